From an optimization exercise on the open Yosys and OpenROAD flow, aimed at small area; shortcuts taken in it are not production practice.
Where RTL was checked, it was by simulation tests only, not by an equivalence proof against the original.
Runs are listed by start time; runs that overlapped did not see each other's results, and the first one shown may already differ from the original design.
The series may have gaps, and a smaller design here may also do less where the tests do not look.
Only the layout flow was run in runs 9 to 13; the RTL was not checked for function there. The clock port is modelled as an ideal driver; clocking choices that lean on that would not hold on a real chip.

--- design/flow/config.mk ---
export PLATFORM = sky130hd
export DESIGN_NAME = modbus_rtu_register_slave
export DESIGN_NICKNAME = modbus_rtu_register_slave
export VERILOG_FILES = /design/flow/design.v
export SDC_FILE = /design/flow/constraint.sdc
export NUM_CORES = 4
export LEC_CHECK = 0
export CAP_MARGIN = 20
export CORE_MARGIN = 2
export CORE_UTILIZATION = 40
export SLEW_MARGIN = 20
--- design/flow/constraint.sdc ---
create_clock -name core_clock -period 10.0 [get_ports {i_clk}]
set_input_delay 2.0000 -clock core_clock [delete_from_list [all_inputs] [get_ports {i_clk}]]
set_output_delay 2.0000 -clock core_clock [all_outputs]
set_load 0.01 [all_outputs]
--- design/flow/design.v ---
package mbrs_pkg;
    localparam logic [1:0] OP_RX_BYTE = 2'd0;
    localparam logic [1:0] OP_HOST_RD = 2'd1;
    localparam logic [1:0] OP_HOST_WR = 2'd2;
    localparam logic [7:0] FN_READ_REGS  = 8'h03;
    localparam logic [7:0] FN_WRITE_REGS = 8'h10;
    localparam logic [7:0] FN_EXC_FLAG   = 8'h80;
    localparam logic [7:0] EXC_ILLEGAL_FUNC  = 8'h01;
    localparam logic [7:0] EXC_ILLEGAL_ADDR  = 8'h02;
    localparam logic [7:0] EXC_ILLEGAL_VALUE = 8'h03;
    localparam logic [7:0]  BCAST_ADDR   = 8'h00;
    localparam logic [7:0]  SID_RESET    = 8'h01;
    localparam logic [15:0] CRC_INIT     = 16'hFFFF;
    localparam logic [15:0] CRC_POLY     = 16'hA001;
    localparam int          MIN_FRAME    = 8;
    localparam int          WR_DATA_OFS  = 7;
    localparam int          WR_OVERHEAD  = 9;
    localparam int          HDR_BYTES    = 7;
    localparam int          EXC_BYTES    = 3;
    localparam int          ECHO_BYTES   = 6;
    localparam logic KIND_TX   = 1'b0;
    localparam logic KIND_HOST = 1'b1;
    typedef enum logic [8:0] {
        S_IDLE  = 9'b000000001,
        S_CHECK = 9'b000000010,
        S_TX    = 9'b000000100,
        S_FETCH = 9'b000001000,
        S_HOUT  = 9'b000010000,
        S_WRA   = 9'b000100000,
        S_WRB   = 9'b001000000,
        S_WRC   = 9'b010000000,
        S_DONE  = 9'b100000000
    } t_state;
    typedef enum logic [1:0] {
        M_EXC  = 2'd0,
        M_ECHO = 2'd1,
        M_READ = 2'd2,
        M_HOST = 2'd3
    } t_mode;
    typedef struct packed {
        logic       init;
        logic       en;
        logic [7:0] data;
    } t_crc_ctl;
endpackage
module mbrs_crc (
    input  logic              i_clk,
    input  logic              i_rst_n,
    input  mbrs_pkg::t_crc_ctl i_ctl,
    output logic [15:0]       o_crc
);
    logic [15:0] r_crc;
    logic [15:0] n_crc;
    always_comb begin
        n_crc = r_crc ^ {8'h00, i_ctl.data};
        for (int k = 0; k < 8; k++) begin
            if (n_crc[0]) begin
                n_crc = (n_crc >> 1) ^ mbrs_pkg::CRC_POLY;
            end else begin
                n_crc = n_crc >> 1;
            end
        end
    end
    always_ff @(posedge i_clk) begin
        if (!i_rst_n) begin
            r_crc <= mbrs_pkg::CRC_INIT;
        end else if (i_ctl.init) begin
            r_crc <= mbrs_pkg::CRC_INIT;
        end else if (i_ctl.en) begin
            r_crc <= n_crc;
        end
    end
    assign o_crc = r_crc;
endmodule
module modbus_rtu_register_slave #(
    parameter int FRAME_BYTES = 64,
    parameter int REG_COUNT   = 16
) (
    input  logic        i_clk,
    input  logic        i_rst_n,
    input  logic        i_cfg_wr_en,
    input  logic [7:0]  i_cfg_wr_data,
    input  logic        i_valid,
    output logic        o_ready,
    input  logic [1:0]  i_func,
    input  logic [7:0]  i_rx_byte,
    input  logic        i_frame_end,
    input  logic [3:0]  i_host_index,
    input  logic [15:0] i_host_value,
    output logic        o_valid,
    input  logic        i_ready,
    output logic        o_kind,
    output logic [7:0]  o_tx_byte,
    output logic        o_last,
    output logic [15:0] o_read_value
);
    localparam int BIW = $clog2(FRAME_BYTES);
    localparam int LW  = $clog2(FRAME_BYTES + 1);
    localparam int RIW = (REG_COUNT > 1) ? $clog2(REG_COUNT) : 1;
    localparam int CW  = $clog2(REG_COUNT + 1);
    localparam int PW  = $clog2(2 * REG_COUNT + 6);
    mbrs_pkg::t_state r_state;
    mbrs_pkg::t_mode  r_mode;
    logic [LW-1:0]  r_len;
    logic           r_ovf;
    logic [7:0]     r_sid;
    logic [7:0]     r_hdr [mbrs_pkg::HDR_BYTES];
    logic [7:0]     r_code;
    logic [PW-1:0]  r_pos;
    logic [PW-1:0]  r_n;
    logic [RIW-1:0] r_ridx;
    logic [15:0]    r_rdata;
    logic           r_rvld;
    logic           r_hoob;
    logic [BIW-1:0] r_bidx;
    logic [7:0]     r_bdata;
    logic [7:0]     r_hi;
    logic [CW-1:0]  r_k;
    logic [7:0]     r_buf [FRAME_BYTES];
    logic [15:0]    r_mem [REG_COUNT];
    logic           r_vld [REG_COUNT];
    logic           r_ovalid;
    logic           r_okind;
    logic [7:0]     r_otx;
    logic           r_olast;
    logic [15:0]    r_oval;
    mbrs_pkg::t_crc_ctl w_crc_ctl;
    logic [15:0]        w_crc;
    logic        w_accept;
    logic        w_slot_free;
    logic        w_store;
    logic [7:0]  w_hidx;
    logic        w_host_in;
    logic [7:0]  w_addr;
    logic [7:0]  w_fn;
    logic [15:0] w_start;
    logic [15:0] w_cnt;
    logic [7:0]  w_bc;
    logic        w_bcast;
    logic        w_frame_ok;
    logic        w_bad_start;
    logic        w_bad_cnt;
    logic        w_bc_bad;
    logic        w_read_ok;
    logic [15:0] w_rdata;
    logic [7:0]  w_txb;
    logic        w_tx_go;
    logic        w_tx_last;
    logic        w_fetch_next;
    logic        w_we;
    logic [RIW-1:0] w_waddr;
    logic [15:0] w_wdata;
    assign o_ready     = (r_state == mbrs_pkg::S_IDLE);
    assign w_accept    = i_valid && o_ready;
    assign w_slot_free = !r_ovalid || i_ready;
    assign w_store     = w_accept && (i_func == mbrs_pkg::OP_RX_BYTE) && !r_ovf
                         && (r_len != LW'(FRAME_BYTES));
    assign w_hidx      = {4'h0, i_host_index};
    assign w_host_in   = (w_hidx < 8'(REG_COUNT));
    assign w_addr      = r_hdr[0];
    assign w_fn        = r_hdr[1];
    assign w_start     = {r_hdr[2], r_hdr[3]};
    assign w_cnt       = {r_hdr[4], r_hdr[5]};
    assign w_bc        = r_hdr[6];
    assign w_bcast     = (w_addr == mbrs_pkg::BCAST_ADDR);
    assign w_frame_ok  = (r_len >= LW'(mbrs_pkg::MIN_FRAME)) && (r_len != LW'(FRAME_BYTES))
                         && ((w_addr == r_sid) || w_bcast) && (w_crc == 16'h0000);
    assign w_bad_start = (w_start >= 16'(REG_COUNT));
    assign w_bad_cnt   = (w_cnt == 16'h0000)
                         || (({1'b0, w_start} + {1'b0, w_cnt}) > 17'(REG_COUNT));
    assign w_bc_bad    = ((10'(w_bc) + 10'(mbrs_pkg::WR_OVERHEAD)) != 10'(r_len))
                         || (17'(w_bc) != {w_cnt, 1'b0});
    assign w_read_ok   = (w_fn == mbrs_pkg::FN_READ_REGS) && !w_bcast
                         && !w_bad_start && !w_bad_cnt;
    assign w_rdata   = (r_rvld && !r_hoob) ? r_rdata : 16'h0000;
    assign w_tx_go   = (r_state == mbrs_pkg::S_TX) && w_slot_free;
    assign w_tx_last = (r_pos == r_n + PW'(1));
    assign w_fetch_next = (r_mode == mbrs_pkg::M_READ) && !r_pos[0]
                          && (r_pos >= PW'(2)) && ((r_pos + PW'(1)) < r_n);
    always_comb begin
        if (r_pos == r_n) begin
            w_txb = w_crc[7:0];
        end else if (w_tx_last) begin
            w_txb = w_crc[15:8];
        end else begin
            case (r_mode)
                mbrs_pkg::M_EXC: begin
                    if (r_pos == PW'(0)) begin
                        w_txb = r_sid;
                    end else if (r_pos == PW'(1)) begin
                        w_txb = w_fn | mbrs_pkg::FN_EXC_FLAG;
                    end else begin
                        w_txb = r_code;
                    end
                end
                mbrs_pkg::M_ECHO: begin
                    w_txb = r_hdr[r_pos[2:0]];
                end
                mbrs_pkg::M_READ: begin
                    if (r_pos == PW'(0)) begin
                        w_txb = r_sid;
                    end else if (r_pos == PW'(1)) begin
                        w_txb = w_fn;
                    end else if (r_pos == PW'(2)) begin
                        w_txb = {r_hdr[5][6:0], 1'b0};
                    end else if (r_pos[0]) begin
                        w_txb = w_rdata[15:8];
                    end else begin
                        w_txb = w_rdata[7:0];
                    end
                end
                default: begin
                    w_txb = 8'h00;
                end
            endcase
        end
    end
    always_comb begin
        w_crc_ctl.init = (r_state == mbrs_pkg::S_CHECK) || (r_state == mbrs_pkg::S_DONE);
        w_crc_ctl.en   = w_store || (w_tx_go && (r_pos < r_n));
        w_crc_ctl.data = (r_state == mbrs_pkg::S_IDLE) ? i_rx_byte : w_txb;
    end
    mbrs_crc u_crc (
        .i_clk   (i_clk),
        .i_rst_n (i_rst_n),
        .i_ctl   (w_crc_ctl),
        .o_crc   (w_crc)
    );
    always_comb begin
        if (r_state == mbrs_pkg::S_WRC) begin
            w_we    = 1'b1;
            w_waddr = r_ridx;
            w_wdata = {r_hi, r_bdata};
        end else begin
            w_we    = w_accept && (i_func == mbrs_pkg::OP_HOST_WR) && w_host_in;
            w_waddr = w_hidx[RIW-1:0];
            w_wdata = i_host_value;
        end
    end
    always_ff @(posedge i_clk) begin
        if (w_we) begin
            r_mem[w_waddr] <= w_wdata;
        end
        if (r_state == mbrs_pkg::S_FETCH) begin
            r_rdata <= r_mem[r_ridx];
        end
    end
    always_ff @(posedge i_clk) begin
        if (!i_rst_n) begin
            for (int i = 0; i < REG_COUNT; i++) begin
                r_vld[i] <= 1'b0;
            end
        end else if (w_we) begin
            r_vld[w_waddr] <= 1'b1;
        end
    end
    always_ff @(posedge i_clk) begin
        if (r_state == mbrs_pkg::S_FETCH) begin
            r_rvld <= r_vld[r_ridx];
        end
    end
    always_ff @(posedge i_clk) begin
        if (w_store) begin
            r_buf[r_len[BIW-1:0]] <= i_rx_byte;
        end
        if ((r_state == mbrs_pkg::S_WRA) || (r_state == mbrs_pkg::S_WRB)) begin
            r_bdata <= r_buf[r_bidx];
        end
    end
    always_ff @(posedge i_clk) begin
        for (int i = 0; i < mbrs_pkg::HDR_BYTES; i++) begin
            if (w_store && (r_len == LW'(i))) begin
                r_hdr[i] <= i_rx_byte;
            end
        end
    end
    always_ff @(posedge i_clk) begin
        if (!i_rst_n) begin
            r_sid <= mbrs_pkg::SID_RESET;
        end else if (i_cfg_wr_en) begin
            r_sid <= i_cfg_wr_data;
        end
    end
    always_ff @(posedge i_clk) begin
        if (!i_rst_n) begin
            r_ovalid <= 1'b0;
        end else if (w_tx_go || ((r_state == mbrs_pkg::S_HOUT) && w_slot_free)) begin
            r_ovalid <= 1'b1;
        end else if (i_ready) begin
            r_ovalid <= 1'b0;
        end
    end
    always_ff @(posedge i_clk) begin
        if (w_tx_go) begin
            r_okind <= mbrs_pkg::KIND_TX;
            r_otx   <= w_txb;
            r_olast <= w_tx_last;
            r_oval  <= 16'h0000;
        end else if ((r_state == mbrs_pkg::S_HOUT) && w_slot_free) begin
            r_okind <= mbrs_pkg::KIND_HOST;
            r_otx   <= 8'h00;
            r_olast <= 1'b1;
            r_oval  <= w_rdata;
        end
    end
    always_ff @(posedge i_clk) begin
        if (!i_rst_n) begin
            r_state <= mbrs_pkg::S_IDLE;
            r_len   <= '0;
            r_ovf   <= 1'b0;
            r_mode  <= mbrs_pkg::M_EXC;
        end else begin
            case (r_state)
                mbrs_pkg::S_IDLE: begin
                    if (w_accept) begin
                        case (i_func)
                            mbrs_pkg::OP_RX_BYTE: begin
                                if (w_store) begin
                                    r_len <= r_len + LW'(1);
                                end else if (!r_ovf) begin
                                    r_ovf <= 1'b1;
                                end
                                if (i_frame_end) begin
                                    r_state <= mbrs_pkg::S_CHECK;
                                end
                            end
                            mbrs_pkg::OP_HOST_RD: begin
                                r_mode  <= mbrs_pkg::M_HOST;
                                r_ridx  <= w_hidx[RIW-1:0];
                                r_hoob  <= !w_host_in;
                                r_state <= mbrs_pkg::S_FETCH;
                            end
                            default: begin
                            end
                        endcase
                    end
                end
                mbrs_pkg::S_CHECK: begin
                    r_pos  <= '0;
                    r_hoob <= 1'b0;
                    r_mode <= w_read_ok ? mbrs_pkg::M_READ : mbrs_pkg::M_EXC;
                    r_n    <= w_read_ok ? (PW'(mbrs_pkg::EXC_BYTES)
                                           + PW'({w_cnt[CW-1:0], 1'b0}))
                                        : PW'(mbrs_pkg::EXC_BYTES);
                    if (!w_frame_ok) begin
                        r_state <= mbrs_pkg::S_DONE;
                    end else begin
                        case (w_fn)
                            mbrs_pkg::FN_READ_REGS: begin
                                if (w_bcast) begin
                                    r_state <= mbrs_pkg::S_DONE;
                                end else if (w_bad_start) begin
                                    r_code  <= mbrs_pkg::EXC_ILLEGAL_ADDR;
                                    r_state <= mbrs_pkg::S_TX;
                                end else if (w_bad_cnt) begin
                                    r_code  <= mbrs_pkg::EXC_ILLEGAL_VALUE;
                                    r_state <= mbrs_pkg::S_TX;
                                end else begin
                                    r_ridx  <= w_start[RIW-1:0];
                                    r_state <= mbrs_pkg::S_TX;
                                end
                            end
                            mbrs_pkg::FN_WRITE_REGS: begin
                                if (w_bc_bad) begin
                                    r_state <= mbrs_pkg::S_DONE;
                                end else if (w_bad_start) begin
                                    r_code  <= mbrs_pkg::EXC_ILLEGAL_ADDR;
                                    r_state <= w_bcast ? mbrs_pkg::S_DONE : mbrs_pkg::S_TX;
                                end else if (w_bad_cnt) begin
                                    r_code  <= mbrs_pkg::EXC_ILLEGAL_VALUE;
                                    r_state <= w_bcast ? mbrs_pkg::S_DONE : mbrs_pkg::S_TX;
                                end else begin
                                    r_ridx  <= w_start[RIW-1:0];
                                    r_k     <= w_cnt[CW-1:0];
                                    r_bidx  <= BIW'(mbrs_pkg::WR_DATA_OFS);
                                    r_state <= mbrs_pkg::S_WRA;
                                end
                            end
                            default: begin
                                r_code  <= mbrs_pkg::EXC_ILLEGAL_FUNC;
                                r_state <= w_bcast ? mbrs_pkg::S_DONE : mbrs_pkg::S_TX;
                            end
                        endcase
                    end
                end
                mbrs_pkg::S_TX: begin
                    if (w_slot_free) begin
                        r_pos <= r_pos + PW'(1);
                        if (w_tx_last) begin
                            r_state <= mbrs_pkg::S_DONE;
                        end else if (w_fetch_next) begin
                            r_state <= mbrs_pkg::S_FETCH;
                        end
                    end
                end
                mbrs_pkg::S_FETCH: begin
                    r_ridx  <= RIW'(r_ridx + RIW'(1));
                    r_state <= (r_mode == mbrs_pkg::M_HOST) ? mbrs_pkg::S_HOUT
                                                            : mbrs_pkg::S_TX;
                end
                mbrs_pkg::S_HOUT: begin
                    if (w_slot_free) begin
                        r_state <= mbrs_pkg::S_IDLE;
                    end
                end
                mbrs_pkg::S_WRA: begin
                    r_bidx  <= r_bidx + BIW'(1);
                    r_state <= mbrs_pkg::S_WRB;
                end
                mbrs_pkg::S_WRB: begin
                    r_hi    <= r_bdata;
                    r_bidx  <= r_bidx + BIW'(1);
                    r_state <= mbrs_pkg::S_WRC;
                end
                mbrs_pkg::S_WRC: begin
                    r_ridx <= RIW'(r_ridx + RIW'(1));
                    r_k    <= r_k - CW'(1);
                    if (r_k != CW'(1)) begin
                        r_state <= mbrs_pkg::S_WRA;
                    end else if (w_bcast) begin
                        r_state <= mbrs_pkg::S_DONE;
                    end else begin
                        r_mode  <= mbrs_pkg::M_ECHO;
                        r_n     <= PW'(mbrs_pkg::ECHO_BYTES);
                        r_state <= mbrs_pkg::S_TX;
                    end
                end
                mbrs_pkg::S_DONE: begin
                    r_len   <= '0;
                    r_ovf   <= 1'b0;
                    r_state <= mbrs_pkg::S_IDLE;
                end
                default: begin
                    r_state <= mbrs_pkg::S_IDLE;
                end
            endcase
        end
    end
    assign o_valid      = r_ovalid;
    assign o_kind       = r_okind;
    assign o_tx_byte    = r_otx;
    assign o_last       = r_olast;
    assign o_read_value = r_oval;
endmodule
--- design/flow/run.sh ---
#!/bin/bash
# synth_recipe.tcl (not shown) runs the flow's synth.tcl, then flattens the netlist and writes it again
# the make line also repeats each setting of config.mk as NAME=value (left out here)
make -C /OpenROAD-flow-scripts/flow DESIGN_CONFIG=/design/flow/config.mk WORK_HOME=/design/flow/orfs CLKGATE_MAP_FILE= SYNTH_SCRIPT=/design/flow/synth_recipe.tcl finish
==> run summary, run 1 <==
outcome - timing/DRC/antenna clean
Starting Density - 40.3%
initial antenna violation count - 0
setup_tns - 0 ns
max-slew violation count - 0
WHS - 0.451 ns
Worst Hold Class - register to register
fin area - 46600 um2
final wirelength - 108 mm
synthesized instance count - 2490
total grt overflow - 0
clock skew - 0.0405 ns
critical path endpoint category - output pin
vias in the first global route - 22539
Max-Cap Viols - 0
max reg flops - 512
CP max FO - 23
# nets final - 2663
reg2reg start - r_state[3]
Hold Vio Cnt, Final - 0
number of H-tree levels - 3
setup bufs post-CTS - 0
Yosys warning count - 3
Crit path arrival time - 3.56 ns
Core ar. - 102000 um2
DR WL/cell - 26.8 um
actual slew at the worst max-slew pin - 1.02 ns
Top Ports - 72
die area - 105000 um2
Setup crit end - o_ready
Syn-to-layout area delta - 13.6%
Register Area - 28600 um2
r2r setup slk - 4.84 ns
Clock Sink Count - 978
TritonCTS Buffers - 97
CTS tree - built
Setup WS post-layout - 4.44 ns
1st-pass router iterations - 6
Max Freq - 0.180 GHz
Reg2Reg Capture Point - r_hdr[3][1]
Die W - 324 um
Worst Setup SP - r_state[3]
CP required - 8.00 ns
most frequent cells in the layout - 901 x edfxtp_1, 202 x mux4_2, 197 x nand2_1
Post-synth top flop - edfxtp_1
sequential share of the synthesized area - 69.7%
fillers - 8664
Avg Cell Area, Syn - 16.5 um2
Mapped Area - 41000 um2
DRC violation count after routing - 0
Netlist cell types - 82
root buffer cell - clkbuf_16
reg2reg path depth - 10
RSZ-0062 raised after global routing - no
DP Worst Slack - 4.54 ns
Max clock buf depth - 3
min Tclk post-route - 5.56 ns
HPWL after detailed placement - 71.1 mm
largest net degree at the start of global routing - 88
number of diodes - 0
CP startpoint kind - register
Final period util - 55.6%
worst-skew pair later-pin latency - 0.69 ns
GP Congestion - 0.906
Synth Register Bits - 978
cts hold-fix bufs - 0
initial drt markers - 2864
first-pass GRT wire length - 157 mm
Clock transition at path regs - 0.06 ns
cts repair resizes - 0
Vias - 23282
area post-placement - 43300 um2
met2 Use GR - 32.9%
syn nets - 2580
ys async rst share - 0%
GRT Total Usage - 20.5%
vias per cell - 5.79
met3 GRT Util - 3.83%
# setup viols final - 0
post-route ant nets - 0
share of cells above drive strength 1 - 16.6%
area of the multi-input gates - 11800 um2
commonest non-fill, non-tap cell in the layout - edfxtp_1
Rows - 117
grt met1 use - 28.9%
number of synthesized flops with an enable pin - 901
Die Ht - 324 um
Most Crowded Layer GR - met2
# port buffers - 71
relative slew slack - 31.0%
critical path class - register to output pin
[metal layers]
metal	share of wire [%]	up-vias
met1	42	12042
met2	48	1073
met3	7.6	149
met5	0	-
li1	-	10018
met4	2.3	0
[kinds of logic (layout without fill, tap and decap cells)]
kind of cell             count (synthesis)  count (layout)  share of synthesized area [%]
AO/OA/AOI/OAI                          312             312                           5.20
XOR/XNOR                                73              73                           1.64
adder cells (fa/ha/maj)                 46              46                           1.42
buffers and inverters                  175             337                           1.65
flip-flops                             978             978                           69.7
multiplexers                           301             301                           13.6
AND/OR/NAND/NOR                        605             605                           6.76
[stage by stage]
stage | cells | util, %
after global routing | 4020 | 45.8
after floorplan | 2490 | -
after CTS | 4019 | 45.8
final | 4020 | 45.8
after detailed placement | 3841 | 42.5
after global placement | 3840 | 42.5
[synth_stat cells, types with 8 or more instances]
| cell | instances | area [um2] |
|---|---|---|
| o21bai_1 | 8 | 60.1 |
| a211oi_1 | 13 | 97.6 |
| xor2_1 | 30 | 263 |
| nand2_1 | 197 | 739 |
| a221oi_1 | 26 | 228 |
| buf_1 | 24 | 90.1 |
| a31oi_1 | 12 | 75.1 |
| a21oi_1 | 69 | 345 |
| clkbuf_1 | 96 | 360 |
| and3_1 | 8 | 50.1 |
| nor2b_1 | 16 | 100 |
| inv_1 | 45 | 169 |
| mux4_2 | 202 | 4550 |
| ha_1 | 45 | 563 |
| o21a_1 | 10 | 75.1 |
| o21ai_0 | 65 | 325 |
| a22oi_1 | 20 | 150 |
| mux2_2 | 17 | 191 |
| xnor2_1 | 40 | 350 |
| mux2i_1 | 81 | 811 |
| nand4_1 | 11 | 68.8 |
| o211ai_1 | 11 | 82.6 |
| dfxtp_1 | 77 | 1540 |
| edfxtp_1 | 901 | 27100 |
| or3_1 | 11 | 68.8 |
| nor3_1 | 29 | 145 |
| nor2_1 | 197 | 739 |
| nor4_1 | 21 | 131 |
| nand3_1 | 56 | 280 |
| and2_1 | 16 | 100 |
[layout make-up]
| cell class | instances | area share (%) |
|---|---|---|
| flip-flops and latches | 978 | 61.4 |
| multi-input cells | 1337 | 25.3 |
| clock buffers | 114 | 5.35 |
| well taps | 1368 | 3.67 |
| repair buffers | 113 | 2.17 |
| clock inverters | 64 | 1.73 |
| inverters | 46 | 0.371 |
[worst min path at each step]
stage / from / endpoint / slack [ns] / cells after the start
after CTS: r_oval[1] / r_oval[1] / 0.45 / 2
after global routing: r_oval[1] / r_oval[1] / 0.47 / 2
after floorplan: r_bdata[0] / r_hi[0] / 0.43 / 0
after detailed placement: r_oval[3] / r_oval[3] / 0.44 / 2
final: r_oval[1] / r_oval[1] / 0.45 / 2
after global placement: r_oval[3] / r_oval[3] / 0.44 / 2
[critical path: stages (launching register included)]
cell and delay, ns:
dfxtp_1 0.36, nor4_1 0.37, nand4b_1 0.63, inv_1 0.84, clkdlybuf4s50_1 0.67
Power of run 1 is not shown: the default activity estimate is doubtful for this run.
==> run 2: changes to the inputs <==
==> design/flow/design.v (replaced) <==
package mbrs_pkg;
    localparam logic [1:0] OP_RX_BYTE = 2'd0;
    localparam logic [1:0] OP_HOST_RD = 2'd1;
    localparam logic [1:0] OP_HOST_WR = 2'd2;
    localparam logic [7:0] FN_READ_REGS  = 8'h03;
    localparam logic [7:0] FN_WRITE_REGS = 8'h10;
    localparam logic [15:0] CRC_INIT = 16'hFFFF;
    localparam logic [15:0] CRC_POLY = 16'hA001;
    localparam logic [3:0] S_CLR  = 4'd0;    
    localparam logic [3:0] S_IDLE = 4'd1;    
    localparam logic [3:0] S_RXC  = 4'd2;    
    localparam logic [3:0] S_RXW  = 4'd3;    
    localparam logic [3:0] S_ACC  = 4'd4;    
    localparam logic [3:0] S_JDG  = 4'd5;    
    localparam logic [3:0] S_CMT  = 4'd6;    
    localparam logic [3:0] S_TXL  = 4'd7;    
    localparam logic [3:0] S_TXW  = 4'd8;    
    localparam logic [3:0] S_TXC  = 4'd9;    
    localparam logic [1:0] M_EXC  = 2'd0;
    localparam logic [1:0] M_ECHO = 2'd1;
    localparam logic [1:0] M_READ = 2'd2;
endpackage
module mbrs_crc (
    input  logic        i_clk,
    input  logic        i_init,
    input  logic        i_step,
    input  logic        i_bit,
    output logic [15:0] o_crc
);
    logic [15:0] r_crc;
    always_ff @(posedge i_clk) begin
        if (i_init) begin
            r_crc <= mbrs_pkg::CRC_INIT;
        end else if (i_step) begin
            r_crc <= {1'b0, r_crc[15:1]} ^ ((r_crc[0] ^ i_bit) ? mbrs_pkg::CRC_POLY : 16'h0000);
        end
    end
    assign o_crc = r_crc;
endmodule
module modbus_rtu_register_slave (
    input  logic        i_clk,
    input  logic        i_rst_n,
    input  logic        i_cfg_wr_en,
    input  logic [7:0]  i_cfg_wr_data,
    input  logic        i_valid,
    output logic        o_ready,
    input  logic [1:0]  i_func,
    input  logic [7:0]  i_rx_byte,
    input  logic        i_frame_end,
    input  logic [3:0]  i_host_index,
    input  logic [15:0] i_host_value,
    output logic        o_valid,
    input  logic        i_ready,
    output logic        o_kind,
    output logic [7:0]  o_tx_byte,
    output logic        o_last,
    output logic [15:0] o_read_value
);
    logic [3:0]  r_st;
    logic [3:0]  r_pos;
    logic [15:0] r_reg [16];
    logic [15:0] r_buf [16];
    logic [5:0]  r_len;
    logic        r_full;
    logic [7:0]  r_sid;
    logic        r_aok;      
    logic        r_abc;      
    logic [7:0]  r_fn;
    logic        r_bs;       
    logic [3:0]  r_start;
    logic        r_ch;       
    logic [4:0]  r_cnt;
    logic        r_bcq;      
    logic [1:0]  r_mode;
    logic [1:0]  r_code;
    logic        r_ovalid;
    logic        r_kind;
    logic        r_last;
    logic [15:0] r_d;
    logic [15:0] w_crc;
    logic        w_crc_init;
    logic        w_crc_step;
    logic        w_crc_bit;
    logic [15:0] w_rhead;
    logic [15:0] w_rnew;
    logic [15:0] w_bnew;
    logic        w_bwr;
    logic        w_slot_free;
    logic        w_store;
    logic [3:0]  w_idx;
    logic        w_aligned;
    logic        w_hit;
    logic        w_ph7;
    logic        w_rx_data;
    logic        w_is_rd;
    logic        w_is_wr;
    logic        w_frame_ok;
    logic        w_bad_cnt;
    logic        w_len_ok;
    logic        w_cnt_end;
    logic        w_tx_lo;
    logic        w_tx_hi;
    logic        w_tx_need;
    logic        w_tx_load;
    logic [7:0]  w_txb;
    logic        w_host_load;
    assign w_rhead     = r_reg[0];
    assign w_slot_free = !r_ovalid || i_ready;
    assign w_store     = !r_full && (r_len != 6'd63);
    assign w_idx       = r_start + r_len[4:1] + (r_len[0] ? 4'd13 : 4'd12);
    assign w_aligned   = (r_pos == w_idx);
    assign w_hit       = (r_pos == i_host_index);
    assign w_ph7       = (r_pos[2:0] == 3'd7);
    assign w_rx_data   = (r_len >= 6'd7) && (r_len <= 6'd38);
    assign w_is_rd    = (r_fn == mbrs_pkg::FN_READ_REGS);
    assign w_is_wr    = (r_fn == mbrs_pkg::FN_WRITE_REGS);
    assign w_frame_ok = !r_full && (r_len >= 6'd8) && r_aok && (w_crc == 16'h0000);
    assign w_bad_cnt  = r_ch || (r_cnt == 5'd0) || (({2'b00, r_start} + {1'b0, r_cnt}) > 6'd16);
    assign w_len_ok   = r_bcq && ({1'b0, r_len} == ({1'b0, r_cnt, 1'b0} + 7'd9));
    assign w_cnt_end  = ({1'b0, r_len} == ({1'b0, r_cnt, 1'b0} + 7'd7));
    always_comb begin
        case (r_mode)
            mbrs_pkg::M_READ: w_tx_lo = w_cnt_end;
            mbrs_pkg::M_ECHO: w_tx_lo = (r_len == 6'd10);
            default:          w_tx_lo = (r_len == 6'd7);
        endcase
        case (r_mode)
            mbrs_pkg::M_READ: w_tx_hi = ({1'b0, r_len} == ({1'b0, r_cnt, 1'b0} + 7'd8));
            mbrs_pkg::M_ECHO: w_tx_hi = (r_len == 6'd11);
            default:          w_tx_hi = (r_len == 6'd8);
        endcase
    end
    assign w_tx_need = (r_mode == mbrs_pkg::M_READ) && (r_len >= 6'd7) && !w_tx_lo && !w_tx_hi;
    always_comb begin
        if (w_tx_lo) begin
            w_txb = w_crc[7:0];
        end else if (w_tx_hi) begin
            w_txb = w_crc[15:8];
        end else if (r_len == 6'd4) begin
            w_txb = r_sid;
        end else if (r_len == 6'd5) begin
            w_txb = {r_fn[7] | (r_mode == mbrs_pkg::M_EXC), r_fn[6:0]};
        end else if (r_len == 6'd6) begin
            case (r_mode)
                mbrs_pkg::M_EXC:  w_txb = {6'd0, r_code};
                mbrs_pkg::M_READ: w_txb = {2'b00, r_cnt, 1'b0};
                default:          w_txb = 8'h00;
            endcase
        end else if (r_mode == mbrs_pkg::M_READ) begin
            w_txb = r_len[0] ? w_rhead[15:8] : w_rhead[7:0];
        end else begin
            case (r_len[1:0])
                2'd3:    w_txb = {4'd0, r_start};
                2'd1:    w_txb = {3'd0, r_cnt};
                default: w_txb = 8'h00;
            endcase
        end
    end
    assign w_tx_load   = (r_st == mbrs_pkg::S_TXL) && w_slot_free && (!w_tx_need || w_aligned);
    assign w_host_load = (r_st == mbrs_pkg::S_IDLE) && i_valid && (i_func == mbrs_pkg::OP_HOST_RD)
                         && w_hit && w_slot_free;
    assign w_crc_init = (r_st == mbrs_pkg::S_CLR) || (r_st == mbrs_pkg::S_JDG)
                        || (w_tx_load && w_tx_hi);
    assign w_crc_step = (r_st == mbrs_pkg::S_RXC) || (r_st == mbrs_pkg::S_TXC);
    assign w_crc_bit  = (r_st == mbrs_pkg::S_RXC) ? i_rx_byte[r_pos[2:0]] : r_d[{1'b0, r_pos[2:0]}];
    mbrs_crc u_crc (
        .i_clk  (i_clk),
        .i_init (w_crc_init),
        .i_step (w_crc_step),
        .i_bit  (w_crc_bit),
        .o_crc  (w_crc)
    );
    always_comb begin
        if (r_st == mbrs_pkg::S_CLR) begin
            w_rnew = 16'h0000;
        end else if ((r_st == mbrs_pkg::S_CMT) && w_aligned && r_len[0] && !w_cnt_end) begin
            w_rnew = r_buf[0];
        end else if ((r_st == mbrs_pkg::S_IDLE) && i_valid && (i_func == mbrs_pkg::OP_HOST_WR)
                     && w_hit) begin
            w_rnew = i_host_value;
        end else begin
            w_rnew = w_rhead;
        end
    end
    assign w_bwr  = (r_st == mbrs_pkg::S_RXW) && w_aligned;
    assign w_bnew = {(w_bwr && r_len[0])  ? i_rx_byte : r_buf[0][15:8],
                     (w_bwr && !r_len[0]) ? i_rx_byte : r_buf[0][7:0]};
    always_ff @(posedge i_clk) begin
        for (int i = 0; i < 15; i++) begin
            r_reg[i] <= r_reg[i + 1];
            r_buf[i] <= r_buf[i + 1];
        end
        r_reg[15] <= w_rnew;
        r_buf[15] <= w_bnew;
    end
    always_ff @(posedge i_clk) begin
        if ((r_st == mbrs_pkg::S_ACC) && (i_func == mbrs_pkg::OP_RX_BYTE) && w_store) begin
            case (r_len)
                6'd0: begin
                    r_aok <= (i_rx_byte == r_sid) || (i_rx_byte == 8'h00);
                    r_abc <= (i_rx_byte == 8'h00);
                end
                6'd1: r_fn <= i_rx_byte;
                6'd2: r_bs <= (i_rx_byte != 8'h00);
                6'd3: begin
                    r_bs    <= r_bs || (i_rx_byte[7:4] != 4'h0);
                    r_start <= i_rx_byte[3:0];
                end
                6'd4: r_ch <= (i_rx_byte != 8'h00);
                6'd5: begin
                    r_ch  <= r_ch || (i_rx_byte[7:5] != 3'd0);
                    r_cnt <= i_rx_byte[4:0];
                end
                6'd6: r_bcq <= !r_ch && (i_rx_byte == {2'b00, r_cnt, 1'b0});
                default: begin
                end
            endcase
        end
    end
    always_ff @(posedge i_clk) begin
        if (!i_rst_n) begin
            r_sid <= 8'h01;
        end else if (i_cfg_wr_en) begin
            r_sid <= i_cfg_wr_data;
        end
    end
    always_ff @(posedge i_clk) begin
        if (!i_rst_n) begin
            r_ovalid <= 1'b0;
        end else if (w_tx_load || w_host_load) begin
            r_ovalid <= 1'b1;
        end else if (i_ready) begin
            r_ovalid <= 1'b0;
        end
    end
    always_ff @(posedge i_clk) begin
        if (w_host_load) begin
            r_kind <= 1'b1;
            r_last <= 1'b1;
            r_d    <= w_rhead;
        end else if (w_tx_load) begin
            r_kind    <= 1'b0;
            r_last    <= w_tx_hi;
            r_d[7:0]  <= w_txb;
        end
    end
    assign o_valid      = r_ovalid;
    assign o_kind       = r_kind;
    assign o_last       = r_last;
    assign o_tx_byte    = r_kind ? 8'h00 : r_d[7:0];
    assign o_read_value = r_kind ? r_d : 16'h0000;
    assign o_ready = ((r_st == mbrs_pkg::S_IDLE) && !i_valid) || (r_st == mbrs_pkg::S_ACC);
    always_ff @(posedge i_clk) begin
        if (!i_rst_n) begin
            r_pos <= 4'd0;
        end else begin
            r_pos <= r_pos + 4'd1;
        end
    end
    always_ff @(posedge i_clk) begin
        if (!i_rst_n) begin
            r_st <= mbrs_pkg::S_CLR;
        end else begin
            case (r_st)
                mbrs_pkg::S_CLR: begin
                    r_len  <= 6'd0;
                    r_full <= 1'b0;
                    if (r_pos == 4'd15) begin
                        r_st <= mbrs_pkg::S_IDLE;
                    end
                end
                mbrs_pkg::S_IDLE: begin
                    if (i_valid) begin
                        case (i_func)
                            mbrs_pkg::OP_RX_BYTE: begin
                                if (!w_store) begin
                                    r_st <= mbrs_pkg::S_ACC;
                                end else if (w_ph7) begin
                                    r_st <= mbrs_pkg::S_RXC;
                                end
                            end
                            mbrs_pkg::OP_HOST_RD: begin
                                if (w_host_load) begin
                                    r_st <= mbrs_pkg::S_ACC;
                                end
                            end
                            mbrs_pkg::OP_HOST_WR: begin
                                if (w_hit) begin
                                    r_st <= mbrs_pkg::S_ACC;
                                end
                            end
                            default: begin
                                r_st <= mbrs_pkg::S_ACC;
                            end
                        endcase
                    end
                end
                mbrs_pkg::S_RXC: begin
                    if (w_ph7) begin
                        r_st <= w_rx_data ? mbrs_pkg::S_RXW : mbrs_pkg::S_ACC;
                    end
                end
                mbrs_pkg::S_RXW: begin
                    if (w_aligned) begin
                        r_st <= mbrs_pkg::S_ACC;
                    end
                end
                mbrs_pkg::S_ACC: begin
                    r_st <= mbrs_pkg::S_IDLE;
                    if (i_func == mbrs_pkg::OP_RX_BYTE) begin
                        if (w_store) begin
                            r_len <= r_len + 6'd1;
                        end else begin
                            r_full <= 1'b1;
                        end
                        if (i_frame_end) begin
                            r_st <= mbrs_pkg::S_JDG;
                        end
                    end
                end
                mbrs_pkg::S_JDG: begin
                    r_st   <= mbrs_pkg::S_IDLE;
                    r_len  <= 6'd0;
                    r_full <= 1'b0;
                    r_mode <= mbrs_pkg::M_EXC;
                    if (w_frame_ok) begin
                        if (w_is_rd) begin
                            if (!r_abc) begin
                                r_st  <= mbrs_pkg::S_TXL;
                                r_len <= 6'd4;
                                if (r_bs) begin
                                    r_code <= 2'd2;
                                end else if (w_bad_cnt) begin
                                    r_code <= 2'd3;
                                end else begin
                                    r_mode <= mbrs_pkg::M_READ;
                                end
                            end
                        end else if (w_is_wr) begin
                            if (w_len_ok) begin
                                if (r_bs) begin
                                    r_code <= 2'd2;
                                    if (!r_abc) begin
                                        r_st  <= mbrs_pkg::S_TXL;
                                        r_len <= 6'd4;
                                    end
                                end else if (w_bad_cnt) begin
                                    r_code <= 2'd3;
                                    if (!r_abc) begin
                                        r_st  <= mbrs_pkg::S_TXL;
                                        r_len <= 6'd4;
                                    end
                                end else begin
                                    r_st  <= mbrs_pkg::S_CMT;
                                    r_len <= 6'd7;
                                end
                            end
                        end else begin
                            r_code <= 2'd1;
                            if (!r_abc) begin
                                r_st  <= mbrs_pkg::S_TXL;
                                r_len <= 6'd4;
                            end
                        end
                    end
                end
                mbrs_pkg::S_CMT: begin
                    if (w_cnt_end) begin
                        r_mode <= mbrs_pkg::M_ECHO;
                        if (r_abc) begin
                            r_len  <= 6'd0;
                            r_full <= 1'b0;
                            r_st   <= mbrs_pkg::S_IDLE;
                        end else begin
                            r_len <= 6'd4;
                            r_st  <= mbrs_pkg::S_TXL;
                        end
                    end else if (w_aligned) begin
                        r_len <= r_len + 6'd1;
                    end
                end
                mbrs_pkg::S_TXL: begin
                    if (w_tx_load) begin
                        if (w_tx_hi) begin
                            r_len  <= 6'd0;
                            r_full <= 1'b0;
                            r_st   <= mbrs_pkg::S_IDLE;
                        end else if (w_tx_lo) begin
                            r_len <= r_len + 6'd1;
                        end else begin
                            r_st <= mbrs_pkg::S_TXW;
                        end
                    end
                end
                mbrs_pkg::S_TXW: begin
                    if (w_ph7) begin
                        r_st <= mbrs_pkg::S_TXC;
                    end
                end
                mbrs_pkg::S_TXC: begin
                    if (w_ph7) begin
                        r_len <= r_len + 6'd1;
                        r_st  <= mbrs_pkg::S_TXL;
                    end
                end
                default: begin
                    r_st <= mbrs_pkg::S_CLR;
                end
            endcase
        end
    end
endmodule
==> run 2 against run 1 <==
Net effect: critical path type is now input port to output pin; design area fell by 58%; via count fell by 62%; wire length fell by 68%; maximum frequency rose by 2.4%; global-route usage fell by 4.7 points; clock-buffer cell count fell by 37; still clean on timing, DRC and antenna; largest cell class unchanged.
==> run summary, run 2 <==
outcome - timing/DRC/antenna clean
top-area cell type share of the netlist area - 66.1% (+0.089 points)
initial antenna violation count - 0 (unchanged)
# nets final - 1371 (-49%)
number of H-tree levels - 2 (-1)
Die W - 208 um (-36%)
syn nets - 1282 (-50%)
Netlist cell types - 73 (-11%)
RSZ-0062 raised after global routing - no
setup_tns - 0 ns (unchanged)
CP startpoint kind - input port
area of the multi-input gates - 3870 um2 (-67%)
largest net degree at the start of global routing - 33 (-63%)
Synth Register Bits - 596 (-39%)
Top Ports - 72 (unchanged)
Die Ht - 208 um (-36%)
count leader, synth - dfxtp_1
TritonCTS Buffers - 54 (-44%)
Worst Hold Class - register to register
synthesized instance count - 1215 (-51%)
sequential share of the synthesized area - 75.0% (+5.2 points)
Slowest-stage cell, CP - clkdlybuf4s50_1
CTS tree - built
max-slew violation count - 0 (unchanged)
CP top delay family - buffers and inverters
total grt overflow - 0 (unchanged)
Buf/Inv on CP - 2 (unchanged)
final wirelength - 34.0 mm (-68%)
Register Area - 12400 um2 (-57%)
relative slew slack - 26.9% (-4.1 points)
synth top area cells - dfxtp_1 66%, edfxtp_1 8.9%, mux2i_1 2.1%
initial drt markers - 498 (-83%)
cts hold-fix bufs - 0 (unchanged)
Core ar. - 40800 um2 (-60%)
Hold Vio Cnt, Final - 0 (unchanged)
Clock Sink Count - 596 (-39%)
Max clock buf depth - 3 (unchanged)
Final period util - 54.3% (-1.3 points)
Avg Cell Area, Syn - 13.6 um2 (-17%)
1st-pass router iterations - 5 (-1)
GRT Total Usage - 15.8% (-4.7 points)
setup bufs post-CTS - 0 (unchanged)
CP max FO - 5 (-78%)
Mapped Area - 16600 um2 (-60%)
commonest non-fill, non-tap cell in the layout - dfxtp_1
Critical Path Max Stage Delay - 0.56 ns (-0.28 ns)
root buffer cell - clkbuf_16
Clock transition at path regs - 0.06 ns (about the same)
critical path endpoint category - output pin
# setup viols final - 0 (unchanged)
die area - 43100 um2 (-59%)
Cell Chain, Critical Path - clkdlybuf4s50_1 -> nor3_1 -> a21oi_1 -> nor3_1 -> clkdlybuf4s50_1
critical path class - input port to output pin
HPWL after detailed placement - 23.2 mm (-67%)
Vias - 8963 (-62%)
actual slew at the worst max-slew pin - 1.10 ns (+0.0726 ns)
Crit path arrival time - 3.43 ns (-0.13 ns)
vias per cell - 4.77 (-18%)
most frequent cells in the layout - 547 x dfxtp_1, 71 x clkdlybuf4s50_1, 67 x nor2_1
Yosys warning count - 4 (+1)
post-route ant nets - 0 (unchanged)
number of synthesized flops with an enable pin - 49 (-95%)
DRC violation count after routing - 0 (unchanged)
Starting Density - 40.6% (+0.29 points)
min Tclk post-route - 5.43 ns (-0.133 ns)
cts repair resizes - 0 (unchanged)
# port buffers - 71 (unchanged)
Syn-to-layout area delta - 18.6%
share of cells above drive strength 1 - 10.3% (-6.3 points)
DR WL/cell - 18.1 um (-32%)
GP Congestion - 0.860 (-5.1%)
worst-skew pair later-pin latency - 0.63 ns (-0.06 ns)
Max-Cap Viols - 0 (unchanged)
clock skew - 0.0644 ns (+0.0238 ns)
Max Freq - 0.184 GHz (+2.4%)
first-pass GRT wire length - 52.2 mm (-67%)
Synth top cells by count - 547 x dfxtp_1, 67 x nor2_1, 65 x nand2_1
Post-synth top flop - dfxtp_1
Yosys top cell by area - dfxtp_1
CP required - 8.00 ns (about the same)
vias in the first global route - 8821 (-61%)
Rows - 74 (-37%)
ys async rst share - 0% (unchanged)
number of diodes - 0 (unchanged)
fillers - 3553 (-59%)
## run 2: final timing paths
path / start / to / slack, ns / cells past startpoint
worst max register to register: r_len[1] / r_len[5] / 5.97 / 10
worst min-delay path: r_buf[3][11] / r_buf[2][11] / 0.28 / 0
worst max-delay path: i_valid / o_ready / 4.57 / 5
worst min register to register: r_buf[3][11] / r_buf[2][11] / 0.28 / 0
## run 2: logic make-up after synthesis
group | Yosys count | share of synthesized area (%)
flops | 596 | 75.0
simple gates | 267 | 8.41
compound gates | 159 | 6.72
buf+inv | 72 | 1.80
mux | 58 | 3.95
xor+xnor | 40 | 2.29
fa+ha+maj | 23 | 1.87
## run 2: final cells by class
type                            instances  share of cell area (%)
Clock inverter                         21                    1.34
Clock buffer                           77                    8.03
Multi-Input combinational cell        547                    19.7
Tap cell                              532                    3.39
Timing Repair Buffer                   76                    3.81
Inverter                               29                   0.554
Sequential cell                       596                    63.2
## run 2: through the flow
stage                     hold slack [ns]  cell area, um2  worst slack, ns  util, %  instances
after floorplan                     0.310           16600             5.56        -       1215
after global placement              0.310           17800             4.54     43.6       1780
after detailed placement            0.312           17800             4.58     43.6       1780
after CTS                           0.284           19700             4.57     48.1       1878
after global routing                0.288           19700             4.45     48.1       1878
final                               0.284           19700             4.57     48.1       1878
## run 2: routing by layer
| metal | part of all wire, % | global-route usage (%) | wire, um | up-vias |
|---|---|---|---|---|
| met4 | 3.4 | 6.50 | 1170 | 0 |
| met1 | 47 | 21.4 | 15800 | 4317 |
| met5 | 0 | 0 | 0 | - |
| li1 | - | - | - | 4341 |
| met2 | 45 | 24.2 | 15200 | 237 |
| met3 | 5.4 | 3.99 | 1820 | 68 |
## run 2: worst reg2reg max path, cell delays in order, from the launching register on
cell and delay (ns):
edfxtp_1 0.59, fa_1 0.47, ha_1 0.20, fa_1 0.40, xnor3_1 0.36, xnor2_1 0.15
nor2_1 0.32, nor2_1 0.17, a31oi_2 0.37, o221ai_2 0.18, nor2_1 0.46
Power of run 2 is not shown: the default activity estimate is doubtful for this run.
==> run 3: changes to the inputs <==
==> design/flow/design.v (replaced) <==
package mbrs_pkg;
    localparam logic [1:0] OP_RX_BYTE = 2'd0;
    localparam logic [1:0] OP_HOST_RD = 2'd1;
    localparam logic [1:0] OP_HOST_WR = 2'd2;
    localparam logic [7:0] FN_READ_REGS  = 8'h03;
    localparam logic [7:0] FN_WRITE_REGS = 8'h10;
    localparam logic [15:0] CRC_INIT = 16'hFFFF;
    localparam logic [15:0] CRC_POLY = 16'hA001;
    localparam logic [5:0] C_FRAME = 6'd57;
    localparam logic [5:0] C_OVF   = 6'd56;    
    localparam logic [5:0] C_REPLY = 6'd61;    
    localparam logic [5:0] C_ECHO  = 6'd62;    
    localparam logic [3:0] S_CLR  = 4'd0;    
    localparam logic [3:0] S_IDLE = 4'd1;    
    localparam logic [3:0] S_RXC  = 4'd2;    
    localparam logic [3:0] S_RXW  = 4'd3;    
    localparam logic [3:0] S_ACC  = 4'd4;    
    localparam logic [3:0] S_JDG  = 4'd5;    
    localparam logic [3:0] S_CMT  = 4'd6;    
    localparam logic [3:0] S_TXL  = 4'd7;    
    localparam logic [3:0] S_TXW  = 4'd8;    
    localparam logic [3:0] S_TXC  = 4'd9;    
endpackage
module mbrs_crc (
    input  logic        i_clk,
    input  logic        i_init,
    input  logic        i_step,
    input  logic        i_bit,
    output logic [15:0] o_crc
);
    logic [15:0] r_crc;
    always_ff @(posedge i_clk) begin
        if (i_init) begin
            r_crc <= mbrs_pkg::CRC_INIT;
        end else if (i_step) begin
            r_crc <= {1'b0, r_crc[15:1]} ^ ((r_crc[0] ^ i_bit) ? mbrs_pkg::CRC_POLY : 16'h0000);
        end
    end
    assign o_crc = r_crc;
endmodule
module modbus_rtu_register_slave (
    input  logic        i_clk,
    input  logic        i_rst_n,
    input  logic        i_cfg_wr_en,
    input  logic [7:0]  i_cfg_wr_data,
    input  logic        i_valid,
    output logic        o_ready,
    input  logic [1:0]  i_func,
    input  logic [7:0]  i_rx_byte,
    input  logic        i_frame_end,
    input  logic [3:0]  i_host_index,
    input  logic [15:0] i_host_value,
    output logic        o_valid,
    input  logic        i_ready,
    output logic        o_kind,
    output logic [7:0]  o_tx_byte,
    output logic        o_last,
    output logic [15:0] o_read_value
);
    logic [3:0]  r_st;
    logic [3:0]  r_pos;
    logic [15:0] r_reg [16];
    logic [15:0] r_buf [16];
    logic [5:0]  r_c;        
    logic        r_full;
    logic [7:0]  r_sid;
    logic        r_aok;      
    logic        r_abc;      
    logic [7:0]  r_fn;
    logic        r_bs;       
    logic [3:0]  r_start;
    logic        r_ch;       
    logic [4:0]  r_cnt;
    logic        r_bcq;      
    logic        r_lenhit;   
    logic [1:0]  r_code;     
    logic        r_echo;     
    logic        r_ovalid;
    logic        r_kind;
    logic        r_last;
    logic [15:0] r_d;
    logic [15:0] w_crc;
    logic        w_crc_init;
    logic        w_crc_step;
    logic        w_crc_bit;
    logic [15:0] w_rhead;
    logic        w_sel_b;
    logic        w_sel_h;
    logic        w_sel_r;
    logic        w_bwr;
    logic        w_slot_free;
    logic        w_store;
    logic [3:0]  w_idx;
    logic        w_aligned;
    logic        w_hit;
    logic        w_ph7;
    logic [4:0]  w_k;
    logic        w_eqk;
    logic        w_exc;
    logic        w_read;
    logic        w_is_rd;
    logic        w_is_wr;
    logic        w_frame_ok;
    logic        w_bad_cnt;
    logic        w_cmt_end;
    logic        w_tx_lo;
    logic        w_tx_hi;
    logic        w_tx_need;
    logic        w_tx_load;
    logic [7:0]  w_txb;
    logic        w_host_load;
    logic        w_rx_acc;
    logic        w_to_idle;
    assign w_rhead     = r_reg[0];
    assign w_slot_free = !r_ovalid || i_ready;
    assign w_store     = !r_full && (r_c != mbrs_pkg::C_OVF);
    assign w_idx       = r_start + r_c[4:1];
    assign w_aligned   = (r_pos == w_idx);
    assign w_hit       = (r_pos == i_host_index);
    assign w_ph7       = (r_pos[2:0] == 3'd7);
    assign w_k         = w_exc ? 5'd0 : (r_echo ? 5'd2 : r_cnt);
    assign w_eqk       = (r_c[5:1] == {1'b0, w_k});
    assign w_exc       = (r_code != 2'd0);
    assign w_read      = !w_exc && !r_echo;
    assign w_is_rd    = (r_fn == mbrs_pkg::FN_READ_REGS);
    assign w_is_wr    = (r_fn == mbrs_pkg::FN_WRITE_REGS);
    assign w_frame_ok = !r_full && (r_c != 6'd0) && (r_c <= mbrs_pkg::C_OVF) && r_aok
                        && (w_crc == 16'h0000);
    assign w_bad_cnt  = r_ch || (r_cnt == 5'd0) || (({2'b00, r_start} + {1'b0, r_cnt}) > 6'd16);
    assign w_tx_lo   = w_eqk && !r_c[0];
    assign w_tx_hi   = w_eqk && r_c[0];
    assign w_tx_need = w_read && !r_c[5] && !w_eqk;
    always_comb begin
        if (w_tx_lo) begin
            w_txb = w_crc[7:0];
        end else if (w_tx_hi) begin
            w_txb = w_crc[15:8];
        end else if (r_c == (r_echo ? 6'd62 : 6'd61)) begin
            w_txb = r_sid;
        end else if (r_c == (r_echo ? 6'd63 : 6'd62)) begin
            w_txb = {r_fn[7] | w_exc, r_fn[6:0]};
        end else if (r_c == 6'd63) begin
            w_txb = w_exc ? {6'd0, r_code} : {2'b00, r_cnt, 1'b0};
        end else if (!r_echo) begin
            w_txb = r_c[0] ? w_rhead[7:0] : w_rhead[15:8];
        end else begin
            case (r_c[1:0])
                2'd1:    w_txb = {4'd0, r_start};
                2'd3:    w_txb = {3'd0, r_cnt};
                default: w_txb = 8'h00;
            endcase
        end
    end
    assign w_tx_load   = (r_st == mbrs_pkg::S_TXL) && w_slot_free && (!w_tx_need || w_aligned);
    assign w_host_load = (r_st == mbrs_pkg::S_IDLE) && i_valid && (i_func == mbrs_pkg::OP_HOST_RD)
                         && w_hit && w_slot_free;
    assign w_crc_init = (r_st == mbrs_pkg::S_CLR) || (r_st == mbrs_pkg::S_JDG)
                        || (w_tx_load && w_tx_hi);
    assign w_crc_step = (r_st == mbrs_pkg::S_RXC) || (r_st == mbrs_pkg::S_TXC);
    assign w_crc_bit  = (r_st == mbrs_pkg::S_RXC) ? i_rx_byte[r_pos[2:0]]
                                                  : r_d[{1'b0, r_pos[2:0]}];
    mbrs_crc u_crc (
        .i_clk  (i_clk),
        .i_init (w_crc_init),
        .i_step (w_crc_step),
        .i_bit  (w_crc_bit),
        .o_crc  (w_crc)
    );
    assign w_cmt_end = w_eqk && !r_c[0];
    assign w_sel_b   = (r_st == mbrs_pkg::S_CMT) && w_aligned && !r_c[0] && !w_cmt_end;
    assign w_sel_h   = (r_st == mbrs_pkg::S_IDLE) && i_valid && (i_func == mbrs_pkg::OP_HOST_WR)
                       && w_hit;
    assign w_sel_r   = (r_st != mbrs_pkg::S_CLR) && !w_sel_b && !w_sel_h;
    assign w_bwr     = (r_st == mbrs_pkg::S_RXW) && w_aligned;
    always_ff @(posedge i_clk) begin
        for (int i = 0; i < 15; i++) begin
            r_reg[i] <= r_reg[i + 1];
            r_buf[i] <= r_buf[i + 1];
        end
        r_reg[15] <= (r_buf[0] & {16{w_sel_b}}) | (i_host_value & {16{w_sel_h}})
                     | (w_rhead & {16{w_sel_r}});
        r_buf[15] <= {(w_bwr && !r_c[0]) ? i_rx_byte : r_buf[0][15:8],
                      (w_bwr && r_c[0])  ? i_rx_byte : r_buf[0][7:0]};
    end
    assign w_rx_acc = (r_st == mbrs_pkg::S_ACC) && (i_func == mbrs_pkg::OP_RX_BYTE) && w_store;
    always_ff @(posedge i_clk) begin
        if (w_rx_acc) begin
            r_lenhit <= w_eqk && r_c[0];
            case (r_c)
                6'd57: begin
                    r_aok <= (i_rx_byte == r_sid) || (i_rx_byte == 8'h00);
                    r_abc <= (i_rx_byte == 8'h00);
                end
                6'd58: r_fn <= i_rx_byte;
                6'd59: r_bs <= (i_rx_byte != 8'h00);
                6'd60: begin
                    r_bs    <= r_bs || (i_rx_byte[7:4] != 4'h0);
                    r_start <= i_rx_byte[3:0];
                end
                6'd61: r_ch <= (i_rx_byte != 8'h00);
                6'd62: begin
                    r_ch  <= r_ch || (i_rx_byte[7:5] != 3'd0);
                    r_cnt <= i_rx_byte[4:0];
                end
                6'd63: r_bcq <= !r_ch && (i_rx_byte == {2'b00, r_cnt, 1'b0});
                default: begin
                end
            endcase
        end
    end
    always_ff @(posedge i_clk) begin
        if (!i_rst_n) begin
            r_sid <= 8'h01;
        end else if (i_cfg_wr_en) begin
            r_sid <= i_cfg_wr_data;
        end
    end
    always_ff @(posedge i_clk) begin
        if (!i_rst_n) begin
            r_ovalid <= 1'b0;
        end else if (w_tx_load || w_host_load) begin
            r_ovalid <= 1'b1;
        end else if (i_ready) begin
            r_ovalid <= 1'b0;
        end
    end
    always_ff @(posedge i_clk) begin
        if (w_host_load) begin
            r_kind <= 1'b1;
            r_last <= 1'b1;
            r_d    <= w_rhead;
        end else if (w_tx_load) begin
            r_kind   <= 1'b0;
            r_last   <= w_tx_hi;
            r_d[7:0] <= w_txb;
        end
    end
    assign o_valid      = r_ovalid;
    assign o_kind       = r_kind;
    assign o_last       = r_last;
    assign o_tx_byte    = r_kind ? 8'h00 : r_d[7:0];
    assign o_read_value = r_kind ? r_d : 16'h0000;
    assign o_ready = ((r_st == mbrs_pkg::S_IDLE) && !i_valid) || (r_st == mbrs_pkg::S_ACC);
    always_ff @(posedge i_clk) begin
        if (!i_rst_n) begin
            r_pos <= 4'd0;
        end else begin
            r_pos <= r_pos + 4'd1;
        end
    end
    always_comb begin
        w_to_idle = 1'b0;
        case (r_st)
            mbrs_pkg::S_CLR: w_to_idle = 1'b1;
            mbrs_pkg::S_JDG: w_to_idle = 1'b1;
            mbrs_pkg::S_CMT: w_to_idle = w_cmt_end && r_abc;
            mbrs_pkg::S_TXL: w_to_idle = w_tx_load && w_tx_hi;
            default: begin
            end
        endcase
    end
    always_ff @(posedge i_clk) begin
        if (w_to_idle) begin
            r_c    <= mbrs_pkg::C_FRAME;
            r_full <= 1'b0;
            r_echo <= 1'b0;
            r_code <= 2'd0;
        end
        if (!i_rst_n) begin
            r_st <= mbrs_pkg::S_CLR;
        end else begin
            case (r_st)
                mbrs_pkg::S_CLR: begin
                    if (r_pos == 4'd15) begin
                        r_st <= mbrs_pkg::S_IDLE;
                    end
                end
                mbrs_pkg::S_IDLE: begin
                    if (i_valid) begin
                        case (i_func)
                            mbrs_pkg::OP_RX_BYTE: begin
                                if (!w_store) begin
                                    r_st <= mbrs_pkg::S_ACC;
                                end else if (w_ph7) begin
                                    r_st <= mbrs_pkg::S_RXC;
                                end
                            end
                            mbrs_pkg::OP_HOST_RD: begin
                                if (w_host_load) begin
                                    r_st <= mbrs_pkg::S_ACC;
                                end
                            end
                            mbrs_pkg::OP_HOST_WR: begin
                                if (w_hit) begin
                                    r_st <= mbrs_pkg::S_ACC;
                                end
                            end
                            default: begin
                                r_st <= mbrs_pkg::S_ACC;
                            end
                        endcase
                    end
                end
                mbrs_pkg::S_RXC: begin
                    if (w_ph7) begin
                        r_st <= r_c[5] ? mbrs_pkg::S_ACC : mbrs_pkg::S_RXW;
                    end
                end
                mbrs_pkg::S_RXW: begin
                    if (w_aligned) begin
                        r_st <= mbrs_pkg::S_ACC;
                    end
                end
                mbrs_pkg::S_ACC: begin
                    r_st <= mbrs_pkg::S_IDLE;
                    if (i_func == mbrs_pkg::OP_RX_BYTE) begin
                        if (w_store) begin
                            r_c <= r_c + 6'd1;
                        end else begin
                            r_full <= 1'b1;
                        end
                        if (i_frame_end) begin
                            r_st <= mbrs_pkg::S_JDG;
                        end
                    end
                end
                mbrs_pkg::S_JDG: begin
                    r_st <= mbrs_pkg::S_IDLE;
                    if (w_frame_ok) begin
                        if (w_is_wr && r_bcq && r_lenhit && !r_bs && !w_bad_cnt) begin
                            r_c  <= 6'd0;
                            r_st <= mbrs_pkg::S_CMT;
                        end else if (!r_abc && (!w_is_wr || (r_bcq && r_lenhit))) begin
                            r_st <= mbrs_pkg::S_TXL;
                            r_c  <= mbrs_pkg::C_REPLY;
                            if (!w_is_rd && !w_is_wr) begin
                                r_code <= 2'd1;
                            end else if (r_bs) begin
                                r_code <= 2'd2;
                            end else if (w_bad_cnt) begin
                                r_code <= 2'd3;
                            end
                        end
                    end
                end
                mbrs_pkg::S_CMT: begin
                    if (w_cmt_end) begin
                        r_echo <= 1'b1;
                        r_c    <= mbrs_pkg::C_ECHO;
                        r_st   <= r_abc ? mbrs_pkg::S_IDLE : mbrs_pkg::S_TXL;
                        if (r_abc) begin
                            r_c    <= mbrs_pkg::C_FRAME;
                            r_echo <= 1'b0;
                        end
                    end else if (w_aligned) begin
                        r_c <= r_c + 6'd1;
                    end
                end
                mbrs_pkg::S_TXL: begin
                    if (w_tx_load) begin
                        if (w_tx_hi) begin
                            r_st <= mbrs_pkg::S_IDLE;
                        end else if (w_tx_lo) begin
                            r_c <= r_c + 6'd1;
                        end else begin
                            r_st <= mbrs_pkg::S_TXW;
                        end
                    end
                end
                mbrs_pkg::S_TXW: begin
                    if (w_ph7) begin
                        r_st <= mbrs_pkg::S_TXC;
                    end
                end
                mbrs_pkg::S_TXC: begin
                    if (w_ph7) begin
                        r_c  <= r_c + 6'd1;
                        r_st <= mbrs_pkg::S_TXL;
                    end
                end
                default: begin
                    r_st <= mbrs_pkg::S_CLR;
                end
            endcase
        end
    end
endmodule
--- a/design/flow/config.mk
+++ b/design/flow/config.mk
@@ -8,4 +8,7 @@
 export CAP_MARGIN = 20
 export CORE_MARGIN = 2
 export CORE_UTILIZATION = 40
+export CTS_BUF_LIST = sky130_fd_sc_hd__clkbuf_8
+export CTS_CLUSTER_DIAMETER = 60
+export CTS_CLUSTER_SIZE = 16
 export SLEW_MARGIN = 20
==> run 3 against run 2 <==
Net effect: still clean on timing, DRC and antenna; die area is 0.66% lower; wire length is 1.5% lower; synthesized cell count is 0.41% lower; sequential share of layout area is 3.3 points higher; critical endpoint unchanged; largest cell class unchanged; highest routed layer unchanged.
==> run summary, run 3 <==
syn nets - 1269 (-1.0%)
Buf/Inv on CP - 2 (unchanged)
# port buffers - 71 (unchanged)
# setup viols final - 0 (unchanged)
clock skew - 0.0387 ns (-0.0257 ns)
number of synthesized flops with an enable pin - 39 (-20%)
Setup WS post-layout - 4.83 ns (+0.251 ns)
Avg Cell Area, Syn - 13.6 um2 (-0.26%)
vias per cell - 4.85 (+1.5%)
commonest non-fill, non-tap cell in the layout - dfxtp_1
synthesized instance count - 1210 (-0.41%)
critical path class - input port to output pin
min Tclk post-route - 5.17 ns (-0.251 ns)
Synth top cells by count - 557 x dfxtp_1, 73 x nand2_1, 52 x nor2_1
CTS tree - built
Worst path depth - 3 (-2)
Syn-to-layout area delta - 12.6%
vias in the first global route - 8721 (-1.1%)
outcome - timing/DRC/antenna clean
Post-synth top flop - dfxtp_1
Netlist cell types - 75 (+2.7%)
Worst Hold Launch - r_reg[3][8]
Synth Register Bits - 596 (unchanged)
Final period util - 51.7% (-2.5 points)
CP required - 8.00 ns (about the same)
cts hold-fix bufs - 0 (unchanged)
Reg2Reg Capture Point - r_c[0]
DR WL/cell - 18.2 um (+0.50%)
r2r setup slk - 6.05 ns (+0.08 ns)
Hold Vio Cnt, Final - 0 (unchanged)
root buffer cell - clkbuf_8
CP max FO - 3 (-2)
top-area cell type share of the netlist area - 67.7% (+1.7 points)
Slowest-stage cell, CP - clkdlybuf4s50_1
Max clock buf depth - 3 (unchanged)
hold endpoint - r_reg[2][8]
Rows - 74 (unchanged)
# nets final - 1353 (-1.3%)
actual slew at the worst max-slew pin - 1.02 ns (-0.0750 ns)
final wirelength - 33.5 mm (-1.5%)
largest net degree at the start of global routing - 30 (-9.1%)
ys async rst share - 0% (unchanged)
DRC violation count after routing - 0 (unchanged)
Top Ports - 72 (unchanged)
WL met1 - 15.7 mm (-0.72%)
Clock transition at path regs - 0.09 ns (+0.03 ns)
Critical Path Max Stage Delay - 0.56 ns (about the same)
WHS - 0.305 ns (+0.0213 ns)
1st-pass router iterations - 5 (unchanged)
initial drt markers - 674 (+35%)
Clock Sink Count - 596 (unchanged)
critical path endpoint category - output pin
CP top delay family - buffers and inverters
Die Ht - 207 um (-0.33%)
Vias - 8916 (-0.52%)
share of cells above drive strength 1 - 8.33% (-2.0 points)
RSZ-0062 raised after global routing - no
met2 WL - 14.8 mm (-2.5%)
number of H-tree levels - 2 (unchanged)
CP startpoint kind - input port
cts repair resizes - 0 (unchanged)
Yosys top cell by area - dfxtp_1
Mapped Area - 16500 um2 (-0.67%)
Worst Hold Class - register to register
most frequent cell on the critical path - clkdlybuf4s50_1
max-slew violation count - 0 (unchanged)
sequential share of the synthesized area - 74.9% (-0.10 points)
Crit path arrival time - 3.17 ns (-0.26 ns)
total grt overflow - 0 (unchanged)
Max-Cap Viols - 0 (unchanged)
Core ar. - 40700 um2 (-0.23%)
number of diodes - 0 (unchanged)
relative slew slack - 31.9% (+5.0 points)
Cell Chain, Critical Path - clkdlybuf4s50_1 -> o21ai_0 -> clkdlybuf4s50_1
post-route ant nets - 0 (unchanged)
setup bufs post-CTS - 0 (unchanged)
hold depth - 0 (unchanged)
HPWL after detailed placement - 23.6 mm (+1.9%)
count leader, synth - dfxtp_1
worst-skew pair later-pin latency - 0.63 ns (about the same)
DP Worst Slack - 4.63 ns (+0.0568 ns)
Yosys warning count - 4 (unchanged)
synth top area cells - dfxtp_1 68%, edfxtp_1 7.1%, nand2_1 1.7%
WL met3 - 1.73 mm (-5.2%)
initial antenna violation count - 0 (unchanged)
Max Freq - 0.193 GHz (+4.9%)
top layer in use - met4
setup_tns - 0 ns (unchanged)
GP Congestion - 0.885 (+3.0%)
Starting Density - 40.4% (-0.18 points)
Final Util - 45.5% (-2.7 points)
GRT Total Usage - 16.1% (+0.33 points)
fillers - 3687 (+3.8%)
first-pass GRT wire length - 51.2 mm (-1.9%)
reg2reg start - r_c[0]
Die W - 207 um (-0.33%)
reg2reg path depth - 10 (unchanged)
most frequent cells in the layout - 557 x dfxtp_1, 73 x nand2_1, 71 x clkdlybuf4s50_1
TritonCTS Buffers - 47 (-13%)
die area - 42800 um2 (-0.66%)
## run 3: cell types whose count changed after synthesis, sizes merged, moves of 11 or more
cell	before	now
a21o	7	25
a22o	0	21
nand3	23	37
inv	27	15
nor2	68	53
o21ai	33	22
## run 3: cell type report
cell class	count	area (um2)	area share [%]
flip-flops and latches	596	12300	66.5
well taps	532	666	3.59
multi-input cells	554	3870	20.9
clock inverters	16	186	1.01
repair buffers	80	778	4.20
clock buffers	47	647	3.49
inverters	15	56.3	0.304
## run 3: worst register-to-register path, cell delays in order, from the launching register on
cell and delay, ns:
dfxtp_1 0.32, buf_4 0.37, inv_1 0.41, ha_1 0.40
nor2b_1 0.21, nor4b_1 0.21, or4_1 0.57, a2111oi_2 0.56
o211ai_1 0.27, nor4_1 0.37, o22ai_1 0.12
## run 3: cells by family after synthesis
kind of cell    after synthesis  synth area share, %
flops                       596                 74.9
simple gates                278                 8.98
compound gates              176                 7.84
buf+inv                      60                 1.60
mux                          48                 3.44
xor+xnor                     37                 2.05
fa+ha+maj                    15                 1.23
## run 3: layer usage
| layer | GRT usage, % | vias to the layer above |
|---|---|---|
| li1 | - | 4310 |
| met1 | 22.3 | 4322 |
| met2 | 24.7 | 218 |
| met3 | 3.53 | 66 |
| met4 | 6.61 | 0 |
| met5 | 0 | - |
## run 3: worst max path at each step
stage,from,endpoint,slack (ns)
after floorplan,i_valid,o_ready,5.72
after global placement,i_host_index[1],r_d[6],4.72
after detailed placement,i_host_index[1],r_d[6],4.63
after CTS,i_valid,o_ready,4.82
after global routing,i_valid,o_ready,4.76
final,i_valid,o_ready,4.83
## run 3: stage by stage
stage / area, um2 / cells
after floorplan: 16500 / 1210
after global placement: 17700 / 1777
after detailed placement: 17700 / 1777
after CTS: 18500 / 1840
after global routing: 18500 / 1840
final: 18500 / 1840
Power of run 3 is not shown: the default activity estimate is doubtful for this run.
==> run 4: changes to the inputs <==
--- a/design/flow/config.mk
+++ b/design/flow/config.mk
@@ -8,7 +8,7 @@
 export CAP_MARGIN = 20
 export CORE_MARGIN = 2
 export CORE_UTILIZATION = 40
-export CTS_BUF_LIST = sky130_fd_sc_hd__clkbuf_8
-export CTS_CLUSTER_DIAMETER = 60
-export CTS_CLUSTER_SIZE = 16
+export CTS_BUF_LIST = sky130_fd_sc_hd__clkbuf_16
+export CTS_CLUSTER_DIAMETER = 100
+export CTS_CLUSTER_SIZE = 30
 export SLEW_MARGIN = 20
==> run 4 against run 3 <==
Net effect: still clean on timing, DRC and antenna; non-clock buffer count is the same; final cell count is 1.6% lower; worst setup slack better by 0.0019 ns; critical path depth is the same; maximum frequency about the same; critical path type unchanged.
==> run summary, run 4 <==
Die Ht - 207 um (unchanged)
CP required - 8.00 ns (about the same)
# port buffers - 71 (unchanged)
count leader, synth - dfxtp_1
Post-synth top flop - dfxtp_1
total grt overflow - 0 (unchanged)
vias in the first global route - 8494 (-2.6%)
Mapped Area - 16500 um2 (unchanged)
Vias - 8749 (-1.9%)
clock skew - 0.0537 ns (+0.0150 ns)
number of diodes - 0 (unchanged)
number of synthesized flops with an enable pin - 39 (unchanged)
outcome - timing/DRC/antenna clean
CTS tree - built
Reg2Reg Capture Point - r_c[4]
worst-skew pair later-pin latency - 0.59 ns (-0.04 ns)
top-area cell type share of the netlist area - 67.7% (unchanged)
Slowest-stage cell, CP - clkdlybuf4s50_1
post-synthesis compound-gate area fraction - 7.84% (unchanged)
Worst Hold Class - register to register
initial antenna violation count - 0 (unchanged)
simple-gate share of the synthesized area - 8.98% (unchanged)
number of H-tree levels - 1 (-1)
max-slew violation count - 0 (unchanged)
XOR/XNOR Fraction of Synth Area - 2.05% (unchanged)
ys async rst share - 0% (unchanged)
Max clock buf depth - 3 (unchanged)
min Tclk post-route - 5.17 ns (-0.00188 ns)
fillers - 3716 (+0.79%)
final wirelength - 33.0 mm (-1.4%)
GRT Total Usage - 15.7% (-0.47 points)
CP startpoint kind - input port
CP max FO - 3 (unchanged)
critical path endpoint category - output pin
Netlist cell types - 75 (unchanged)
Critical Path Max Stage Delay - 0.56 ns (about the same)
Avg Cell Area, Syn - 13.6 um2 (unchanged)
synthesized instance count - 1210 (unchanged)
hold endpoint - r_reg[0][5]
Worst Hold Launch - r_reg[1][5]
Starting Density - 40.4% (unchanged)
1st-pass router iterations - 5 (unchanged)
Die W - 207 um (unchanged)
mux cell area share after synthesis - 3.44% (unchanged)
reg2reg start - r_c[0]
Top Ports - 72 (unchanged)
sequential share of the synthesized area - 74.9% (unchanged)
TritonCTS Buffers - 24 (-49%)
setup bufs post-CTS - 0 (unchanged)
vias per cell - 4.83 (-0.30%)
cts repair resizes - 0 (unchanged)
setup_tns - 0 ns (unchanged)
# setup viols final - 0 (unchanged)
Final period util - 51.7% (about the same)
Final Util - 45.1% (-0.38 points)
hold depth - 0 (unchanged)
Rows - 74 (unchanged)
largest net degree at the start of global routing - 32 (+6.7%)
# nets final - 1330 (-1.7%)
critical path class - input port to output pin
Max-Cap Viols - 0 (unchanged)
Register Area - 12300 um2 (unchanged)
Clock transition at path regs - 0.11 ns (+0.02 ns)
syn nets - 1269 (unchanged)
Synth Register Bits - 596 (unchanged)
adder-cell share of the synthesized area - 1.23% (unchanged)
DR WL/cell - 18.2 um (+0.22%)
Core ar. - 40700 um2 (unchanged)
Synth top cells by count - 557 x dfxtp_1, 73 x nand2_1, 52 x nor2_1
post-route ant nets - 0 (unchanged)
first-pass GRT wire length - 50.4 mm (-1.5%)
Yosys top cell by area - dfxtp_1
Hold Vio Cnt, Final - 0 (unchanged)
largest family of logic cells by synthesized area - simple AND/OR/NAND/NOR gates
initial drt markers - 639 (-5.2%)
Max Freq - 0.193 GHz (about the same)
area of the multi-input gates - 3870 um2 (unchanged)
Clock Sink Count - 596 (unchanged)
die area - 42800 um2 (unchanged)
most frequent cells in the layout - 557 x dfxtp_1, 73 x nand2_1, 71 x clkdlybuf4s50_1
Cell Chain, Critical Path - clkdlybuf4s50_1 -> o21ai_0 -> clkdlybuf4s50_1
relative slew slack - 31.7% (-0.13 points)
Yosys warning count - 4 (unchanged)
commonest non-fill, non-tap cell in the layout - dfxtp_1
actual slew at the worst max-slew pin - 1.02 ns (+0.00198 ns)
root buffer cell - clkbuf_16
DRC violation count after routing - 0 (unchanged)
GP Congestion - 0.885 (unchanged)
Syn-to-layout area delta - 11.6%
Crit path arrival time - 3.17 ns (about the same)
r2r setup slk - 6.06 ns (about the same)
reg2reg path depth - 10 (unchanged)
HPWL after detailed placement - 23.6 mm (unchanged)
RSZ-0062 raised after global routing - no
synth top area cells - dfxtp_1 68%, edfxtp_1 7.1%, nand2_1 1.7%
most frequent cell on the critical path - clkdlybuf4s50_1
share of cells above drive strength 1 - 6.25% (-2.1 points)
cts hold-fix bufs - 0 (unchanged)
## run 4: cell counts after synthesis
Identical to the previous run, type by type.
## run 4: cells by family after synthesis
| kind of cell | after synthesis |
|---|---|
| AO/OA/AOI/OAI | 176 |
| flip-flops | 596 |
| XOR/XNOR | 37 |
| buffers and inverters | 60 |
| adder cells (fa/ha/maj) | 15 |
| multiplexers | 48 |
| AND/OR/NAND/NOR | 278 |
## run 4: stage by stage
step                instance area (um2)  setup WS, ns  cells  hold slack, ns
global route                      18400          4.76   1811           0.312
global placement                  17700          4.72   1777           0.310
floorplan                         16500          5.72   1210           0.310
detailed placement                17700          4.63   1777           0.312
finish                            18400          4.83   1811           0.303
CTS                               18400          4.82   1811           0.307
## run 4: worst max path at each step
stage,startpoint,to,slack (ns),cells past startpoint
finish,i_valid,o_ready,4.83,3
global route,i_valid,o_ready,4.76,3
CTS,i_valid,o_ready,4.82,3
detailed placement,i_host_index[1],r_d[6],4.63,7
global placement,i_host_index[1],r_d[6],4.72,7
floorplan,i_valid,o_ready,5.72,1
## run 4: layout make-up
cell class,instances,area share [%]
flip-flops and latches,596,67.1
clock inverters,10,0.429
repair buffers,80,4.24
well taps,532,3.62
clock buffers,24,3.27
inverters,15,0.306
multi-input cells,554,21.1
## run 4: worst max-delay path: cells and delay by family
family	cells	cell delay [ns]
buffers and inverters	2	1.00
AO/OA/AOI/OAI	1	0.18
## run 4: per-layer routing
layer | share of wire (%) | track usage, % | wire, um
met3 | 5.0 | 2.07 | 1650
met1 | 48 | 22.5 | 15700
met4 | 2.9 | 4.99 | 949
met2 | 45 | 24.7 | 14700
met5 | 0 | 0 | 0
Power of run 4 is not shown: the default activity estimate is doubtful for this run.
==> run 5: changes to the inputs <==
==> design/flow/flow/run.sh (new file) <==
#!/bin/bash
# Own layout flow: the standard synthesis, then an area-oriented re-mapping of the
# combinational cells (registers kept as they are, same instances and names), then the
# standard ORFS layout with smaller port buffers and a coarser clock tree without dummy loads.
# Each tool writes its full output to its own log file in the work folder.
set -euo pipefail
WORK=$(pwd)
RES=$WORK/orfs/results/$FLOW_PLATFORM/modbus_rtu_register_slave/base
LIB=$FLOW_HOME/platforms/$FLOW_PLATFORM/lib/sky130_fd_sc_hd__tt_025C_1v80.lib

bash standard.sh synth > "$WORK/flow_synth.log" 2>&1

# re-map combinational logic only if the netlist holds no register type the stubs lack
cp "$RES/1_2_yosys.v" "$WORK/synth_standard.v"
if ! grep -oE "sky130_fd_sc_hd__[a-z0-9_]+" "$WORK/synth_standard.v" | sort -u \
      | grep -E "__(df|edf|sdf|dl|sedf)" | grep -qvE "__(dfxtp_1|edfxtp_1)$"; then
  sed -e "s#@LIB@#$LIB#g" -e "s#@IN@#$WORK/synth_standard.v#g" -e "s#@OUT@#$WORK/synth_remap.v#g" \
      -e "s#@FLOW@#$WORK/flow#g" "$WORK/flow/remap.ys" > "$WORK/remap_run.ys"
  if timeout 1800 yosys -s "$WORK/remap_run.ys" > "$WORK/flow_remap.log" 2>&1 \
      && [[ -s "$WORK/synth_remap.v" ]]; then
    before=$(grep "Chip area" "$WORK/flow_remap.log" | head -1 | awk '{print $NF}')
    after=$(grep "Chip area" "$WORK/flow_remap.log" | tail -1 | awk '{print $NF}')
    echo "remap: $before -> $after" >> "$WORK/flow_remap.log"
    cp "$WORK/synth_remap.v" "$RES/1_2_yosys.v"
    rm -f "$RES/1_synth.odb" "$RES/1_synth.sdc"
  fi
fi

bash standard.sh \
  "BUFFER_PORTS_ARGS=-buffer_cell sky130_fd_sc_hd__buf_1" \
  "CTS_ARGS=-sink_clustering_enable -repair_clock_nets -sink_clustering_size 16 -sink_clustering_max_diameter 60 -buf_list sky130_fd_sc_hd__clkbuf_8 -dont_use_dummy_load" \
  finish > "$WORK/flow_layout.log" 2>&1
==> design/flow/flow/remap.abc (new file) <==
strash
&get -n
&deepsyn -T 150
&put
dch
amap
topo
dnsize
==> design/flow/flow/remap.ys (new file) <==
# Re-map the combinational cells of the standard synthesis for area; registers are
# blackboxes here, so their instances, names and cell types stay as synthesis made them.
read_verilog @FLOW@/stubs.v
read_liberty -ignore_redef -ignore_miss_func @LIB@
read_verilog @IN@
hierarchy -top modbus_rtu_register_slave
flatten
opt_clean
stat -liberty @LIB@
abc -liberty @LIB@ -script @FLOW@/remap.abc -dont_use sky130_fd_sc_hd__probe_p_8 -dont_use sky130_fd_sc_hd__probec_p_8 -dont_use sky130_fd_sc_hd__lpflow_bleeder_1 -dont_use sky130_fd_sc_hd__lpflow_clkbufkapwr_1 -dont_use sky130_fd_sc_hd__lpflow_clkbufkapwr_16 -dont_use sky130_fd_sc_hd__lpflow_clkbufkapwr_2 -dont_use sky130_fd_sc_hd__lpflow_clkbufkapwr_4 -dont_use sky130_fd_sc_hd__lpflow_clkbufkapwr_8 -dont_use sky130_fd_sc_hd__lpflow_clkinvkapwr_1 -dont_use sky130_fd_sc_hd__lpflow_clkinvkapwr_16 -dont_use sky130_fd_sc_hd__lpflow_clkinvkapwr_2 -dont_use sky130_fd_sc_hd__lpflow_clkinvkapwr_4 -dont_use sky130_fd_sc_hd__lpflow_clkinvkapwr_8 -dont_use sky130_fd_sc_hd__lpflow_decapkapwr_12 -dont_use sky130_fd_sc_hd__lpflow_decapkapwr_3 -dont_use sky130_fd_sc_hd__lpflow_decapkapwr_4 -dont_use sky130_fd_sc_hd__lpflow_decapkapwr_6 -dont_use sky130_fd_sc_hd__lpflow_decapkapwr_8 -dont_use sky130_fd_sc_hd__lpflow_inputiso0n_1 -dont_use sky130_fd_sc_hd__lpflow_inputiso0p_1 -dont_use sky130_fd_sc_hd__lpflow_inputiso1n_1 -dont_use sky130_fd_sc_hd__lpflow_inputiso1p_1 -dont_use sky130_fd_sc_hd__lpflow_inputisolatch_1 -dont_use sky130_fd_sc_hd__lpflow_isobufsrc_1 -dont_use sky130_fd_sc_hd__lpflow_isobufsrc_16 -dont_use sky130_fd_sc_hd__lpflow_isobufsrc_2 -dont_use sky130_fd_sc_hd__lpflow_isobufsrc_4 -dont_use sky130_fd_sc_hd__lpflow_isobufsrc_8 -dont_use sky130_fd_sc_hd__lpflow_isobufsrckapwr_16 -dont_use sky130_fd_sc_hd__lpflow_lsbuf_lh_hl_isowell_tap_1 -dont_use sky130_fd_sc_hd__lpflow_lsbuf_lh_hl_isowell_tap_2 -dont_use sky130_fd_sc_hd__lpflow_lsbuf_lh_hl_isowell_tap_4 -dont_use sky130_fd_sc_hd__lpflow_lsbuf_lh_isowell_4 -dont_use sky130_fd_sc_hd__lpflow_lsbuf_lh_isowell_tap_1 -dont_use sky130_fd_sc_hd__lpflow_lsbuf_lh_isowell_tap_2 -dont_use sky130_fd_sc_hd__lpflow_lsbuf_lh_isowell_tap_4 
splitnets
opt_clean -purge
hilomap -singleton -hicell sky130_fd_sc_hd__conb_1 HI -locell sky130_fd_sc_hd__conb_1 LO
insbuf -buf sky130_fd_sc_hd__buf_4 A X
hierarchy -top modbus_rtu_register_slave
check -assert
stat -liberty @LIB@
write_verilog -noattr -nohex -nodec @OUT@
==> design/flow/flow/stubs.v (new file) <==
(* blackbox *) module sky130_fd_sc_hd__dfxtp_1(input CLK, input D, output Q); endmodule
(* blackbox *) module sky130_fd_sc_hd__edfxtp_1(input CLK, input D, input DE, output Q); endmodule
==> design/flow/standard.sh (new file) <==
#!/bin/bash
# synth_recipe.tcl (not shown) runs the flow's synth.tcl, then flattens the netlist and writes it again
# the make line also repeats each setting of config.mk as NAME=value (left out here)
make -C /OpenROAD-flow-scripts/flow DESIGN_CONFIG=/design/flow/config.mk WORK_HOME=/design/flow/orfs CLKGATE_MAP_FILE= SYNTH_SCRIPT=/design/flow/synth_recipe.tcl "${@:-finish}"
--- a/design/flow/config.mk
+++ b/design/flow/config.mk
@@ -8,7 +8,4 @@
 export CAP_MARGIN = 20
 export CORE_MARGIN = 2
 export CORE_UTILIZATION = 40
-export CTS_BUF_LIST = sky130_fd_sc_hd__clkbuf_16
-export CTS_CLUSTER_DIAMETER = 100
-export CTS_CLUSTER_SIZE = 30
 export SLEW_MARGIN = 20
removed: design/flow/run.sh
==> run 5 against run 4 <==
Net effect: register-to-register slack improved by 0.28 ns; non-clock buffer count increased by 2; design area decreased by 2.5%; synthesized area unchanged; first-iteration DRC count decreased by 25%; sequential cell count unchanged; worst hold slack got worse by 0.013 ns; final cell count increased by 0.83%; critical path depth unchanged; critical endpoint unchanged; largest cell class unchanged.
==> run summary, run 5 <==
HPWL after detailed placement - 23.5 mm (-0.36%)
root buffer cell - clkbuf_8
setup bufs post-CTS - 0 (unchanged)
Rows - 74 (unchanged)
Synth Register Bits - 596 (unchanged)
setup_tns - 0 ns (unchanged)
outcome - timing/DRC/antenna clean
vias in the first global route - 8646 (+1.8%)
r2r setup slk - 6.34 ns (+0.28 ns)
sequential share of the synthesized area - 74.9% (unchanged)
reg2reg path depth - 10 (unchanged)
count leader, synth - dfxtp_1
Crit path arrival time - 2.45 ns (-0.72 ns)
Synth top cells by count - 557 x dfxtp_1, 73 x nand2_1, 52 x nor2_1
most frequent cell on the critical path - buf_1
commonest non-fill, non-tap cell in the layout - dfxtp_1
number of H-tree levels - 2 (+1)
1st-pass router iterations - 5 (unchanged)
GRT Total Usage - 15.9% (+0.25 points)
fillers - 3772 (+1.5%)
Yosys top cell by area - dfxtp_1
# nets final - 1355 (+1.9%)
worst-skew pair later-pin latency - 0.61 ns (+0.02 ns)
CP max FO - 3 (unchanged)
Starting Density - 40.4% (unchanged)
Die W - 207 um (unchanged)
Worst Hold Launch - r_reg[13][0]
Syn-to-layout area delta - 8.86%
reg2reg start - r_c[0]
RSZ-0062 raised after global routing - no
max-slew violation count - 0 (unchanged)
cts hold-fix bufs - 0 (unchanged)
Die Ht - 207 um (unchanged)
GP Congestion - 0.891 (+0.59%)
Max Freq - 0.225 GHz (+16%)
Netlist cell types - 75 (unchanged)
cts repair resizes - 0 (unchanged)
Slowest-stage cell, CP - o21ai_0
Register Area - 12300 um2 (unchanged)
# setup viols final - 0 (unchanged)
Vias - 8803 (+0.62%)
synthesized instance count - 1210 (unchanged)
Clock transition at path regs - 0.09 ns (-0.02 ns)
Mapped Area - 16500 um2 (unchanged)
DR WL/cell - 18.3 um (+0.30%)
WHS - 0.290 ns (-0.0129 ns)
CP startpoint kind - input port
synth top area cells - dfxtp_1 68%, edfxtp_1 7.1%, nand2_1 1.7%
Reg2Reg Capture Point - r_c[0]
Cell Chain, Critical Path - buf_1 -> o21ai_0 -> buf_1
Worst Hold Class - register to register
CTS tree - built
Max clock buf depth - 3 (unchanged)
area of the multi-input gates - 3880 um2 (about the same)
Final period util - 44.5% (-7.2 points)
critical path endpoint category - output pin
Critical Path Max Stage Delay - 0.18 ns (-0.38 ns)
share of cells above drive strength 1 - 7.81% (+1.6 points)
critical path class - input port to output pin
number of diodes - 0 (unchanged)
die area - 42800 um2 (unchanged)
Post-synth top flop - dfxtp_1
actual slew at the worst max-slew pin - 1.00 ns (-0.0214 ns)
hold depth - 0 (unchanged)
clock skew - 0.0562 ns (+0.00250 ns)
TritonCTS Buffers - 47 (+96%)
number of synthesized flops with an enable pin - 39 (unchanged)
syn nets - 1269 (unchanged)
CP required - 8.00 ns (about the same)
# port buffers - 71 (unchanged)
initial antenna violation count - 1 (+1)
hold endpoint - r_reg[12][0]
Yosys warning count - 4 (unchanged)
top-area cell type share of the netlist area - 67.7% (unchanged)
first-pass GRT wire length - 50.5 mm (+0.25%)
most frequent cells in the layout - 557 x dfxtp_1, 73 x nand2_1, 71 x buf_1
initial drt markers - 477 (-25%)
relative slew slack - 33.2% (+1.4 points)
Top Ports - 72 (unchanged)
largest net degree at the start of global routing - 30 (-6.3%)
Hold Vio Cnt, Final - 0 (unchanged)
DRC violation count after routing - 0 (unchanged)
Core ar. - 40700 um2 (unchanged)
post-route ant nets - 0 (unchanged)
final wirelength - 33.4 mm (+1.1%)
Clock Sink Count - 596 (unchanged)
total grt overflow - 0 (unchanged)
Avg Cell Area, Syn - 13.6 um2 (unchanged)
vias per cell - 4.82 (-0.21%)
ys async rst share - 0% (unchanged)
min Tclk post-route - 4.45 ns (-0.722 ns)
Max-Cap Viols - 0 (unchanged)
run 5: logic make-up (layout without fill, tap and decap cells):
group | Yosys count | after routing | synth area share [%]
compound gates | 176 | 176 | 7.84
simple gates | 278 | 278 | 8.98
buf+inv | 60 | 144 | 1.60
mux | 48 | 48 | 3.44
flops | 596 | 596 | 74.9
xor+xnor | 37 | 37 | 2.05
fa+ha+maj | 15 | 15 | 1.23
run 5: per-layer routing:
| layer | GRT usage (%) | share of wire, % | up-vias |
|---|---|---|---|
| met2 | 24.5 | 44 | 236 |
| met5 | 0 | 0.021 | - |
| li1 | - | - | 4297 |
| met1 | 21.9 | 48 | 4208 |
| met4 | 5.98 | 3.1 | 2 |
| met3 | 3.64 | 5.7 | 60 |
run 5: worst max path at each step:
stage	from	to	slack, ns	depth (start not counted)
after global placement	i_host_index[1]	r_d[3]	5.03	7
after detailed placement	i_host_index[1]	r_d[7]	5.00	7
after floorplan	i_valid	o_ready	5.72	1
after global routing	i_host_index[1]	r_d[6]	5.40	7
after CTS	i_valid	o_ready	5.56	3
final	i_valid	o_ready	5.55	3
run 5: worst max-delay path, delay by kind of cell:
kind / cells / cell delay [ns]
buf+inv: 2 / 0.27
compound gates: 1 / 0.18
run 5: final cells by class:
cell class / instances / area share [%]
timing repair buffer: 82 / 1.95
clock buffer: 47 / 3.61
multi-input combinational: 554 / 21.6
tap: 532 / 3.71
sequential: 596 / 68.8
inverter: 15 / 0.314
run 5: through the flow:
step	util [%]	cell area [um2]	setup slack, ns	std cells
2_1_floorplan	-	16500	5.72	1210
3_3_place_gp	42.4	17300	5.03	1779
3_5_place_dp	42.4	17300	5.00	1779
4_1_cts	44.0	17900	5.56	1826
5_1_grt	44.0	17900	5.40	1826
6_report	44.0	17900	5.55	1826
Power of run 5 is not shown: the default activity estimate is doubtful for this run.
==> run 6: changes to the inputs <==
--- a/design/flow/flow/run.sh
+++ b/design/flow/flow/run.sh
@@ -28,5 +28,5 @@
 
 bash standard.sh \
   "BUFFER_PORTS_ARGS=-buffer_cell sky130_fd_sc_hd__buf_1" \
-  "CTS_ARGS=-sink_clustering_enable -repair_clock_nets -sink_clustering_size 16 -sink_clustering_max_diameter 60 -buf_list sky130_fd_sc_hd__clkbuf_8 -dont_use_dummy_load" \
+  "CTS_ARGS=-sink_clustering_enable -repair_clock_nets -sink_clustering_size 22 -sink_clustering_max_diameter 70 -buf_list sky130_fd_sc_hd__clkbuf_8 -dont_use_dummy_load" \
   finish > "$WORK/flow_layout.log" 2>&1
--- a/design/flow/flow/remap.ys
+++ b/design/flow/flow/remap.ys
@@ -8,6 +8,7 @@
 opt_clean
 stat -liberty @LIB@
 abc -liberty @LIB@ -script @FLOW@/remap.abc -dont_use sky130_fd_sc_hd__probe_p_8 -dont_use sky130_fd_sc_hd__probec_p_8 -dont_use sky130_fd_sc_hd__lpflow_bleeder_1 -dont_use sky130_fd_sc_hd__lpflow_clkbufkapwr_1 -dont_use sky130_fd_sc_hd__lpflow_clkbufkapwr_16 -dont_use sky130_fd_sc_hd__lpflow_clkbufkapwr_2 -dont_use sky130_fd_sc_hd__lpflow_clkbufkapwr_4 -dont_use sky130_fd_sc_hd__lpflow_clkbufkapwr_8 -dont_use sky130_fd_sc_hd__lpflow_clkinvkapwr_1 -dont_use sky130_fd_sc_hd__lpflow_clkinvkapwr_16 -dont_use sky130_fd_sc_hd__lpflow_clkinvkapwr_2 -dont_use sky130_fd_sc_hd__lpflow_clkinvkapwr_4 -dont_use sky130_fd_sc_hd__lpflow_clkinvkapwr_8 -dont_use sky130_fd_sc_hd__lpflow_decapkapwr_12 -dont_use sky130_fd_sc_hd__lpflow_decapkapwr_3 -dont_use sky130_fd_sc_hd__lpflow_decapkapwr_4 -dont_use sky130_fd_sc_hd__lpflow_decapkapwr_6 -dont_use sky130_fd_sc_hd__lpflow_decapkapwr_8 -dont_use sky130_fd_sc_hd__lpflow_inputiso0n_1 -dont_use sky130_fd_sc_hd__lpflow_inputiso0p_1 -dont_use sky130_fd_sc_hd__lpflow_inputiso1n_1 -dont_use sky130_fd_sc_hd__lpflow_inputiso1p_1 -dont_use sky130_fd_sc_hd__lpflow_inputisolatch_1 -dont_use sky130_fd_sc_hd__lpflow_isobufsrc_1 -dont_use sky130_fd_sc_hd__lpflow_isobufsrc_16 -dont_use sky130_fd_sc_hd__lpflow_isobufsrc_2 -dont_use sky130_fd_sc_hd__lpflow_isobufsrc_4 -dont_use sky130_fd_sc_hd__lpflow_isobufsrc_8 -dont_use sky130_fd_sc_hd__lpflow_isobufsrckapwr_16 -dont_use sky130_fd_sc_hd__lpflow_lsbuf_lh_hl_isowell_tap_1 -dont_use sky130_fd_sc_hd__lpflow_lsbuf_lh_hl_isowell_tap_2 -dont_use sky130_fd_sc_hd__lpflow_lsbuf_lh_hl_isowell_tap_4 -dont_use sky130_fd_sc_hd__lpflow_lsbuf_lh_isowell_4 -dont_use sky130_fd_sc_hd__lpflow_lsbuf_lh_isowell_tap_1 -dont_use sky130_fd_sc_hd__lpflow_lsbuf_lh_isowell_tap_2 -dont_use sky130_fd_sc_hd__lpflow_lsbuf_lh_isowell_tap_4 
+read_liberty -lib -ignore_redef @LIB@
 splitnets
 opt_clean -purge
 hilomap -singleton -hicell sky130_fd_sc_hd__conb_1 HI -locell sky130_fd_sc_hd__conb_1 LO
==> run 6 against run 5 <==
Net effect: highest routed layer unchanged; worst hold slack worse by 0.027 ns; critical path type unchanged; clock-buffer cell count decreased by 12; via count decreased by 3.8%; global-route usage is 0.77 points lower; maximum frequency shrank 1.0%; synthesized cell count fell by 3.0%; sequential share of layout area grew 5.6 points; still clean.
==> run summary, run 6 <==
Max clock buf depth - 3 (unchanged)
first-pass GRT wire length - 45.0 mm (-11%)
actual slew at the worst max-slew pin - 0.923 ns (-0.0792 ns)
RSZ-0062 raised after global routing - no
setup_tns - 0 ns (unchanged)
Cell Chain, Critical Path - buf_1 -> o21a_1 -> nor2_1 -> buf_1
Buf/Inv on CP - 2 (unchanged)
cts hold-fix bufs - 0 (unchanged)
largest net degree at the start of global routing - 23 (-23%)
outcome - timing/DRC/antenna clean
CP max FO - 2 (-1)
Worst Hold Launch - r_reg[2][15]
CP startpoint kind - input port
Reg2Reg Capture Point - r_c[5]
HPWL after detailed placement - 21.3 mm (-9.3%)
final wirelength - 29.9 mm (-11%)
min Tclk post-route - 4.50 ns (+0.0447 ns)
root buffer cell - clkbuf_8
Vias - 8470 (-3.8%)
syn nets - 1218 (-4.0%)
die area - 39900 um2 (-6.8%)
fillers - 3509 (-7.0%)
Hold Vio Cnt, Final - 0 (unchanged)
GRT Total Usage - 15.2% (-0.77 points)
max-slew violation count - 0 (unchanged)
Final period util - 45.0% (+0.45 points)
reg2reg path depth - 15 (+5)
vias in the first global route - 7854 (-9.2%)
hold endpoint - r_reg[1][15]
Slowest-stage cell, CP - o21a_1
Core ar. - 37700 um2 (-7.5%)
total grt overflow - 0 (unchanged)
Top Ports - 72 (unchanged)
Max-Cap Viols - 0 (unchanged)
DR WL/cell - 16.9 um (-7.8%)
relative slew slack - 37.9% (+4.8 points)
CP required - 8.00 ns (about the same)
hold depth - 0 (unchanged)
reg2reg start - r_c[0]
Rows - 71 (-4.1%)
number of H-tree levels - 2 (unchanged)
share of cells above drive strength 1 - 3.33% (-4.5 points)
critical path endpoint category - output pin
vias per cell - 4.78 (-0.85%)
Die Ht - 200 um (-3.4%)
Clock Sink Count - 596 (unchanged)
Avg Cell Area, Syn - 13.1 um2 (-4.0%)
critical path class - input port to output pin
synthesized instance count - 1174 (-3.0%)
most frequent cells in the layout - 557 x dfxtp_1, 132 x nor2_1, 100 x clkinv_1
Die W - 200 um (-3.4%)
Syn-to-layout area delta - 8.17%
TritonCTS Buffers - 35 (-26%)
Crit path arrival time - 2.50 ns (+0.05 ns)
# setup viols final - 0 (unchanged)
Critical Path Max Stage Delay - 0.18 ns (about the same)
# port buffers - 71 (unchanged)
1st-pass router iterations - 5 (unchanged)
post-route ant nets - 0 (unchanged)
worst-skew pair later-pin latency - 0.58 ns (-0.03 ns)
clock skew - 0.0555 ns (-0.000639 ns)
setup bufs post-CTS - 0 (unchanged)
CP top delay family - buffers and inverters
most frequent cell on the critical path - buf_1
# nets final - 1306 (-3.6%)
Clock transition at path regs - 0.11 ns (+0.02 ns)
r2r setup slk - 5.91 ns (-0.43 ns)
Mapped Area - 15300 um2 (-6.9%)
initial drt markers - 598 (+25%)
Starting Density - 40.7% (+0.28 points)
cts repair resizes - 0 (unchanged)
CTS tree - built
commonest non-fill, non-tap cell in the layout - dfxtp_1
initial antenna violation count - 1 (unchanged)
DRC violation count after routing - 0 (unchanged)
GP Congestion - 0.946 (+6.2%)
Worst Hold Class - register to register
Yosys warning count - 4 (unchanged)
Max Freq - 0.222 GHz (-1.0%)
run 6: how the worst max path moves through the flow:
stage,endpoint,startpoint,depth (start not counted)
after floorplan,r_d[2],i_host_index[2],11
after global placement,r_fn[2],i_func[0],7
after detailed placement,r_d[2],i_host_index[2],13
after CTS,o_ready,i_valid,4
after global routing,r_reg[15][5],r_c[2],11
final,o_ready,i_valid,4
run 6: layout make-up:
class | instances | area, um2 | share of cell area [%]
diodes | 1 | 2.50 | 0.0151
clock buffers | 35 | 482 | 2.91
inverters | 100 | 375 | 2.26
multi-input cells | 454 | 2460 | 14.8
flip-flops and latches | 596 | 12300 | 74.3
well taps | 511 | 639 | 3.86
repair buffers | 75 | 297 | 1.79
run 6: per-layer routing:
layer	GRT usage [%]	routed length, um	part of all wire, %
met3	3.01	1890	6.3
met1	21.9	14500	48
met2	22.4	12600	42
met4	6.06	904	3.0
met5	0	8	0.027
run 6: stage by stage:
step                      std cells  hold slack, ns  util (%)  cell area, um2  setup WS [ns]
after global routing           1771           0.266      44.0           16600           5.41
final                          1772           0.263      44.0           16600           5.50
after detailed placement       1736           0.312      42.7           16100           5.28
after global placement         1736           0.309      42.7           16100           5.50
after floorplan                1174           0.310         -           15300           5.00
after CTS                      1771           0.258      44.0           16600           5.50
Power of run 6 is not shown: the default activity estimate is doubtful for this run.
==> run 7: changes to the inputs <==
--- a/design/flow/flow/run.sh
+++ b/design/flow/flow/run.sh
@@ -28,5 +28,5 @@
 
 bash standard.sh \
   "BUFFER_PORTS_ARGS=-buffer_cell sky130_fd_sc_hd__buf_1" \
-  "CTS_ARGS=-sink_clustering_enable -repair_clock_nets -sink_clustering_size 22 -sink_clustering_max_diameter 70 -buf_list sky130_fd_sc_hd__clkbuf_8 -dont_use_dummy_load" \
+  "CTS_ARGS=-sink_clustering_enable -repair_clock_nets -sink_clustering_size 16 -sink_clustering_max_diameter 60 -buf_list sky130_fd_sc_hd__clkbuf_8 -dont_use_dummy_load" \
   finish > "$WORK/flow_layout.log" 2>&1
==> run 7 against run 6 <==
Net effect: final cell count increased by 0.51%; synthesized area is the same; die area unchanged; design area increased by 0.81%; synthesized cell count is the same; sequential share of layout area is 0.60 points lower; clock-buffer cell count up 10.
==> run summary, run 7 <==
number of diodes - 0 (-1)
cts hold-fix bufs - 0 (unchanged)
GP Congestion - 0.946 (unchanged)
Max Freq - 0.223 GHz (about the same)
die area - 39900 um2 (unchanged)
Die Ht - 200 um (unchanged)
Core ar. - 37700 um2 (unchanged)
GRT Total Usage - 15.2% (+0.032 points)
most frequent cells in the layout - 557 x dfxtp_1, 132 x nor2_1, 100 x clkinv_1
largest net degree at the start of global routing - 18 (-22%)
actual slew at the worst max-slew pin - 0.912 ns (-0.0111 ns)
CP startpoint kind - input port
max-slew violation count - 0 (unchanged)
initial antenna violation count - 1 (unchanged)
fillers - 3492 (-0.48%)
outcome - timing/DRC/antenna clean
Final period util - 44.9% (about the same)
Max clock buf depth - 3 (unchanged)
Rows - 71 (unchanged)
1st-pass router iterations - 5 (unchanged)
initial drt markers - 614 (+2.7%)
DR WL/cell - 16.7 um (-0.98%)
Setup crit end - o_ready
Clock Sink Count - 596 (unchanged)
commonest non-fill, non-tap cell in the layout - dfxtp_1
Register Area - 12300 um2 (unchanged)
HPWL after detailed placement - 21.3 mm (unchanged)
TritonCTS Buffers - 45 (+29%)
Clock transition at path regs - 0.08 ns (-0.03 ns)
CP required - 8.00 ns (about the same)
Die W - 200 um (unchanged)
cts repair resizes - 0 (unchanged)
number of H-tree levels - 2 (unchanged)
Hold Vio Cnt, Final - 0 (unchanged)
Crit path arrival time - 2.49 ns (about the same)
final wirelength - 29.7 mm (-0.47%)
# setup viols final - 0 (unchanged)
Worst Setup SP - i_valid
Worst Hold Class - register to register
clock skew - 0.0470 ns (-0.00854 ns)
syn nets - 1218 (unchanged)
Vias - 8515 (+0.53%)
setup bufs post-CTS - 0 (unchanged)
Mapped Area - 15300 um2 (unchanged)
min Tclk post-route - 4.49 ns (-0.00328 ns)
critical path endpoint category - output pin
total grt overflow - 0 (unchanged)
reg2reg path depth - 15 (unchanged)
setup_tns - 0 ns (unchanged)
RSZ-0062 raised after global routing - no
# port buffers - 71 (unchanged)
synthesized instance count - 1174 (unchanged)
Final Util - 44.4% (+0.36 points)
root buffer cell - clkbuf_8
reg2reg start - r_c[0]
post-route ant nets - 0 (unchanged)
Reg2Reg Capture Point - r_c[5]
relative slew slack - 37.6% (-0.30 points)
Starting Density - 40.7% (unchanged)
# nets final - 1316 (+0.77%)
DRC violation count after routing - 0 (unchanged)
Yosys warning count - 4 (unchanged)
CTS tree - built
vias in the first global route - 7904 (+0.64%)
first-pass GRT wire length - 45.2 mm (+0.32%)
Avg Cell Area, Syn - 13.1 um2 (unchanged)
critical path class - input port to output pin
CP max FO - 2 (unchanged)
vias per cell - 4.78 (about the same)
Top Ports - 72 (unchanged)
r2r setup slk - 5.91 ns (about the same)
worst-skew pair later-pin latency - 0.59 ns (about the same)
Max-Cap Viols - 0 (unchanged)
area of the multi-input gates - 2460 um2 (unchanged)
Syn-to-layout area delta - 9.05%
share of cells above drive strength 1 - 4.09% (+0.76 points)
-- run 7: cell types whose count changed in the layout (fill, tap and decap cells not counted) --
cell	delta
clkbuf_8	+10
diode_2	-1
-- run 7: worst max-delay path, cell delays in order --
cell,delay (ns)
buf_1,0.08
o21a_1,0.18
nor2_1,0.08
buf_1,0.15
-- run 7: worst min-delay path by stage --
stage | startpoint | cells past startpoint | endpoint | slack (ns)
2_1_floorplan | r_buf[1][0] | 0 | r_buf[0][0] | 0.31
3_3_place_gp | r_reg[6][14] | 0 | r_reg[5][14] | 0.31
3_5_place_dp | r_buf[15][6] | 0 | r_buf[14][6] | 0.31
4_1_cts | r_reg[2][15] | 0 | r_reg[1][15] | 0.30
5_1_grt | r_reg[3][13] | 0 | r_reg[2][13] | 0.31
6_report | r_reg[2][15] | 0 | r_reg[1][15] | 0.30
-- run 7: area by class of cell --
class | instances | share of cell area (%)
multi-input cells | 454 | 14.7
clock buffers | 45 | 3.71
well taps | 511 | 3.83
repair buffers | 75 | 1.77
flip-flops and latches | 596 | 73.7
inverters | 100 | 2.25
-- run 7: metrics by stage --
| step | worst slack, ns | cells | hold slack (ns) | cell area, um2 |
|---|---|---|---|---|
| floorplan | 5.00 | 1174 | 0.310 | 15300 |
| global placement | 5.50 | 1736 | 0.309 | 16100 |
| detailed placement | 5.28 | 1736 | 0.312 | 16100 |
| CTS | 5.50 | 1781 | 0.299 | 16700 |
| global route | 5.45 | 1781 | 0.307 | 16700 |
| finish | 5.51 | 1781 | 0.301 | 16700 |
-- run 7: metal layers --
| layer | vias to the layer above | global-route usage, % | wire [um] |
|---|---|---|---|
| li1 | 4126 | - | - |
| met3 | 68 | 3.26 | 1890 |
| met5 | - | 0 | 18 |
| met4 | 2 | 6.34 | 945 |
| met2 | 293 | 22.2 | 12500 |
| met1 | 4026 | 21.9 | 14400 |
Power of run 7 is not shown: the default activity estimate is doubtful for this run.
==> run 8: changes to the inputs <==
--- a/design/flow/flow/run.sh
+++ b/design/flow/flow/run.sh
@@ -28,5 +28,5 @@
 
 bash standard.sh \
   "BUFFER_PORTS_ARGS=-buffer_cell sky130_fd_sc_hd__buf_1" \
-  "CTS_ARGS=-sink_clustering_enable -repair_clock_nets -sink_clustering_size 16 -sink_clustering_max_diameter 60 -buf_list sky130_fd_sc_hd__clkbuf_8 -dont_use_dummy_load" \
+  "CTS_ARGS=-sink_clustering_enable -repair_clock_nets -sink_clustering_size 32 -sink_clustering_max_diameter 100 -buf_list sky130_fd_sc_hd__clkbuf_16 -dont_use_dummy_load" \
   finish > "$WORK/flow_layout.log" 2>&1
==> run 8 against run 7 <==
Net effect: synthesized area unchanged; clock skew down 0.020 ns; design area down 0.41%; critical endpoint unchanged.
==> run summary, run 8 <==
outcome - timing/DRC/antenna clean
Yosys warning count - 4 (unchanged)
# setup viols final - 0 (unchanged)
number of H-tree levels - 1 (-1)
post-route ant nets - 0 (unchanged)
DR WL/cell - 16.6 um (-0.45%)
Worst Setup SP - i_valid
vias in the first global route - 7678 (-2.9%)
initial drt markers - 626 (+2.0%)
synthesized instance count - 1174 (unchanged)
setup_tns - 0 ns (unchanged)
largest net degree at the start of global routing - 33 (+15)
# nets final - 1293 (-1.7%)
relative slew slack - 36.5% (-1.1 points)
max-slew violation count - 0 (unchanged)
actual slew at the worst max-slew pin - 0.953 ns (+0.0403 ns)
syn nets - 1218 (unchanged)
CTS tree - built
r2r setup slk - 5.88 ns (-0.03 ns)
Final period util - 44.9% (about the same)
critical path class - input port to output pin
Die W - 200 um (unchanged)
reg2reg start - r_c[0]
Worst Hold Launch - r_reg[9][5]
Starting Density - 40.7% (unchanged)
most frequent cells in the layout - 557 x dfxtp_1, 132 x nor2_1, 100 x clkinv_1
min Tclk post-route - 4.49 ns (+0.0000700 ns)
setup bufs post-CTS - 0 (unchanged)
cts hold-fix bufs - 0 (unchanged)
Clock transition at path regs - 0.11 ns (+0.03 ns)
Core ar. - 37700 um2 (unchanged)
Top Ports - 72 (unchanged)
die area - 39900 um2 (unchanged)
hold depth - 0 (unchanged)
vias per cell - 4.77 (-0.33%)
1st-pass router iterations - 6 (+1)
Worst Hold Class - register to register
total grt overflow - 0 (unchanged)
Clock Sink Count - 596 (unchanged)
CP max FO - 2 (unchanged)
GRT Total Usage - 14.7% (-0.48 points)
CP startpoint kind - input port
critical path endpoint category - output pin
CP required - 8.00 ns (about the same)
# port buffers - 71 (unchanged)
DRC violation count after routing - 0 (unchanged)
reg2reg path depth - 15 (unchanged)
commonest non-fill, non-tap cell in the layout - dfxtp_1
Rows - 71 (unchanged)
Vias - 8377 (-1.6%)
Die Ht - 200 um (unchanged)
GP Congestion - 0.946 (unchanged)
HPWL after detailed placement - 21.3 mm (unchanged)
clock skew - 0.0265 ns (-0.0205 ns)
Avg Cell Area, Syn - 13.1 um2 (unchanged)
Syn-to-layout area delta - 8.60%
worst-skew pair later-pin latency - 0.54 ns (-0.05 ns)
final wirelength - 29.2 mm (-1.7%)
Max clock buf depth - 3 (unchanged)
first-pass GRT wire length - 44.2 mm (-2.2%)
TritonCTS Buffers - 22 (-51%)
initial antenna violation count - 1 (unchanged)
share of cells above drive strength 1 - 2.33% (-1.8 points)
number of diodes - 0 (unchanged)
fillers - 3490 (-0.057%)
cts repair resizes - 0 (unchanged)
Max Freq - 0.223 GHz (about the same)
Hold Vio Cnt, Final - 0 (unchanged)
root buffer cell - clkbuf_16
Mapped Area - 15300 um2 (unchanged)
Max-Cap Viols - 0 (unchanged)
RSZ-0062 raised after global routing - no
Crit path arrival time - 2.49 ns (about the same)
==> run 8: metrics by stage <==
stage	hold WS, ns	cells	setup slack [ns]	cell area [um2]	util [%]
2_1_floorplan	0.310	1174	5.00	15300	-
3_3_place_gp	0.309	1736	5.50	16100	42.7
3_5_place_dp	0.312	1736	5.28	16100	42.7
4_1_cts	0.323	1758	5.50	16600	44.2
5_1_grt	0.326	1758	5.39	16600	44.2
6_report	0.322	1758	5.51	16600	44.2
==> run 8: area by class of cell <==
| class | instances | area (um2) | area share (%) |
|---|---|---|---|
| Inverter | 100 | 375 | 2.26 |
| Multi-Input combinational cell | 454 | 2460 | 14.8 |
| Sequential cell | 596 | 12300 | 74.0 |
| Tap cell | 511 | 639 | 3.84 |
| Timing Repair Buffer | 75 | 297 | 1.78 |
| Clock buffer | 22 | 551 | 3.31 |
==> run 8: path summary, 6_finish.rpt <==
check	to
max	o_ready
min	r_reg[8][5]
max reg2reg	r_c[5]
min reg2reg	r_reg[8][5]
==> run 8: worst max-delay path, cell delays in order <==
cell and delay (ns):
buf_1 0.08, o21a_1 0.18, nor2_1 0.08, buf_1 0.15
==> run 8: layer usage <==
| metal | global-route usage, % | share of wire [%] |
|---|---|---|
| met1 | 21.6 | 49 |
| met2 | 22.1 | 42 |
| met3 | 2.27 | 6.4 |
| met4 | 5.08 | 3.0 |
| met5 | 0 | 0.027 |
Power of run 8 is not shown: the default activity estimate is doubtful for this run.
==> run 9: changes to the inputs <==
--- a/design/flow/design.v
+++ b/design/flow/design.v
@@ -58,9 +58,9 @@
     output logic [15:0] o_read_value
 );
     logic [3:0]  r_st;
-    logic [3:0]  r_pos;
+    logic [4:0]  r_pos;      
     logic [15:0] r_reg [16];
-    logic [15:0] r_buf [16];
+    logic [7:0]  r_buf [32];  
     logic [5:0]  r_c;        
     logic        r_full;
     logic [7:0]  r_sid;
@@ -92,6 +92,7 @@
     logic        w_store;
     logic [3:0]  w_idx;
     logic        w_aligned;
+    logic        w_bslot;
     logic        w_hit;
     logic        w_ph7;
     logic [4:0]  w_k;
@@ -115,8 +116,9 @@
     assign w_slot_free = !r_ovalid || i_ready;
     assign w_store     = !r_full && (r_c != mbrs_pkg::C_OVF);
     assign w_idx       = r_start + r_c[4:1];
-    assign w_aligned   = (r_pos == w_idx);
-    assign w_hit       = (r_pos == i_host_index);
+    assign w_aligned   = (r_pos[3:0] == w_idx);
+    assign w_bslot     = w_aligned && (r_pos[4] == r_c[0]);
+    assign w_hit       = (r_pos[3:0] == i_host_index);
     assign w_ph7       = (r_pos[2:0] == 3'd7);
     assign w_k         = w_exc ? 5'd0 : (r_echo ? 5'd2 : r_cnt);
     assign w_eqk       = (r_c[5:1] == {1'b0, w_k});
@@ -167,20 +169,21 @@
         .o_crc  (w_crc)
     );
     assign w_cmt_end = w_eqk && !r_c[0];
-    assign w_sel_b   = (r_st == mbrs_pkg::S_CMT) && w_aligned && !r_c[0] && !w_cmt_end;
+    assign w_sel_b   = (r_st == mbrs_pkg::S_CMT) && w_bslot && !r_c[0] && !w_cmt_end;
     assign w_sel_h   = (r_st == mbrs_pkg::S_IDLE) && i_valid && (i_func == mbrs_pkg::OP_HOST_WR)
                        && w_hit;
     assign w_sel_r   = (r_st != mbrs_pkg::S_CLR) && !w_sel_b && !w_sel_h;
-    assign w_bwr     = (r_st == mbrs_pkg::S_RXW) && w_aligned;
+    assign w_bwr     = (r_st == mbrs_pkg::S_RXW) && w_bslot;
     always_ff @(posedge i_clk) begin
         for (int i = 0; i < 15; i++) begin
             r_reg[i] <= r_reg[i + 1];
+        end
+        for (int i = 0; i < 31; i++) begin
             r_buf[i] <= r_buf[i + 1];
         end
-        r_reg[15] <= (r_buf[0] & {16{w_sel_b}}) | (i_host_value & {16{w_sel_h}})
+        r_reg[15] <= ({r_buf[0], r_buf[16]} & {16{w_sel_b}}) | (i_host_value & {16{w_sel_h}})
                      | (w_rhead & {16{w_sel_r}});
-        r_buf[15] <= {(w_bwr && !r_c[0]) ? i_rx_byte : r_buf[0][15:8],
-                      (w_bwr && r_c[0])  ? i_rx_byte : r_buf[0][7:0]};
+        r_buf[31] <= w_bwr ? i_rx_byte : r_buf[0];
     end
     assign w_rx_acc = (r_st == mbrs_pkg::S_ACC) && (i_func == mbrs_pkg::OP_RX_BYTE) && w_store;
     always_ff @(posedge i_clk) begin
@@ -243,9 +246,9 @@
     assign o_ready = ((r_st == mbrs_pkg::S_IDLE) && !i_valid) || (r_st == mbrs_pkg::S_ACC);
     always_ff @(posedge i_clk) begin
         if (!i_rst_n) begin
-            r_pos <= 4'd0;
+            r_pos <= 5'd0;
         end else begin
-            r_pos <= r_pos + 4'd1;
+            r_pos <= r_pos + 5'd1;
         end
     end
     always_comb begin
@@ -271,7 +274,7 @@
         end else begin
             case (r_st)
                 mbrs_pkg::S_CLR: begin
-                    if (r_pos == 4'd15) begin
+                    if (r_pos[3:0] == 4'd15) begin
                         r_st <= mbrs_pkg::S_IDLE;
                     end
                 end
@@ -307,7 +310,7 @@
                     end
                 end
                 mbrs_pkg::S_RXW: begin
-                    if (w_aligned) begin
+                    if (w_bslot) begin
                         r_st <= mbrs_pkg::S_ACC;
                     end
                 end
@@ -352,7 +355,7 @@
                             r_c    <= mbrs_pkg::C_FRAME;
                             r_echo <= 1'b0;
                         end
-                    end else if (w_aligned) begin
+                    end else if (w_bslot) begin
                         r_c <= r_c + 6'd1;
                     end
                 end
==> design/flow/flow/run.sh (replaced) <==
#!/bin/bash
# Own layout flow: the standard synthesis, then an area-oriented re-mapping of the
# combinational cells (registers kept as they are, same instances and names), then the
# standard ORFS layout with smaller port buffers and a coarser clock tree without dummy loads.
# Each tool writes its full output to its own log file in the work folder.
set -euo pipefail
WORK=$(pwd)
RES=$WORK/orfs/results/$FLOW_PLATFORM/modbus_rtu_register_slave/base
LIB=$FLOW_HOME/platforms/$FLOW_PLATFORM/lib/sky130_fd_sc_hd__tt_025C_1v80.lib
CTS_SET=$(cat "$WORK/flow/cts.args")

bash standard.sh synth > "$WORK/flow_synth.log" 2>&1

cp "$RES/1_2_yosys.v" "$WORK/synth_standard.v"
if ! grep -oE "sky130_fd_sc_hd__[a-z0-9_]+" "$WORK/synth_standard.v" | sort -u \
      | grep -E "__(df|edf|sdf|dl|sedf)" | grep -qvE "__(dfxtp_1|edfxtp_1)$"; then
  best=""
  best_area=""
  for seed in 1 2 3 4; do
    sed -e "s#@SEED@#$seed#g" "$WORK/flow/remap.abc" > "$WORK/remap_$seed.abc"
    sed -e "s#@LIB@#$LIB#g" -e "s#@IN@#$WORK/synth_standard.v#g" -e "s#@OUT@#$WORK/synth_remap_$seed.v#g" \
        -e "s#@FLOW@#$WORK/flow#g" -e "s#@ABC@#$WORK/remap_$seed.abc#g" \
        "$WORK/flow/remap.ys" > "$WORK/remap_$seed.ys"
    (timeout 1800 yosys -s "$WORK/remap_$seed.ys" > "$WORK/flow_remap_$seed.log" 2>&1 || true) &
  done
  wait
  for seed in 1 2 3 4; do
    if [[ -s "$WORK/synth_remap_$seed.v" ]] && grep -q "Found and reported 0 problems" "$WORK/flow_remap_$seed.log"; then
      area=$(grep "Chip area" "$WORK/flow_remap_$seed.log" | tail -1 | awk '{print $NF}')
      echo "seed $seed: $area" >> "$WORK/flow_remap_pick.log"
      if [[ -z "$best" ]] || awk -v a="$area" -v b="$best_area" 'BEGIN{exit !(a < b)}'; then
        best=$seed
        best_area=$area
      fi
    fi
  done
  if [[ -n "$best" ]]; then
    echo "picked seed $best: $best_area" >> "$WORK/flow_remap_pick.log"
    cp "$WORK/synth_remap_$best.v" "$RES/1_2_yosys.v"
    rm -f "$RES/1_synth.odb" "$RES/1_synth.sdc"
  fi
fi

bash standard.sh \
  "BUFFER_PORTS_ARGS=-buffer_cell sky130_fd_sc_hd__buf_1" \
  "CTS_ARGS=-sink_clustering_enable -repair_clock_nets -dont_use_dummy_load $CTS_SET" \
  finish > "$WORK/flow_layout.log" 2>&1
==> design/flow/flow/README.md (new file) <==
Own layout flow. run.sh: standard synthesis (standard.sh synth); the combinational cells are
re-mapped for area with yosys/ABC (remap.ys, remap.abc; registers are blackboxes via stubs.v so
they keep their instances, names and cell types) using four ABC seeds, keeping the smallest;
then standard.sh finish with buf_1 port buffers and the clock-tree settings in cts.args.
==> design/flow/flow/cts.args (new file) <==
-sink_clustering_size 32 -sink_clustering_max_diameter 100 -buf_list sky130_fd_sc_hd__clkbuf_16
==> design/flow/flow/remap.abc (replaced) <==
strash
&get -n
&deepsyn -T 200 -S @SEED@
&put
dch
amap
mfs3 -ae
topo
dnsize
==> design/flow/flow/remap.ys (replaced) <==
# Re-map the combinational cells of the standard synthesis for area; registers are
# blackboxes here, so their instances, names and cell types stay as synthesis made them.
read_verilog @FLOW@/stubs.v
read_liberty -ignore_redef -ignore_miss_func @LIB@
read_verilog @IN@
hierarchy -top modbus_rtu_register_slave
flatten
opt_clean
stat -liberty @LIB@
abc -liberty @LIB@ -script @ABC@ -dont_use sky130_fd_sc_hd__probe_p_8 -dont_use sky130_fd_sc_hd__probec_p_8 -dont_use sky130_fd_sc_hd__lpflow_bleeder_1 -dont_use sky130_fd_sc_hd__lpflow_clkbufkapwr_1 -dont_use sky130_fd_sc_hd__lpflow_clkbufkapwr_16 -dont_use sky130_fd_sc_hd__lpflow_clkbufkapwr_2 -dont_use sky130_fd_sc_hd__lpflow_clkbufkapwr_4 -dont_use sky130_fd_sc_hd__lpflow_clkbufkapwr_8 -dont_use sky130_fd_sc_hd__lpflow_clkinvkapwr_1 -dont_use sky130_fd_sc_hd__lpflow_clkinvkapwr_16 -dont_use sky130_fd_sc_hd__lpflow_clkinvkapwr_2 -dont_use sky130_fd_sc_hd__lpflow_clkinvkapwr_4 -dont_use sky130_fd_sc_hd__lpflow_clkinvkapwr_8 -dont_use sky130_fd_sc_hd__lpflow_decapkapwr_12 -dont_use sky130_fd_sc_hd__lpflow_decapkapwr_3 -dont_use sky130_fd_sc_hd__lpflow_decapkapwr_4 -dont_use sky130_fd_sc_hd__lpflow_decapkapwr_6 -dont_use sky130_fd_sc_hd__lpflow_decapkapwr_8 -dont_use sky130_fd_sc_hd__lpflow_inputiso0n_1 -dont_use sky130_fd_sc_hd__lpflow_inputiso0p_1 -dont_use sky130_fd_sc_hd__lpflow_inputiso1n_1 -dont_use sky130_fd_sc_hd__lpflow_inputiso1p_1 -dont_use sky130_fd_sc_hd__lpflow_inputisolatch_1 -dont_use sky130_fd_sc_hd__lpflow_isobufsrc_1 -dont_use sky130_fd_sc_hd__lpflow_isobufsrc_16 -dont_use sky130_fd_sc_hd__lpflow_isobufsrc_2 -dont_use sky130_fd_sc_hd__lpflow_isobufsrc_4 -dont_use sky130_fd_sc_hd__lpflow_isobufsrc_8 -dont_use sky130_fd_sc_hd__lpflow_isobufsrckapwr_16 -dont_use sky130_fd_sc_hd__lpflow_lsbuf_lh_hl_isowell_tap_1 -dont_use sky130_fd_sc_hd__lpflow_lsbuf_lh_hl_isowell_tap_2 -dont_use sky130_fd_sc_hd__lpflow_lsbuf_lh_hl_isowell_tap_4 -dont_use sky130_fd_sc_hd__lpflow_lsbuf_lh_isowell_4 -dont_use sky130_fd_sc_hd__lpflow_lsbuf_lh_isowell_tap_1 -dont_use sky130_fd_sc_hd__lpflow_lsbuf_lh_isowell_tap_2 -dont_use sky130_fd_sc_hd__lpflow_lsbuf_lh_isowell_tap_4 
read_liberty -lib -ignore_redef @LIB@
splitnets
opt_clean -purge
hilomap -singleton -hicell sky130_fd_sc_hd__conb_1 HI -locell sky130_fd_sc_hd__conb_1 LO
insbuf -buf sky130_fd_sc_hd__buf_4 A X
hierarchy -top modbus_rtu_register_slave
check -assert
stat -liberty @LIB@
write_verilog -noattr -nohex -nodec @OUT@
==> run 9 against run 8 <==
Net effect: via count down 2.1%; clock-buffer cell count unchanged; worst setup slack got worse by 0.18 ns; critical path depth is 15 higher; sequential share of layout area is 0.053 points higher; wire length rose by 3.3%; synthesized cell count down 3.2%; clock skew increased by 0.044 ns; register-to-register slack got worse by 0.55 ns; sequential cell count is 1 higher; worst hold slack got worse by 0.026 ns; largest cell class unchanged.
==> run summary, run 9 <==
first-pass GRT wire length - 45.6 mm (+3.2%)
CP max FO - 9 (+7)
initial drt markers - 529 (-15%)
GRT Total Usage - 15.3% (+0.58 points)
synthesized instance count - 1137 (-3.2%)
Clock transition at path regs - 0.11 ns (about the same)
actual slew at the worst max-slew pin - 0.951 ns (-0.00180 ns)
syn nets - 1181 (-3.0%)
commonest non-fill, non-tap cell in the layout - dfxtp_1
Vias - 8198 (-2.1%)
HPWL after detailed placement - 21.9 mm (+2.9%)
die area - 39800 um2 (-0.16%)
post-route ant nets - 0 (unchanged)
Inst Count DP - 1701 (-2.0%)
Max Freq - 0.214 GHz (-3.8%)
largest net degree at the start of global routing - 33 (unchanged)
cts repair resizes - 0 (unchanged)
Rows - 71 (unchanged)
Max clock buf depth - 3 (unchanged)
max-slew violation count - 0 (unchanged)
outcome - timing/DRC/antenna clean
vias in the first global route - 7653 (-0.33%)
CTS tree - built
relative slew slack - 36.1% (-0.37 points)
critical path class - register to register
DR WL/cell - 17.5 um (+5.4%)
# setup viols final - 0 (unchanged)
Top Ports - 72 (unchanged)
number of diodes - 0 (unchanged)
Hold Vio Cnt, Final - 0 (unchanged)
share of cells above drive strength 1 - 2.72% (+0.40 points)
setup_tns - 0 ns (unchanged)
worst-skew pair later-pin latency - 0.56 ns (+0.02 ns)
DRC violation count after routing - 0 (unchanged)
number of H-tree levels - 1 (unchanged)
vias per cell - 4.76 (-0.15%)
RSZ-0062 raised after global routing - no
Avg Cell Area, Syn - 13.5 um2 (+3.1%)
final wirelength - 30.2 mm (+3.3%)
setup bufs post-CTS - 0 (unchanged)
# nets final - 1258 (-2.7%)
Starting Density - 40.6% (-0.066 points)
# port buffers - 71 (unchanged)
CP required - 10.42 ns (+2.42 ns)
min Tclk post-route - 4.67 ns (+0.176 ns)
clock skew - 0.0703 ns (+0.0438 ns)
critical path endpoint category - register
Mapped Area - 15300 um2 (-0.16%)
total grt overflow - 0 (unchanged)
Die Ht - 200 um (about the same)
TritonCTS Buffers - 22 (unchanged)
initial antenna violation count - 5 (+4)
Clock Sink Count - 597 (+0.17%)
Final period util - 46.7% (+1.8 points)
GP Congestion - 0.934 (-1.2%)
Die W - 200 um (about the same)
Yosys warning count - 4 (unchanged)
root buffer cell - clkbuf_16
1st-pass router iterations - 5 (-1)
most frequent cells in the layout - 558 x dfxtp_1, 112 x nor2_1, 90 x clkinv_1
Crit path arrival time - 5.08 ns (+2.59 ns)
cts hold-fix bufs - 0 (unchanged)
Syn-to-layout area delta - 8.88%
CP startpoint kind - register
final cell count without fillers - 1723 (-2.0%)
Max-Cap Viols - 0 (unchanged)
Worst Hold Class - register to register
Core ar. - 37700 um2 (unchanged)
==> run 9: routing by layer <==
layer,part of all wire (%),up-vias,global-route usage (%)
met5,0.22,-,0
met4,1.8,10,3.21
met3,7.1,44,3.36
met2,40,248,22.6
met1,51,3868,23.0
li1,-,4028,-
==> run 9: worst max-delay path, cell delays in order (launching register included) <==
cell and delay [ns]:
edfxtp_1 0.49, clkinv_1 0.20, a2111oi_0 0.53, a21oi_1 0.22, clkinv_1 0.07, o211ai_1 0.13, o21ai_0 0.23, clkinv_1 0.25
nor2_1 0.32, clkinv_1 0.37, nor2_1 0.28, clkinv_1 0.11, o21ai_0 0.55, clkinv_1 0.25, nand2_1 0.19, nor2_1 0.10
clkinv_1 0.05, a21oi_1 0.06, nand2_1 0.08, o21ai_0 0.06
==> run 9: path summary, 6_finish.rpt <==
path	to	slack, ns	cells past startpoint	from
worst max register to register	r_c[5]	5.33	19	r_cnt[4]
worst max-delay path	r_c[5]	5.33	19	r_cnt[4]
worst min register to register	r_buf[6][0]	0.30	0	r_buf[7][0]
worst min-delay path	r_buf[6][0]	0.30	0	r_buf[7][0]
==> run 9: final cells by class <==
type,instances,area (um2)
clock buffers,22,551
fillers,3456,21000
inverters,90,338
multi-input cells,426,2470
flip-flops and latches,597,12300
well taps,511,639
repair buffers,77,319
==> run 9: metrics by stage <==
stage	instance area, um2	util [%]	hold slack, ns	worst slack (ns)
after floorplan	15300	-	0.310	4.93
after global placement	16100	42.7	0.310	5.06
after detailed placement	16100	42.8	0.312	5.11
after CTS	16700	44.2	0.289	5.44
after global routing	16700	44.2	0.301	4.77
final	16700	44.2	0.295	5.33
Power of run 9 is not shown: the default activity estimate is doubtful for this run.
==> run 10: changes to the inputs <==
==> design/flow/flow/cts.args (replaced) <==
-sink_clustering_size 12 -sink_clustering_max_diameter 40 -buf_list sky130_fd_sc_hd__clkbuf_4
==> run 10 against run 9 <==
Net effect: maximum frequency hardly changed; worst hold slack got worse by 0.024 ns; wire length grew 2.2%; critical path type unchanged; sequential share of layout area rose by 0.19 points; largest cell class unchanged; first-iteration DRC count grew 1.1%; utilization shrank 0.11 points; highest routed layer unchanged; still clean on timing, DRC and antenna; critical path depth unchanged.
==> run summary, run 10 <==
CP required - 10.51 ns (+0.09 ns)
synthesized instance count - 1137 (unchanged)
die area - 39800 um2 (unchanged)
GRT Total Usage - 16.0% (+0.68 points)
Max Freq - 0.214 GHz (about the same)
largest net degree at the start of global routing - 18 (-45%)
syn nets - 1181 (unchanged)
setup bufs post-CTS - 0 (unchanged)
DR WL/cell - 17.4 um (-0.49%)
Rows - 71 (unchanged)
RSZ-0062 raised after global routing - no
TritonCTS Buffers - 67 (+200%)
WL met1 - 15.3 mm (about the same)
Max clock buf depth - 3 (unchanged)
Hold Vio Cnt, Final - 0 (unchanged)
Yosys warning count - 4 (unchanged)
# port buffers - 71 (unchanged)
critical path endpoint category - register
vias in the first global route - 8071 (+5.5%)
worst-skew pair later-pin latency - 0.70 ns (+0.14 ns)
Mapped Area - 15300 um2 (unchanged)
cts hold-fix bufs - 0 (unchanged)
Final Util - 44.1% (-0.11 points)
CP max FO - 9 (unchanged)
cts repair resizes - 0 (unchanged)
r2r setup slk - 5.33 ns (about the same)
actual slew at the worst max-slew pin - 1.02 ns (+0.0701 ns)
Die Ht - 200 um (unchanged)
fillers - 3497 (+1.2%)
reg2reg start - r_cnt[4]
clock skew - 0.0854 ns (+0.0151 ns)
Worst Hold Class - register to register
reg2reg path depth - 19 (unchanged)
Worst Setup SP - r_cnt[4]
Crit path arrival time - 5.18 ns (+0.10 ns)
Clock transition at path regs - 0.11 ns (about the same)
1st-pass router iterations - 6 (+1)
Max-Cap Viols - 0 (unchanged)
Top Ports - 72 (unchanged)
# setup viols final - 0 (unchanged)
final wirelength - 30.9 mm (+2.2%)
met2 WL - 12.5 mm (+3.1%)
Die W - 200 um (unchanged)
max-slew violation count - 0 (unchanged)
Setup crit end - r_c[5]
number of H-tree levels - 3 (+2)
GP Congestion - 0.934 (unchanged)
top layer in use - met5
critical path class - register to register
DRC violation count after routing - 0 (unchanged)
Syn-to-layout area delta - 8.60%
Final period util - 46.7% (about the same)
outcome - timing/DRC/antenna clean
WL met3 - 2.38 mm (+11%)
HPWL after detailed placement - 21.9 mm (unchanged)
relative slew slack - 31.4% (-4.7 points)
min Tclk post-route - 4.67 ns (-0.000860 ns)
Starting Density - 40.6% (unchanged)
first-pass GRT wire length - 47.0 mm (+3.0%)
root buffer cell - clkbuf_4
initial antenna violation count - 7 (+2)
initial drt markers - 535 (+1.1%)
commonest non-fill, non-tap cell in the layout - dfxtp_1
CTS tree - built
Reg2Reg Capture Point - r_c[5]
Clock Sink Count - 597 (unchanged)
post-route ant nets - 0 (unchanged)
total grt overflow - 0 (unchanged)
share of cells above drive strength 1 - 6.21% (+3.5 points)
Vias - 8424 (+2.8%)
# nets final - 1303 (+3.6%)
Avg Cell Area, Syn - 13.5 um2 (unchanged)
setup_tns - 0 ns (unchanged)
most frequent cells in the layout - 558 x dfxtp_1, 112 x nor2_1, 90 x clkinv_1
Core ar. - 37700 um2 (unchanged)
vias per cell - 4.76 (about the same)
CP startpoint kind - register
[run 10: final cells by class]
class / instances / area [um2] / share of cell area, %
antenna: 2 / 5.00 / 0.0301
clock buffer: 67 / 503 / 3.03
inverter: 90 / 338 / 2.03
multi-input combinational: 426 / 2470 / 14.9
sequential: 597 / 12300 / 74.3
tap: 511 / 639 / 3.85
timing repair buffer: 77 / 319 / 1.92
[run 10: how the worst min path moves through the flow]
stage | startpoint | endpoint | depth (start not counted)
floorplan | r_buf[1][0] | r_buf[0][0] | 0
global placement | r_buf[23][4] | r_buf[22][4] | 0
detailed placement | r_buf[27][5] | r_buf[26][5] | 0
CTS | r_buf[17][7] | r_buf[16][7] | 0
global route | r_buf[17][7] | r_buf[16][7] | 0
finish | r_buf[17][7] | r_buf[16][7] | 0
[run 10: per-stage QoR]
stage                     hold slack (ns)  std cells  worst slack (ns)  area [um2]
final                               0.271       1770              5.33       16600
after global routing                0.277       1770              4.73       16600
after CTS                           0.272       1768              5.40       16600
after detailed placement            0.312       1701              5.11       16100
after global placement              0.310       1700              5.06       16100
after floorplan                     0.310       1137              4.93       15300
[run 10: per-layer routing]
layer  vias up  GRT usage, %
met5         -             0
met4        10          5.19
met3        57          4.95
met2       257          22.7
met1      3979          23.1
li1       4121             -
[run 10: worst max-delay path, stage by stage (launching register included)]
cell and delay (ns):
edfxtp_1 0.47, clkinv_1 0.20, a2111oi_0 0.52, a21oi_1 0.22, clkinv_1 0.07, o211ai_1 0.13
o21ai_0 0.23, clkinv_1 0.25, nor2_1 0.32, clkinv_1 0.37, nor2_1 0.28, clkinv_1 0.11
o21ai_0 0.54, clkinv_1 0.24, nand2_1 0.19, nor2_1 0.10, clkinv_1 0.05, a21oi_1 0.06
nand2_1 0.08, o21ai_0 0.06
Power of run 10 is not shown: the default activity estimate is doubtful for this run.
==> run 11: changes to the inputs <==
==> design/flow/flow/cts.args (replaced) <==
-sink_clustering_size 18 -sink_clustering_max_diameter 50 -buf_list sky130_fd_sc_hd__clkbuf_8
==> run 11 against run 10 <==
Net effect: worst hold slack gained 0.017 ns; sequential cell count is the same; utilization up 0.26 points; wire length is 1.2% lower; critical path type unchanged; critical endpoint unchanged; largest cell class unchanged.
==> run summary, run 11 <==
reg2reg start - r_cnt[4]
Die Ht - 200 um (unchanged)
TritonCTS Buffers - 44 (-34%)
hold depth - 0 (unchanged)
met3 GRT Util - 3.95% (-1.0 points)
most frequent cells in the layout - 558 x dfxtp_1, 112 x nor2_1, 90 x clkinv_1
number of diodes - 0 (-2)
total grt overflow - 0 (unchanged)
GP Congestion - 0.934 (unchanged)
cts hold-fix bufs - 0 (unchanged)
Inst Count DP - 1701 (unchanged)
# port buffers - 71 (unchanged)
Final period util - 46.5% (-0.16 points)
grt met1 use - 22.9% (-0.16 points)
# setup viols final - 0 (unchanged)
actual slew at the worst max-slew pin - 1.01 ns (-0.0110 ns)
root buffer cell - clkbuf_8
CP startpoint kind - register
r2r setup slk - 5.35 ns (+0.02 ns)
synthesized instance count - 1137 (unchanged)
DRC violation count after routing - 0 (unchanged)
vias per cell - 4.78 (+0.34%)
share of cells above drive strength 1 - 4.46% (-1.7 points)
fin area - 16700 um2 (+0.59%)
Starting Density - 40.6% (unchanged)
Syn-to-layout area delta - 9.24%
Max-Cap Viols - 0 (unchanged)
post-route ant nets - 0 (unchanged)
final cell count without fillers - 1745 (-1.4%)
critical path endpoint category - register
Die W - 200 um (unchanged)
Top Ports - 72 (unchanged)
first-pass GRT wire length - 46.2 mm (-1.7%)
Clock transition at path regs - 0.10 ns (about the same)
clock skew - 0.0656 ns (-0.0198 ns)
RSZ-0062 raised after global routing - no
DR WL/cell - 17.5 um (+0.26%)
GRT Total Usage - 15.7% (-0.33 points)
final wirelength - 30.5 mm (-1.2%)
max-slew violation count - 0 (unchanged)
Worst Hold Launch - r_buf[20][4]
min Tclk post-route - 4.65 ns (-0.0157 ns)
initial antenna violation count - 5 (-2)
die area - 39800 um2 (unchanged)
Worst Hold Class - register to register
Hold Vio Cnt, Final - 0 (unchanged)
Max clock buf depth - 3 (unchanged)
HPWL after detailed placement - 21.9 mm (unchanged)
CTS tree - built
Core ar. - 37700 um2 (unchanged)
Max Freq - 0.215 GHz (+0.34%)
area of the multi-input gates - 2470 um2 (unchanged)
met2 Use GR - 22.5% (-0.21 points)
Vias - 8333 (-1.1%)
CP required - 10.42 ns (-0.09 ns)
vias in the first global route - 7854 (-2.7%)
Mapped Area - 15300 um2 (unchanged)
setup bufs post-CTS - 0 (unchanged)
area post-placement - 16100 um2 (unchanged)
Final Util - 44.4% (+0.26 points)
cts repair resizes - 0 (unchanged)
syn nets - 1181 (unchanged)
reg2reg path depth - 19 (unchanged)
Rows - 71 (unchanged)
1st-pass router iterations - 5 (-1)
fillers - 3464 (-0.94%)
CP max FO - 9 (unchanged)
Worst Setup SP - r_cnt[4]
outcome - timing/DRC/antenna clean
Register Area - 12300 um2 (unchanged)
worst-skew pair later-pin latency - 0.59 ns (-0.11 ns)
relative slew slack - 32.2% (+0.74 points)
Yosys warning count - 4 (unchanged)
initial drt markers - 450 (-16%)
commonest non-fill, non-tap cell in the layout - dfxtp_1
Most Crowded Layer GR - met1
Clock Sink Count - 597 (unchanged)
largest net degree at the start of global routing - 19 (+1)
hold endpoint - r_buf[19][4]
critical path class - register to register
number of H-tree levels - 2 (-1)
Avg Cell Area, Syn - 13.5 um2 (unchanged)
setup_tns - 0 ns (unchanged)
# nets final - 1280 (-1.8%)
Crit path arrival time - 5.07 ns (-0.11 ns)
Reg2Reg Capture Point - r_c[5]
[run 11: area by class of cell]
type                            count  share of cell area (%)
Clock buffer                       44                    3.62
Inverter                           90                    2.02
Multi-Input combinational cell    426                    14.8
Sequential cell                   597                    73.8
Tap cell                          511                    3.83
Timing Repair Buffer               77                    1.91
[run 11: worst max-delay path by stage]
stage                     cells after the start      to
after floorplan                               9  r_d[0]
after global placement                       12  r_d[5]
after detailed placement                      8  r_c[5]
after CTS                                    19  r_c[5]
after global routing                         19  r_c[5]
final                                        19  r_c[5]
[run 11: stage by stage]
| step | setup slack (ns) | hold slack (ns) |
|---|---|---|
| final | 5.35 | 0.288 |
| after global routing | 4.75 | 0.288 |
| after CTS | 5.43 | 0.288 |
| after detailed placement | 5.11 | 0.312 |
| after global placement | 5.06 | 0.310 |
| after floorplan | 4.93 | 0.310 |
[run 11: critical path, cell delays in order (launching register included)]
cell	delay [ns]
edfxtp_1	0.48
clkinv_1	0.20
a2111oi_0	0.51
a21oi_1	0.21
clkinv_1	0.07
o211ai_1	0.13
o21ai_0	0.23
clkinv_1	0.25
nor2_1	0.32
clkinv_1	0.37
nor2_1	0.28
clkinv_1	0.11
o21ai_0	0.56
clkinv_1	0.25
nand2_1	0.19
nor2_1	0.10
clkinv_1	0.05
a21oi_1	0.06
nand2_1	0.08
o21ai_0	0.06
[run 11: layer usage]
metal  wire length (um)  up-vias
li1                   -     4058
met1              15300     3925
met2              12100      273
met3               2200       67
met4                836       10
met5                 61        -
Power of run 11 is not shown: the default activity estimate is doubtful for this run.
==> run 12: changes to the inputs <==
==> design/flow/flow/cts.args (replaced) <==
-sink_clustering_size 22 -sink_clustering_max_diameter 50 -buf_list sky130_fd_sc_hd__clkbuf_8
--- a/design/flow/flow/remap.ys
+++ b/design/flow/flow/remap.ys
@@ -5,7 +5,8 @@
 read_verilog @IN@
 hierarchy -top modbus_rtu_register_slave
 flatten
-opt_clean
+rename -hide w:*.*
+opt_clean -purge
 stat -liberty @LIB@
 abc -liberty @LIB@ -script @ABC@ -dont_use sky130_fd_sc_hd__probe_p_8 -dont_use sky130_fd_sc_hd__probec_p_8 -dont_use sky130_fd_sc_hd__lpflow_bleeder_1 -dont_use sky130_fd_sc_hd__lpflow_clkbufkapwr_1 -dont_use sky130_fd_sc_hd__lpflow_clkbufkapwr_16 -dont_use sky130_fd_sc_hd__lpflow_clkbufkapwr_2 -dont_use sky130_fd_sc_hd__lpflow_clkbufkapwr_4 -dont_use sky130_fd_sc_hd__lpflow_clkbufkapwr_8 -dont_use sky130_fd_sc_hd__lpflow_clkinvkapwr_1 -dont_use sky130_fd_sc_hd__lpflow_clkinvkapwr_16 -dont_use sky130_fd_sc_hd__lpflow_clkinvkapwr_2 -dont_use sky130_fd_sc_hd__lpflow_clkinvkapwr_4 -dont_use sky130_fd_sc_hd__lpflow_clkinvkapwr_8 -dont_use sky130_fd_sc_hd__lpflow_decapkapwr_12 -dont_use sky130_fd_sc_hd__lpflow_decapkapwr_3 -dont_use sky130_fd_sc_hd__lpflow_decapkapwr_4 -dont_use sky130_fd_sc_hd__lpflow_decapkapwr_6 -dont_use sky130_fd_sc_hd__lpflow_decapkapwr_8 -dont_use sky130_fd_sc_hd__lpflow_inputiso0n_1 -dont_use sky130_fd_sc_hd__lpflow_inputiso0p_1 -dont_use sky130_fd_sc_hd__lpflow_inputiso1n_1 -dont_use sky130_fd_sc_hd__lpflow_inputiso1p_1 -dont_use sky130_fd_sc_hd__lpflow_inputisolatch_1 -dont_use sky130_fd_sc_hd__lpflow_isobufsrc_1 -dont_use sky130_fd_sc_hd__lpflow_isobufsrc_16 -dont_use sky130_fd_sc_hd__lpflow_isobufsrc_2 -dont_use sky130_fd_sc_hd__lpflow_isobufsrc_4 -dont_use sky130_fd_sc_hd__lpflow_isobufsrc_8 -dont_use sky130_fd_sc_hd__lpflow_isobufsrckapwr_16 -dont_use sky130_fd_sc_hd__lpflow_lsbuf_lh_hl_isowell_tap_1 -dont_use sky130_fd_sc_hd__lpflow_lsbuf_lh_hl_isowell_tap_2 -dont_use sky130_fd_sc_hd__lpflow_lsbuf_lh_hl_isowell_tap_4 -dont_use sky130_fd_sc_hd__lpflow_lsbuf_lh_isowell_4 -dont_use sky130_fd_sc_hd__lpflow_lsbuf_lh_isowell_tap_1 -dont_use sky130_fd_sc_hd__lpflow_lsbuf_lh_isowell_tap_2 -dont_use sky130_fd_sc_hd__lpflow_lsbuf_lh_isowell_tap_4 
 read_liberty -lib -ignore_redef @LIB@
--- a/design/flow/config.mk
+++ b/design/flow/config.mk
@@ -7,5 +7,6 @@
 export LEC_CHECK = 0
 export CAP_MARGIN = 20
 export CORE_MARGIN = 2
-export CORE_UTILIZATION = 40
+export CORE_UTILIZATION = 55
+export PLACE_DENSITY = 0.75
 export SLEW_MARGIN = 20
==> run 12 against run 11 <==
Net effect: critical path depth down 16; register-to-register slack better by 0.32 ns; non-clock buffer count down 1; die area down 28%; sequential cell count unchanged; final cell count down 11%; utilization up 16 points; sequential share of layout area up 1.5 points; critical path type is now input port to output pin; design area down 2.0%; synthesized area down 1.4%; global-route usage up 5.4 points; still clean on timing, DRC and antenna.
==> run summary, run 12 <==
commonest non-fill, non-tap cell in the layout - dfxtp_1
first-pass GRT wire length - 45.3 mm (-1.8%)
most frequent cell on the critical path - buf_1
cts hold-fix bufs - 0 (unchanged)
syn nets - 1141 (-3.4%)
Core ar. - 27000 um2 (-28%)
Yosys warning count - 4 (unchanged)
TritonCTS Buffers - 40 (-9.1%)
Hold Vio Cnt, Final - 0 (unchanged)
Max-Cap Viols - 0 (unchanged)
fin area - 16400 um2 (-2.0%)
grt met1 use - 31.7% (+8.8 points)
Final period util - 43.8% (-2.7 points)
worst-skew pair later-pin latency - 0.59 ns (about the same)
CP max FO - 2 (-7)
fillers - 2117 (-39%)
CP required - 8.00 ns (-2.42 ns)
1st-pass router iterations - 6 (+1)
Die Ht - 170 um (-15%)
Top Ports - 72 (unchanged)
total grt overflow - 0 (unchanged)
min Tclk post-route - 4.38 ns (-0.268 ns)
Vias - 8448 (+1.4%)
Mapped Area - 15100 um2 (-1.4%)
Max clock buf depth - 3 (unchanged)
RSZ-0062 raised after global routing - no
number of diodes - 0 (unchanged)
Avg Cell Area, Syn - 13.8 um2 (+2.2%)
Starting Density - 56.0% (+15 points)
met3 GRT Util - 4.01% (+0.062 points)
Most Crowded Layer GR - met1
GP Congestion - 0.954 (+2.1%)
Syn-to-layout area delta - 8.60%
critical path endpoint category - output pin
largest net degree at the start of global routing - 23 (+4)
relative slew slack - 39.8% (+7.6 points)
met2 Use GR - 30.6% (+8.1 points)
GRT Total Usage - 21.1% (+5.4 points)
max-slew violation count - 0 (unchanged)
share of cells above drive strength 1 - 3.96% (-0.50 points)
Clock Sink Count - 597 (unchanged)
clock skew - 0.0826 ns (+0.0170 ns)
Clock transition at path regs - 0.11 ns (about the same)
Rows - 60 (-15%)
CTS tree - built
CP startpoint kind - input port
initial drt markers - 838 (+86%)
Worst Hold Class - register to register
setup bufs post-CTS - 0 (unchanged)
outcome - timing/DRC/antenna clean
# nets final - 1259 (-1.6%)
die area - 28800 um2 (-28%)
vias per cell - 5.44 (+14%)
area post-placement - 15800 um2 (-1.7%)
Die W - 170 um (-15%)
Max Freq - 0.228 GHz (+6.1%)
vias in the first global route - 7841 (-0.17%)
root buffer cell - clkbuf_8
post-route ant nets - 0 (unchanged)
actual slew at the worst max-slew pin - 0.894 ns (-0.116 ns)
number of H-tree levels - 2 (unchanged)
final wirelength - 30.0 mm (-1.7%)
Slowest-stage cell, CP - buf_1
synthesized instance count - 1097 (-3.5%)
most frequent cells in the layout - 558 x dfxtp_1, 99 x nor2_1, 79 x clkinv_1
HPWL after detailed placement - 21.1 mm (-4.1%)
Critical Path Max Stage Delay - 0.18 ns (-0.38 ns)
final cell count without fillers - 1554 (-11%)
initial antenna violation count - 0 (-5)
Cell Chain, Critical Path - buf_1 -> o32ai_1 -> buf_1
DRC violation count after routing - 0 (unchanged)
# port buffers - 71 (unchanged)
cts repair resizes - 0 (unchanged)
setup_tns - 0 ns (unchanged)
Crit path arrival time - 2.38 ns (-2.69 ns)
# setup viols final - 0 (unchanged)
DR WL/cell - 19.3 um (+10%)
critical path class - input port to output pin
Inst Count DP - 1514 (-11%)
==> run 12: worst max-delay path, delay by kind of cell <==
family | cells | cell delay (ns)
buf+inv | 2 | 0.27
compound gates | 1 | 0.12
==> run 12: through the flow <==
step	util, %	hold slack, ns	setup slack (ns)
after global placement	58.8	0.310	5.36
after floorplan	-	0.310	5.33
after CTS	60.8	0.266	5.61
final	60.8	0.263	5.62
after detailed placement	58.8	0.312	5.24
after global routing	60.8	0.268	5.39
==> run 12: routing by layer <==
metal	up-vias	wire length (um)	share of wire, %
met5	-	0	0
met4	0	874	2.9
met3	62	2130	7.1
met2	344	12600	42
met1	4049	14400	48
li1	3993	-	-
==> run 12: path summary, 6_finish.rpt <==
kind,slack [ns],cells past startpoint,from,end
hold / removal,0.26,0,r_reg[2][11],r_reg[1][11]
setup / recovery,5.62,3,i_valid,o_ready
hold reg to reg,0.26,0,r_reg[2][11],r_reg[1][11]
setup reg to reg,5.67,13,r_cnt[3],r_d[1]
==> run 12: cell type report <==
type / count / area, um2 / share of cell area (%)
tap: 341 / 427 / 2.60
clock buffer: 40 / 551 / 3.36
multi-input combinational: 421 / 2460 / 15.0
sequential: 597 / 12300 / 75.3
timing repair buffer: 76 / 304 / 1.86
inverter: 79 / 297 / 1.81
Power of run 12 is not shown: the default activity estimate is doubtful for this run.
==> run 13: changes to the inputs <==
==> design/flow/flow/cts.args (replaced) <==
-sink_clustering_size 20 -sink_clustering_max_diameter 60 -buf_list {sky130_fd_sc_hd__clkbuf_4 sky130_fd_sc_hd__clkbuf_8 sky130_fd_sc_hd__clkbuf_16}
--- a/design/flow/config.mk
+++ b/design/flow/config.mk
@@ -7,6 +7,5 @@
 export LEC_CHECK = 0
 export CAP_MARGIN = 20
 export CORE_MARGIN = 2
-export CORE_UTILIZATION = 55
-export PLACE_DENSITY = 0.75
+export CORE_UTILIZATION = 40
 export SLEW_MARGIN = 20
==> run 13 against run 12 <==
Net effect: sequential share of layout area decreased by 2.9 points; critical path depth did not move; sequential cell count did not move; global-route usage decreased by 5.0 points; utilization shrank 15 points; worst hold slack better by 0.032 ns.
==> run summary, run 13 <==
first-pass GRT wire length - 46.6 mm (+2.8%)
relative slew slack - 35.4% (-4.4 points)
CTS tree - built
critical path class - input port to output pin
post-route ant nets - 0 (unchanged)
actual slew at the worst max-slew pin - 0.958 ns (+0.0646 ns)
Core ar. - 37400 um2 (+39%)
Rows - 71 (+18%)
number of H-tree levels - 2 (unchanged)
Die W - 198 um (+17%)
Hold Vio Cnt, Final - 0 (unchanged)
commonest non-fill, non-tap cell in the layout - dfxtp_1
outcome - timing/DRC/antenna clean
setup bufs post-CTS - 0 (unchanged)
min Tclk post-route - 4.43 ns (+0.0476 ns)
final cell count without fillers - 1723 (+11%)
CP max FO - 2 (unchanged)
Clock transition at path regs - 0.08 ns (-0.03 ns)
Inst Count DP - 1684 (+11%)
1st-pass router iterations - 6 (unchanged)
# port buffers - 71 (unchanged)
setup_tns - 0 ns (unchanged)
Starting Density - 40.3% (-16 points)
vias in the first global route - 7780 (-0.78%)
GRT Total Usage - 16.1% (-5.0 points)
# setup viols final - 0 (unchanged)
Syn-to-layout area delta - 12.9%
Vias - 8320 (-1.5%)
CP required - 8.00 ns (about the same)
vias per cell - 4.83 (-11%)
GP Congestion - 0.909 (-4.8%)
synthesized instance count - 1097 (unchanged)
Max-Cap Viols - 0 (unchanged)
number of diodes - 0 (unchanged)
DR WL/cell - 18.1 um (-6.2%)
DRC violation count after routing - 0 (unchanged)
Max Freq - 0.226 GHz (-1.1%)
max-slew violation count - 0 (unchanged)
initial antenna violation count - 2 (+2)
Mapped Area - 15100 um2 (unchanged)
CP startpoint kind - input port
Worst Hold Class - register to register
Yosys warning count - 4 (unchanged)
fillers - 3384 (+60%)
most frequent cells in the layout - 558 x dfxtp_1, 99 x nor2_1, 79 x clkinv_1
Crit path arrival time - 2.43 ns (+0.05 ns)
final wirelength - 31.2 mm (+4.1%)
worst-skew pair later-pin latency - 0.55 ns (-0.04 ns)
cts repair resizes - 0 (unchanged)
clock skew - 0.0650 ns (-0.0176 ns)
TritonCTS Buffers - 39 (-2.5%)
Final period util - 44.3% (+0.48 points)
initial drt markers - 608 (-27%)
Top Ports - 72 (unchanged)
# nets final - 1258 (-0.079%)
Die Ht - 198 um (+17%)
total grt overflow - 0 (unchanged)
critical path endpoint category - output pin
HPWL after detailed placement - 21.4 mm (+1.8%)
Clock Sink Count - 597 (unchanged)
largest net degree at the start of global routing - 21 (-8.7%)
syn nets - 1141 (unchanged)
Max clock buf depth - 3 (unchanged)
cts hold-fix bufs - 0 (unchanged)
share of cells above drive strength 1 - 3.96% (about the same)
die area - 39300 um2 (+37%)
root buffer cell - clkbuf_16
RSZ-0062 raised after global routing - no
Avg Cell Area, Syn - 13.8 um2 (unchanged)
run 13: through the flow:
stage | hold WS, ns | util [%] | cell area [um2] | setup WS [ns]
floorplan | 0.310 | - | 15100 | 5.33
global placement | 0.310 | 42.9 | 16000 | 5.38
detailed placement | 0.312 | 42.9 | 16000 | 5.24
CTS | 0.301 | 45.5 | 17000 | 5.57
global route | 0.307 | 45.5 | 17000 | 5.32
finish | 0.295 | 45.5 | 17000 | 5.57
run 13: cell type report:
| type | count | area, um2 | area share (%) |
|---|---|---|---|
| sequential | 597 | 12300 | 72.5 |
| timing repair buffer | 76 | 304 | 1.79 |
| multi-input combinational | 421 | 2470 | 14.5 |
| clock buffer | 39 | 976 | 5.73 |
| inverter | 79 | 297 | 1.74 |
| tap | 511 | 639 | 3.75 |
run 13: path summary, 6_finish.rpt:
kind / startpoint / endpoint / slack, ns / depth (start not counted)
worst min-delay path: r_reg[15][10] / r_reg[14][10] / 0.30 / 0
worst min register to register: r_reg[15][10] / r_reg[14][10] / 0.30 / 0
worst max-delay path: i_valid / o_ready / 5.57 / 3
worst max register to register: r_cnt[3] / r_d[1] / 5.64 / 14
run 13: critical path, stage by stage:
cell	delay, ns
buf_1	0.10
o32ai_1	0.14
buf_1	0.19
run 13: metal layers:
metal,global-route usage [%],up-vias,part of all wire (%)
met2,23.3,301,41
met3,4.26,77,7.4
met5,0,-,0.074
met4,6.57,4,3.6
met1,22.8,3949,47
li1,-,3989,-
Power of run 13 is not shown: the default activity estimate is doubtful for this run.
==> run 14: changes to the inputs <==
--- a/design/flow/design.v
+++ b/design/flow/design.v
@@ -20,6 +20,8 @@
     localparam logic [3:0] S_TXL  = 4'd7;    
     localparam logic [3:0] S_TXW  = 4'd8;    
     localparam logic [3:0] S_TXC  = 4'd9;    
+    localparam logic [3:0] S_HRL  = 4'd10;   
+    localparam logic [3:0] S_HWL  = 4'd11;   
 endpackage
 module mbrs_crc (
     input  logic        i_clk,
@@ -59,7 +61,7 @@
 );
     logic [3:0]  r_st;
     logic [4:0]  r_pos;      
-    logic [15:0] r_reg [16];
+    logic [7:0]  r_reg [32];
     logic [7:0]  r_buf [32];  
     logic [5:0]  r_c;        
     logic        r_full;
@@ -83,7 +85,11 @@
     logic        w_crc_init;
     logic        w_crc_step;
     logic        w_crc_bit;
-    logic [15:0] w_rhead;
+    logic [7:0]  w_rhead;
+    logic [7:0]  w_hbyte;
+    logic        w_hit_hi;
+    logic        w_hit_lo;
+    logic        w_host_hi;
     logic        w_sel_b;
     logic        w_sel_h;
     logic        w_sel_r;
@@ -119,6 +125,9 @@
     assign w_aligned   = (r_pos[3:0] == w_idx);
     assign w_bslot     = w_aligned && (r_pos[4] == r_c[0]);
     assign w_hit       = (r_pos[3:0] == i_host_index);
+    assign w_hit_hi    = w_hit && !r_pos[4];
+    assign w_hit_lo    = w_hit && r_pos[4];
+    assign w_hbyte     = r_pos[4] ? i_host_value[7:0] : i_host_value[15:8];
     assign w_ph7       = (r_pos[2:0] == 3'd7);
     assign w_k         = w_exc ? 5'd0 : (r_echo ? 5'd2 : r_cnt);
     assign w_eqk       = (r_c[5:1] == {1'b0, w_k});
@@ -144,7 +153,7 @@
         end else if (r_c == 6'd63) begin
             w_txb = w_exc ? {6'd0, r_code} : {2'b00, r_cnt, 1'b0};
         end else if (!r_echo) begin
-            w_txb = r_c[0] ? w_rhead[7:0] : w_rhead[15:8];
+            w_txb = w_rhead;
         end else begin
             case (r_c[1:0])
                 2'd1:    w_txb = {4'd0, r_start};
@@ -153,9 +162,10 @@
             endcase
         end
     end
-    assign w_tx_load   = (r_st == mbrs_pkg::S_TXL) && w_slot_free && (!w_tx_need || w_aligned);
-    assign w_host_load = (r_st == mbrs_pkg::S_IDLE) && i_valid && (i_func == mbrs_pkg::OP_HOST_RD)
-                         && w_hit && w_slot_free;
+    assign w_tx_load   = (r_st == mbrs_pkg::S_TXL) && w_slot_free && (!w_tx_need || w_bslot);
+    assign w_host_hi   = (r_st == mbrs_pkg::S_IDLE) && i_valid && (i_func == mbrs_pkg::OP_HOST_RD)
+                         && w_hit_hi && w_slot_free;
+    assign w_host_load = (r_st == mbrs_pkg::S_HRL) && w_hit_lo;
     assign w_crc_init = (r_st == mbrs_pkg::S_CLR) || (r_st == mbrs_pkg::S_JDG)
                         || (w_tx_load && w_tx_hi);
     assign w_crc_step = (r_st == mbrs_pkg::S_RXC) || (r_st == mbrs_pkg::S_TXC);
@@ -169,20 +179,17 @@
         .o_crc  (w_crc)
     );
     assign w_cmt_end = w_eqk && !r_c[0];
-    assign w_sel_b   = (r_st == mbrs_pkg::S_CMT) && w_bslot && !r_c[0] && !w_cmt_end;
-    assign w_sel_h   = (r_st == mbrs_pkg::S_IDLE) && i_valid && (i_func == mbrs_pkg::OP_HOST_WR)
-                       && w_hit;
+    assign w_sel_b   = (r_st == mbrs_pkg::S_CMT) && w_bslot && !w_cmt_end;
+    assign w_sel_h   = ((r_st == mbrs_pkg::S_IDLE) && i_valid && (i_func == mbrs_pkg::OP_HOST_WR)
+                        && w_hit_hi) || ((r_st == mbrs_pkg::S_HWL) && w_hit_lo);
     assign w_sel_r   = (r_st != mbrs_pkg::S_CLR) && !w_sel_b && !w_sel_h;
     assign w_bwr     = (r_st == mbrs_pkg::S_RXW) && w_bslot;
     always_ff @(posedge i_clk) begin
-        for (int i = 0; i < 15; i++) begin
-            r_reg[i] <= r_reg[i + 1];
-        end
         for (int i = 0; i < 31; i++) begin
+            r_reg[i] <= r_reg[i + 1];
             r_buf[i] <= r_buf[i + 1];
         end
-        r_reg[15] <= ({r_buf[0], r_buf[16]} & {16{w_sel_b}}) | (i_host_value & {16{w_sel_h}})
-                     | (w_rhead & {16{w_sel_r}});
+        r_reg[31] <= (r_buf[0] & {8{w_sel_b}}) | (w_hbyte & {8{w_sel_h}}) | (w_rhead & {8{w_sel_r}});
         r_buf[31] <= w_bwr ? i_rx_byte : r_buf[0];
     end
     assign w_rx_acc = (r_st == mbrs_pkg::S_ACC) && (i_func == mbrs_pkg::OP_RX_BYTE) && w_store;
@@ -228,10 +235,13 @@
         end
     end
     always_ff @(posedge i_clk) begin
+        if (w_host_hi) begin
+            r_d[15:8] <= w_rhead;
+        end
         if (w_host_load) begin
-            r_kind <= 1'b1;
-            r_last <= 1'b1;
-            r_d    <= w_rhead;
+            r_kind   <= 1'b1;
+            r_last   <= 1'b1;
+            r_d[7:0] <= w_rhead;
         end else if (w_tx_load) begin
             r_kind   <= 1'b0;
             r_last   <= w_tx_hi;
@@ -274,7 +284,7 @@
         end else begin
             case (r_st)
                 mbrs_pkg::S_CLR: begin
-                    if (r_pos[3:0] == 4'd15) begin
+                    if (r_pos == 5'd31) begin
                         r_st <= mbrs_pkg::S_IDLE;
                     end
                 end
@@ -289,13 +299,13 @@
                                 end
                             end
                             mbrs_pkg::OP_HOST_RD: begin
-                                if (w_host_load) begin
-                                    r_st <= mbrs_pkg::S_ACC;
+                                if (w_host_hi) begin
+                                    r_st <= mbrs_pkg::S_HRL;
                                 end
                             end
                             mbrs_pkg::OP_HOST_WR: begin
-                                if (w_hit) begin
-                                    r_st <= mbrs_pkg::S_ACC;
+                                if (w_hit_hi) begin
+                                    r_st <= mbrs_pkg::S_HWL;
                                 end
                             end
                             default: begin
@@ -304,6 +314,11 @@
                         endcase
                     end
                 end
+                mbrs_pkg::S_HRL, mbrs_pkg::S_HWL: begin
+                    if (w_hit_lo) begin
+                        r_st <= mbrs_pkg::S_ACC;
+                    end
+                end
                 mbrs_pkg::S_RXC: begin
                     if (w_ph7) begin
                         r_st <= r_c[5] ? mbrs_pkg::S_ACC : mbrs_pkg::S_RXW;
==> design/flow/flow/run.sh (replaced) <==
#!/bin/bash
# Own layout flow: the standard synthesis, then an area-oriented re-mapping of the
# combinational cells (registers kept as they are, same instances and names), then the
# standard ORFS layout with smaller port buffers and a coarser clock tree without dummy loads.
# Each tool writes its full output to its own log file in the work folder.
set -euo pipefail
WORK=$(pwd)
RES=$WORK/orfs/results/$FLOW_PLATFORM/modbus_rtu_register_slave/base
LIB=$FLOW_HOME/platforms/$FLOW_PLATFORM/lib/sky130_fd_sc_hd__tt_025C_1v80.lib
CTS_SET=$(cat "$WORK/flow/cts.args")

bash standard.sh synth > "$WORK/flow_synth.log" 2>&1

cp "$RES/1_2_yosys.v" "$WORK/synth_standard.v"
if ! grep -oE "sky130_fd_sc_hd__[a-z0-9_]+" "$WORK/synth_standard.v" | sort -u \
      | grep -E "__(df|edf|sdf|dl|sedf)" | grep -qvE "__(dfxtp_1|edfxtp_1)$"; then
  best=""
  best_area=""
  # run_remap TAG SCRIPT SEED: one re-mapping attempt, in the background
  run_remap() {
    sed -e "s#@SEED@#$3#g" "$WORK/flow/$2" > "$WORK/remap_$1.abc"
    sed -e "s#@LIB@#$LIB#g" -e "s#@IN@#$WORK/synth_standard.v#g" -e "s#@OUT@#$WORK/synth_remap_$1.v#g" \
        -e "s#@FLOW@#$WORK/flow#g" -e "s#@ABC@#$WORK/remap_$1.abc#g" \
        "$WORK/flow/remap.ys" > "$WORK/remap_$1.ys"
    (timeout 1800 yosys -s "$WORK/remap_$1.ys" > "$WORK/flow_remap_$1.log" 2>&1 || true) &
  }
  pick() {
    for tag in "$@"; do
      if [[ -s "$WORK/synth_remap_$tag.v" ]] && grep -q "Found and reported 0 problems" "$WORK/flow_remap_$tag.log"; then
        area=$(grep "Chip area" "$WORK/flow_remap_$tag.log" | tail -1 | awk '{print $NF}')
        echo "$tag: $area" >> "$WORK/flow_remap_pick.log"
        if [[ -z "$best" ]] || awk -v a="$area" -v b="$best_area" 'BEGIN{exit !(a < b)}'; then
          best=$tag
          best_area=$area
        fi
      else
        echo "$tag: failed" >> "$WORK/flow_remap_pick.log"
      fi
    done
  }
  for seed in 1 2 3 4; do run_remap "a$seed" remap_a.abc $seed; done
  wait
  for seed in 1 2 3 4; do run_remap "b$seed" remap_b.abc $seed; done
  wait
  pick a1 a2 a3 a4 b1 b2 b3 b4
  if [[ -z "$best" ]]; then
    run_remap c1 remap_c.abc 1
    wait
    pick c1
  fi
  if [[ -n "$best" ]]; then
    echo "picked seed $best: $best_area" >> "$WORK/flow_remap_pick.log"
    cp "$WORK/synth_remap_$best.v" "$RES/1_2_yosys.v"
    rm -f "$RES/1_synth.odb" "$RES/1_synth.sdc"
  fi
fi

bash standard.sh \
  "BUFFER_PORTS_ARGS=-buffer_cell sky130_fd_sc_hd__buf_1" \
  "CTS_ARGS=-sink_clustering_enable -repair_clock_nets -dont_use_dummy_load $CTS_SET" \
  finish > "$WORK/flow_layout.log" 2>&1
==> design/flow/flow/README.md (replaced) <==
Own layout flow. run.sh: standard synthesis (standard.sh synth); the combinational cells are
re-mapped for area with yosys/ABC (remap.ys, remap.abc; registers are blackboxes via stubs.v so
they keep their instances, names and cell types) with two ABC scripts (remap_a.abc, remap_b.abc) on four seeds each, keeping the smallest (remap_c.abc if all fail);
then standard.sh finish with buf_1 port buffers and the clock-tree settings in cts.args.
==> design/flow/flow/cts.args (replaced) <==
-sink_clustering_size 20 -sink_clustering_max_diameter 60 -buf_list sky130_fd_sc_hd__clkbuf_8
==> design/flow/flow/remap_a.abc (new file) <==
strash
&get -n
&deepsyn -T 150 -S @SEED@
&put
dch
amap
mfs3 -ae
topo
dnsize
==> design/flow/flow/remap_b.abc (new file) <==
strash
&get -n
&deepsyn -T 150 -S @SEED@
&dch
&nf -a -R 1000
&put
mfs3 -a
topo
dnsize
==> design/flow/flow/remap_c.abc (new file) <==
strash
dch
amap
topo
dnsize
removed: design/flow/flow/remap.abc
==> run 14 against run 13 <==
Net effect: highest routed layer unchanged; wire length decreased by 12%; non-clock buffer count decreased by 2; die area decreased by 0.92%; synthesized cell count decreased by 5.6%; clock skew decreased by 0.0050 ns.
==> run summary, run 14 <==
outcome - timing/DRC/antenna clean
cts hold-fix bufs - 0 (unchanged)
Rows - 70 (-1.4%)
HPWL after detailed placement - 18.6 mm (-13%)
Die W - 197 um (-0.46%)
vias per cell - 4.85 (+0.44%)
Die Ht - 197 um (-0.46%)
Vias - 7838 (-5.8%)
RSZ-0062 raised after global routing - no
min Tclk post-route - 4.51 ns (+0.0789 ns)
Slowest-stage cell, CP - a21boi_0
vias in the first global route - 7244 (-6.9%)
Final period util - 45.1% (+0.79 points)
Syn-to-layout area delta - 9.39%
number of H-tree levels - 2 (unchanged)
initial drt markers - 707 (+16%)
most frequent cells in the layout - 558 x dfxtp_1, 71 x buf_1, 65 x nand2_1
Worst Hold Class - register to register
CP required - 10.51 ns (+2.51 ns)
total grt overflow - 0 (unchanged)
cts repair resizes - 0 (unchanged)
Hold Vio Cnt, Final - 0 (unchanged)
DR WL/cell - 17.0 um (-6.2%)
root buffer cell - clkbuf_8
syn nets - 1080 (-5.3%)
CTS tree - built
Top Ports - 72 (unchanged)
final cell count without fillers - 1616 (-6.2%)
share of cells above drive strength 1 - 3.75% (-0.21 points)
r2r setup slk - 5.49 ns (-0.15 ns)
fillers - 3300 (-2.5%)
GRT Total Usage - 14.0% (-2.0 points)
# setup viols final - 0 (unchanged)
Max Freq - 0.222 GHz (-1.7%)
post-route ant nets - 0 (unchanged)
DRC violation count after routing - 0 (unchanged)
relative slew slack - 26.5% (-8.9 points)
die area - 38900 um2 (-0.92%)
# nets final - 1193 (-5.2%)
GP Congestion - 0.892 (-1.9%)
final wirelength - 27.5 mm (-12%)
synthesized instance count - 1036 (-5.6%)
CP startpoint kind - register
Yosys warning count - 4 (unchanged)
actual slew at the worst max-slew pin - 1.09 ns (+0.134 ns)
Crit path arrival time - 5.02 ns (+2.59 ns)
Starting Density - 40.7% (+0.39 points)
most frequent cell on the critical path - a222oi_1
# port buffers - 71 (unchanged)
Mapped Area - 14900 um2 (-0.94%)
initial antenna violation count - 2 (unchanged)
first-pass GRT wire length - 41.8 mm (-10%)
Avg Cell Area, Syn - 14.4 um2 (+4.9%)
Clock Sink Count - 597 (unchanged)
worst-skew pair later-pin latency - 0.58 ns (+0.03 ns)
TritonCTS Buffers - 37 (-5.1%)
Critical Path Max Stage Delay - 0.91 ns (+0.72 ns)
Inst Count DP - 1578 (-6.3%)
Max-Cap Viols - 0 (unchanged)
Register Area - 12300 um2 (unchanged)
clock skew - 0.0600 ns (-0.00495 ns)
CP max FO - 12 (+10)
max-slew violation count - 0 (unchanged)
critical path endpoint category - register
Clock transition at path regs - 0.11 ns (+0.03 ns)
area of the multi-input gates - 2530 um2 (+2.3%)
Max clock buf depth - 3 (unchanged)
Cell Chain, Critical Path - clkinv_1 -> a222oi_1 -> o2111ai_1 -> o21ai_0 -> a21boi_0 -> nor2b_1 -> nor3_2 -> a2111oi_2 -> a222oi_1 -> nand2_1
largest net degree at the start of global routing - 27 (+29%)
commonest non-fill, non-tap cell in the layout - dfxtp_1
1st-pass router iterations - 5 (-1)
setup_tns - 0 ns (unchanged)
setup bufs post-CTS - 0 (unchanged)
Core ar. - 36700 um2 (-1.9%)
critical path class - register to register
==> run 14: metrics by stage <==
step	hold slack [ns]	util (%)	instance area, um2	setup WS (ns)
2_1_floorplan	0.310	-	14900	5.77
3_3_place_gp	0.311	43.1	15800	5.44
3_5_place_dp	0.312	43.1	15800	5.32
4_1_cts	0.258	44.5	16300	5.56
5_1_grt	0.263	44.5	16300	5.22
6_report	0.253	44.6	16300	5.49
==> run 14: worst max-delay path, delay by kind of cell, from the launching register on <==
kind                   cells  cell delay [ns]
AOI/OAI and AO/OA          6             2.71
buffers and inverters      1             0.13
and+or+nand+nor            3             1.08
DFF                        1             0.56
==> run 14: worst paths after layout <==
| kind | startpoint | endpoint | cells past startpoint |
|---|---|---|---|
| worst min-delay path | r_buf[17][5] | r_buf[16][5] | 0 |
| worst max-delay path | r_c[1] | r_reg[31][3] | 10 |
| worst min register to register | r_buf[17][5] | r_buf[16][5] | 0 |
| worst max register to register | r_c[1] | r_reg[31][3] | 10 |
==> run 14: per-layer routing <==
| metal | up-vias | GRT usage (%) | wire length (um) |
|---|---|---|---|
| met4 | 2 | 4.48 | 632 |
| met3 | 50 | 2.97 | 2010 |
| met5 | - | 0 | 13 |
| met2 | 265 | 20.6 | 11500 |
| li1 | 3768 | - | - |
| met1 | 3753 | 20.7 | 13300 |
==> run 14: cell type report <==
type | count | share of cell area [%]
clock buffer | 37 | 3.11
tap | 468 | 3.58
antenna | 1 | 0.0153
sequential | 597 | 75.5
multi-input combinational | 414 | 15.5
timing repair buffer | 74 | 1.77
inverter | 25 | 0.574
Power of run 14 is not shown: the default activity estimate is doubtful for this run.
==> run 15: changes to the inputs <==
==> design/flow/flow/cts.args (replaced) <==
-sink_clustering_size 22 -sink_clustering_max_diameter 70 -buf_list sky130_fd_sc_hd__clkbuf_8
==> run 15 against run 14 <==
Net effect: sequential cell count unchanged; utilization about the same; clock-buffer cell count down 2; register-to-register slack better by 0.53 ns; non-clock buffer count up 4; first-iteration DRC count fell by 33%; clock skew rose by 0.019 ns; maximum frequency increased by 2.5%; worst setup slack improved by 0.11 ns; still clean on timing, DRC and antenna.
==> run summary, run 15 <==
outcome - timing/DRC/antenna clean
Top Ports - 72 (unchanged)
cts repair resizes - 0 (unchanged)
total grt overflow - 0 (unchanged)
HPWL after detailed placement - 18.2 mm (-2.6%)
Crit path arrival time - 2.40 ns (-2.62 ns)
critical path class - input port to output pin
worst-skew pair later-pin latency - 0.56 ns (-0.02 ns)
Reg2Reg Capture Point - r_reg[31][6]
CP max FO - 3 (-9)
final cell count without fillers - 1627 (+0.68%)
Core ar. - 36700 um2 (unchanged)
commonest non-fill, non-tap cell in the layout - dfxtp_1
setup_tns - 0 ns (unchanged)
Max-Cap Viols - 0 (unchanged)
Rows - 70 (unchanged)
largest net degree at the start of global routing - 27 (unchanged)
Starting Density - 40.7% (about the same)
final wirelength - 26.5 mm (-3.5%)
TritonCTS Buffers - 35 (-5.4%)
setup bufs post-CTS - 0 (unchanged)
CP required - 8.00 ns (-2.51 ns)
fillers - 3347 (+1.4%)
first-pass GRT wire length - 41.3 mm (-1.2%)
synthesized instance count - 1045 (+0.87%)
Avg Cell Area, Syn - 14.3 um2 (-0.85%)
clock skew - 0.0793 ns (+0.0193 ns)
hold depth - 0 (unchanged)
Worst Hold Launch - r_buf[11][6]
DRC violation count after routing - 0 (unchanged)
reg2reg start - r_code[1]
hold endpoint - r_buf[10][6]
Die W - 197 um (about the same)
vias per cell - 4.76 (-1.9%)
Yosys warning count - 4 (unchanged)
Clock transition at path regs - 0.12 ns (about the same)
actual slew at the worst max-slew pin - 0.981 ns (-0.112 ns)
CTS tree - built
# setup viols final - 0 (unchanged)
vias in the first global route - 7472 (+3.1%)
Clock Sink Count - 597 (unchanged)
relative slew slack - 34.5% (+8.0 points)
# nets final - 1204 (+0.92%)
DR WL/cell - 16.3 um (-4.2%)
min Tclk post-route - 4.40 ns (-0.108 ns)
Vias - 7739 (-1.3%)
# port buffers - 71 (unchanged)
share of cells above drive strength 1 - 3.80% (+0.051 points)
Hold Vio Cnt, Final - 0 (unchanged)
number of H-tree levels - 2 (unchanged)
post-route ant nets - 0 (unchanged)
CP startpoint kind - input port
syn nets - 1089 (+0.83%)
RSZ-0062 raised after global routing - no
max-slew violation count - 0 (unchanged)
r2r setup slk - 6.02 ns (+0.53 ns)
1st-pass router iterations - 8 (+3)
root buffer cell - clkbuf_8
Mapped Area - 14900 um2 (about the same)
Syn-to-layout area delta - 9.43% (about the same)
die area - 38900 um2 (about the same)
initial antenna violation count - 0 (-2)
initial drt markers - 475 (-33%)
GRT Total Usage - 13.7% (-0.29 points)
Die Ht - 197 um (about the same)
critical path endpoint category - output pin
Max clock buf depth - 3 (unchanged)
Final period util - 44.0% (-1.1 points)
cts hold-fix bufs - 0 (unchanged)
reg2reg path depth - 10 (unchanged)
Max Freq - 0.227 GHz (+2.5%)
most frequent cells in the layout - 558 x dfxtp_1, 71 x buf_1, 65 x nand2_1
Worst Hold Class - register to register
GP Congestion - 0.879 (-1.5%)
Inst Count DP - 1591 (+0.82%)
-- run 15: worst max path at each step --
stage / start / endpoint / slack [ns] / cells past startpoint
CTS: i_valid / o_ready / 5.61 / 3
floorplan: i_valid / o_ready / 5.82 / 1
global route: i_host_index[2] / r_reg[31][2] / 5.56 / 11
global placement: i_host_index[2] / r_reg[31][7] / 5.47 / 11
detailed placement: i_host_index[2] / r_reg[31][6] / 5.34 / 11
finish: i_valid / o_ready / 5.60 / 3
-- run 15: final cells by class --
class	instances	area [um2]	area share [%]
diodes	1	2.50	0.0153
clock buffers	35	482	2.95
inverters	27	101	0.620
multi-input cells	421	2520	15.4
flip-flops and latches	597	12300	75.5
well taps	468	586	3.58
repair buffers	78	319	1.95
-- run 15: metrics by stage --
stage               cell area (um2)  util, %  hold slack (ns)  setup slack (ns)
detailed placement            15900     43.2            0.312              5.34
finish                        16400     44.6            0.303              5.60
global route                  16400     44.6            0.312              5.56
CTS                           16300     44.5            0.304              5.61
floorplan                     14900        -            0.310              5.82
global placement              15900     43.2            0.310              5.47
-- run 15: routing by layer --
metal,wire (um),global-route usage [%]
met4,916,5.40
met3,1150,2.22
met5,0,0
met1,12900,19.2
met2,11500,21.4
-- run 15: worst max-delay path: stages --
cell and delay, ns:
buf_1 0.10, o32ai_1 0.12, buf_1 0.19
Power of run 15 is not shown: the default activity estimate is doubtful for this run.
==> run 16: changes to the inputs <==
==> design/flow/flow/cts.args (replaced) <==
-sink_clustering_size 18 -sink_clustering_max_diameter 50 -buf_list sky130_fd_sc_hd__clkbuf_8
==> run 16 against run 15 <==
Net effect: die area is 0.12% lower; critical path type is now input port to register; critical endpoint is now r_reg[31][0]; via count is 0.56% lower; utilization is 0.30 points higher; global-route usage is 0.26 points higher; sequential share of layout area is 0.50 points lower; worst hold slack worse by 0.035 ns; synthesized cell count is 0.96% lower; clock-buffer cell count is 10 higher.
==> run summary, run 16 <==
critical path endpoint category - register
critical path class - input port to register
initial drt markers - 548 (+15%)
max-slew violation count - 0 (unchanged)
# setup viols final - 0 (unchanged)
Hold Vio Cnt, Final - 0 (unchanged)
worst-skew pair later-pin latency - 0.60 ns (+0.04 ns)
Max-Cap Viols - 0 (unchanged)
total grt overflow - 0 (unchanged)
WHS - 0.268 ns (-0.0350 ns)
Critical Path Max Stage Delay - 0.91 ns (+0.72 ns)
number of H-tree levels - 2 (unchanged)
Starting Density - 40.7% (-0.048 points)
relative slew slack - 24.4% (-10 points)
post-route ant nets - 0 (unchanged)
commonest non-fill, non-tap cell in the layout - dfxtp_1
Max Freq - 0.217 GHz (-4.5%)
DR WL/cell - 16.7 um (+2.8%)
Cell Chain, Critical Path - buf_1 -> xor2_1 -> nor4_1 -> clkinv_1 -> o21ai_0 -> nand4_1 -> nor2_1 -> a2111oi_2 -> buf_4 -> a222oi_1 -> nand2_1
HPWL after detailed placement - 18.4 mm (+1.4%)
Slowest-stage cell, CP - nor2_1
syn nets - 1079 (-0.92%)
Yosys warning count - 4 (unchanged)
root buffer cell - clkbuf_8
hold endpoint - r_buf[12][2]
synthesized instance count - 1035 (-0.96%)
Rows - 70 (unchanged)
fillers - 3292 (-1.6%)
Die Ht - 197 um (about the same)
share of cells above drive strength 1 - 4.67% (+0.87 points)
CP required - 10.45 ns (+2.45 ns)
first-pass GRT wire length - 41.4 mm (+0.17%)
hold depth - 0 (unchanged)
clock skew - 0.0750 ns (-0.00435 ns)
RSZ-0062 raised after global routing - no
cts repair resizes - 0 (unchanged)
cts hold-fix bufs - 0 (unchanged)
Top Ports - 72 (unchanged)
1st-pass router iterations - 5 (-3)
vias per cell - 4.73 (-0.49%)
largest net degree at the start of global routing - 27 (unchanged)
final wirelength - 27.2 mm (+2.7%)
outcome - timing/DRC/antenna clean
most frequent cells in the layout - 558 x dfxtp_1, 75 x nand2_1, 71 x buf_1
CP max FO - 9 (+6)
r2r setup slk - 6.20 ns (+0.18 ns)
TritonCTS Buffers - 45 (+29%)
min Tclk post-route - 4.61 ns (+0.208 ns)
Core ar. - 36700 um2 (unchanged)
DRC violation count after routing - 0 (unchanged)
Worst Hold Class - register to register
die area - 38900 um2 (-0.12%)
reg2reg path depth - 12 (+2)
Clock transition at path regs - 0.09 ns (-0.03 ns)
# port buffers - 71 (unchanged)
Max clock buf depth - 3 (unchanged)
Reg2Reg Capture Point - r_d[2]
Die W - 197 um (about the same)
actual slew at the worst max-slew pin - 1.13 ns (+0.149 ns)
CP top delay family - simple AND/OR/NAND/NOR gates
Final period util - 46.1% (+2.1 points)
setup bufs post-CTS - 0 (unchanged)
vias in the first global route - 7224 (-3.3%)
CP startpoint kind - input port
Syn-to-layout area delta - 10.3%
Buf/Inv on CP - 3 (+1)
initial antenna violation count - 2 (+2)
Avg Cell Area, Syn - 14.4 um2 (+0.85%)
Worst Hold Launch - r_buf[13][2]
Vias - 7696 (-0.56%)
# nets final - 1203 (-0.083%)
CTS tree - built
Crit path arrival time - 5.06 ns (+2.66 ns)
reg2reg start - r_c[1]
Clock Sink Count - 597 (unchanged)
GP Congestion - 0.927 (+5.4%)
GRT Total Usage - 14.0% (+0.26 points)
setup_tns - 0 ns (unchanged)
Mapped Area - 14900 um2 (-0.12%)
[run 16: metrics by stage]
| step | area (um2) | std cells | setup slack [ns] | util [%] |
|---|---|---|---|---|
| floorplan | 14900 | 1035 | 5.72 | - |
| global placement | 15800 | 1580 | 4.95 | 43.2 |
| detailed placement | 15800 | 1580 | 4.86 | 43.2 |
| CTS | 16500 | 1625 | 5.48 | 44.9 |
| global route | 16500 | 1625 | 5.23 | 44.9 |
| finish | 16500 | 1626 | 5.39 | 44.9 |
[run 16: routing by layer]
| metal | GRT usage [%] | vias up | share of wire [%] |
|---|---|---|---|
| met4 | 4.43 | 4 | 2.3 |
| met2 | 20.3 | 277 | 41 |
| met5 | 0 | - | 0.11 |
| li1 | - | 3766 | - |
| met3 | 3.59 | 52 | 8.1 |
| met1 | 20.5 | 3597 | 48 |
[run 16: area by class of cell]
type / instances / area (um2) / area share [%]
Sequential cell: 597 / 12300 / 75.0
Multi-Input combinational cell: 417 / 2530 / 15.3
Clock buffer: 45 / 619 / 3.76
Tap cell: 468 / 586 / 3.56
Timing Repair Buffer: 77 / 312 / 1.89
Inverter: 21 / 78.8 / 0.479
Antenna cell: 1 / 2.50 / 0.0152
[run 16: worst max-delay path by stage]
stage,cells after the start,to,startpoint,slack [ns]
final,11,r_reg[31][0],i_host_index[1],5.39
after global routing,11,r_reg[31][4],i_host_index[1],5.23
after CTS,11,r_reg[31][0],i_host_index[1],5.48
after detailed placement,11,r_reg[31][6],i_host_index[1],4.86
after global placement,11,r_reg[31][6],i_host_index[1],4.95
after floorplan,1,o_ready,i_valid,5.72
Power of run 16 is not shown: the default activity estimate is doubtful for this run.
==> run 17: changes to the inputs <==
--- a/design/flow/flow/run.sh
+++ b/design/flow/flow/run.sh
@@ -38,11 +38,16 @@
       fi
     done
   }
-  for seed in 1 2 3 4; do run_remap "a$seed" remap_a.abc $seed; done
-  wait
   for seed in 1 2 3 4; do run_remap "b$seed" remap_b.abc $seed; done
   wait
-  pick a1 a2 a3 a4 b1 b2 b3 b4
+  for seed in 5 6 7 8; do run_remap "b$seed" remap_b.abc $seed; done
+  wait
+  pick b1 b2 b3 b4 b5 b6 b7 b8
+  if [[ -z "$best" ]]; then
+    for seed in 1 2 3 4; do run_remap "a$seed" remap_a.abc $seed; done
+    wait
+    pick a1 a2 a3 a4
+  fi
   if [[ -z "$best" ]]; then
     run_remap c1 remap_c.abc 1
     wait
==> design/flow/flow/README.md (replaced) <==
Own layout flow. run.sh: standard synthesis (standard.sh synth); the combinational cells are
re-mapped for area with yosys/ABC (remap.ys, remap.abc; registers are blackboxes via stubs.v so
they keep their instances, names and cell types) with ABC script remap_b.abc on eight seeds, keeping the smallest (remap_a.abc, then remap_c.abc, if all fail);
then standard.sh finish with buf_1 port buffers and the clock-tree settings in cts.args.
==> design/flow/flow/cts.args (replaced) <==
-sink_clustering_size 20 -sink_clustering_max_diameter 55 -buf_list sky130_fd_sc_hd__clkbuf_8
==> run 17 against run 16 <==
Net effect: design area shrank 0.38%; register-to-register slack gained 0.09 ns; utilization shrank 0.17 points; sequential share of layout area grew 0.29 points; still clean; final cell count is the same.
==> run summary, run 17 <==
actual slew at the worst max-slew pin - 1.01 ns (-0.122 ns)
vias per cell - 4.75 (+0.27%)
Register Area - 12300 um2 (unchanged)
max-slew violation count - 0 (unchanged)
critical path endpoint category - output pin
Crit path arrival time - 2.55 ns (-2.51 ns)
Top Ports - 72 (unchanged)
DRC violation count after routing - 0 (unchanged)
Mapped Area - 14900 um2 (+0.11%)
GP Congestion - 0.883 (-4.7%)
DR WL/cell - 16.8 um (+0.44%)
grt met1 use - 19.9% (-0.63 points)
Avg Cell Area, Syn - 14.4 um2 (-0.18%)
# setup viols final - 0 (unchanged)
fillers - 3298 (+0.18%)
share of cells above drive strength 1 - 3.99% (-0.68 points)
Max clock buf depth - 3 (unchanged)
Clock Sink Count - 597 (unchanged)
# port buffers - 71 (unchanged)
Buf/Inv on CP - 2 (-1)
CP startpoint kind - input port
vias in the first global route - 7399 (+2.4%)
number of H-tree levels - 2 (unchanged)
1st-pass router iterations - 5 (unchanged)
HPWL after detailed placement - 18.6 mm (+0.94%)
die area - 38900 um2 (+0.11%)
CP top delay family - buffers and inverters
Rows - 70 (unchanged)
syn nets - 1082 (+0.28%)
Final period util - 45.5% (-0.61 points)
TritonCTS Buffers - 40 (-11%)
Core ar. - 36700 um2 (unchanged)
Max-Cap Viols - 0 (unchanged)
Syn-to-layout area delta - 9.75%
post-route ant nets - 0 (unchanged)
final wirelength - 27.3 mm (+0.44%)
Worst Hold Class - register to register
Die Ht - 197 um (about the same)
Worst Hold Launch - r_reg[4][1]
Worst Setup SP - i_valid
CTS tree - built
most frequent cells in the layout - 558 x dfxtp_1, 71 x buf_1, 67 x nand2_1
Hold Vio Cnt, Final - 0 (unchanged)
GRT Total Usage - 14.3% (+0.27 points)
first-pass GRT wire length - 42.6 mm (+2.9%)
synthesized instance count - 1038 (+0.29%)
min Tclk post-route - 4.55 ns (-0.0612 ns)
CP max FO - 2 (-7)
initial drt markers - 501 (-8.6%)
WHS - 0.274 ns (+0.00613 ns)
clock skew - 0.0554 ns (-0.0196 ns)
largest net degree at the start of global routing - 27 (unchanged)
critical path class - input port to output pin
# nets final - 1200 (-0.25%)
outcome - timing/DRC/antenna clean
root buffer cell - clkbuf_8
Max Freq - 0.220 GHz (+1.3%)
CP required - 8.00 ns (-2.45 ns)
RSZ-0062 raised after global routing - no
Critical Path Max Stage Delay - 0.25 ns (-0.66 ns)
worst-skew pair later-pin latency - 0.58 ns (-0.02 ns)
setup_tns - 0 ns (unchanged)
Yosys warning count - 4 (unchanged)
initial antenna violation count - 12 (+10)
area of the multi-input gates - 2530 um2 (+0.25%)
Die W - 197 um (about the same)
commonest non-fill, non-tap cell in the layout - dfxtp_1
reg2reg start - r_code[1]
Final Util - 44.7% (-0.17 points)
Slowest-stage cell, CP - o31ai_1
met3 GRT Util - 4.87% (+1.3 points)
Cell Chain, Critical Path - buf_1 -> o31ai_1 -> buf_1
relative slew slack - 32.6% (+8.2 points)
cts hold-fix bufs - 0 (unchanged)
Clock transition at path regs - 0.10 ns (about the same)
total grt overflow - 0 (unchanged)
most frequent cell on the critical path - buf_1
met2 Use GR - 20.7% (+0.42 points)
Starting Density - 40.7% (+0.044 points)
Most Crowded Layer GR - met2
cts repair resizes - 0 (unchanged)
Vias - 7717 (+0.27%)
setup bufs post-CTS - 0 (unchanged)
run 17: worst register-to-register path, cell delays in order, from the launching register on:
cell and delay [ns]:
dfxtp_1 0.40, nor3_1 0.66, o21ai_0 0.19, nor2_1 0.21, o21ai_0 0.21, a21oi_1 0.41
nand2b_1 0.27, clkinv_1 0.18, nor2_1 0.23, a2111oi_1 0.49, buf_4 0.24, nand2_1 0.09
nand2_1 0.08
run 17: final timing paths:
path,to,slack [ns],cells past startpoint
min,r_reg[3][1],0.27,0
max,o_ready,5.45,3
max reg2reg,r_reg[31][4],6.29,12
min reg2reg,r_reg[3][1],0.27,0
run 17: cell type report:
type	count	area share (%)
clock buffers	40	3.36
repair buffers	76	1.85
inverters	21	0.481
flip-flops and latches	597	75.2
diodes	4	0.0610
well taps	468	3.57
multi-input cells	420	15.4
run 17: per-layer routing:
metal / up-vias / part of all wire [%]
met5: - / 0.34
met4: 16 / 2.8
met1: 3625 / 47
met3: 69 / 8.2
met2: 235 / 42
li1: 3772 / -
run 17: stage by stage:
stage,instances,area (um2),setup slack [ns]
floorplan,1038,14900,5.64
global placement,1582,15800,5.39
detailed placement,1582,15800,5.32
CTS,1622,16400,5.42
global route,1624,16400,5.38
finish,1626,16400,5.45
Power of run 17 is not shown: the default activity estimate is doubtful for this run.
==> run 18: changes to the inputs <==
==> design/flow/flow/README.md (replaced) <==
Own layout flow. run.sh: standard synthesis (standard.sh synth); the combinational cells are
re-mapped for area with yosys/ABC (remap.ys; registers are blackboxes via stubs.v so
they keep their instances, names and cell types) with ABC script remap_b.abc on eight seeds, keeping the smallest (remap_a.abc, then remap_c.abc, if all fail);
then standard.sh finish with buf_1 port buffers and the clock-tree settings in cts.args.
==> run 18 against run 17 <==
Net effect: critical path depth is the same; design area is essentially flat; synthesized area is essentially flat; global-route usage shrank 0.065 points; clock skew grew 0.037 ns; highest routed layer is now met4.
==> run summary, run 18 <==
outcome - timing/DRC/antenna clean
Max clock buf depth - 3 (unchanged)
Starting Density - 40.7% (about the same)
DRC violation count after routing - 0 (unchanged)
actual slew at the worst max-slew pin - 0.897 ns (-0.111 ns)
Die Ht - 197 um (about the same)
Syn-to-layout area delta - 9.80% (about the same)
syn nets - 1067 (-1.4%)
vias per cell - 4.80 (+1.2%)
total grt overflow - 0 (unchanged)
max-slew violation count - 0 (unchanged)
WHS - 0.304 ns (+0.0299 ns)
critical path endpoint category - output pin
Max Freq - 0.225 GHz (+2.2%)
Final period util - 44.5% (-0.99 points)
largest net degree at the start of global routing - 27 (unchanged)
Rows - 70 (unchanged)
setup bufs post-CTS - 0 (unchanged)
Yosys warning count - 4 (unchanged)
CP required - 8.00 ns (about the same)
first-pass GRT wire length - 42.2 mm (-0.76%)
initial drt markers - 453 (-9.6%)
post-route ant nets - 0 (unchanged)
Clock Sink Count - 597 (unchanged)
clock skew - 0.0919 ns (+0.0365 ns)
RSZ-0062 raised after global routing - no
final wirelength - 27.4 mm (+0.45%)
Vias - 7723 (+0.078%)
commonest non-fill, non-tap cell in the layout - dfxtp_1
worst-skew pair later-pin latency - 0.57 ns (about the same)
DR WL/cell - 17.1 um (+1.6%)
Avg Cell Area, Syn - 14.6 um2 (+1.4%)
setup_tns - 0 ns (unchanged)
# nets final - 1185 (-1.3%)
share of cells above drive strength 1 - 4.21% (+0.23 points)
fillers - 3303 (+0.15%)
Clock transition at path regs - 0.11 ns (about the same)
Mapped Area - 14900 um2 (about the same)
Crit path arrival time - 2.45 ns (-0.10 ns)
GP Congestion - 0.873 (-1.1%)
relative slew slack - 39.4% (+6.8 points)
Die W - 197 um (about the same)
min Tclk post-route - 4.45 ns (-0.0994 ns)
# setup viols final - 0 (unchanged)
TritonCTS Buffers - 40 (unchanged)
die area - 38900 um2 (about the same)
CP max FO - 3 (+1)
number of H-tree levels - 2 (unchanged)
area of the multi-input gates - 2550 um2 (+0.84%)
CP startpoint kind - input port
GRT Total Usage - 14.2% (-0.065 points)
Core ar. - 36700 um2 (unchanged)
most frequent cells in the layout - 558 x dfxtp_1, 71 x buf_1, 64 x nand2_1
root buffer cell - clkbuf_8
vias in the first global route - 7363 (-0.49%)
Max-Cap Viols - 0 (unchanged)
critical path class - input port to output pin
cts hold-fix bufs - 0 (unchanged)
cts repair resizes - 0 (unchanged)
synthesized instance count - 1023 (-1.4%)
initial antenna violation count - 0 (-12)
1st-pass router iterations - 7 (+2)
HPWL after detailed placement - 18.7 mm (+0.57%)
Hold Vio Cnt, Final - 0 (unchanged)
Top Ports - 72 (unchanged)
# port buffers - 71 (unchanged)
CTS tree - built
Worst Hold Class - register to register
Register Area - 12300 um2 (unchanged)
-- run 18: cell types whose count changed in the layout (fill, tap and decap cells not counted), moves of 4 or more --
cell and change:
a221o_1 +4, nand2b_1 -8, nor2_1 -8, o22a_1 +5
-- run 18: layout make-up --
| class | instances | share of cell area [%] |
|---|---|---|
| antenna | 1 | 0.0153 |
| clock buffer | 40 | 3.36 |
| inverter | 18 | 0.412 |
| multi-input combinational | 408 | 15.6 |
| sequential | 597 | 75.2 |
| tap | 468 | 3.57 |
| timing repair buffer | 76 | 1.85 |
-- run 18: worst paths after layout --
kind	start	to	slack, ns	cells past startpoint
setup / recovery	i_valid	o_ready	5.55	3
hold / removal	r_buf[1][4]	r_buf[0][4]	0.30	0
setup reg to reg	r_cnt[1]	r_reg[31][4]	6.22	10
hold reg to reg	r_buf[1][4]	r_buf[0][4]	0.30	0
-- run 18: critical path, cell delays in order --
cell and delay [ns]:
buf_1 0.10, o21ai_0 0.17, buf_1 0.18
-- run 18: metal layers --
| layer | part of all wire, % | GRT usage (%) |
|---|---|---|
| met3 | 6.0 | 3.02 |
| met1 | 48 | 20.3 |
| met4 | 2.9 | 5.63 |
| met5 | 0 | 0 |
| met2 | 43 | 21.0 |
-- run 18: through the flow --
step	setup WS, ns	utilization [%]	cells	instance area, um2
6_report	5.55	44.7	1608	16400
5_1_grt	5.47	44.7	1607	16400
4_1_cts	5.54	44.7	1607	16400
3_5_place_dp	5.28	43.2	1567	15800
3_3_place_gp	5.47	43.2	1567	15800
2_1_floorplan	5.72	-	1023	14900
Power of run 18 is not shown: the default activity estimate is doubtful for this run.

==> port drivers added, routing unchanged <==
No port has a modelled driver above. Below, the same layouts with a new extraction and two added sets of constraints. Step 1: set_driving_cell puts a clkbuf_16 on i_clk and a buf_2 on each other input, an assumption about the parent block. Step 2 times the ports against the registers' clock, not the clock port: input delays grow and output delays shrink by t, the midpoint of the rising clock arrivals with the driver on. Three values: no drivers, after step 1, after step 2; two values: the first two.
run	t (ns)	slack for setup (ns)	worst register clock-pin slew, ns
run 1	0.742	4.442 / 4.372 / 4.611	0.07 / 0.07
run 2	0.647	4.574 / 4.548 / 4.548	0.07 / 0.07
run 3	0.663	4.826 / 4.800 / 4.747	0.10 / 0.10
run 4	0.615	4.828 / 4.802 / 4.745	0.12 / 0.12
run 5	0.636	5.550 / 5.528 / 5.008	0.09 / 0.09
run 6	0.598	5.505 / 5.485 / 5.180	0.12 / 0.12
run 7	0.613	5.508 / 5.488 / 5.222	0.10 / 0.10
run 8	0.581	5.508 / 5.488 / 5.252	0.11 / 0.11
run 9	0.572	5.332 / 5.332 / 5.057	0.12 / 0.12
run 10	0.700	5.333 / 5.333 / 5.056	0.12 / 0.12
run 11	0.602	5.349 / 5.349 / 5.038	0.10 / 0.10
run 12	0.595	5.617 / 5.597 / 5.150	0.12 / 0.12
run 13	0.570	5.569 / 5.549 / 5.211	0.08 / 0.08
run 14	0.595	5.490 / 5.490 / 5.345	0.12 / 0.12
run 15	0.565	5.598 / 5.575 / 5.358	0.12 / 0.12
run 16	0.609	5.390 / 5.415 / 4.806	0.10 / 0.10
run 17	0.597	5.452 / 5.428 / 5.322	0.11 / 0.11
run 18	0.574	5.551 / 5.522 / 5.212	0.12 / 0.12
After both steps setup and hold are still met in every run listed. For run 16, which loses most, drivers alone change the setup slack by +0.025 ns; drivers and shift together by -0.584 ns.
